What follows belongs to an exercise in optimizing a design on an open flow for small area; a production flow would make more cautious choices.
At most, simulation tests tie the RTL to the original design; equivalence was not proved.
The runs stand in the order in which they began. Some may have run side by side, so a run need not build on the results above it, and the first need not be the original design.
Not every run is shown, and edits may drop behaviour that the tests do not exercise.
Function not checked in runs 7 and 12: the RTL went through the layout flow alone.
Power figures rest on the tool's default switching activity, not on a simulated workload.

$ cat flow/run.sh
#!/bin/bash
# synth_recipe.tcl (not shown) runs the flow's synth.tcl, then flattens the netlist and writes it again
# the make line also repeats each setting of config.mk as NAME=value (left out here)
make -C /OpenROAD-flow-scripts/flow DESIGN_CONFIG=/design/flow/config.mk WORK_HOME=/design/flow/orfs CLKGATE_MAP_FILE= SYNTH_SCRIPT=/design/flow/synth_recipe.tcl finish
$ cat flow/config.mk
export PLATFORM = sky130hd
export DESIGN_NAME = driver_top
export DESIGN_NICKNAME = driver_top
export VERILOG_FILES = /design/flow/design.v
export SDC_FILE = /design/flow/constraint.sdc
export NUM_CORES = 4
export LEC_CHECK = 0
export CAP_MARGIN = 20
export CORE_MARGIN = 2
export CORE_UTILIZATION = 40
export SLEW_MARGIN = 20
$ cat flow/constraint.sdc
create_clock -name core_clock -period 4.0 [get_ports {clock}]
set_input_delay 0.8000 -clock core_clock [delete_from_list [all_inputs] [get_ports {clock}]]
set_output_delay 0.8000 -clock core_clock [all_outputs]
set_load 0.01 [all_outputs]
$ cat flow/design.v
`default_nettype none
package driver_pkg;
  localparam int NUM_DRIVERS = 10;
  localparam int MEM_LENGTH  = 48;
  localparam int PIN_W       = 2;
endpackage
`default_nettype wire
`timescale 1ns/1ps
`default_nettype none
module driver_top (
  input  logic        clock,
  input  logic        reset_i,
  input  logic        sclk_i,
  input  logic        mosi_i,
  input  logic        ss_n_i,
  input  logic        control_trigger_i,
  input  logic        latch_data_i,
  output logic [19:0] driver_io_o,
  output logic [19:0] driver_oeb_o,
  output logic        update_cycle_complete_o
);
  logic ss_n_m, sclk_m, mosi_m, trig_m, latch_m;
  logic ss_n_s, sclk_s, mosi_s, trig_s, latch_s;
  logic sclk_prev, ss_n_prev, trig_prev, latch_prev;
  always_ff @(posedge clock) begin
    if (reset_i) begin
      ss_n_m <= 1'b1; sclk_m <= 1'b0; mosi_m <= 1'b0; trig_m <= 1'b0; latch_m <= 1'b0;
      ss_n_s <= 1'b1; sclk_s <= 1'b0; mosi_s <= 1'b0; trig_s <= 1'b0; latch_s <= 1'b0;
      sclk_prev <= 1'b0; ss_n_prev <= 1'b1; trig_prev <= 1'b0; latch_prev <= 1'b0;
    end else begin
      ss_n_m <= ss_n_i; sclk_m <= sclk_i; mosi_m <= mosi_i;
      trig_m <= control_trigger_i; latch_m <= latch_data_i;
      ss_n_s <= ss_n_m; sclk_s <= sclk_m; mosi_s <= mosi_m;
      trig_s <= trig_m; latch_s <= latch_m;
      sclk_prev <= sclk_s; ss_n_prev <= ss_n_s;
      trig_prev <= trig_s; latch_prev <= latch_s;
    end
  end
  logic sclk_rise, frame_end, trig_rise, latch_rise;
  assign sclk_rise  = sclk_s & ~sclk_prev;
  assign frame_end  = ss_n_s & ~ss_n_prev;
  assign trig_rise  = trig_s & ~trig_prev;
  assign latch_rise = latch_s & ~latch_prev;
  logic [5:0] bit_cnt;
  logic [3:0] c_opc, c_idx;
  logic [5:0] c_addr, c_dat;
  always_ff @(posedge clock) begin
    if (reset_i || ss_n_s) begin
      bit_cnt <= '0;
    end else if (sclk_rise && bit_cnt != 6'd63) begin
      bit_cnt <= bit_cnt + 1'b1;
    end
  end
  always_ff @(posedge clock) begin
    if (sclk_rise) begin
      case (bit_cnt)
        6'd0:  c_opc[3]  <= mosi_s;
        6'd1:  c_opc[2]  <= mosi_s;
        6'd2:  c_opc[1]  <= mosi_s;
        6'd3:  c_opc[0]  <= mosi_s;
        6'd4:  c_idx[3]  <= mosi_s;
        6'd5:  c_idx[2]  <= mosi_s;
        6'd6:  c_idx[1]  <= mosi_s;
        6'd7:  c_idx[0]  <= mosi_s;
        6'd10: c_addr[5] <= mosi_s;
        6'd11: c_addr[4] <= mosi_s;
        6'd12: c_addr[3] <= mosi_s;
        6'd13: c_addr[2] <= mosi_s;
        6'd14: c_addr[1] <= mosi_s;
        6'd15: c_addr[0] <= mosi_s;
        6'd26: c_dat[5]  <= mosi_s;
        6'd27: c_dat[4]  <= mosi_s;
        6'd28: c_dat[3]  <= mosi_s;
        6'd29: c_dat[2]  <= mosi_s;
        6'd30: c_dat[1]  <= mosi_s;
        6'd31: c_dat[0]  <= mosi_s;
        default: ;
      endcase
    end
  end
  localparam logic [1:0] T_NONE = 2'd0, T_WR = 2'd1, T_INV = 2'd2, T_LEN = 2'd3;
  logic       w_valid;
  logic [1:0] w_typ;
  logic [3:0] w_idx;
  logic [5:0] w_addr, w_dat;
  logic       take;
  logic       word_in;
  logic       c_idx_ok, c_addr_ok;
  logic [1:0] c_typ;
  assign word_in   = frame_end && !w_valid && bit_cnt == 6'd32;
  assign c_idx_ok  = c_idx < 4'd10;
  assign c_addr_ok = c_addr < 6'd48;
  always_comb begin
    c_typ = T_NONE;
    if (c_opc == 4'd1 && c_idx_ok && c_addr_ok) c_typ = T_WR;
    if (c_opc == 4'd2 && c_idx_ok)              c_typ = T_INV;
    if (c_opc == 4'd3)                          c_typ = T_LEN;
  end
  always_ff @(posedge clock) begin
    if (reset_i) begin
      w_valid <= 1'b0;
    end else if (w_valid) begin
      if (take) w_valid <= 1'b0;
    end else if (word_in) begin
      w_valid <= 1'b1;
    end
  end
  always_ff @(posedge clock) begin
    if (word_in) begin
      w_typ  <= c_typ;
      w_idx  <= c_idx;
      w_addr <= c_addr;
      w_dat  <= c_dat;
    end
  end
  logic       clear_active;
  logic [5:0] u;             
  logic       play;
  logic [5:0] pa;            
  logic [5:0] lm1;           
  logic [9:0] inv;
  assign take = w_valid & ~clear_active & ~play;
  always_ff @(posedge clock) begin
    if (reset_i) begin
      u            <= '0;
      clear_active <= 1'b1;
    end else begin
      u <= (u == 6'd47) ? 6'd0 : u + 1'b1;
      if (u == 6'd47) clear_active <= 1'b0;
    end
  end
  always_ff @(posedge clock) begin
    if (reset_i) begin
      inv <= '0;
      lm1 <= 6'd47;
    end else if (take) begin
      if (w_typ == T_INV) inv[w_idx] <= w_dat[0];
      if (w_typ == T_LEN) lm1 <= (w_dat == 6'd0 || w_dat > 6'd48) ? 6'd47 : w_dat - 1'b1;
    end
  end
  always_ff @(posedge clock) begin
    if (reset_i) begin
      play                    <= 1'b0;
      pa                      <= '0;
      update_cycle_complete_o <= 1'b0;
    end else begin
      update_cycle_complete_o <= 1'b0;
      if (!play) begin
        if (trig_rise) play <= 1'b1;
      end else if (latch_rise) begin
        if (pa == lm1) begin
          play                    <= 1'b0;
          pa                      <= '0;
          update_cycle_complete_o <= 1'b1;
        end else begin
          pa <= pa + 1'b1;
        end
      end
    end
  end
  logic       acc_wr, w_pend;
  logic       s_valid;
  logic [3:0] s_ch;
  logic [5:0] s_addr;
  logic [1:0] s_dat;
  logic       s_hit, s_load;
  logic [5:0] head_k;
  assign head_k = 6'd47 - u;
  assign s_hit  = s_valid && s_addr == head_k;
  assign s_load = (acc_wr | w_pend) & (~s_valid | s_hit);
  always_ff @(posedge clock) begin
    if (reset_i) begin
      acc_wr  <= 1'b0;
      w_pend  <= 1'b0;
      s_valid <= 1'b0;
    end else begin
      acc_wr  <= take && w_typ == T_WR;
      w_pend  <= (acc_wr | w_pend) & ~s_load;
      s_valid <= s_load | (s_valid & ~s_hit);
    end
  end
  always_ff @(posedge clock) begin
    if (s_load) begin
      s_ch   <= w_idx;
      s_addr <= w_addr;
      s_dat  <= w_dat[1:0];
    end
  end
  logic [959:0] ring;
  logic [19:0]  head;
  always_comb begin
    head = ring[959:940];
    for (int g = 0; g < 10; g++) begin
      if (s_hit && s_ch == 4'(g)) head[2*g +: 2] = s_dat;
    end
    if (clear_active) head = '0;
  end
  always_ff @(posedge clock) begin
    ring <= {ring[939:0], head};
  end
  logic [6:0]  pos_sum;
  logic [5:0]  pos;
  logic [47:0] sel;
  logic [19:0] rd, val;
  assign pos_sum = {1'b0, pa} + {1'b0, u};
  assign pos     = (pos_sum >= 7'd48) ? 6'(pos_sum - 7'd48) : pos_sum[5:0];
  always_comb begin
    for (int p = 0; p < 48; p++) sel[p] = pos == 6'(p);
    rd = '0;
    for (int p = 0; p < 48; p++) rd = rd | ({20{sel[p]}} & ring[20*p +: 20]);
  end
  always_comb begin
    val = rd;
    for (int g = 0; g < 10; g++) begin
      if (s_valid && s_ch == 4'(g) && s_addr == pa) val[2*g +: 2] = s_dat;
      if (w_pend && w_idx == 4'(g) && w_addr == pa) val[2*g +: 2] = w_dat[1:0];
    end
  end
  logic oeb_q;
  always_ff @(posedge clock) begin
    if (reset_i || !play) begin
      driver_io_o <= '0;
      oeb_q       <= 1'b1;
    end else begin
      for (int g = 0; g < 10; g++) driver_io_o[2*g +: 2] <= val[2*g +: 2] ^ {2{inv[g]}};
      oeb_q <= 1'b0;
    end
  end
  assign driver_oeb_o = {20{oeb_q}};
endmodule
`default_nettype wire
==> results of run 1 <==
-- kinds of logic after synthesis --
kind of cell	Yosys count	synth area share, %
AND/OR/NAND/NOR	783	11.2
multiplexers	67	1.96
AO/OA/AOI/OAI	812	17.9
flip-flops	1086	63.9
buffers and inverters	229	2.95
adder cells (fa/ha/maj)	21	0.777
XOR/XNOR	48	1.25
-- sequential cells by signal, summed over array words and instances (netlist names), 2 cells and up --
register     cells
w_dat            6
c_dat            6
s_addr           6
lm1              6
s_dat            2
c_opc            4
u                6
ring           960
w_typ            2
w_idx            4
c_idx            4
w_addr           6
bit_cnt          6
s_ch             4
driver_io_o     20
pa               6
c_addr           6
inv             10
-- worst register-to-register path: stages, from the launching register on --
cell       delay [ps]
dfxtp_2           340
ha_4              180
fa_2              680
buf_8             250
nand2b_1          180
buf_4             220
nor2_4            170
buf_4             270
o211a_4           250
o211ai_1          270
a22oi_2           300
a2111oi_2          70
and4_1            190
a31oi_4           290
buf_6             150
xnor2_1           120
nor2_1             90
-- routing by layer --
layer	vias to the layer above	wire length (µm)	track usage, %
met5	-	61	0
met4	10	9780	18.8
met3	531	16800	8.24
met2	2079	66100	50.0
met1	14785	60400	43.6
li1	12462	-	-
-- synthesized netlist by cell type, drive strengths merged, types with 7 or more instances --
library cell / number / share of area (%)
xor2: 22 / 0.58
and3: 25 / 0.45
o2111ai: 8 / 0.20
mux2i: 61 / 1.8
a222oi: 47 / 1.4
o211a: 14 / 0.40
o31ai: 8 / 0.17
o21a: 8 / 0.17
a22oi: 183 / 3.9
nor4: 26 / 0.47
o311ai: 9 / 0.31
and2: 18 / 0.32
nor2: 127 / 1.4
xnor2: 26 / 0.68
o22ai: 9 / 0.16
a21oi: 119 / 1.8
a32o: 21 / 0.60
buf: 107 / 1.6
a211oi: 21 / 0.50
edfxtp: 50 / 4.3
a21boi: 17 / 0.37
o211ai: 18 / 0.39
nand4b: 9 / 0.23
o221ai: 7 / 0.18
and4: 13 / 0.33
nand3: 119 / 1.7
inv: 27 / 0.29
clkbuf: 95 / 1.0
nand2: 252 / 2.7
a31oi: 38 / 0.68
ha: 20 / 0.72
a22o: 44 / 1.1
nor2b: 26 / 0.47
or2: 9 / 0.16
a221oi: 61 / 1.6
a21o: 7 / 0.15
nor3: 46 / 0.75
o21ai: 59 / 0.86
a221o: 9 / 0.26
nand4: 64 / 1.2
or3: 11 / 0.20
a2111oi: 29 / 0.78
a32oi: 34 / 0.86
nand2b: 19 / 0.34
dfxtp: 1036 / 60
-- power by group --
part,switching (µW),internal (µW)
clock,4410,6110
sequential,8.64,10900
combinational,514,264
-- final timing paths --
check / slack (ps) / to / depth (start not counted) / from
min: 320 / ring[239] / 0 / ring[219]
min reg2reg: 320 / ring[239] / 0 / ring[219]
max: -190 / driver_io_o[4] / 16 / pa[0]
max reg2reg: -190 / driver_io_o[4] / 16 / pa[0]
-- through the flow --
| step | power, µW | utilization (%) | setup TNS [ps] | cell area [µm²] | setup slack, ps |
|---|---|---|---|---|---|
| finish | 22200 | 52.9 | -760 | 45700 | -185 |
| detailed placement | 11800 | 46.8 | -4040 | 40400 | -581 |
| global route | 22700 | 52.9 | -2450 | 45700 | -262 |
| floorplan | 11300 | - | 0 | 34800 | 8.46 |
| CTS | 22200 | 51.8 | -18.9 | 44800 | -18.9 |
| global placement | 11800 | 46.8 | -5170 | 40400 | -644 |
-- what timing repair did --
action                     CTS  global route
gates resized for setup     95           133
setup buffers               28            36
hold buffers                 0             0
setup endpoints to repair   19            19
pin swaps                   17            67
-- layout make-up --
cell class                 instances  area (µm²)
antenna                            4        10.0
tap                             1155        1450
inverter                          27         101
sequential                      1086       22300
clock buffer                     140        2970
timing repair buffer             612        5590
multi-input combinational       1731       12600
fill                            7526       40800
clock inverter                    54         733
==> flow_summary.toml, run 1 <==
[outcome]
status = "complete, but fails checks"
violations = "setup timing"

[timing]
finalWorstSetupSlack_ps = -185
min_period_ps = 4190
min_period_over_period_pct = 105
maxSlewViolCount = 0
rsz0062_at_grt = "true"
hold_viol_final = 0
fmax_mhz = 239
worstMarginPinSlew_ps = 1040
slew_headroom_pct = 30.3
setup_viol = 11
hold_ws_ps = 322
fin_skew_ps = 42.0

[placed_design]
dpl.hpwl_um = 113000
gp_congestion = 1.06
dp.cells = 4551
port_buffers = 47

[synth]
synth.avg_cell_area_um2 = 11.4
synth.net_count = 3074
netlist_area_um2 = 34800
synthCells = 3046
yosysSeqAreaShare_pct = 63.9
async_reset_ff_share_pct = 0
ys_ff_latch = 1086
yosysWarnings = 1
post_synth_num_cell_types = 94
synthFlopType = "dfxtp_1"
synth_edf_count = 50

[routing]
num_vias = 29867
vias_per_cell = 6.21
wl_um = 153000
ant_nets = 0
wl_per_cell_um = 31.8
drt-initial-drc-count = 4238
dr.pass1.iters = 9
drc = 0

[cts]
cts_made_buffers = 106
cts_tree = "built"
cts_root_buffer = "clkbuf_16"
clock_latency_ps = 710
cts_max_level = 3
clkTransAtPathRegs_ps = 60
clock_sinks = 1086
ctsLongestPathBuffers = 3

[grt]
grt_pass1_vias = 29065
grt_usage_pct = 33.2
overflow = 0
antenna_found_initial = 11
grt_max_degree = 40
grt_pass1_wl_um = 213000

[setup_path]
path_cells = "ha_4 > fa_2 > buf_8 > nand2b_1 > buf_4 > nor2_4 > buf_4 > o211a_4 > o211ai_1 > a22oi_2 > a2111oi_2 > and4_1 > a31oi_4 > buf_6 > xnor2_1 > nor2_1"
crit_family = "compound AO/OA/AOI/OAI gates"
path_max_fanout = 14
slowest_stage = "fa_2"
cp-start-kind = "flop"
slowest_delay_ps = 680
required_ps = 4520
end_kind = "flop"
cp_common_cell = "buf_4"
path_buf_inv = 4
arrival_ps = 4700
path_class = "flop to flop"

[cells_and_area]
mostFrequentLayoutCell = "dfxtp_1"
final_cells = 4809
nNetsFinal = 3592
final_cell_mix = "1029 x dfxtp_1, 466 x buf_4, 243 x nand2_1"
area_growth_pct = 31.5
layout-drive-gt1-share_pct = 25.5

[hold_path]
hp-class = "flop to flop"

[die]
start_util_pct = 40.2
die_h_um = 299
die_w_um = 299
num_io_pins = 48
core_um2 = 86500
die_area_um2 = 89300
std_cell_rows = 108

[flow_run]
cap_violations = 0

[power_and_ir_drop]
ir_drop_mv = 0.363
power_density_nw_per_um2 = 485
leakagePower_uw = 0.0172
==> run 2, diff against run 1 <==
==> flow/design.v (replaced) <==
`default_nettype none
package driver_pkg;
  localparam int NUM_DRIVERS = 10;
  localparam int MEM_LENGTH  = 48;
  localparam int PIN_W       = 2;
endpackage
`default_nettype wire
`timescale 1ns/1ps
`default_nettype none
module driver_top (
  input  logic        clock,
  input  logic        reset_i,
  input  logic        sclk_i,
  input  logic        mosi_i,
  input  logic        ss_n_i,
  input  logic        control_trigger_i,
  input  logic        latch_data_i,
  output logic [19:0] driver_io_o,
  output logic [19:0] driver_oeb_o,
  output logic        update_cycle_complete_o
);
  logic ss_n_m, sclk_m, mosi_m, trig_m, latch_m;
  logic ss_n_s, sclk_s, mosi_s, trig_s, latch_s;
  logic sclk_prev, ss_n_prev, trig_prev, latch_prev;
  always_ff @(posedge clock) begin
    ss_n_m <= ss_n_i; sclk_m <= sclk_i; mosi_m <= mosi_i;
    trig_m <= control_trigger_i; latch_m <= latch_data_i;
    ss_n_s <= ss_n_m; sclk_s <= sclk_m; mosi_s <= mosi_m;
    latch_s <= latch_m;
    sclk_prev <= sclk_s; ss_n_prev <= ss_n_s;
    trig_prev <= trig_s; latch_prev <= latch_s;
  end
  always_ff @(posedge clock) begin
    if (reset_i) trig_s <= 1'b0;
    else         trig_s <= trig_m;
  end
  logic sclk_rise, frame_end, trig_rise, latch_rise;
  assign sclk_rise  = sclk_s & ~sclk_prev;
  assign frame_end  = ss_n_s & ~ss_n_prev;
  assign trig_rise  = trig_s & ~trig_prev;
  assign latch_rise = latch_s & ~latch_prev;
  logic [5:0] bit_cnt;
  logic [7:0] c_oi;
  logic [5:0] c_addr, c_dat;
  logic [3:0] c_opc, c_idx;
  always_ff @(posedge clock) begin
    if (reset_i || ss_n_s) begin
      bit_cnt <= '0;
    end else if (sclk_rise && bit_cnt != 6'd63) begin
      bit_cnt <= bit_cnt + 1'b1;
    end
  end
  always_ff @(posedge clock) begin
    if (sclk_rise) begin
      if (bit_cnt[5:3] == 3'b000)
        c_oi <= {c_oi[6:0], mosi_s};
      if (bit_cnt[5:3] == 3'b001 && (bit_cnt[2] || bit_cnt[1]))
        c_addr <= {c_addr[4:0], mosi_s};
      if (bit_cnt[5:3] == 3'b011 && (bit_cnt[2] || bit_cnt[1]))
        c_dat <= {c_dat[4:0], mosi_s};
    end
  end
  assign c_opc = c_oi[7:4];
  assign c_idx = c_oi[3:0];
  localparam logic [1:0] T_NONE = 2'd0, T_WR = 2'd1, T_INV = 2'd2, T_LEN = 2'd3;
  logic       w_valid;
  logic [1:0] w_typ;
  logic [3:0] w_idx;
  logic [5:0] w_x;
  logic [1:0] w_dat;
  logic       take;
  logic       word_in;
  logic       c_idx_ok;
  logic [1:0] c_typ;
  logic [5:0] c_lm1;
  assign word_in  = frame_end && !w_valid && bit_cnt == 6'd32;
  assign c_idx_ok = c_idx < 4'd10;
  assign c_lm1    = (c_dat == 6'd0 || c_dat > 6'd48) ? 6'd47 : c_dat - 1'b1;
  always_comb begin
    c_typ = T_NONE;
    if (c_opc == 4'd1 && c_idx_ok && c_addr < 6'd48) c_typ = T_WR;
    if (c_opc == 4'd2 && c_idx_ok)                   c_typ = T_INV;
    if (c_opc == 4'd3)                               c_typ = T_LEN;
  end
  always_ff @(posedge clock) begin
    if (reset_i) begin
      w_valid <= 1'b0;
    end else if (w_valid) begin
      if (take) w_valid <= 1'b0;
    end else if (word_in) begin
      w_valid <= 1'b1;
    end
  end
  always_ff @(posedge clock) begin
    if (word_in) begin
      w_typ <= c_typ;
      w_idx <= c_idx;
      w_x   <= (c_opc == 4'd3) ? c_lm1 : c_addr;
      w_dat <= c_dat[1:0];
    end
  end
  logic       clear_active;
  logic [2:0] u_hi, u_lo;
  logic       play;
  logic [5:0] pa;            
  logic [5:0] lm1;           
  logic [9:0] inv;
  assign take = w_valid & ~clear_active & ~play;
  logic [2:0] u_hi_nx, u_lo_nx;
  always_comb begin
    u_lo_nx = u_lo + 1'b1;
    u_hi_nx = u_hi;
    if (u_lo == 3'd7) u_hi_nx = (u_hi == 3'd5) ? 3'd0 : u_hi + 1'b1;
    if (reset_i) begin
      u_lo_nx = '0;
      u_hi_nx = '0;
    end
  end
  always_ff @(posedge clock) begin
    u_hi <= u_hi_nx;
    u_lo <= u_lo_nx;
    if (reset_i) begin
      clear_active <= 1'b1;
    end else if (u_lo == 3'd7 && u_hi == 3'd5) begin
      clear_active <= 1'b0;
    end
  end
  always_ff @(posedge clock) begin
    if (reset_i) begin
      inv <= '0;
      lm1 <= 6'd47;
    end else if (take) begin
      if (w_typ == T_INV) inv[w_idx] <= w_dat[0];
      if (w_typ == T_LEN) lm1 <= w_x;
    end
  end
  logic       play_nx, done_nx;
  logic [5:0] pa_nx;
  always_comb begin
    play_nx = play;
    pa_nx   = pa;
    done_nx = 1'b0;
    if (!play) begin
      if (trig_rise) play_nx = 1'b1;
    end else if (latch_rise) begin
      if (pa == lm1) begin
        play_nx = 1'b0;
        pa_nx   = '0;
        done_nx = 1'b1;
      end else begin
        pa_nx = pa + 1'b1;
      end
    end
    if (reset_i) begin
      play_nx = 1'b0;
      pa_nx   = '0;
      done_nx = 1'b0;
    end
  end
  always_ff @(posedge clock) begin
    play                    <= play_nx;
    pa                      <= pa_nx;
    update_cycle_complete_o <= done_nx;
  end
  logic       acc_wr, w_pend;
  logic       s_valid;
  logic [3:0] s_ch;
  logic [5:0] s_addr;
  logic [1:0] s_dat;
  logic       s_hit, s_load;
  assign s_hit  = s_valid && s_addr == {u_hi, u_lo};
  assign s_load = (acc_wr | w_pend) & (~s_valid | s_hit);
  always_ff @(posedge clock) begin
    if (reset_i) begin
      acc_wr  <= 1'b0;
      w_pend  <= 1'b0;
      s_valid <= 1'b0;
    end else begin
      acc_wr  <= take && w_typ == T_WR;
      w_pend  <= (acc_wr | w_pend) & ~s_load;
      s_valid <= s_load | (s_valid & ~s_hit);
    end
  end
  always_ff @(posedge clock) begin
    if (s_load) begin
      s_ch   <= w_idx;
      s_addr <= w_x;
      s_dat  <= w_dat;
    end
  end
  logic [959:0] ring;
  logic [19:0]  head;
  always_comb begin
    head = ring[19:0];
    for (int g = 0; g < 10; g++) begin
      if (s_hit && s_ch == 4'(g)) head[2*g +: 2] = s_dat;
    end
    if (clear_active) head = '0;
  end
  always_ff @(posedge clock) begin
    ring <= {head, ring[959:20]};
  end
  logic [3:0]  lo_diff;
  logic [2:0]  pos_lo;
  logic [3:0]  hi_diff;
  logic [2:0]  pos_hi;
  logic [5:0]  hi_sel;
  logic [7:0]  lo_sel;
  logic [47:0] sel;
  logic [19:0] rd, val;
  assign lo_diff = {1'b0, pa_nx[2:0]} - {1'b0, u_lo_nx};
  assign pos_lo  = lo_diff[2:0];
  assign hi_diff = {1'b0, pa_nx[5:3]} - {1'b0, u_hi_nx} - {3'b0, lo_diff[3]};
  assign pos_hi  = hi_diff[3] ? 3'(hi_diff + 4'd6) : hi_diff[2:0];
  always_ff @(posedge clock) begin
    for (int h = 0; h < 6; h++) hi_sel[h] <= pos_hi == 3'(h);
    for (int l = 0; l < 8; l++) lo_sel[l] <= pos_lo == 3'(l);
  end
  always_comb begin
    for (int p = 0; p < 48; p++) sel[p] = hi_sel[p / 8] & lo_sel[p % 8];
  end
  logic [15:0] grp_n [20];
  for (genvar l = 0; l < 20; l++) begin : g_lane
    for (genvar j = 0; j < 16; j++) begin : g_grp
      aoi222 i_aoi (
        .a0 (sel[3*j]),   .b0 (ring[20*(3*j)   + l]),
        .a1 (sel[3*j+1]), .b1 (ring[20*(3*j+1) + l]),
        .a2 (sel[3*j+2]), .b2 (ring[20*(3*j+2) + l]),
        .y  (grp_n[l][j])
      );
    end
    assign rd[l] = ~&grp_n[l];
  end
  always_comb begin
    val = rd;
    for (int g = 0; g < 10; g++) begin
      if (s_valid && s_ch == 4'(g) && s_addr == pa) val[2*g +: 2] = s_dat;
      if (w_pend && w_idx == 4'(g) && w_x == pa)    val[2*g +: 2] = w_dat;
    end
  end
  logic oeb_q;
  always_ff @(posedge clock) begin
    if (reset_i || !play) begin
      driver_io_o <= '0;
      oeb_q       <= 1'b1;
    end else begin
      for (int g = 0; g < 10; g++) driver_io_o[2*g +: 2] <= val[2*g +: 2] ^ {2{inv[g]}};
      oeb_q <= 1'b0;
    end
  end
  assign driver_oeb_o = {20{oeb_q}};
endmodule
module aoi222 (
  input  logic a0, b0, a1, b1, a2, b2,
  output logic y
);
  assign y = ~((a0 & b0) | (a1 & b1) | (a2 & b2));
endmodule
`default_nettype wire
--- a/flow/config.mk
+++ b/flow/config.mk
@@ -9,3 +9,4 @@
 export CORE_MARGIN = 2
-export CORE_UTILIZATION = 40
+export CORE_UTILIZATION = 55
 export SLEW_MARGIN = 20
+export SYNTH_HIERARCHICAL = 1
==> run 2 against run 1 <==
Against the previous run: the run now finishes clean; flip-flop and latch count grew 10; synthesized area shrank 13%; register-to-register slack better by 580 ps; largest cell class unchanged; worst setup slack better by 580 ps; sequential power hardly changed; critical path depth decreased by 3; power decreased by 4.1%; clock power decreased by 6%; critical endpoint is now hi_sel[0].
==> flow_summary.toml, run 2 <==
[synth]
yosys.area.top_type = "dfxtp_1"
synthCells = 2127
netlist_area_um2 = 30200
async_reset_ff_share_pct = 0
synth_commonest_cells = "1050 x dfxtp_1, 320 x a222oi_1, 104 x nor2_1"
ys_ff_latch = 1096
yosysSeqAreaShare_pct = 74.2
synth.net_count = 2153
synthFlopType = "dfxtp_1"
yosysTopAreaCellShare_pct = 69.7
yosysWarnings = 8
synth.avg_cell_area_um2 = 14.2
synth_edf_count = 46
synthTopCellsByArea = "dfxtp_1 70%, a222oi_1 11%, edfxtp_1 4.6%"
yosysMostFrequentCell = "dfxtp_1"
post_synth_num_cell_types = 61

[setup_path]
r2r-start = "pa[2]"
path_class = "flop to flop"
crit_family = "adder cells"
required_ps = 4560
arrival_ps = 4160
path_buf_inv = 1
slowest_stage = "dfxtp_1"
path_cells = "xor2_1 > nor4_1 > nand2_1 > nand3_1 > a21oi_1 > ha_1 > a21o_1 > a21o_1 > fa_1 > inv_1 > fa_1 > xnor3_2 > nor3_1"
cp-start-kind = "flop"
end_kind = "flop"
slowest_delay_ps = 490
crit_path_start = "pa[2]"
path_max_fanout = 6

[cells_and_area]
area_growth_pct = 17.1
multi_input_area_um2 = 7400
nNetsFinal = 2329
final_cells = 3081
fillers = 3969
final_cell_mix = "1050 x dfxtp_1, 320 x a222oi_1, 104 x nor2_1"
reg_top3 = "ring: 960 flops, driver_io_o: 20 flops, inv: 10 flops"
mostFrequentLayoutCell = "dfxtp_1"
regMostFlops = "ring"
largest_reg_flops = 960
seq_area_um2 = 22400
layout-drive-gt1-share_pct = 11.2

[power_and_ir_drop]
total_power_uw = 21300
power_frac_comb_pct = 1.7
power_frac_seq_pct = 52.0
switchingPower_uw = 4370
power_density_nw_per_um2 = 602
ir_drop_mv = 0.395
sw_frac_of_total_pct = 20.5
power_frac_clock_pct = 46.3
leakagePower_uw = 0.0134
internal_power_uw = 16900

[routing]
ant_nets = 0
wl_per_cell_um = 26.3
dr.pass1.iters = 9
drt-initial-drc-count = 2684
num_vias = 19266
wl_um = 80900
drc = 0
vias_per_cell = 6.25

[grt]
grt_max_degree = 27
grt_pass1_vias = 18798
antenna_found_initial = 6
grt_usage_pct = 28.3
overflow = 0
grt_pass1_wl_um = 119000

[placed_design]
dpl.hpwl_um = 54900
dp.cells = 2897
port_buffers = 47
gp_congestion = 0.877

[cts]
clock_latency_ps = 670
cts_max_level = 3
ctsLongestPathBuffers = 3
clkTransAtPathRegs_ps = 60
cts-resized-gates = 0
cts_tree = "built"
clock_sinks = 1096
holdBufCountCts = 0
post_cts_buffers = 0
cts_made_buffers = 100
cts_root_buffer = "clkbuf_16"

[timing]
rsz0062_at_grt = "false"
slew_headroom_pct = 25.3
timing.setup.tns_ps = 0
fin_skew_ps = 28.7
fmax_mhz = 278
hold_viol_final = 0
setup_viol = 0
maxSlewViolCount = 0
min_period_over_period_pct = 90.1
worstMarginPinSlew_ps = 1120
min_period_ps = 3600

[die]
std_cell_rows = 85
die_h_um = 238
core_um2 = 54000
die_w_um = 238
start_util_pct = 55.8
die_area_um2 = 56800
num_io_pins = 48

[hold_path]
hold_start = "latch_m"
hp-class = "flop to flop"

[outcome]
status = "timing/DRC/antenna clean"

[flow_run]
cap_violations = 0
## run 2: cell types whose count changed after synthesis, sizes merged, moves of 72 or more
| cell | delta |
|---|---|
| a21oi | -99 |
| clkbuf | -72 |
| a22oi | -179 |
| nand3 | -92 |
| buf | -79 |
| nand2 | -217 |
| a222oi | +273 |
## run 2: logic make-up (layout without fill, tap and decap cells)
logic type	after synthesis	count (layout)	synth area share, %
fa+ha+maj	19	19	0.862
buf+inv	77	334	1.26
mux	57	57	1.91
compound gates	393	393	12.4
other cells	0	1	0
simple gates	442	442	8.01
flops	1096	1096	74.2
xor+xnor	43	43	1.32
## run 2: layout make-up
class	count	share of cell area, %
diodes	1	0.00708
clock buffers	146	8.57
clock inverters	37	1.32
inverters	26	0.276
multi-input cells	954	20.9
flip-flops and latches	1096	63.4
well taps	696	2.46
repair buffers	125	3.02
## run 2: path summary, 6_finish.rpt
| path | endpoint | slack [ps] | cells after the start |
|---|---|---|---|
| worst max register to register | hi_sel[0] | 400 | 13 |
| worst max-delay path | hi_sel[0] | 400 | 13 |
| worst min-delay path | latch_s | 330 | 0 |
| worst min register to register | latch_s | 330 | 0 |
## run 2: power groups by stage
| stage | clock [µW] | combinational, µW | sequential, µW |
|---|---|---|---|
| after global routing | 10400 | 386 | 11100 |
| after floorplan | 0 | 187 | 11300 |
| after CTS | 9970 | 366 | 11100 |
| after global placement | 0 | 364 | 11300 |
| after detailed placement | 0 | 365 | 11300 |
| final | 9850 | 366 | 11100 |
## run 2: layer usage
layer	global-route usage [%]	vias to the layer above	share of wire, %
met1	41.2	9658	45
met3	6.47	128	8.6
met4	10.2	0	3.3
met5	0	-	0
li1	-	8713	-
met2	41.5	767	43
## run 2: modules after synthesis, one instance, submodules excluded
module / area [µm²] / cells / copies in the design / flops+latches
driver_top: 27000 / 1807 / 1 / 1096
aoi222: 10.0 / 1 / 320 / 0
## run 2: per-stage QoR
stage          instance area [µm²]  utilization [%]  hold slack (ps)  worst slack, ps
2_1_floorplan                30200                -              310              441
3_3_place_gp                 31800             58.9              310              156
3_5_place_dp                 31800             58.9              312             70.4
4_1_cts                      35300             65.4              326              393
5_1_grt                      35300             65.4              332              132
6_report                     35300             65.4              327              397
==> run 3, diff against run 2 <==
--- a/flow/config.mk
+++ b/flow/config.mk
@@ -10,2 +10,5 @@
 export CORE_UTILIZATION = 55
+export CTS_BUF_LIST = sky130_fd_sc_hd__clkbuf_8 sky130_fd_sc_hd__clkbuf_16
+export CTS_CLUSTER_DIAMETER = 45
+export CTS_CLUSTER_SIZE = 16
 export SLEW_MARGIN = 20
==> run 3 against run 2 <==
Against the previous run: die area did not move; via count down 1.3%; sequential share of layout area increased by 0.68 points; design area down 1.1%; clock skew down 6.8 ps; critical endpoint unchanged; maximum frequency down 1.0%; register-to-register slack worse by 40 ps; non-clock buffer count unchanged; synthesized cell count unchanged; cell count decreased by 0.91%.
==> flow_summary.toml, run 3 <==
[routing]
drt-initial-drc-count = 2838
num_vias = 19025
vias_per_cell = 6.23
ant_nets = 0
wl_um = 80300
wl_per_cell_um = 26.3
dr.pass1.iters = 6
drc = 0

[setup_path]
ff2ff_setup_slack_ps = 360
path_cells = "xor2_1 > nor4_1 > nand2_1 > nand3_1 > a21oi_1 > ha_1 > a21o_1 > a21o_1 > fa_1 > inv_1 > fa_1 > xnor3_2 > nor3_1"
path_max_fanout = 6
path_class = "flop to flop"
path_buf_inv = 1
cp-start-kind = "flop"
end_kind = "flop"
slowest_delay_ps = 490
arrival_ps = 4170
crit_family = "adder cells"
required_ps = 4530
slowest_stage = "dfxtp_1"

[timing]
min_period_over_period_pct = 91.0
setup_viol = 0
maxSlewViolCount = 0
fmax_mhz = 275
hold_ws_ps = 327
slew_headroom_pct = 24.1
worstMarginPinSlew_ps = 1140
timing.setup.tns_ps = 0
fin_skew_ps = 21.9
hold_viol_final = 0
min_period_ps = 3640
rsz0062_at_grt = "false"

[cts]
clkTransAtPathRegs_ps = 60
holdBufCountCts = 0
cts_max_level = 3
cts_tree = "built"
cts_root_buffer = "clkbuf_16"
clock_sinks = 1096
ctsLongestPathBuffers = 3
clock_latency_ps = 640
post_cts_buffers = 0
cts_made_buffers = 96
cts-resized-gates = 0

[outcome]
status = "timing/DRC/antenna clean"

[synth]
netlist_area_um2 = 30200
yosysMostFrequentCell = "dfxtp_1"
synth_edf_count = 46
yosysWarnings = 8
synthFlopType = "dfxtp_1"
async_reset_ff_share_pct = 0
ys_ff_latch = 1096
yosys.area.top_type = "dfxtp_1"
yosysSeqAreaShare_pct = 74.2
synth.net_count = 2153
synthTopCellsByArea = "dfxtp_1 70%, a222oi_1 11%, edfxtp_1 4.6%"
synth_commonest_cells = "1050 x dfxtp_1, 320 x a222oi_1, 104 x nor2_1"
synth.avg_cell_area_um2 = 14.2
post_synth_num_cell_types = 61
synthCells = 2127
yosysTopAreaCellShare_pct = 69.7

[cells_and_area]
regMostFlops = "ring"
nNetsFinal = 2325
largest_reg_flops = 960
layout-drive-gt1-share_pct = 10.6
final_cell_mix = "1050 x dfxtp_1, 320 x a222oi_1, 104 x nor2_1"
mostFrequentLayoutCell = "dfxtp_1"
fin_util_pct = 64.7
area_growth_pct = 15.9
seq_area_um2 = 22400
fillers = 4001
multi_input_area_um2 = 7400
reg_top3 = "ring: 960 flops, driver_io_o: 20 flops, inv: 10 flops"

[grt]
grtUsageMet1_pct = 41.2
antenna_found_initial = 2
overflow = 0
grt_pass1_vias = 18728
grt_max_degree = 27
use_met2_pct = 41.1
grt_busiest_layer = "met1"
grtUsageMet3_pct = 6.24
grt_pass1_wl_um = 118000
grt_usage_pct = 28.2

[die]
core_um2 = 54000
std_cell_rows = 85
die_w_um = 238
die_h_um = 238
start_util_pct = 55.8
num_io_pins = 48
die_area_um2 = 56800

[hold_path]
hp-class = "flop to flop"

[placed_design]
port_buffers = 47
gp_congestion = 0.877
dpl.hpwl_um = 54900

[power_and_ir_drop]
leakagePower_uw = 0.0132
power_density_nw_per_um2 = 589
ir_drop_mv = 0.435

[flow_run]
cap_violations = 0
## run 3: cell types whose count changed in the layout (fill, tap and decap cells not counted), sizes merged
cell      change
inv          +15
clkinv        -2
clkbuf       -41
bufinv        -2
clkinvlp      +2
## run 3: per-module statistics from Yosys, one instance, submodules excluded
module      times used  cells inside  flops+latches
aoi222             320             1              0
driver_top           1          1807           1096
## run 3: layout make-up
| cell class | instances | share of cell area, % |
|---|---|---|
| Timing Repair Buffer | 125 | 3.06 |
| Antenna cell | 1 | 0.00716 |
| Clock buffer | 105 | 7.32 |
| Tap cell | 696 | 2.49 |
| Multi-Input combinational cell | 954 | 21.2 |
| Clock inverter | 50 | 1.61 |
| Sequential cell | 1096 | 64.1 |
| Inverter | 26 | 0.279 |
## run 3: worst paths after layout
path	startpoint	to	depth (start not counted)
max	pa[2]	hi_sel[0]	13
min	latch_m	latch_s	0
max reg2reg	pa[2]	hi_sel[0]	13
min reg2reg	latch_m	latch_s	0
## run 3: cell families (layout without fill, tap and decap cells)
family | Yosys count | in the layout | share of synthesized area, %
mux | 57 | 57 | 1.91
simple gates | 442 | 442 | 8.01
flops | 1096 | 1096 | 74.2
buf+inv | 77 | 306 | 1.26
xor+xnor | 43 | 43 | 1.32
compound gates | 393 | 393 | 12.4
other cells | 0 | 1 | 0
fa+ha+maj | 19 | 19 | 0.862
## run 3: per-stage QoR
stage / power (µW) / cells / setup WS [ps] / area, µm²
global placement: 11700 / 2897 / 156 / 31800
finish: 20600 / 3053 / 360 / 35000
global route: 21200 / 3052 / 143 / 35000
detailed placement: 11700 / 2897 / 70.4 / 31800
floorplan: 11500 / 2127 / 441 / 30200
CTS: 20700 / 3052 / 400 / 35000
## run 3: per-layer routing
metal  vias up  wire (µm)
met1      9442      36300
li1       8678          -
met4         0       2930
met2       770      34300
met3       135       6740
met5         -          0
## run 3: where the power goes
group | total (µW) | leakage [µW] | internal, µW | switching [µW]
clock | 9150 | 0.00154 | 5070 | 4080
sequential | 11100 | 0.00888 | 11000 | 58.6
combinational | 367 | 0.00278 | 108 | 260
total | 20600 | 0.0132 | 16200 | 4400
## run 3: worst register-to-register path, delay by kind of cell, from the launching register on
family	cells	cell delay, ps
AND/OR/NAND/NOR	4	820
flip-flops	1	490
XOR/XNOR	2	560
buffers and inverters	1	90
adder cells (fa/ha/maj)	3	1150
AO/OA/AOI/OAI	3	430
==> run 4, diff against run 3 <==
--- a/flow/config.mk
+++ b/flow/config.mk
@@ -9,6 +9,6 @@
 export CORE_MARGIN = 2
-export CORE_UTILIZATION = 55
-export CTS_BUF_LIST = sky130_fd_sc_hd__clkbuf_8 sky130_fd_sc_hd__clkbuf_16
-export CTS_CLUSTER_DIAMETER = 45
-export CTS_CLUSTER_SIZE = 16
+export CORE_UTILIZATION = 70
+export CTS_BUF_LIST = sky130_fd_sc_hd__clkbuf_16
+export CTS_CLUSTER_DIAMETER = 60
+export CTS_CLUSTER_SIZE = 30
 export SLEW_MARGIN = 20
==> run 4 against run 3 <==
Against the previous run: utilization up 12 points; sequential share of layout area up 3.9 points; clock power down 35%; cell count down 8.6%; sequential power about the same; maximum frequency down 1.2%; first-iteration DRC count up 9.2%; routed wire length down 6.9%.
==> flow_summary.toml, run 4 <==
[cts]
ctsLongestPathBuffers = 3
clkTransAtPathRegs_ps = 110
cts-resized-gates = 0
cts_tree = "built"
clock_sinks = 1096
holdBufCountCts = 0
cts_made_buffers = 48
cts_root_buffer = "clkbuf_16"
cts_max_level = 2
post_cts_buffers = 0
clock_latency_ps = 640

[routing]
dr.pass1.iters = 7
drt-initial-drc-count = 3100
drc = 0
wl_um = 74700
ant_nets = 0
wl_per_cell_um = 26.8
num_vias = 18944
vias_per_cell = 6.79

[synth]
ys_ff_latch = 1096
netlist_area_um2 = 30200
muxShareOfSynthArea_pct = 1.91
synth_edf_count = 46
synthAdderAreaFrac_pct = 0.862
async_reset_ff_share_pct = 0
yosysWarnings = 8
yosysMostFrequentCell = "dfxtp_1"
synth.net_count = 2153
yosysSeqAreaShare_pct = 74.2
yosys.area.top_type = "dfxtp_1"
post_synth_num_cell_types = 61
synthTopCellsByArea = "dfxtp_1 70%, a222oi_1 11%, edfxtp_1 4.6%"
synthXorXnorAreaFrac_pct = 1.32
synth-simple-area-share_pct = 8.01
synth_comb_area_leader = "compound AO/OA/AOI/OAI gates"
synth_compound_area_share_pct = 12.4
synthCells = 2127
yosysTopAreaCellShare_pct = 69.7
synth.avg_cell_area_um2 = 14.2
synthFlopType = "dfxtp_1"
synth_commonest_cells = "1050 x dfxtp_1, 320 x a222oi_1, 104 x nor2_1"

[cells_and_area]
reg_top3 = "ring: 960 flops, driver_io_o: 20 flops, inv: 10 flops"
largest_reg_flops = 960
area_growth_pct = 9.16
layout-drive-gt1-share_pct = 6.16
final_cells = 2789
fin_util_pct = 77.0
fillers = 2671
nNetsFinal = 2239
mostFrequentLayoutCell = "dfxtp_1"
regMostFlops = "ring"
final_cell_mix = "1050 x dfxtp_1, 320 x a222oi_1, 104 x nor2_1"

[setup_path]
arrival_ps = 4240
required_ps = 4560
slowest_delay_ps = 510
cp-start-kind = "flop"
path_max_fanout = 6
path_buf_inv = 0
path_cells = "xor2_1 > nor4_1 > nand2_1 > nand3_1 > a21oi_1 > ha_1 > a21o_1 > a21o_1 > fa_1 > ha_1 > a311oi_2 > xor2_1 > mux2i_1"
slowest_stage = "dfxtp_1"
path_class = "flop to flop"
end_kind = "flop"
crit_family = "adder cells"

[grt]
grt_max_degree = 32
overflow = 0
grt_pass1_wl_um = 111000
grt_pass1_vias = 18377
antenna_found_initial = 10
grt_usage_pct = 33.4

[placed_design]
port_buffers = 47
dp.cells = 2709
gp_congestion = 0.907
dpl.hpwl_um = 50000
place_ws_ps = -23.8

[timing]
worstMarginPinSlew_ps = 1240
fmax_mhz = 271
rsz0062_at_grt = "false"
hold_viol_final = 0
min_period_over_period_pct = 92.1
maxSlewViolCount = 0
setup_viol = 0
finalWorstSetupSlack_ps = 315
fin_skew_ps = 22.3
min_period_ps = 3690
slew_headroom_pct = 17.1

[power_and_ir_drop]
ir_drop_mv = 0.443
leakagePower_uw = 0.0122
power_density_nw_per_um2 = 527

[die]
die_w_um = 212
num_io_pins = 48
core_um2 = 42800
std_cell_rows = 76
start_util_pct = 70.5
die_area_um2 = 44800
die_h_um = 212

[outcome]
status = "timing/DRC/antenna clean"

[flow_run]
cap_violations = 0

[hold_path]
hp-class = "flop to flop"
[run 4: changes by cell type in the layout (fill, tap and decap cells not counted), moves of 6 or more]
cell	previous run	this run
and2_1	49	42
and2_2	0	7
buf_4	77	40
clkbuf_16	99	49
clkbuf_8	6	0
clkinv_2	8	2
clkinv_4	8	1
inv_6	11	4
[run 4: path summary, 6_finish.rpt]
kind / start / endpoint / slack [ps] / cells past startpoint
setup / recovery: pa[2] / hi_sel[3] / 310 / 13
hold / removal: ring[662] / ring[642] / 340 / 0
setup reg to reg: pa[2] / hi_sel[3] / 310 / 13
hold reg to reg: ring[662] / ring[642] / 340 / 0
[run 4: area by class of cell]
class | instances | area [µm²] | share of cell area (%)
multi-input combinational | 954 | 7400 | 22.5
tap | 546 | 683 | 2.07
timing repair buffer | 87 | 771 | 2.34
sequential | 1096 | 22400 | 68.0
antenna | 1 | 2.50 | 0.00760
clock inverter | 30 | 350 | 1.06
clock buffer | 49 | 1230 | 3.72
inverter | 26 | 97.6 | 0.296
[run 4: kinds of logic (layout without fill, tap and decap cells)]
family | Yosys count | in the layout
xor gates and xnor gates | 43 | 43
adders and majority gates | 19 | 19
buffers and inverters | 77 | 192
muxes | 57 | 57
and+or+nand+nor | 442 | 442
DFF | 1096 | 1096
other | 0 | 1
AOI/OAI and AO/OA | 393 | 393
[run 4: per-module statistics from Yosys (local to each module, per instance)]
module	cell area, µm²	flops+latches
driver_top	27000	1096
aoi222	10.0	0
[run 4: power by group]
group	internal (µW)	switching (µW)	total (µW)	leakage, µW
clock	2550	3420	5970	0.000771
sequential	11000	48.6	11100	0.00888
combinational	89.0	251	340	0.00257
[run 4: routing by layer]
| metal | share of wire, % | global-route usage, % | up-vias |
|---|---|---|---|
| li1 | - | - | 8474 |
| met1 | 43 | 49.2 | 9385 |
| met2 | 43 | 49.1 | 958 |
| met3 | 10 | 6.19 | 127 |
| met4 | 3.4 | 13.0 | 0 |
| met5 | 0 | 0 | - |
[run 4: through the flow]
step	power [µW]	TNS, ps	cell area [µm²]	hold slack, ps
finish	17400	0	32900	337
global route	17800	0	32900	347
CTS	17400	0	32900	340
detailed placement	11600	-27.4	31400	317
global placement	11600	0	31300	310
floorplan	11500	0	30200	310
==> run 5, diff against run 4 <==
--- a/flow/config.mk
+++ b/flow/config.mk
@@ -9,6 +9,6 @@
 export CORE_MARGIN = 2
-export CORE_UTILIZATION = 70
+export CORE_UTILIZATION = 55
 export CTS_BUF_LIST = sky130_fd_sc_hd__clkbuf_16
-export CTS_CLUSTER_DIAMETER = 60
-export CTS_CLUSTER_SIZE = 30
+export CTS_CLUSTER_DIAMETER = 50
+export CTS_CLUSTER_SIZE = 26
 export SLEW_MARGIN = 20
==> run 5 against run 4 <==
Against the previous run: synthesized cell count stayed put; highest routed layer unchanged; maximum frequency is 2.5% higher; first-iteration DRC count is 13% lower; die area is 27% higher; via count is 0.67% higher; still clean; clock power is 38% higher; cell count is 8.9% higher; sequential power hardly changed; critical path type unchanged; largest cell class unchanged; sequential share of layout area is 3.1 points lower; utilization is 13 points lower.
==> flow_summary.toml, run 5 <==
[cells_and_area]
nNetsFinal = 2304
final_cell_mix = "1050 x dfxtp_1, 320 x a222oi_1, 104 x nor2_1"
n_antenna_cell = 0
layout-drive-gt1-share_pct = 9.83
regMostFlops = "ring"
reg_top3 = "ring: 960 flops, driver_io_o: 20 flops, inv: 10 flops"
mostFrequentLayoutCell = "dfxtp_1"
area_growth_pct = 14.4
largest_reg_flops = 960
fin_util_pct = 63.9

[setup_path]
slowest_delay_ps = 490
r2r-start = "pa[2]"
crit_family = "adder cells"
ff2ff_setup_slack_ps = 400
path_buf_inv = 1
required_ps = 4520
r2r_cells = 13
end_kind = "flop"
path_cells = "xor2_1 > nor4_1 > nand2_1 > nand3_1 > a21oi_1 > ha_1 > a21o_1 > a21o_1 > fa_1 > inv_1 > fa_1 > xnor3_2 > nor3_1"
arrival_ps = 4120
regToRegEndpoint = "hi_sel[0]"
slowest_stage = "dfxtp_1"
path_max_fanout = 6
cp-start-kind = "flop"
path_class = "flop to flop"

[synth]
ys_ff_latch = 1096
synth.net_count = 2153
synth.avg_cell_area_um2 = 14.2
synth_edf_count = 46
synth_commonest_cells = "1050 x dfxtp_1, 320 x a222oi_1, 104 x nor2_1"
netlist_area_um2 = 30200
synthTopCellsByArea = "dfxtp_1 70%, a222oi_1 11%, edfxtp_1 4.6%"
synthFlopType = "dfxtp_1"
async_reset_ff_share_pct = 0
yosysTopAreaCellShare_pct = 69.7
yosysWarnings = 8
yosysSeqAreaShare_pct = 74.2
post_synth_num_cell_types = 61
yosysMostFrequentCell = "dfxtp_1"
yosys.area.top_type = "dfxtp_1"
synthCells = 2127

[placed_design]
dpl.hpwl_um = 54900
gp_congestion = 0.877
port_buffers = 47
place_ws_ps = 70.4

[die]
std_cell_rows = 85
start_util_pct = 55.8
num_io_pins = 48
die_area_um2 = 56800
core_um2 = 54000
die_w_um = 238
die_h_um = 238

[grt]
grt_max_degree = 27
overflow = 0
grt_pass1_vias = 18419
grt_pass1_wl_um = 118000
grt_usage_pct = 28.0
antenna_found_initial = 5

[hold_path]
worstHoldPathCells = 0
hp-class = "flop to flop"
hold_path_end = "ring[5]"
hold_start = "ring[25]"

[cts]
clock_sinks = 1096
cts_max_level = 3
ctsLongestPathBuffers = 3
cts-resized-gates = 0
cts_tree = "built"
cts_root_buffer = "clkbuf_16"
cts_made_buffers = 75
clock_latency_ps = 640
post_cts_buffers = 0
clkTransAtPathRegs_ps = 90
holdBufCountCts = 0

[routing]
drt-initial-drc-count = 2705
wl_per_cell_um = 26.3
ant_nets = 0
wl_um = 79900
drc = 0
dr.pass1.iters = 9
vias_per_cell = 6.28
num_vias = 19070

[flow_run]
cap_violations = 0

[timing]
setup_viol = 0
fmax_mhz = 278
worstMarginPinSlew_ps = 1130
fin_skew_ps = 37.9
hold_ws_ps = 316
slew_headroom_pct = 24.7
finalWorstSetupSlack_ps = 405
maxSlewViolCount = 0
timing.setup.tns_ps = 0
min_period_over_period_pct = 89.9
min_period_ps = 3600
hold_viol_final = 0
rsz0062_at_grt = "false"

[power_and_ir_drop]
ir_drop_mv = 0.416
total_power_uw = 19600
leakagePower_uw = 0.0130
power_density_nw_per_um2 = 569

[outcome]
status = "timing/DRC/antenna clean"
==> run 5: cell counts after synthesis <==
No cell type changed its count.
==> run 5: layout make-up <==
type                    instances  area (µm²)
clock buffers                  76        1900
clock inverters                63         776
fillers                      4070       19500
inverters                      26        97.6
multi-input cells             954        7400
flip-flops and latches       1096       22400
well taps                     696         871
repair buffers                125        1070
==> run 5: kinds of logic after synthesis <==
family / after synthesis / synth area share [%]
flops: 1096 / 74.2
simple gates: 442 / 8.01
compound gates: 393 / 12.4
buf+inv: 77 / 1.26
mux: 57 / 1.91
xor+xnor: 43 / 1.32
fa+ha+maj: 19 / 0.862
==> run 5: per-stage QoR <==
step                std cells  cell area [µm²]
CTS                      3036            34500
global route             3036            34500
detailed placement       2897            31800
floorplan                2127            30200
global placement         2897            31800
finish                   3036            34500
==> run 5: power breakdown <==
group          internal (µW)  switching, µW  total [µW]
clock                   4020           4190        8210
combinational            108            258         366
sequential             11000           59.1       11100
total                  15100           4500       19600
==> run 5: per-module statistics from Yosys (local to each module, per instance) <==
module	cells inside	flip-flops and latches
driver_top	1807	1096
aoi222	1	0
==> run 5: metal layers <==
metal / vias up / GRT usage (%) / part of all wire (%)
met4: 0 / 10.0 / 3.6
met1: 9504 / 40.9 / 45
li1: 8652 / - / -
met2: 781 / 40.9 / 43
met3: 133 / 6.06 / 8.3
met5: - / 0 / 0
==> run 5: worst max path at each step <==
| stage | startpoint | end | slack, ps | depth (start not counted) |
|---|---|---|---|---|
| CTS | pa[2] | hi_sel[0] | 400 | 13 |
| floorplan | reset_i | hi_sel[0] | 440 | 11 |
| global placement | reset_i | hi_sel[1] | 160 | 11 |
| global route | pa[2] | hi_sel[0] | 140 | 13 |
| finish | pa[2] | hi_sel[0] | 400 | 13 |
| detailed placement | reset_i | hi_sel[0] | 70 | 11 |
==> run 6, diff against run 5 <==
==> flow/flow/run.sh (new file) <==
#!/bin/bash
set -e
cat >> config.mk <<'EOF'
export BUFFER_PORTS_ARGS = -buffer_cell sky130_fd_sc_hd__buf_1
export CTS_ARGS = -sink_clustering_enable -repair_clock_nets -sink_clustering_size 30 -sink_clustering_max_diameter 60 -buf_list sky130_fd_sc_hd__clkbuf_16 -dont_use_dummy_load
EOF
bash standard.sh > standard.log 2>&1
==> flow/standard.sh (new file) <==
#!/bin/bash
# synth_recipe.tcl (not shown) runs the flow's synth.tcl, then flattens the netlist and writes it again
# the make line also repeats each setting of config.mk as NAME=value (left out here)
make -C /OpenROAD-flow-scripts/flow DESIGN_CONFIG=/design/flow/config.mk WORK_HOME=/design/flow/orfs CLKGATE_MAP_FILE= SYNTH_SCRIPT=/design/flow/synth_recipe.tcl "${@:-finish}"
--- a/flow/config.mk
+++ b/flow/config.mk
@@ -9,7 +9,6 @@
 export CORE_MARGIN = 2
-export CORE_UTILIZATION = 55
-export CTS_BUF_LIST = sky130_fd_sc_hd__clkbuf_16
-export CTS_CLUSTER_DIAMETER = 50
-export CTS_CLUSTER_SIZE = 26
+export CORE_UTILIZATION = 70
 export SLEW_MARGIN = 20
 export SYNTH_HIERARCHICAL = 1
+export BUFFER_PORTS_ARGS = -buffer_cell sky130_fd_sc_hd__buf_1
+export CTS_ARGS = -sink_clustering_enable -repair_clock_nets -sink_clustering_size 30 -sink_clustering_max_diameter 60 -buf_list sky130_fd_sc_hd__clkbuf_16 -dont_use_dummy_load
removed: flow/run.sh
==> run 6 against run 5 <==
Against the previous run: synthesized cell count stayed put; die area is 21% lower; global-route usage is 5.6 points higher.
==> flow_summary.toml, run 6 <==
[setup_path]
end_kind = "flop"
cp-start-kind = "flop"
arrival_ps = 4270
path_class = "flop to flop"
regToRegEndpoint = "hi_sel[0]"
required_ps = 4510
r2r_cells = 13
r2r-start = "pa[1]"
ff2ff_setup_slack_ps = 250
path_max_fanout = 6

[routing]
drt-initial-drc-count = 3014
dr.pass1.iters = 9
wl_um = 75000
vias_per_cell = 6.84
wl_per_cell_um = 27.2
ant_nets = 0
num_vias = 18869
drc = 0

[power_and_ir_drop]
internal_power_uw = 13200
power_density_nw_per_um2 = 515
sw_frac_of_total_pct = 20.5
ir_drop_mv = 0.427
power_frac_seq_pct = 66.4
power_frac_comb_pct = 1.9
leakagePower_uw = 0.0119
power_frac_clock_pct = 31.6
switchingPower_uw = 3410

[synth]
synth.net_count = 2153
yosysTopAreaCellShare_pct = 69.7
synth_edf_count = 46
synthCells = 2127
synth.avg_cell_area_um2 = 14.2
netlist_area_um2 = 30200
synthFlopType = "dfxtp_1"
post_synth_num_cell_types = 61
yosysMostFrequentCell = "dfxtp_1"
yosysWarnings = 8
yosys.area.top_type = "dfxtp_1"
async_reset_ff_share_pct = 0
synth_commonest_cells = "1050 x dfxtp_1, 320 x a222oi_1, 104 x nor2_1"
synthTopCellsByArea = "dfxtp_1 70%, a222oi_1 11%, edfxtp_1 4.6%"
yosysSeqAreaShare_pct = 74.2
ys_ff_latch = 1096

[cells_and_area]
fillers = 2752
regMostFlops = "ring"
final_cells = 2758
final_cell_mix = "1049 x dfxtp_1, 320 x a222oi_1, 104 x nor2_1"
area_growth_pct = 7.01
layout-drive-gt1-share_pct = 5.20
n_antenna_cell = 0
nNetsFinal = 2240
largest_reg_flops = 960
reg_top3 = "ring: 960 flops, driver_io_o: 20 flops, inv: 10 flops"
mostFrequentLayoutCell = "dfxtp_1"

[die]
std_cell_rows = 76
die_h_um = 212
core_um2 = 42800
die_area_um2 = 44800
die_w_um = 212
num_io_pins = 48
start_util_pct = 70.5

[timing]
fmax_mhz = 266
setup_viol = 0
worstMarginPinSlew_ps = 1160
fin_skew_ps = 68.8
maxSlewViolCount = 0
min_period_ps = 3750
slew_headroom_pct = 22.4
timing.setup.tns_ps = 0
rsz0062_at_grt = "false"
min_period_over_period_pct = 93.9
hold_ws_ps = 295
hold_viol_final = 0

[cts]
cts_tree = "built"
clock_sinks = 1096
cts_max_level = 2
post_cts_buffers = 0
cts_root_buffer = "clkbuf_16"
clock_latency_ps = 630
cts_made_buffers = 48
clkTransAtPathRegs_ps = 100
ctsLongestPathBuffers = 3

[placed_design]
port_buffers = 47
gp_congestion = 0.903
dp.cells = 2710
dpl.hpwl_um = 50900

[grt]
grt_max_degree = 31
grt_pass1_wl_um = 111000
antenna_found_initial = 3
grt_pass1_vias = 18074
grt_usage_pct = 33.6
overflow = 0

[flow_run]
cap_violations = 0

[hold_path]
hp-class = "primary input to flop"
hold_path_end = "sclk_m"
hold_start = "sclk_i"
worstHoldPathCells = 1

[outcome]
status = "timing/DRC/antenna clean"
==> run 6: cell counts after synthesis <==
No cell type changed its count.
==> run 6: layer usage <==
layer	global-route usage, %	routed length (µm)	vias to the layer above
met2	48.6	31800	968
met4	12.2	2710	0
met5	0	0	-
met3	10.0	8790	134
li1	-	-	8436
met1	48.1	31700	9331
==> run 6: final cells by class <==
| class | count | area, µm² | area share [%] |
|---|---|---|---|
| sequential | 1096 | 22400 | 69.4 |
| multi-input combinational | 954 | 7410 | 23.0 |
| clock buffer | 48 | 1200 | 3.72 |
| tap | 546 | 683 | 2.12 |
| timing repair buffer | 88 | 492 | 1.52 |
| inverter | 26 | 97.6 | 0.302 |
==> run 6: what timing repair did <==
item / CTS / global route
setup endpoints to repair: 0 / 2
gates resized for setup: 0 / 1
hold buffers: 0 / 0
==> run 6: logic make-up after synthesis <==
group,synth area share [%]
flops,74.2
simple gates,8.01
compound gates,12.4
buf+inv,1.26
mux,1.91
xor+xnor,1.32
fa+ha+maj,0.862
==> run 6: power groups by stage <==
stage	Combinational (µW)	Sequential (µW)	Clock, µW
after global routing	342	11100	5680
after floorplan	187	11300	0
after detailed placement	315	11300	0
final	324	11100	5260
after global placement	311	11300	0
after CTS	317	11100	5310
==> run 6: critical path, cell delays in order, from the launching register on <==
cell and delay, ps:
dfxtp_1 480, xor2_1 300, nor4_2 120, nand2_1 100, nand3_1 80, a21oi_1 320, ha_1 300, a21o_1 160
a21o_1 190, fa_1 390, inv_1 100, fa_1 500, xnor3_2 430, nor3_1 190
==> run 6: how the worst max path moves through the flow <==
stage / from / cells after the start / endpoint / slack, ps
after floorplan: reset_i / 11 / hi_sel[0] / 440
after global placement: reset_i / 10 / hi_sel[5] / 340
after detailed placement: reset_i / 10 / hi_sel[0] / 230
after CTS: pa[1] / 13 / hi_sel[0] / 240
after global routing: pa[1] / 13 / hi_sel[0] / 50
final: pa[1] / 13 / hi_sel[0] / 250
==> run 6: per-module statistics from Yosys (local to each module, per instance) <==
module,times used,cells inside,cell area [µm²]
aoi222,320,1,10.0
driver_top,1,1807,27000
==> run 6: stage by stage <==
stage	area, µm²	setup WS [ps]	utilization [%]	power [µW]
2_1_floorplan	30200	441	-	11500
3_3_place_gp	31100	339	72.6	11600
3_5_place_dp	31100	228	72.6	11600
4_1_cts	32300	240	75.4	16700
5_1_grt	32300	48.7	75.5	17100
6_report	32300	246	75.5	16600
==> run 7, diff against run 6 <==
--- a/flow/design.v
+++ b/flow/design.v
@@ -209,3 +209,2 @@
   logic [47:0] sel;
-  logic [19:0] rd, val;
   assign lo_diff = {1'b0, pa_nx[2:0]} - {1'b0, u_lo_nx};
@@ -221,4 +220,22 @@
   end
-  logic [15:0] grp_n [20];
+  logic       en;
+  logic [9:0] k_rd, k_w, k_s, inv_e;
+  logic [9:0] w_m, s_m;
+  logic       w_at_pa, s_at_pa;
+  logic [19:0] io_d;
+  assign en      = play & ~reset_i;
+  assign w_at_pa = w_pend & (w_x == pa);
+  assign s_at_pa = s_valid & (s_addr == pa);
+  always_comb begin
+    for (int g = 0; g < 10; g++) begin
+      w_m[g]   = w_at_pa & (w_idx == 4'(g));
+      s_m[g]   = s_at_pa & (s_ch == 4'(g));
+      k_rd[g]  = en & ~w_m[g] & ~s_m[g];
+      k_w[g]   = en & w_m[g];
+      k_s[g]   = en & ~w_m[g] & s_m[g];
+      inv_e[g] = en & inv[g];
+    end
+  end
   for (genvar l = 0; l < 20; l++) begin : g_lane
+    logic [15:0] grp_n;
     for (genvar j = 0; j < 16; j++) begin : g_grp
@@ -228,13 +245,15 @@
         .a2 (sel[3*j+2]), .b2 (ring[20*(3*j+2) + l]),
-        .y  (grp_n[l][j])
+        .y  (grp_n[j])
       );
     end
-    assign rd[l] = ~&grp_n[l];
-  end
-  always_comb begin
-    val = rd;
-    for (int g = 0; g < 10; g++) begin
-      if (s_valid && s_ch == 4'(g) && s_addr == pa) val[2*g +: 2] = s_dat;
-      if (w_pend && w_idx == 4'(g) && w_x == pa)    val[2*g +: 2] = w_dat;
-    end
+    lane_out i_out (
+      .grp_n (grp_n),
+      .k_rd  (k_rd[l/2]),
+      .k_w   (k_w[l/2]),
+      .w_d   (w_dat[l%2]),
+      .k_s   (k_s[l/2]),
+      .s_d   (s_dat[l%2]),
+      .inv_e (inv_e[l/2]),
+      .d     (io_d[l])
+    );
   end
@@ -242,9 +261,4 @@
   always_ff @(posedge clock) begin
-    if (reset_i || !play) begin
-      driver_io_o <= '0;
-      oeb_q       <= 1'b1;
-    end else begin
-      for (int g = 0; g < 10; g++) driver_io_o[2*g +: 2] <= val[2*g +: 2] ^ {2{inv[g]}};
-      oeb_q <= 1'b0;
-    end
+    driver_io_o <= io_d;
+    oeb_q       <= ~en;
   end
@@ -259 +273,16 @@
 `default_nettype wire
+module lane_out (
+  input  logic [15:0] grp_n,
+  input  logic        k_rd, k_w, w_d, k_s, s_d, inv_e,
+  output logic        d
+);
+  logic rd, val_n;
+  assign rd = ~&grp_n;
+  aoi222 i_sel (
+    .a0 (k_rd), .b0 (rd),
+    .a1 (k_w),  .b1 (w_d),
+    .a2 (k_s),  .b2 (s_d),
+    .y  (val_n)
+  );
+  assign d = ~(val_n ^ inv_e);
+endmodule
==> flow/run.sh (new file) <==
#!/bin/bash
# synth_recipe.tcl (not shown) runs the flow's synth.tcl, then flattens the netlist and writes it again
# the make line also repeats each setting of config.mk as NAME=value (left out here)
make -C /OpenROAD-flow-scripts/flow DESIGN_CONFIG=/design/flow/config.mk WORK_HOME=/design/flow/orfs CLKGATE_MAP_FILE= SYNTH_SCRIPT=/design/flow/synth_recipe.tcl finish
==> flow/config.mk (replaced) <==
export PLATFORM = sky130hd
export DESIGN_NAME = driver_top
export DESIGN_NICKNAME = driver_top
export VERILOG_FILES = /design/flow/design.v
export SDC_FILE = /design/flow/constraint.sdc
export NUM_CORES = 4
export LEC_CHECK = 0
export CAP_MARGIN = 20
export CORE_MARGIN = 2
export CORE_UTILIZATION = 70
export CTS_BUF_LIST = sky130_fd_sc_hd__clkbuf_16
export CTS_CLUSTER_DIAMETER = 60
export CTS_CLUSTER_SIZE = 30
export SLEW_MARGIN = 20
export SYNTH_HIERARCHICAL = 1
removed: flow/flow/run.sh
removed: flow/standard.sh
==> run 7 against run 6 <==
Against the previous run: still clean; non-clock buffer count rose by 23; synthesized area fell by 1.3%; register-to-register slack better by 160 ps; utilization increased by 2.6 points; global-route usage increased by 2.1 points; largest power group unchanged; highest routed layer unchanged.
==> flow_summary.toml, run 7 <==
[synth]
synth.net_count = 2090
ys_ff_latch = 1096
yosysMostFrequentCell = "dfxtp_1"
post_synth_num_cell_types = 46
synth.avg_cell_area_um2 = 14.4
async_reset_ff_share_pct = 0
netlist_area_um2 = 29800
yosysTopAreaCellShare_pct = 70.6
synthCells = 2064
yosys.area.top_type = "dfxtp_1"
synthTopCellsByArea = "dfxtp_1 71%, a222oi_1 11%, edfxtp_1 4.6%"
synth_edf_count = 46
yosysSeqAreaShare_pct = 75.2
yosysWarnings = 7
synthFlopType = "dfxtp_1"
synth_commonest_cells = "1050 x dfxtp_1, 340 x a222oi_1, 94 x nor2_1"

[power_and_ir_drop]
ir_drop_mv = 0.412
power_density_nw_per_um2 = 531
leakagePower_uw = 0.0122

[cells_and_area]
mostFrequentLayoutCell = "dfxtp_1"
seq_area_um2 = 22400
multi_input_area_um2 = 7060
fin_util_pct = 78.1
regMostFlops = "ring"
largest_reg_flops = 960
nNetsFinal = 2210
layout-drive-gt1-share_pct = 7.14
fillers = 2580
final_cell_mix = "1050 x dfxtp_1, 340 x a222oi_1, 94 x nor2_1"
n_antenna_cell = 0
area_growth_pct = 9.94
reg_top3 = "ring: 960 flops, driver_io_o: 20 flops, inv: 10 flops"

[timing]
worstMarginPinSlew_ps = 1250
hold_viol_final = 0
fmax_mhz = 278
min_period_ps = 3590
rsz0062_at_grt = "false"
slew_headroom_pct = 16.4
fin_skew_ps = 32.5
maxSlewViolCount = 0
min_period_over_period_pct = 89.8
hold_ws_ps = 333
setup_viol = 0

[setup_path]
end_kind = "flop"
arrival_ps = 4150
crit_family = "simple AND/OR/NAND/NOR gates"
path_class = "flop to flop"
slowest_stage = "or3b_2"
slowest_delay_ps = 510
path_buf_inv = 1
path_max_fanout = 6
cp-start-kind = "flop"
required_ps = 4550
path_cells = "nand3b_1 > nor3_1 > nand2_1 > nand2b_1 > nor2_1 > ha_1 > a21o_1 > a21o_1 > fa_1 > inv_1 > fa_1 > or3b_2 > mux2i_1"

[routing]
num_vias = 18945
drc = 0
dr.pass1.iters = 10
wl_um = 79400
drt-initial-drc-count = 3248
wl_per_cell_um = 28.9
vias_per_cell = 6.88
ant_nets = 0

[grt]
grt_max_degree = 31
grt_usage_pct = 35.7
grt_pass1_wl_um = 117000
grt_pass1_vias = 18636
overflow = 0
antenna_found_initial = 1

[cts]
clock_sinks = 1096
cts_tree = "built"
post_cts_buffers = 0
holdBufCountCts = 0
cts_root_buffer = "clkbuf_16"
cts_max_level = 2
cts-resized-gates = 0
ctsLongestPathBuffers = 3
clkTransAtPathRegs_ps = 110
clock_latency_ps = 650
cts_made_buffers = 48

[outcome]
status = "timing/DRC/antenna clean"

[hold_path]
hp-class = "flop to flop"

[placed_design]
port_buffers = 47
dpl.hpwl_um = 50900
gp_congestion = 0.897

[die]
std_cell_rows = 75
core_um2 = 41900
num_io_pins = 48
die_h_um = 210
die_w_um = 210
start_util_pct = 71.0
die_area_um2 = 44200

[flow_run]
cap_violations = 0
run 7: cell types whose count changed in the layout (fill, tap and decap cells not counted), sizes merged, moves of 10 or more:
cell	change
nor3	-11
a21oi	+12
buf	-24
nand3	-16
and2	+11
nor2b	-10
clkdlybuf4s50	+47
nand4	-10
a222oi	+20
xnor2	+13
inv	+16
mux2i	-26
nor2	-10
run 7: path summary, 6_finish.rpt:
path,startpoint,endpoint,slack [ps],cells past startpoint
setup / recovery,play,hi_sel[3],410,13
hold / removal,ring[257],ring[237],330,0
setup reg to reg,play,hi_sel[3],410,13
hold reg to reg,ring[257],ring[237],330,0
run 7: kinds of logic (layout without fill, tap and decap cells):
group / after synthesis / count (layout) / synth area share [%]
XOR/XNOR: 64 / 64 / 1.96
buffers and inverters: 66 / 215 / 1.14
adder cells (fa/ha/maj): 19 / 19 / 0.874
flip-flops: 1096 / 1096 / 75.2
AND/OR/NAND/NOR: 387 / 387 / 7.17
multiplexers: 27 / 27 / 0.907
AO/OA/AOI/OAI: 405 / 405 / 12.7
run 7: final cells by class:
cell class | instances | share of cell area (%)
Sequential cell | 1096 | 68.4
Multi-Input combinational cell | 902 | 21.6
Clock buffer | 50 | 3.82
Timing Repair Buffer | 111 | 2.95
Tap cell | 539 | 2.06
Clock inverter | 29 | 0.921
Inverter | 25 | 0.287
run 7: routing by layer:
metal	GRT usage [%]	share of wire (%)	vias to the layer above
met1	48.5	40	9319
met4	14.7	4.3	0
met5	0	0	-
li1	-	-	8313
met2	56.2	45	1119
met3	7.60	11	194
run 7: where the power goes:
| group | leakage [µW] | internal, µW | switching, µW |
|---|---|---|---|
| logic | 0.00254 | 105 | 299 |
| registers | 0.00888 | 11000 | 43.1 |
| clock network | 0.000766 | 2460 | 3480 |
| total | 0.0122 | 13600 | 3820 |
run 7: per-module statistics from Yosys, one instance, submodules excluded:
module | copies in the design | cells | flops+latches | area [µm²]
driver_top | 1 | 1604 | 1096 | 25600
lane_out | 20 | 6 | 0 | 41.3
aoi222 | 340 | 1 | 0 | 10.0
run 7: stage by stage:
stage	power (µW)	cells	worst slack, ps	instance area (µm²)	TNS [ps]
after CTS	17400	2751	419	32700	0
after detailed placement	11700	2672	-33.5	31200	-33.5
after global placement	11700	2671	27.8	31200	0
after floorplan	11500	2064	574	29800	0
final	17400	2752	409	32800	0
after global routing	17800	2752	99.4	32800	0
==> run 8, diff against run 7 <==
--- a/flow/design.v
+++ b/flow/design.v
@@ -206,4 +206,2 @@
   logic [2:0]  pos_hi;
-  logic [5:0]  hi_sel;
-  logic [7:0]  lo_sel;
   logic [47:0] sel;
@@ -213,8 +211,10 @@
   assign pos_hi  = hi_diff[3] ? 3'(hi_diff + 4'd6) : hi_diff[2:0];
-  always_ff @(posedge clock) begin
-    for (int h = 0; h < 6; h++) hi_sel[h] <= pos_hi == 3'(h);
-    for (int l = 0; l < 8; l++) lo_sel[l] <= pos_lo == 3'(l);
-  end
-  always_comb begin
-    for (int p = 0; p < 48; p++) sel[p] = hi_sel[p / 8] & lo_sel[p % 8];
+  logic [5:0] hi_sel_n;
+  logic [7:0] lo_sel_n;
+  always_ff @(posedge clock) begin
+    for (int h = 0; h < 6; h++) hi_sel_n[h] <= pos_hi != 3'(h);
+    for (int l = 0; l < 8; l++) lo_sel_n[l] <= pos_lo != 3'(l);
+  end
+  for (genvar p = 0; p < 48; p++) begin : g_sel
+    nor2 i_sel (.a (hi_sel_n[p / 8]), .b (lo_sel_n[p % 8]), .y (sel[p]));
   end
@@ -288 +288,7 @@
 endmodule
+module nor2 (
+  input  logic a, b,
+  output logic y
+);
+  assign y = ~(a | b);
+endmodule
==> flow/flow/run.sh (new file) <==
#!/bin/bash
set -e
cat >> config.mk <<'EOF'
export BUFFER_PORTS_ARGS = -buffer_cell sky130_fd_sc_hd__buf_1
export CTS_ARGS = -sink_clustering_enable -repair_clock_nets -sink_clustering_size 30 -sink_clustering_max_diameter 60 -buf_list sky130_fd_sc_hd__clkbuf_16 -dont_use_dummy_load
EOF
bash standard.sh > standard.log 2>&1
==> flow/standard.sh (new file) <==
#!/bin/bash
# synth_recipe.tcl (not shown) runs the flow's synth.tcl, then flattens the netlist and writes it again
# the make line also repeats each setting of config.mk as NAME=value (left out here)
make -C /OpenROAD-flow-scripts/flow DESIGN_CONFIG=/design/flow/config.mk WORK_HOME=/design/flow/orfs CLKGATE_MAP_FILE= SYNTH_SCRIPT=/design/flow/synth_recipe.tcl "${@:-finish}"
--- a/flow/config.mk
+++ b/flow/config.mk
@@ -10,6 +10,5 @@
 export CORE_UTILIZATION = 70
-export CTS_BUF_LIST = sky130_fd_sc_hd__clkbuf_16
-export CTS_CLUSTER_DIAMETER = 60
-export CTS_CLUSTER_SIZE = 30
 export SLEW_MARGIN = 20
 export SYNTH_HIERARCHICAL = 1
+export BUFFER_PORTS_ARGS = -buffer_cell sky130_fd_sc_hd__buf_1
+export CTS_ARGS = -sink_clustering_enable -repair_clock_nets -sink_clustering_size 30 -sink_clustering_max_diameter 60 -buf_list sky130_fd_sc_hd__clkbuf_16 -dont_use_dummy_load
removed: flow/run.sh
==> run 8 against run 7 <==
Against the previous run: cell count is 1.8% lower; utilization shrank 1.8 points; combinational power up 4%; routed wire length increased by 3.0%; clock-buffer cell count is 3 lower; non-clock buffer count shrank 17; synthesized area is 0.26% lower; hold slack lost 64 ps; maximum frequency up 0.48%; synthesized cell count did not move.
==> flow_summary.toml, run 8 <==
[grt]
grt_usage_pct = 36.7
grt_pass1_wl_um = 118000
grt_pass1_vias = 18633
grtUsageMet1_pct = 48.0
grt_max_degree = 31
grt_busiest_layer = "met2"
overflow = 0
use_met2_pct = 56.1
antenna_found_initial = 0
grtUsageMet3_pct = 8.98

[synth]
yosysTopAreaCellShare_pct = 70.7
synthCells = 2064
synthFlopType = "dfxtp_1"
post_synth_num_cell_types = 59
async_reset_ff_share_pct = 0
synth.net_count = 2090
yosysSeqAreaShare_pct = 75.4
synth_commonest_cells = "1050 x dfxtp_1, 340 x a222oi_1, 132 x nor2_1"
netlist_area_um2 = 29700
synth_edf_count = 46
synthTopCellsByArea = "dfxtp_1 71%, a222oi_1 11%, edfxtp_1 4.6%"
yosys.area.top_type = "dfxtp_1"
ys_ff_latch = 1096
yosysMostFrequentCell = "dfxtp_1"
synth.avg_cell_area_um2 = 14.4
yosysWarnings = 7

[power_and_ir_drop]
power_frac_comb_pct = 2.5
leakagePower_uw = 0.0117
ir_drop_mv = 0.458
sw_frac_of_total_pct = 20.9
power_density_nw_per_um2 = 522
switchingPower_uw = 3500
power_frac_clock_pct = 31.2
internal_power_uw = 13200
power_frac_seq_pct = 66.3

[cells_and_area]
largest_reg_flops = 960
layout-drive-gt1-share_pct = 6.85
regMostFlops = "ring"
area_growth_pct = 7.75
final_cell_mix = "1050 x dfxtp_1, 340 x a222oi_1, 98 x nor2_1"
reg_top3 = "ring: 960 flops, driver_io_o: 20 flops, inv: 10 flops"
mostFrequentLayoutCell = "dfxtp_1"
final_cell_area_um2 = 32000
nNetsFinal = 2190

[placed_design]
gp_congestion = 0.876
port_buffers = 47
place_area_um2 = 30800
dpl.hpwl_um = 50600

[timing]
min_period_over_period_pct = 89.4
rsz0062_at_grt = "false"
timing.setup.tns_ps = 0
fin_skew_ps = 65.8
min_period_ps = 3570
fmax_mhz = 280
hold_viol_final = 0
setup_viol = 0
worstMarginPinSlew_ps = 1160
maxSlewViolCount = 0
slew_headroom_pct = 22.5

[setup_path]
path_class = "flop to flop"
arrival_ps = 4080
path_max_fanout = 7
regToRegEndpoint = "hi_sel_n[4]"
required_ps = 4510
end_kind = "flop"
r2r-start = "pa[0]"
r2r_cells = 13
cp-start-kind = "flop"
ff2ff_setup_slack_ps = 430

[die]
die_h_um = 210
core_um2 = 41900
std_cell_rows = 75
die_w_um = 210
start_util_pct = 70.8
die_area_um2 = 44100
num_io_pins = 48

[cts]
cts_max_level = 2
cts_tree = "built"
ctsLongestPathBuffers = 3
post_cts_buffers = 0
cts_root_buffer = "clkbuf_16"
clock_sinks = 1096
cts_made_buffers = 47
clkTransAtPathRegs_ps = 100
clock_latency_ps = 630
cts-resized-gates = 0
holdBufCountCts = 0

[routing]
drc = 0
wl_per_cell_um = 30.3
wl_um = 81800
vias_per_cell = 7.02
dr.pass1.iters = 7
num_vias = 18962
drt-initial-drc-count = 3459
ant_nets = 0

[flow_run]
cap_violations = 0

[hold_path]
hp-class = "primary input to flop"
hold_path_end = "sclk_m"
hold_start = "sclk_i"
worstHoldPathCells = 1

[outcome]
status = "timing/DRC/antenna clean"
[run 8: power by group through the flow]
stage / Combinational (µW) / Clock (µW) / Sequential (µW)
finish: 421 / 5210 / 11100
global route: 424 / 5630 / 11100
CTS: 399 / 5240 / 11100
detailed placement: 398 / 0 / 11300
global placement: 392 / 0 / 11300
floorplan: 183 / 0 / 11300
[run 8: area by class of cell]
type	count	area (µm²)
fillers	2672	9930
diodes	1	2.50
well taps	539	674
clock buffers	47	1180
repair buffers	94	529
inverters	24	90.1
multi-input cells	901	7140
flip-flops and latches	1096	22400
[run 8: worst max-delay path by stage]
stage               startpoint           to  cells past startpoint  slack (ps)
global route             pa[0]  hi_sel_n[4]                     13         200
CTS                      pa[0]  hi_sel_n[4]                     13         420
global placement       reset_i  hi_sel_n[4]                     10         330
detailed placement     reset_i  hi_sel_n[5]                     10         290
floorplan              reset_i  hi_sel_n[4]                     12         180
finish                   pa[0]  hi_sel_n[4]                     13         430
[run 8: worst max-delay path: stages (launching register included)]
cell and delay [ps]:
dfxtp_1 510, xor2_1 270, nor4_4 70, nand2_1 130, nand3_1 90, a21oi_1 280
ha_1 300, a21o_1 180, a21o_1 180, fa_1 380, inv_1 90, fa_1 490
xor3_2 450, nand3b_1 100
[run 8: Yosys stat by module, one instance, submodules excluded]
module      flops+latches  cells
lane_out                0      6
aoi222                  0      1
driver_top           1096   1556
nor2                    0      1
[run 8: kinds of logic (layout without fill, tap and decap cells)]
| group | Yosys count | in the layout | synth area share, % |
|---|---|---|---|
| compound gates | 400 | 400 | 12.7 |
| xor+xnor | 62 | 62 | 1.91 |
| fa+ha+maj | 19 | 19 | 0.876 |
| buf+inv | 67 | 165 | 1.16 |
| flops | 1096 | 1096 | 75.4 |
| mux | 26 | 26 | 0.876 |
| other cells | 0 | 1 | 0 |
| simple gates | 394 | 394 | 7.04 |
[run 8: metal layers]
layer	up-vias	routed length, µm
met3	271	10200
met4	0	5320
met5	-	0
met1	9247	30100
li1	8240	-
met2	1204	36200
[run 8: stage by stage]
stage / util [%] / setup WS (ps) / cells / hold slack, ps / total power [µW]
2_1_floorplan: - / 181 / 2064 / 310 / 11500
3_3_place_gp: 73.5 / 329 / 2654 / 311 / 11700
3_5_place_dp: 73.5 / 288 / 2654 / 317 / 11700
4_1_cts: 76.3 / 421 / 2701 / 242 / 16700
5_1_grt: 76.3 / 197 / 2701 / 255 / 17100
6_report: 76.3 / 426 / 2702 / 269 / 16700
==> run 9, diff against run 8 <==
--- a/flow/design.v
+++ b/flow/design.v
@@ -129,6 +129,4 @@
     if (reset_i) begin
-      inv <= '0;
       lm1 <= 6'd47;
     end else if (take) begin
-      if (w_typ == T_INV) inv[w_idx] <= w_dat[0];
       if (w_typ == T_LEN) lm1 <= w_x;
@@ -136,2 +134,7 @@
   end
+  always_ff @(posedge clock) begin
+    for (int g = 0; g < 10; g++) begin
+      if (reset_i || (take && w_typ == T_INV && w_idx == 4'(g))) inv[g] <= w_dat[0] & ~reset_i;
+    end
+  end
   logic       play_nx, done_nx;
@@ -170,4 +173,5 @@
   logic       s_hit, s_load;
+  logic       s_lag;         
   assign s_hit  = s_valid && s_addr == {u_hi, u_lo};
-  assign s_load = (acc_wr | w_pend) & (~s_valid | s_hit);
+  assign s_load = (acc_wr | w_pend) & ~s_valid & ~s_lag;
   always_ff @(posedge clock) begin
@@ -177,2 +181,3 @@
       s_valid <= 1'b0;
+      s_lag   <= 1'b0;
     end else begin
@@ -181,2 +186,3 @@
       s_valid <= s_load | (s_valid & ~s_hit);
+      s_lag   <= s_hit;
     end
@@ -192,8 +198,15 @@
   logic [19:0]  head;
+  logic [9:0] head_we, head_keep;
+  logic [1:0] head_dat;
   always_comb begin
-    head = ring[19:0];
-    for (int g = 0; g < 10; g++) begin
-      if (s_hit && s_ch == 4'(g)) head[2*g +: 2] = s_dat;
-    end
-    if (clear_active) head = '0;
+    head_dat = clear_active ? 2'b00 : s_dat;
+    for (int g = 0; g < 10; g++) head_we[g] = clear_active | (s_hit && s_ch == 4'(g));
+    head_keep = ~head_we;
+  end
+  for (genvar l = 0; l < 20; l++) begin : g_head
+    ao22 i_head (
+      .a0 (head_we[l/2]),   .b0 (head_dat[l%2]),
+      .a1 (head_keep[l/2]), .b1 (ring[l]),
+      .y  (head[l])
+    );
   end
@@ -206,3 +219,5 @@
   logic [2:0]  pos_hi;
-  logic [47:0] sel;
+  logic [2:0]  ev_hi;
+  logic [1:0]  ev_lo;
+  logic [23:0] sel;
   assign lo_diff = {1'b0, pa_nx[2:0]} - {1'b0, u_lo_nx};
@@ -211,10 +226,14 @@
   assign pos_hi  = hi_diff[3] ? 3'(hi_diff + 4'd6) : hi_diff[2:0];
+  assign ev_lo   = pos_lo[2:1] + {1'b0, pos_lo[0]};
+  assign ev_hi   = (pos_lo == 3'd7) ? ((pos_hi == 3'd5) ? 3'd0 : pos_hi + 1'b1) : pos_hi;
   logic [5:0] hi_sel_n;
-  logic [7:0] lo_sel_n;
+  logic [3:0] lo_sel_n;
+  logic       q_odd;
   always_ff @(posedge clock) begin
-    for (int h = 0; h < 6; h++) hi_sel_n[h] <= pos_hi != 3'(h);
-    for (int l = 0; l < 8; l++) lo_sel_n[l] <= pos_lo != 3'(l);
+    for (int h = 0; h < 6; h++) hi_sel_n[h] <= ev_hi != 3'(h);
+    for (int l = 0; l < 4; l++) lo_sel_n[l] <= ev_lo != 2'(l);
+    q_odd <= pos_lo[0];
   end
-  for (genvar p = 0; p < 48; p++) begin : g_sel
-    nor2 i_sel (.a (hi_sel_n[p / 8]), .b (lo_sel_n[p % 8]), .y (sel[p]));
+  for (genvar r = 0; r < 24; r++) begin : g_sel
+    nor2 i_sel (.a (hi_sel_n[r / 4]), .b (lo_sel_n[r % 4]), .y (sel[r]));
   end
@@ -224,6 +243,6 @@
   logic       w_at_pa, s_at_pa;
-  logic [19:0] io_d;
+  logic [19:0] io_d, rd, pf;
   assign en      = play & ~reset_i;
   assign w_at_pa = w_pend & (w_x == pa);
-  assign s_at_pa = s_valid & (s_addr == pa);
+  assign s_at_pa = (s_valid | s_lag) & (s_addr == pa);
   always_comb begin
@@ -239,8 +258,8 @@
   for (genvar l = 0; l < 20; l++) begin : g_lane
-    logic [15:0] grp_n;
-    for (genvar j = 0; j < 16; j++) begin : g_grp
+    logic [7:0] grp_n;
+    for (genvar j = 0; j < 8; j++) begin : g_grp
       aoi222 i_aoi (
-        .a0 (sel[3*j]),   .b0 (ring[20*(3*j)   + l]),
-        .a1 (sel[3*j+1]), .b1 (ring[20*(3*j+1) + l]),
-        .a2 (sel[3*j+2]), .b2 (ring[20*(3*j+2) + l]),
+        .a0 (sel[3*j]),   .b0 (ring[20*(6*j)     + l]),
+        .a1 (sel[3*j+1]), .b1 (ring[20*(6*j + 2) + l]),
+        .a2 (sel[3*j+2]), .b2 (ring[20*(6*j + 4) + l]),
         .y  (grp_n[j])
@@ -248,4 +267,5 @@
     end
+    assign rd[l] = ~&grp_n;
     lane_out i_out (
-      .grp_n (grp_n),
+      .rd    (q_odd ? pf[l] : rd[l]),
       .k_rd  (k_rd[l/2]),
@@ -259,2 +279,5 @@
   end
+  always_ff @(posedge clock) begin
+    pf <= rd;
+  end
   logic oeb_q;
@@ -274,8 +297,7 @@
 module lane_out (
-  input  logic [15:0] grp_n,
-  input  logic        k_rd, k_w, w_d, k_s, s_d, inv_e,
-  output logic        d
+  input  logic rd,
+  input  logic k_rd, k_w, w_d, k_s, s_d, inv_e,
+  output logic d
 );
-  logic rd, val_n;
-  assign rd = ~&grp_n;
+  logic val_n;
   aoi222 i_sel (
@@ -294 +316,7 @@
 endmodule
+module ao22 (
+  input  logic a0, b0, a1, b1,
+  output logic y
+);
+  assign y = (a0 & b0) | (a1 & b1);
+endmodule
==> run 9 against run 8 <==
Against the previous run: sequential share of layout area increased by 5.2 points; combinational power rose by 22%; routed wire length down 28%; design area is 5.1% lower; hold slack gained 10 ps; via count down 22%; maximum frequency down 4.6%; worst setup slack got worse by 170 ps; clock skew is 3.5 ps lower; critical path type unchanged.
==> flow_summary.toml, run 9 <==
[placed_design]
dpl.hpwl_um = 36900
gp_congestion = 0.849
port_buffers = 47
dp.cells = 2432

[setup_path]
r2r-start = "lm1[2]"
path_max_fanout = 5
path_class = "flop to flop"
crit_path_start = "lm1[2]"
end_kind = "flop"
required_ps = 4500
cp-start-kind = "flop"
arrival_ps = 4240

[cells_and_area]
area_growth_pct = 7.42
n_antenna_cell = 0
reg_top3 = "ring: 960 flops, driver_io_o: 20 flops, pf: 20 flops"
nNetsFinal = 1981
fillers = 2443
final_cell_mix = "1058 x dfxtp_1, 180 x a222oi_1, 101 x nor2_1"
layout-drive-gt1-share_pct = 8.18
largest_reg_flops = 960
final_cells = 2480
mostFrequentLayoutCell = "dfxtp_1"
regMostFlops = "ring"

[timing]
fmax_mhz = 267
slew_headroom_pct = 22.9
min_period_over_period_pct = 93.7
worstMarginPinSlew_ps = 1150
min_period_ps = 3750
hold_viol_final = 0
maxSlewViolCount = 0
fin_skew_ps = 62.4
setup_viol = 0

[grt]
grt_max_degree = 31
grt_pass1_vias = 14865
grt_pass1_wl_um = 89200
antenna_found_initial = 1
overflow = 0
grt_usage_pct = 28.6

[synth]
synth_commonest_cells = "1058 x dfxtp_1, 180 x a222oi_1, 105 x nor2_1"
synthCells = 1859
ys_ff_latch = 1114
yosys.area.top_type = "dfxtp_1"
synth.net_count = 1883
yosysWarnings = 7
yosysSeqAreaShare_pct = 80.8
synthTopCellsByArea = "dfxtp_1 75%, a222oi_1 6.4%, edfxtp_1 5.9%"
async_reset_ff_share_pct = 0
synthFlopType = "dfxtp_1"
yosysMostFrequentCell = "dfxtp_1"
post_synth_num_cell_types = 55
yosysTopAreaCellShare_pct = 74.9
netlist_area_um2 = 28300
synth.avg_cell_area_um2 = 15.2
synth_edf_count = 56

[hold_path]
hold_start = "ring[31]"
hp-class = "flop to flop"

[cts]
clock_latency_ps = 620
cts_root_buffer = "clkbuf_16"
clock_sinks = 1114
cts_made_buffers = 46
ctsLongestPathBuffers = 3
cts_max_level = 2
cts_tree = "built"
clkTransAtPathRegs_ps = 110
holdBufCountCts = 0

[power_and_ir_drop]
power_density_nw_per_um2 = 558
leakagePower_uw = 0.0116
ir_drop_mv = 0.510
total_power_uw = 17000

[die]
die_h_um = 205
core_um2 = 39800
die_area_um2 = 42000
die_w_um = 205
num_io_pins = 48
std_cell_rows = 73
start_util_pct = 71.1

[routing]
dr.pass1.iters = 6
drc = 0
wl_um = 59200
drt-initial-drc-count = 1891
wl_per_cell_um = 23.9
vias_per_cell = 5.97
num_vias = 14816
ant_nets = 0

[outcome]
status = "timing/DRC/antenna clean"

[flow_run]
cap_violations = 0
==> run 9: cell types whose count changed in the layout (fill, tap and decap cells not counted), sizes merged, moves of 19 or more <==
cell    before  now
a222oi     340  180
a22o         1   22
mux2         0   20
mux2i       26    3
nand2       49   29
nand4       94   44
nor2       132  105
or2          3   32
or4         21    2
==> run 9: per-stage QoR <==
stage	hold WS (ps)	cell area (µm²)	setup TNS, ps	setup slack, ps	utilization [%]
final	279	30400	0	253	76.3
after global routing	285	30400	-0.998	-0.998	76.3
after CTS	286	30400	0	77.0	76.3
after detailed placement	312	29200	0	51.9	73.4
after global placement	310	29200	0	118	73.4
after floorplan	310	28300	0	20.1	-
==> run 9: report_power, final <==
group / switching, µW / internal [µW] / total, µW
sequential: 84.1 / 11200 / 11300
clock: 3060 / 2070 / 5130
combinational: 379 / 134 / 513
==> run 9: path summary, 6_finish.rpt <==
kind | to | slack, ps | cells after the start
worst max-delay path | hi_sel_n[4] | 250 | 16
worst min-delay path | ring[11] | 280 | 0
worst max register to register | hi_sel_n[4] | 250 | 16
worst min register to register | ring[11] | 280 | 0
==> run 9: area by class of cell <==
class | count | area (µm²) | area share [%]
Sequential cell | 1114 | 22900 | 75.2
Multi-Input combinational cell | 675 | 5110 | 16.8
Clock buffer | 46 | 1150 | 3.79
Inverter | 28 | 105 | 0.346
Tap cell | 525 | 657 | 2.16
Timing Repair Buffer | 92 | 514 | 1.69
==> run 9: critical path: stages (launching register included) <==
cell and delay, ps:
dfxtp_1 320, xor2_1 170, nor4_2 330, nand2_1 140, nand3_1 110, a21oi_1 90
ha_1 280, a21o_1 150, a21o_1 180, fa_1 380, inv_1 100, fa_2 480
and3b_1 210, a21oi_1 140, o311ai_1 160, a22o_1 270, a32oi_1 160
==> run 9: what timing repair did <==
item                       4_1_cts  5_1_grt
setup endpoints to repair        0        3
resized for setup                0        2
setup buffers                    0        2
==> run 9: routing by layer <==
metal	GRT usage (%)	routed length (µm)	vias up	share of wire [%]
met1	40.4	25600	7304	43
li1	-	-	6869	-
met3	3.82	3980	104	6.7
met4	9.92	1770	0	3.0
met5	0	0	-	0
met2	45.9	27900	539	47
==> run 9: cells by family after synthesis <==
logic type,count (synthesis),synth area share (%)
mux,23,0.902
simple gates,306,5.65
xor+xnor,62,1.95
flops,1114,80.8
buf+inv,70,1.22
fa+ha+maj,17,0.831
compound gates,267,8.66
==> run 9: per-module statistics from Yosys, one instance, submodules excluded <==
module	flip-flops and latches	cells	cell area, µm²
nor2	0	1	3.75
driver_top	1114	1615	26100
ao22	0	1	8.76
aoi222	0	1	10.0
lane_out	0	1	8.76
==> run 10, diff against run 9 <==
==> flow/flow/run.sh (replaced) <==
#!/bin/bash
set -e
cat >> config.mk <<'EOF'
export BUFFER_PORTS_ARGS = -buffer_cell sky130_fd_sc_hd__buf_1
export CTS_ARGS = -sink_clustering_enable -repair_clock_nets -sink_clustering_size 35 -sink_clustering_max_diameter 55 -buf_list sky130_fd_sc_hd__clkbuf_16 -dont_use_dummy_load
EOF
bash standard.sh > standard.log 2>&1
--- a/flow/config.mk
+++ b/flow/config.mk
@@ -13,2 +13,2 @@
 export BUFFER_PORTS_ARGS = -buffer_cell sky130_fd_sc_hd__buf_1
-export CTS_ARGS = -sink_clustering_enable -repair_clock_nets -sink_clustering_size 30 -sink_clustering_max_diameter 60 -buf_list sky130_fd_sc_hd__clkbuf_16 -dont_use_dummy_load
+export CTS_ARGS = -sink_clustering_enable -repair_clock_nets -sink_clustering_size 35 -sink_clustering_max_diameter 55 -buf_list sky130_fd_sc_hd__clkbuf_16 -dont_use_dummy_load
==> run 10 against run 9 <==
Against the previous run: routed wire length rose by 0.10%; still clean; hold slack worse by 14 ps; maximum frequency increased by 0.64%; highest routed layer unchanged; critical endpoint unchanged; global-route usage is essentially flat; synthesized cell count is the same; clock power is 2% higher; power grew 0.64%; worst setup slack better by 24 ps; die area is the same; clock skew about the same; cell count is essentially flat; combinational power about the same.
==> flow_summary.toml, run 10 <==
[outcome]
status = "timing/DRC/antenna clean"

[grt]
grt_pass1_wl_um = 88800
grt_usage_pct = 28.5
grt_pass1_vias = 14757
grt_max_degree = 36
overflow = 0
antenna_found_initial = 2

[synth]
yosysTopAreaCellShare_pct = 74.9
synth_comb_area_leader = "compound AO/OA/AOI/OAI gates"
synth_edf_count = 56
async_reset_ff_share_pct = 0
post_synth_num_cell_types = 55
synth-simple-area-share_pct = 5.65
synthFlopType = "dfxtp_1"
synth_compound_area_share_pct = 8.66
yosysMostFrequentCell = "dfxtp_1"
ys_ff_latch = 1114
synthCells = 1859
yosysSeqAreaShare_pct = 80.8
synthTopCellsByArea = "dfxtp_1 75%, a222oi_1 6.4%, edfxtp_1 5.9%"
synth.avg_cell_area_um2 = 15.2
muxShareOfSynthArea_pct = 0.902
yosysWarnings = 7
yosys.area.top_type = "dfxtp_1"
synth.net_count = 1883
synth_commonest_cells = "1058 x dfxtp_1, 180 x a222oi_1, 105 x nor2_1"
synthAdderAreaFrac_pct = 0.831
synthXorXnorAreaFrac_pct = 1.95
netlist_area_um2 = 28300

[timing]
min_period_over_period_pct = 93.1
finalWorstSetupSlack_ps = 277
timing.setup.tns_ps = 0
worstMarginPinSlew_ps = 1150
slew_headroom_pct = 22.9
rsz0062_at_grt = "false"
hold_viol_final = 0
maxSlewViolCount = 0
setup_viol = 0
min_period_ps = 3720
fmax_mhz = 269
fin_skew_ps = 62.2

[die]
std_cell_rows = 73
die_h_um = 205
start_util_pct = 71.1
die_area_um2 = 42000
num_io_pins = 48
core_um2 = 39800
die_w_um = 205

[routing]
dr.pass1.iters = 9
wl_per_cell_um = 23.9
ant_nets = 0
num_vias = 14856
wl_um = 59300
drt-initial-drc-count = 1976
drc = 0
vias_per_cell = 5.99

[cells_and_area]
layout-drive-gt1-share_pct = 8.28
mostFrequentLayoutCell = "dfxtp_1"
fillers = 2425
seq_area_um2 = 22900
largest_reg_flops = 960
final_cell_area_um2 = 30400
regMostFlops = "ring"
area_growth_pct = 7.60
nNetsFinal = 1983
reg_top3 = "ring: 960 flops, driver_io_o: 20 flops, pf: 20 flops"
multi_input_area_um2 = 5110
final_cells = 2482
n_antenna_cell = 0
final_cell_mix = "1058 x dfxtp_1, 180 x a222oi_1, 101 x nor2_1"

[setup_path]
cp-start-kind = "flop"
arrival_ps = 4230
path_class = "flop to flop"
path_max_fanout = 5
end_kind = "flop"
required_ps = 4510

[cts]
cts_root_buffer = "clkbuf_16"
cts_max_level = 2
cts_tree = "built"
clock_sinks = 1114
ctsLongestPathBuffers = 3
clkTransAtPathRegs_ps = 120
cts_made_buffers = 48
clock_latency_ps = 630

[placed_design]
place_ws_ps = 51.9
place_area_um2 = 29200
port_buffers = 47
dpl.hpwl_um = 36900
dp.cells = 2432
gp_congestion = 0.849

[power_and_ir_drop]
ir_drop_mv = 0.494
leakagePower_uw = 0.0117
total_power_uw = 17100
power_density_nw_per_um2 = 561

[flow_run]
cap_violations = 0

[hold_path]
hp-class = "flop to flop"
==> run 10: cell counts after synthesis <==
No cell type changed its count.
==> run 10: final cells by class <==
cell class / instances / area share, %
flip-flops and latches: 1114 / 75.1
multi-input cells: 675 / 16.8
well taps: 525 / 2.16
clock buffers: 48 / 3.95
inverters: 28 / 0.345
repair buffers: 92 / 1.69
==> run 10: worst max-delay path, cell delays in order, from the launching register on <==
cell and delay [ps]:
dfxtp_1 320, xor2_1 180, nor4_2 330, nand2_1 140, nand3_1 110, a21oi_1 90, ha_1 280, a21o_1 150
a21o_1 180, fa_1 380, inv_1 100, fa_2 480, and3b_1 210, a21oi_1 140, o311ai_1 150, a22o_1 260
a32oi_1 160
==> run 10: layer usage <==
layer	wire [µm]	GRT usage [%]	up-vias	part of all wire, %
met5	0	0	-	0
met1	25600	40.3	7304	43
met3	4510	5.00	121	7.6
met4	2180	11.2	0	3.7
met2	27000	44.4	562	46
li1	-	-	6869	-
==> run 10: power by group <==
group / internal (µW) / switching (µW)
combinational: 134 / 379
sequential: 11200 / 84.2
clock: 2150 / 3080
total: 13500 / 3540
==> run 10: path summary, 6_finish.rpt <==
check                start     endpoint  slack [ps]  cells after the start
hold reg to reg   ring[31]     ring[11]         270                      0
setup / recovery    lm1[2]  hi_sel_n[4]         280                     16
hold / removal    ring[31]     ring[11]         270                      0
setup reg to reg    lm1[2]  hi_sel_n[4]         280                     16
==> run 10: logic make-up after synthesis <==
| group | Yosys count |
|---|---|
| fa+ha+maj | 17 |
| buf+inv | 70 |
| xor+xnor | 62 |
| mux | 23 |
| compound gates | 267 |
| flops | 1114 |
| simple gates | 306 |
==> run 10: modules after synthesis (local to each module, per instance) <==
module / flops+latches / cells inside / copies in the design
ao22: 0 / 1 / 20
aoi222: 0 / 1 / 180
driver_top: 1114 / 1615 / 1
lane_out: 0 / 1 / 20
nor2: 0 / 1 / 24
==> run 10: what timing repair did <==
action                                  CTS  global route
endpoints found under the setup margin    0             3
setup buffers                             0             2
gates resized for setup                   0             2
hold buffers                              0             0
==> run 10: stage by stage <==
step / utilization, % / hold slack, ps
2_1_floorplan: - / 310
3_3_place_gp: 73.4 / 310
3_5_place_dp: 73.4 / 312
4_1_cts: 76.4 / 269
5_1_grt: 76.5 / 261
6_report: 76.5 / 265
==> run 11, diff against run 10 <==
--- a/flow/design.v
+++ b/flow/design.v
@@ -43,3 +43,4 @@
   logic [7:0] c_oi;
-  logic [5:0] c_addr, c_dat;
+  logic [5:0] c_x;
+  logic [1:0] c_d;
   logic [3:0] c_opc, c_idx;
@@ -56,6 +57,7 @@
         c_oi <= {c_oi[6:0], mosi_s};
-      if (bit_cnt[5:3] == 3'b001 && (bit_cnt[2] || bit_cnt[1]))
-        c_addr <= {c_addr[4:0], mosi_s};
-      if (bit_cnt[5:3] == 3'b011 && (bit_cnt[2] || bit_cnt[1]))
-        c_dat <= {c_dat[4:0], mosi_s};
+      if ((bit_cnt[5:3] == 3'b001 || (bit_cnt[5:3] == 3'b011 && c_opc == 4'd3)) &&
+          (bit_cnt[2] || bit_cnt[1]))
+        c_x <= {c_x[4:0], mosi_s};
+      if (bit_cnt[5:1] == 5'b01111)
+        c_d <= {c_d[0], mosi_s};
     end
@@ -77,6 +79,6 @@
   assign c_idx_ok = c_idx < 4'd10;
-  assign c_lm1    = (c_dat == 6'd0 || c_dat > 6'd48) ? 6'd47 : c_dat - 1'b1;
+  assign c_lm1    = (c_x == 6'd0 || c_x > 6'd48) ? 6'd47 : c_x - 1'b1;
   always_comb begin
     c_typ = T_NONE;
-    if (c_opc == 4'd1 && c_idx_ok && c_addr < 6'd48) c_typ = T_WR;
+    if (c_opc == 4'd1 && c_idx_ok && c_x < 6'd48)    c_typ = T_WR;
     if (c_opc == 4'd2 && c_idx_ok)                   c_typ = T_INV;
@@ -97,4 +99,4 @@
       w_idx <= c_idx;
-      w_x   <= (c_opc == 4'd3) ? c_lm1 : c_addr;
-      w_dat <= c_dat[1:0];
+      w_x   <= (c_opc == 4'd3) ? c_lm1 : c_x;
+      w_dat <= c_d;
     end
==> flow/flow/run.sh (replaced) <==
#!/bin/bash
set -e
cat >> config.mk <<'EOF'
export BUFFER_PORTS_ARGS = -buffer_cell sky130_fd_sc_hd__buf_1
export CTS_ARGS = -sink_clustering_enable -repair_clock_nets -sink_clustering_size 30 -sink_clustering_max_diameter 60 -buf_list sky130_fd_sc_hd__clkbuf_16 -dont_use_dummy_load
EOF
bash standard.sh > standard.log 2>&1
--- a/flow/config.mk
+++ b/flow/config.mk
@@ -13,2 +13,2 @@
 export BUFFER_PORTS_ARGS = -buffer_cell sky130_fd_sc_hd__buf_1
-export CTS_ARGS = -sink_clustering_enable -repair_clock_nets -sink_clustering_size 35 -sink_clustering_max_diameter 55 -buf_list sky130_fd_sc_hd__clkbuf_16 -dont_use_dummy_load
+export CTS_ARGS = -sink_clustering_enable -repair_clock_nets -sink_clustering_size 30 -sink_clustering_max_diameter 60 -buf_list sky130_fd_sc_hd__clkbuf_16 -dont_use_dummy_load
==> run 11 against run 10 <==
Against the previous run: still clean; non-clock buffer count decreased by 4; hold slack improved by 12 ps; register-to-register slack got worse by 80 ps; highest routed layer is now met5; combinational power decreased by 2%; synthesized area decreased by 0.42%; first-iteration DRC count decreased by 13%; power decreased by 0.71%; clock-buffer cell count decreased by 1; maximum frequency decreased by 2.2%.
==> flow_summary.toml, run 11 <==
[outcome]
status = "timing/DRC/antenna clean"

[routing]
dr.pass1.iters = 6
vias_per_cell = 5.98
drc = 0
num_vias = 14794
wl_per_cell_um = 24.1
wl_um = 59600
ant_nets = 0
drt-initial-drc-count = 1713

[flow_run]
cap_violations = 0

[cts]
clock_sinks = 1110
cts_made_buffers = 47
cts_root_buffer = "clkbuf_16"
ctsLongestPathBuffers = 3
cts_max_level = 2
cts_tree = "built"
clkTransAtPathRegs_ps = 100
clock_latency_ps = 620
holdBufCountCts = 0

[placed_design]
port_buffers = 47
dpl.hpwl_um = 36700
dp.cells = 2423
gp_congestion = 0.908

[grt]
grt_max_degree = 31
grt_pass1_wl_um = 88500
antenna_found_initial = 2
grt_pass1_vias = 14568
overflow = 0
grt_usage_pct = 28.6

[die]
core_um2 = 39700
die_area_um2 = 41900
num_io_pins = 48
die_h_um = 205
std_cell_rows = 73
start_util_pct = 70.9
die_w_um = 205

[timing]
fmax_mhz = 263
fin_skew_ps = 61.8
worstMarginPinSlew_ps = 1100
timing.setup.tns_ps = 0
setup_viol = 0
min_period_ps = 3810
maxSlewViolCount = 0
slew_headroom_pct = 26.5
hold_ws_ps = 277
min_period_over_period_pct = 95.2
hold_viol_final = 0

[synth]
synth_compound_area_share_pct = 8.75
synthCells = 1854
synthAdderAreaFrac_pct = 0.835
yosys.area.top_type = "dfxtp_1"
synth_comb_area_leader = "compound AO/OA/AOI/OAI gates"
ys_ff_latch = 1110
synthTopCellsByArea = "dfxtp_1 75%, a222oi_1 6.4%, edfxtp_1 5.5%"
yosysWarnings = 7
yosysSeqAreaShare_pct = 80.7
yosysMostFrequentCell = "dfxtp_1"
synthFlopType = "dfxtp_1"
muxShareOfSynthArea_pct = 0.941
post_synth_num_cell_types = 56
synth-simple-area-share_pct = 5.62
synthXorXnorAreaFrac_pct = 1.89
synth.avg_cell_area_um2 = 15.2
synth.net_count = 1878
synth_commonest_cells = "1058 x dfxtp_1, 180 x a222oi_1, 101 x nor2_1"
yosysTopAreaCellShare_pct = 75.2
synth_edf_count = 52
netlist_area_um2 = 28200
async_reset_ff_share_pct = 0

[cells_and_area]
mostFrequentLayoutCell = "dfxtp_1"
final_cell_mix = "1058 x dfxtp_1, 180 x a222oi_1, 97 x nor2_1"
largest_reg_flops = 960
final_cells = 2472
area_growth_pct = 7.43
layout-drive-gt1-share_pct = 8.12
nNetsFinal = 1972
reg_top3 = "ring: 960 flops, driver_io_o: 20 flops, pf: 20 flops"
regMostFlops = "ring"

[setup_path]
path_max_fanout = 5
path_class = "flop to flop"
required_ps = 4540
end_kind = "flop"
arrival_ps = 4350
cp-start-kind = "flop"

[power_and_ir_drop]
power_density_nw_per_um2 = 560
leakagePower_uw = 0.0116
ir_drop_mv = 0.445

[hold_path]
hp-class = "flop to flop"
run 11: kinds of logic after synthesis:
logic type               after synthesis
adder cells (fa/ha/maj)               17
buffers and inverters                 72
multiplexers                          24
AND/OR/NAND/NOR                      302
AO/OA/AOI/OAI                        269
XOR/XNOR                              60
flip-flops                          1110
run 11: final timing paths:
| kind | startpoint | endpoint | slack (ps) | depth (start not counted) |
|---|---|---|---|---|
| max | pa[2] | hi_sel_n[4] | 190 | 16 |
| max reg2reg | pa[2] | hi_sel_n[4] | 190 | 16 |
| min | ring[542] | ring[522] | 280 | 0 |
| min reg2reg | ring[542] | ring[522] | 280 | 0 |
run 11: worst max-delay path: stages (launching register included):
cell and delay (ps):
dfxtp_1 330, xor2_1 150, nor4_2 360, nand2_1 150, nand3_1 110, a21oi_1 110, ha_1 300, a21o_1 170
a21o_1 190, fa_1 380, inv_1 100, fa_2 490, and3b_1 220, a21oi_1 140, o311ai_1 160, a22o_1 290
a32oi_1 140
run 11: per-layer routing:
metal / up-vias / track usage, % / routed length [µm] / part of all wire, %
li1: 6844 / - / - / -
met1: 7326 / 40.8 / 26300 / 44
met2: 525 / 45.2 / 27400 / 46
met3: 97 / 4.57 / 4130 / 6.9
met4: 2 / 9.03 / 1730 / 2.9
met5: - / 0 / 13 / 0.022
run 11: layout make-up:
| class | instances | area, µm² |
|---|---|---|
| antenna | 1 | 2.50 |
| clock buffer | 47 | 1180 |
| fill | 2360 | 9460 |
| inverter | 29 | 109 |
| multi-input combinational | 672 | 5100 |
| sequential | 1110 | 22700 |
| tap | 525 | 657 |
| timing repair buffer | 88 | 484 |
run 11: Yosys stat by module, one instance, submodules excluded:
module	times used	cells inside	area, µm²
lane_out	20	1	8.76
driver_top	1	1610	25900
nor2	24	1	3.75
aoi222	180	1	10.0
ao22	20	1	8.76
run 11: through the flow:
| stage | total power, µW | cell area, µm² | utilization (%) | setup slack (ps) |
|---|---|---|---|---|
| 2_1_floorplan | 11800 | 28200 | - | 13.8 |
| 5_1_grt | 17400 | 30300 | 76.2 | -44.8 |
| 4_1_cts | 17000 | 30300 | 76.1 | 58.0 |
| 3_3_place_gp | 12000 | 29100 | 73.2 | 78.7 |
| 6_report | 17000 | 30300 | 76.2 | 193 |
| 3_5_place_dp | 12000 | 29100 | 73.2 | 9.15 |
run 11: timing repair:
| item | in CTS | in global routing |
|---|---|---|
| gates resized for setup | 0 | 2 |
| setup buffers | 0 | 1 |
| setup endpoints to repair | 0 | 5 |
run 11: power by group:
group | switching (µW) | internal, µW | leakage [µW]
clock network | 3060 | 2110 | 0.000579
registers | 83.7 | 11200 | 0.00902
logic | 369 | 132 | 0.00201
==> run 12, diff against run 11 <==
--- a/flow/design.v
+++ b/flow/design.v
@@ -238,4 +238,6 @@
   end
+  logic [23:0] sel_b;
   for (genvar r = 0; r < 24; r++) begin : g_sel
-    nor2 i_sel (.a (hi_sel_n[r / 4]), .b (lo_sel_n[r % 4]), .y (sel[r]));
+    nor2 i_sel_a (.a (hi_sel_n[r / 4]), .b (lo_sel_n[r % 4]), .y (sel[r]));
+    nor2 i_sel_b (.a (hi_sel_n[r / 4]), .b (lo_sel_n[r % 4]), .y (sel_b[r]));
   end
@@ -263,5 +265,5 @@
       aoi222 i_aoi (
-        .a0 (sel[3*j]),   .b0 (ring[20*(6*j)     + l]),
-        .a1 (sel[3*j+1]), .b1 (ring[20*(6*j + 2) + l]),
-        .a2 (sel[3*j+2]), .b2 (ring[20*(6*j + 4) + l]),
+        .a0 (l < 10 ? sel[3*j]   : sel_b[3*j]),   .b0 (ring[20*(6*j)     + l]),
+        .a1 (l < 10 ? sel[3*j+1] : sel_b[3*j+1]), .b1 (ring[20*(6*j + 2) + l]),
+        .a2 (l < 10 ? sel[3*j+2] : sel_b[3*j+2]), .b2 (ring[20*(6*j + 4) + l]),
         .y  (grp_n[j])
==> run 12 against run 11 <==
Against the previous run: first-iteration DRC count grew 7.7%; power grew 0.48%; synthesized area grew 0.32%; sequential share of layout area grew 0.081 points; maximum frequency is essentially flat; non-clock buffer count shrank 21; largest cell class unchanged; register-to-register slack is essentially flat; critical path type unchanged; still clean on timing, DRC and antenna; design area shrank 0.11%; critical path depth is the same; utilization shrank 0.26 points; cell count grew 0.12%.
==> flow_summary.toml, run 12 <==
[outcome]
status = "timing/DRC/antenna clean"

[synth]
yosysWarnings = 7
netlist_area_um2 = 28300
synth.avg_cell_area_um2 = 15.1
synth.net_count = 1902
synthFlopType = "dfxtp_1"
synth_edf_count = 52
async_reset_ff_share_pct = 0
ys_ff_latch = 1110
yosys.area.top_type = "dfxtp_1"
yosysSeqAreaShare_pct = 80.5
synthCells = 1878
post_synth_num_cell_types = 56
synth_commonest_cells = "1058 x dfxtp_1, 180 x a222oi_1, 125 x nor2_1"
yosysTopAreaCellShare_pct = 74.9
yosysMostFrequentCell = "dfxtp_1"
synthTopCellsByArea = "dfxtp_1 75%, a222oi_1 6.4%, edfxtp_1 5.5%"

[die]
die_h_um = 205
std_cell_rows = 73
die_w_um = 205
start_util_pct = 71.0
core_um2 = 39800
die_area_um2 = 42000
num_io_pins = 48

[cts]
cts-resized-gates = 0
clock_sinks = 1110
cts_tree = "built"
post_cts_buffers = 0
cts_max_level = 2
cts_made_buffers = 48
holdBufCountCts = 0
cts_root_buffer = "clkbuf_16"
clock_latency_ps = 620
clkTransAtPathRegs_ps = 110
ctsLongestPathBuffers = 3

[routing]
vias_per_cell = 5.98
dr.pass1.iters = 6
drc = 0
num_vias = 14803
wl_um = 57500
drt-initial-drc-count = 1845
top_layer_used = "met4"
ant_nets = 0
wl_per_cell_um = 23.2
met1_length_um = 25200
dr_wl_met3_um = 3470
met2_length_um = 26900

[cells_and_area]
fillers = 2465
mostFrequentLayoutCell = "dfxtp_1"
nNetsFinal = 1976
final_cell_mix = "1058 x dfxtp_1, 180 x a222oi_1, 124 x nor2_1"
largest_reg_flops = 960
regMostFlops = "ring"
final_cell_area_um2 = 30200
n_antenna_cell = 0
area_growth_pct = 6.98
layout-drive-gt1-share_pct = 7.18
reg_top3 = "ring: 960 flops, driver_io_o: 20 flops, pf: 20 flops"

[placed_design]
port_buffers = 47
place_area_um2 = 29000
dpl.hpwl_um = 36900
gp_congestion = 0.889
place_ws_ps = 8.66

[timing]
worstMarginPinSlew_ps = 1190
fin_skew_ps = 64.7
min_period_ps = 3800
finalWorstSetupSlack_ps = 195
hold_viol_final = 0
fmax_mhz = 263
setup_viol = 0
maxSlewViolCount = 0
min_period_over_period_pct = 95.1
slew_headroom_pct = 20.4
hold_ws_ps = 288

[flow_run]
cap_violations = 0

[power_and_ir_drop]
ir_drop_mv = 0.502
leakagePower_uw = 0.0115
power_frac_clock_pct = 30.7
power_frac_comb_pct = 2.8
sw_frac_of_total_pct = 20.8
internal_power_uw = 13500
power_density_nw_per_um2 = 563
power_frac_seq_pct = 66.5
switchingPower_uw = 3550

[grt]
grt_pass1_wl_um = 87100
grt_usage_pct = 27.6
grt_pass1_vias = 14988
antenna_found_initial = 0
grt_max_degree = 31
overflow = 0

[setup_path]
crit_path_start = "lm1[2]"
required_ps = 4540
regToRegEndpoint = "hi_sel_n[4]"
r2r_cells = 16
critPathCapture = "hi_sel_n[4]"
ff2ff_setup_slack_ps = 200
path_class = "flop to flop"
r2r-start = "lm1[2]"
arrival_ps = 4340
cp-start-kind = "flop"
path_max_fanout = 5
end_kind = "flop"

[hold_path]
hp-class = "flop to flop"
## run 12: changes by cell type after synthesis, sizes merged
cell	delta
nor2	+24
## run 12: how the worst min path moves through the flow
stage | cells after the start | to | slack (ps) | start
floorplan | 0 | latch_s | 310 | latch_m
global placement | 0 | ring[492] | 310 | ring[512]
detailed placement | 0 | ring[207] | 310 | ring[227]
CTS | 1 | ss_n_m | 280 | ss_n_i
global route | 1 | mosi_m | 290 | mosi_i
finish | 0 | ring[17] | 290 | ring[37]
## run 12: worst max-delay path: stages (launching register included)
cell and delay, ps:
dfxtp_1 320, xor2_1 170, nor4_2 370, nand2_1 180, nand3_2 120, a21oi_1 90, ha_1 290, a21o_1 170
a21o_1 190, fa_2 350, inv_1 90, fa_2 470, and3b_2 250, a21oi_2 150, o311ai_2 150, a22o_1 260
a32oi_1 150
## run 12: area by class of cell
cell class / instances / area [µm²] / area share [%]
sequential: 1110 / 22700 / 75.2
multi-input combinational: 696 / 5200 / 17.2
clock buffer: 48 / 1200 / 3.97
tap: 525 / 657 / 2.17
timing repair buffer: 67 / 327 / 1.08
inverter: 29 / 109 / 0.360
## run 12: per-stage QoR
stage                     std cells  util, %  total power (µW)  setup TNS [ps]
final                          2475     75.9             17000               0
after global routing           2475     75.9             17500           -12.6
after CTS                      2474     75.8             17100               0
after detailed placement       2426     72.8             12000               0
after global placement         2426     72.8             12000               0
after floorplan                1878        -             11800               0
## run 12: cell families (layout without fill, tap and decap cells)
kind of cell	after synthesis	count (layout)	synth area share, %
buffers and inverters	72	144	1.24
xor gates and xnor gates	60	60	1.89
adders and majority gates	17	17	0.832
muxes	24	24	0.938
and+or+nand+nor	326	326	5.92
DFF	1110	1110	80.5
AOI/OAI and AO/OA	269	269	8.72
## run 12: per-module statistics from Yosys, one instance, submodules excluded
module      times used  cell area (µm²)  flops+latches  cells
driver_top           1            25900           1110   1610
aoi222             180             10.0              0      1
ao22                20             8.76              0      1
lane_out            20             8.76              0      1
nor2                48             3.75              0      1
## run 12: power by group through the flow
stage	clock (µW)	sequential, µW	combinational, µW
6_report	5230	11300	474
2_1_floorplan	0	11500	261
5_1_grt	5690	11300	504
3_3_place_gp	0	11600	447
4_1_cts	5300	11300	459
3_5_place_dp	0	11600	454
## run 12: per-layer routing
layer,track usage [%],vias up
li1,-,6879
met1,37.9,7294
met3,4.12,110
met5,0,-
met2,44.6,520
met4,10.9,0
==> run 13, diff against run 12 <==
--- a/flow/design.v
+++ b/flow/design.v
@@ -76,6 +76,4 @@
   logic [1:0] c_typ;
-  logic [5:0] c_lm1;
   assign word_in  = frame_end && !w_valid && bit_cnt == 6'd32;
   assign c_idx_ok = c_idx < 4'd10;
-  assign c_lm1    = (c_x == 6'd0 || c_x > 6'd48) ? 6'd47 : c_x - 1'b1;
   always_comb begin
@@ -99,3 +97,3 @@
       w_idx <= c_idx;
-      w_x   <= (c_opc == 4'd3) ? c_lm1 : c_x;
+      w_x   <= c_x;
       w_dat <= c_d;
@@ -133,3 +131,3 @@
     end else if (take) begin
-      if (w_typ == T_LEN) lm1 <= w_x;
+      if (w_typ == T_LEN) lm1 <= (w_x == 6'd0 || w_x > 6'd48) ? 6'd47 : w_x - 1'b1;
     end
@@ -238,6 +236,4 @@
   end
-  logic [23:0] sel_b;
   for (genvar r = 0; r < 24; r++) begin : g_sel
-    nor2 i_sel_a (.a (hi_sel_n[r / 4]), .b (lo_sel_n[r % 4]), .y (sel[r]));
-    nor2 i_sel_b (.a (hi_sel_n[r / 4]), .b (lo_sel_n[r % 4]), .y (sel_b[r]));
+    nor2 i_sel (.a (hi_sel_n[r / 4]), .b (lo_sel_n[r % 4]), .y (sel[r]));
   end
@@ -265,5 +261,5 @@
       aoi222 i_aoi (
-        .a0 (l < 10 ? sel[3*j]   : sel_b[3*j]),   .b0 (ring[20*(6*j)     + l]),
-        .a1 (l < 10 ? sel[3*j+1] : sel_b[3*j+1]), .b1 (ring[20*(6*j + 2) + l]),
-        .a2 (l < 10 ? sel[3*j+2] : sel_b[3*j+2]), .b2 (ring[20*(6*j + 4) + l]),
+        .a0 (sel[3*j]),   .b0 (ring[20*(6*j)     + l]),
+        .a1 (sel[3*j+1]), .b1 (ring[20*(6*j + 2) + l]),
+        .a2 (sel[3*j+2]), .b2 (ring[20*(6*j + 4) + l]),
         .y  (grp_n[j])
==> run 13 against run 12 <==
Against the previous run: first-iteration DRC count rose by 1.4%; combinational power up 4.2%; highest routed layer unchanged; sequential share of layout area barely moved; flip-flop and latch count did not move; power rose by 0.29%; largest cell class unchanged; register-to-register slack improved by 20 ps; synthesized area down 0.58%; utilization is 0.31 points higher; clock skew grew 2.1 ps; cell count shrank 0.93%; synthesized cell count decreased by 2.4%; largest power group unchanged; still clean on timing, DRC and antenna; critical path depth grew 1.
==> flow_summary.toml, run 13 <==
[cts]
cts_made_buffers = 49
post_cts_buffers = 0
ctsLongestPathBuffers = 3
cts_root_buffer = "clkbuf_16"
clkTransAtPathRegs_ps = 90
clock_sinks = 1110
cts_tree = "built"
cts_max_level = 2
clock_latency_ps = 630

[timing]
min_period_over_period_pct = 94.6
timing.setup.tns_ps = 0
hold_ws_ps = 288
worstMarginPinSlew_ps = 1140
fmax_mhz = 264
finalWorstSetupSlack_ps = 215
rsz0062_at_grt = "false"
maxSlewViolCount = 0
setup_viol = 0
hold_viol_final = 0
fin_skew_ps = 66.8
min_period_ps = 3790
slew_headroom_pct = 24.0

[synth]
synth.net_count = 1857
synthFlopType = "dfxtp_1"
synth_commonest_cells = "1058 x dfxtp_1, 180 x a222oi_1, 84 x nor2_1"
post_synth_num_cell_types = 54
synth.avg_cell_area_um2 = 15.3
yosysSeqAreaShare_pct = 80.9
ys_ff_latch = 1110
yosysMostFrequentCell = "dfxtp_1"
yosysTopAreaCellShare_pct = 75.4
async_reset_ff_share_pct = 0
yosysWarnings = 7
netlist_area_um2 = 28100
synthTopCellsByArea = "dfxtp_1 75%, a222oi_1 6.4%, edfxtp_1 5.6%"
yosys.area.top_type = "dfxtp_1"
synth_edf_count = 52
synthCells = 1833

[hold_path]
hold_path_end = "ss_n_m"
hold_start = "ss_n_i"
worstHoldPathCells = 1
hp-class = "primary input to flop"

[routing]
drt-initial-drc-count = 1870
wl_um = 59500
ant_nets = 0
dr.pass1.iters = 9
vias_per_cell = 5.98
wl_per_cell_um = 24.3
num_vias = 14656
drc = 0

[cells_and_area]
nNetsFinal = 1953
final_cell_area_um2 = 30200
largest_reg_flops = 960
n_antenna_cell = 0
reg_top3 = "ring: 960 flops, driver_io_o: 20 flops, pf: 20 flops"
mostFrequentLayoutCell = "dfxtp_1"
fillers = 2409
final_cells = 2452
layout-drive-gt1-share_pct = 7.94
final_cell_mix = "1058 x dfxtp_1, 180 x a222oi_1, 82 x nor2_1"
regMostFlops = "ring"
area_growth_pct = 7.54

[power_and_ir_drop]
leakagePower_uw = 0.0116
ir_drop_mv = 0.520
power_density_nw_per_um2 = 565

[grt]
grt_max_degree = 31
grt_pass1_vias = 14666
overflow = 0
antenna_found_initial = 1
grt_pass1_wl_um = 88700
grt_usage_pct = 28.6

[setup_path]
path_max_fanout = 5
arrival_ps = 4220
cp-start-kind = "flop"
ff2ff_setup_slack_ps = 210
path_class = "flop to flop"
required_ps = 4430
regToRegEndpoint = "hi_sel_n[1]"
r2r-start = "lm1[4]"
end_kind = "flop"
r2r_cells = 17

[die]
std_cell_rows = 73
die_area_um2 = 41800
num_io_pins = 48
die_w_um = 204
die_h_um = 204
start_util_pct = 70.9
core_um2 = 39600

[placed_design]
port_buffers = 47
gp_congestion = 0.837
dp.cells = 2403
place_ws_ps = 156
place_area_um2 = 29000
dpl.hpwl_um = 36000

[outcome]
status = "timing/DRC/antenna clean"

[flow_run]
cap_violations = 0
==> run 13: changes by cell type in the layout (fill, tap and decap cells not counted), moves of 3 or more <==
cell | before | now
a21o_1 | 14 | 18
xor2_1 | 26 | 23
nor2_1 | 124 | 82
nand2b_1 | 11 | 15
nand3_1 | 10 | 7
a211o_1 | 5 | 1
o21ai_0 | 15 | 7
a311oi_1 | 0 | 4
nand2_1 | 29 | 26
xnor2_1 | 33 | 37
a221oi_1 | 0 | 3
a21oi_1 | 11 | 15
a211oi_1 | 3 | 7
buf_4 | 20 | 38
==> run 13: per-module statistics from Yosys, one instance, submodules excluded <==
module | cell area (µm²) | cells inside | flip-flops and latches
driver_top | 25900 | 1589 | 1110
aoi222 | 10.0 | 1 | 0
ao22 | 8.76 | 1 | 0
nor2 | 3.75 | 1 | 0
lane_out | 8.76 | 1 | 0
==> run 13: area by class of cell <==
class,instances,area [µm²],share of cell area [%]
multi-input combinational,655,5030,16.6
inverter,28,105,0.348
sequential,1110,22700,75.3
tap,525,657,2.17
clock buffer,49,1230,4.06
timing repair buffer,85,462,1.53
==> run 13: power breakdown <==
group	switching (µW)	leakage (µW)	internal (µW)	total, µW
Combinational	367	0.00197	127	494
Sequential	73.1	0.00902	11200	11300
Clock	3120	0.000604	2200	5320
==> run 13: what timing repair did <==
item,in CTS,in global routing
endpoints found under the hold margin,0,0
setup endpoints to repair,0,6
hold buffers,0,0
gates resized for setup,0,2
==> run 13: worst max-delay path by stage <==
stage                        from          end  slack (ps)  depth (start not counted)
final                      lm1[4]  hi_sel_n[1]         210                         17
after global routing       lm1[4]  hi_sel_n[1]           2                         17
after CTS                  lm1[5]  hi_sel_n[1]         120                         17
after detailed placement   lm1[5]  hi_sel_n[0]         160                         17
after global placement     lm1[5]  hi_sel_n[0]         230                         17
after floorplan           reset_i  hi_sel_n[0]         310                         13
==> run 13: cells by family (layout without fill, tap and decap cells) <==
kind of cell | Yosys count | after routing | share of synthesized area (%)
flip-flops | 1110 | 1110 | 80.9
AND/OR/NAND/NOR | 284 | 284 | 5.37
AO/OA/AOI/OAI | 271 | 271 | 8.81
buffers and inverters | 68 | 162 | 1.26
XOR/XNOR | 61 | 61 | 1.93
multiplexers | 22 | 22 | 0.873
adder cells (fa/ha/maj) | 17 | 17 | 0.837
==> run 13: layer usage <==
metal  vias up  part of all wire [%]  wire length [µm]  global-route usage (%)
met5         -                     0                 0                       0
met4         0                   2.9              1740                    10.2
met3       103                   6.4              3790                    3.78
met2       501                    47             27700                    45.7
met1      7256                    44             26300                    40.6
li1       6796                     -                 -                       -
==> run 13: critical path, stage by stage (launching register included) <==
cell and delay [ps]:
dfxtp_1 340, xor2_1 170, nor4_2 340, nand2_1 160
nand2_1 100, nor2_1 40, a21oi_1 150, nor2_2 70
ha_1 280, a21o_1 160, a21o_1 190, fa_1 390
ha_1 310, nand2_1 50, or3_1 340, and3_4 210
xnor2_2 220, nand3_1 100
==> run 13: metrics by stage <==
| step | total power (µW) | util (%) |
|---|---|---|
| finish | 17100 | 76.2 |
| CTS | 17100 | 76.2 |
| detailed placement | 12000 | 73.1 |
| global route | 17500 | 76.2 |
| floorplan | 11700 | - |
| global placement | 12000 | 73.1 |
==> run 14, diff against run 13 <==
--- a/flow/design.v
+++ b/flow/design.v
@@ -41,3 +41,3 @@
   assign latch_rise = latch_s & ~latch_prev;
-  logic [5:0] bit_cnt;
+  logic [5:0] bit_cnt;       
   logic [7:0] c_oi;
@@ -49,3 +49,3 @@
       bit_cnt <= '0;
-    end else if (sclk_rise && bit_cnt != 6'd63) begin
+    end else if (sclk_rise && !(bit_cnt[5] && bit_cnt[0])) begin
       bit_cnt <= bit_cnt + 1'b1;
@@ -76,3 +76,3 @@
   logic [1:0] c_typ;
-  assign word_in  = frame_end && !w_valid && bit_cnt == 6'd32;
+  assign word_in  = frame_end && !w_valid && bit_cnt[5] && !bit_cnt[0];
   assign c_idx_ok = c_idx < 4'd10;
==> run 14 against run 13 <==
Against the previous run: design area fell by 0.30%; hold slack improved by 3.1 ps; flip-flop and latch count is the same; first-iteration DRC count down 12%; clock power decreased by 3%; clock skew grew 20 ps; largest power group unchanged.
==> flow_summary.toml, run 14 <==
[outcome]
status = "timing/DRC/antenna clean"

[synth]
synthTopCellsByArea = "dfxtp_1 75%, a222oi_1 6.4%, edfxtp_1 5.6%"
yosysTopAreaCellShare_pct = 75.5
synthXorXnorAreaFrac_pct = 1.87
synth_comb_area_leader = "compound AO/OA/AOI/OAI gates"
ys_ff_latch = 1110
yosysSeqAreaShare_pct = 81.1
yosys.area.top_type = "dfxtp_1"
synthFlopType = "dfxtp_1"
synth.avg_cell_area_um2 = 15.3
yosysWarnings = 7
synth_commonest_cells = "1058 x dfxtp_1, 180 x a222oi_1, 90 x nor2_1"
post_synth_num_cell_types = 54
synth.net_count = 1854
synth-simple-area-share_pct = 5.49
async_reset_ff_share_pct = 0
synth_compound_area_share_pct = 8.74
yosysMostFrequentCell = "dfxtp_1"
synth_edf_count = 52
synthAdderAreaFrac_pct = 0.794
netlist_area_um2 = 28100
muxShareOfSynthArea_pct = 0.874
synthCells = 1831

[cells_and_area]
layout-drive-gt1-share_pct = 7.90
seq_area_um2 = 22700
final_cells = 2450
area_growth_pct = 7.39
reg_top3 = "ring: 960 flops, driver_io_o: 20 flops, pf: 20 flops"
fillers = 2407
mostFrequentLayoutCell = "dfxtp_1"
nNetsFinal = 1950
largest_reg_flops = 960
n_antenna_cell = 0
multi_input_area_um2 = 5000
regMostFlops = "ring"
final_cell_mix = "1057 x dfxtp_1, 180 x a222oi_1, 90 x nor2_1"

[grt]
overflow = 0
antenna_found_initial = 1
grt_max_degree = 31
grt_usage_pct = 28.4
grt_pass1_vias = 14418
grt_pass1_wl_um = 88200

[routing]
wl_um = 58800
drt-initial-drc-count = 1650
wl_per_cell_um = 24.0
num_vias = 14600
drc = 0
ant_nets = 0
dr.pass1.iters = 7
vias_per_cell = 5.96

[setup_path]
ff2ff_setup_slack_ps = 320
end_kind = "flop"
regToRegEndpoint = "hi_sel_n[0]"
slowest_stage = "fa_1"
arrival_ps = 4120
path_class = "flop to flop"
cp-start-kind = "flop"
cp_common_cell = "a21o_1"
required_ps = 4440
path_cells = "xor2_1 > nor4_2 > nand2_1 > nand2_1 > nor2_1 > a21oi_1 > nor2_1 > ha_1 > a21o_1 > a21o_1 > fa_1 > ha_1 > nand2b_1 > nor3_1 > a21o_1 > a21oi_2 > and3_4 > xnor2_2 > a32oi_1"
crit_path_start = "lm1[3]"
r2r-start = "lm1[3]"
r2r_cells = 19
slowest_delay_ps = 380
path_max_fanout = 5
critPathCapture = "hi_sel_n[0]"

[cts]
clock_sinks = 1110
clkTransAtPathRegs_ps = 110
clock_latency_ps = 620
cts_tree = "built"
cts_made_buffers = 47
ctsLongestPathBuffers = 3
cts_max_level = 2
cts_root_buffer = "clkbuf_16"

[timing]
maxSlewViolCount = 0
setup_viol = 0
fmax_mhz = 272
hold_ws_ps = 291
hold_viol_final = 0
rsz0062_at_grt = "false"
timing.setup.tns_ps = 0
worstMarginPinSlew_ps = 1070
min_period_ps = 3680
min_period_over_period_pct = 92.0
slew_headroom_pct = 28.3
fin_skew_ps = 86.4

[die]
std_cell_rows = 73
num_io_pins = 48
start_util_pct = 70.8
core_um2 = 39600
die_area_um2 = 41700
die_h_um = 204
die_w_um = 204

[hold_path]
hp-class = "flop to flop"

[power_and_ir_drop]
sw_frac_of_total_pct = 20.7
ir_drop_mv = 0.522
power_frac_clock_pct = 30.6
leakagePower_uw = 0.0116
power_density_nw_per_um2 = 562
switchingPower_uw = 3500
internal_power_uw = 13400
power_frac_seq_pct = 66.6
power_frac_comb_pct = 2.8

[flow_run]
cap_violations = 0

[placed_design]
port_buffers = 47
dp.cells = 2402
dpl.hpwl_um = 36200
gp_congestion = 0.869
-- run 14: cell count changes in the layout (fill, tap and decap cells not counted), moves of 3 or more --
cell,delta
a221oi_1,-3
nor4_1,+3
nor2_1,+8
o21ai_0,+4
a311oi_1,-3
-- run 14: area by class of cell --
class                      instances  share of cell area, %
timing repair buffer              84                   1.51
clock buffer                      47                   3.90
tap                              525                   2.18
sequential                      1110                   75.5
multi-input combinational        657                   16.6
inverter                          27                  0.336
-- run 14: routing by layer --
layer | vias up | track usage, % | part of all wire, %
met2 | 487 | 45.0 | 46
met5 | - | 0 | 0
met3 | 93 | 4.19 | 6.5
met4 | 0 | 8.93 | 2.6
li1 | 6779 | - | -
met1 | 7241 | 40.6 | 45
-- run 14: what timing repair did --
item | in CTS | in global routing
hold buffers | 0 | 0
setup buffers | 0 | 1
resized for setup | 0 | 3
endpoints found under the setup margin | 0 | 6
-- run 14: power groups by stage --
stage | Sequential [µW] | Clock [µW] | Combinational (µW)
floorplan | 11500 | 0 | 252
global placement | 11500 | 0 | 464
detailed placement | 11500 | 0 | 467
CTS | 11300 | 5240 | 471
global route | 11300 | 5620 | 501
finish | 11300 | 5180 | 480
-- run 14: metrics by stage --
stage          total power, µW  setup slack [ps]  instance area (µm²)  utilization (%)
2_1_floorplan            11700               298                28100                -
6_report                 16900               318                30100             76.0
3_5_place_dp             12000               178                28900             73.0
5_1_grt                  17400              18.2                30100             76.0
4_1_cts                  17000               184                30100             75.9
3_3_place_gp             12000               217                28900             73.0
-- run 14: cell families after synthesis --
family	after synthesis
DFF	1110
and+or+nand+nor	290
AOI/OAI and AO/OA	270
buffers and inverters	64
xor gates and xnor gates	59
muxes	22
adders and majority gates	16
-- run 14: worst min path at each step --
| stage | slack [ps] | depth (start not counted) | start | to |
|---|---|---|---|---|
| after floorplan | 310 | 0 | latch_m | latch_s |
| after global placement | 310 | 0 | ring[77] | ring[57] |
| after detailed placement | 310 | 0 | ring[307] | ring[287] |
| after CTS | 280 | 1 | control_trigger_i | trig_m |
| after global routing | 280 | 1 | control_trigger_i | trig_m |
| final | 290 | 0 | ring[268] | ring[248] |
-- run 14: Yosys stat by module (local to each module, per instance) --
module | cell area, µm² | cells inside | copies in the design
ao22 | 8.76 | 1 | 20
driver_top | 25800 | 1587 | 1
nor2 | 3.75 | 1 | 24
aoi222 | 10.0 | 1 | 180
lane_out | 8.76 | 1 | 20
-- run 14: critical path, delay by kind of cell (launching register included) --
family,cells,cell delay (ps)
flops,1,320
simple gates,8,1250
compound gates,6,750
fa+ha+maj,3,870
xor+xnor,2,380
==> run 15, diff against run 14 <==
--- a/flow/design.v
+++ b/flow/design.v
@@ -230,3 +230,3 @@
   logic [3:0] lo_sel_n;
-  logic       q_odd;
+  logic       q_odd, q_even;
   always_ff @(posedge clock) begin
@@ -234,6 +234,9 @@
     for (int l = 0; l < 4; l++) lo_sel_n[l] <= ev_lo != 2'(l);
-    q_odd <= pos_lo[0];
+    q_odd  <= pos_lo[0];
+    q_even <= ~pos_lo[0];
   end
+  logic [23:0] sel_b;
   for (genvar r = 0; r < 24; r++) begin : g_sel
-    nor2 i_sel (.a (hi_sel_n[r / 4]), .b (lo_sel_n[r % 4]), .y (sel[r]));
+    nor2 i_sel_a (.a (hi_sel_n[r / 4]), .b (lo_sel_n[r % 4]), .y (sel[r]));
+    nor2 i_sel_b (.a (hi_sel_n[r / 4]), .b (lo_sel_n[r % 4]), .y (sel_b[r]));
   end
@@ -261,5 +264,5 @@
       aoi222 i_aoi (
-        .a0 (sel[3*j]),   .b0 (ring[20*(6*j)     + l]),
-        .a1 (sel[3*j+1]), .b1 (ring[20*(6*j + 2) + l]),
-        .a2 (sel[3*j+2]), .b2 (ring[20*(6*j + 4) + l]),
+        .a0 (l < 10 ? sel[3*j]   : sel_b[3*j]),   .b0 (ring[20*(6*j)     + l]),
+        .a1 (l < 10 ? sel[3*j+1] : sel_b[3*j+1]), .b1 (ring[20*(6*j + 2) + l]),
+        .a2 (l < 10 ? sel[3*j+2] : sel_b[3*j+2]), .b2 (ring[20*(6*j + 4) + l]),
         .y  (grp_n[j])
@@ -268,4 +271,6 @@
     assign rd[l] = ~&grp_n;
+    logic rd_q;
+    ao22 i_rdq (.a0 (q_odd), .b0 (pf[l]), .a1 (q_even), .b1 (rd[l]), .y (rd_q));
     lane_out i_out (
-      .rd    (q_odd ? pf[l] : rd[l]),
+      .rd    (rd_q),
       .k_rd  (k_rd[l/2]),
==> run 15 against run 14 <==
Against the previous run: still clean on timing, DRC and antenna; synthesized cell count up 1.3%; critical path depth shrank 2; non-clock buffer count shrank 22; routed wire length down 2.2%; clock skew shrank 18 ps; global-route usage decreased by 0.59 points; synthesized area increased by 0.26%; highest routed layer unchanged.
==> flow_summary.toml, run 15 <==
[outcome]
status = "timing/DRC/antenna clean"

[setup_path]
cp-start-kind = "flop"
required_ps = 4490
arrival_ps = 4240
end_kind = "flop"
path_max_fanout = 3
path_class = "flop to flop"

[hold_path]
hp-class = "flop to flop"

[cts]
clkTransAtPathRegs_ps = 100
cts_max_level = 2
holdBufCountCts = 0
cts_made_buffers = 46
clock_latency_ps = 620
clock_sinks = 1111
ctsLongestPathBuffers = 3
cts_root_buffer = "clkbuf_16"
cts_tree = "built"

[synth]
yosys.area.top_type = "dfxtp_1"
muxShareOfSynthArea_pct = 0.0712
synthAdderAreaFrac_pct = 0.792
synth-simple-area-share_pct = 5.74
synthTopCellsByArea = "dfxtp_1 75%, a222oi_1 6.4%, edfxtp_1 5.6%"
synthXorXnorAreaFrac_pct = 1.86
synth_edf_count = 52
yosysWarnings = 7
synth_compound_area_share_pct = 9.40
synth.avg_cell_area_um2 = 15.2
async_reset_ff_share_pct = 0
synthFlopType = "dfxtp_1"
synth.net_count = 1877
synthCells = 1854
ys_ff_latch = 1111
post_synth_num_cell_types = 53
yosysMostFrequentCell = "dfxtp_1"
yosysTopAreaCellShare_pct = 75.4
yosysSeqAreaShare_pct = 80.9
synth_comb_area_leader = "compound AO/OA/AOI/OAI gates"
synth_commonest_cells = "1059 x dfxtp_1, 180 x a222oi_1, 115 x nor2_1"
netlist_area_um2 = 28100

[die]
die_area_um2 = 41800
num_io_pins = 48
std_cell_rows = 73
start_util_pct = 70.8
core_um2 = 39700
die_w_um = 204
die_h_um = 204

[routing]
ant_nets = 0
wl_um = 57500
dr.pass1.iters = 8
num_vias = 14643
wl_per_cell_um = 23.5
drt-initial-drc-count = 1799
drc = 0
vias_per_cell = 5.97

[timing]
hold_ws_ps = 276
worstMarginPinSlew_ps = 1190
rsz0062_at_grt = "false"
maxSlewViolCount = 0
fmax_mhz = 267
fin_skew_ps = 68.0
finalWorstSetupSlack_ps = 248
slew_headroom_pct = 20.5
hold_viol_final = 0
setup_viol = 0
timing.setup.tns_ps = 0
min_period_ps = 3750
min_period_over_period_pct = 93.8

[flow_run]
cap_violations = 0

[cells_and_area]
fillers = 2452
nNetsFinal = 1951
largest_reg_flops = 960
final_cell_mix = "1058 x dfxtp_1, 180 x a222oi_1, 115 x nor2_1"
seq_area_um2 = 22800
n_antenna_cell = 0
regMostFlops = "ring"
area_growth_pct = 6.73
multi_input_area_um2 = 5060
layout-drive-gt1-share_pct = 5.66
final_cells = 2451
mostFrequentLayoutCell = "dfxtp_1"
reg_top3 = "ring: 960 flops, driver_io_o: 20 flops, pf: 20 flops"

[grt]
antenna_found_initial = 0
overflow = 0
grt_pass1_wl_um = 87200
grt_pass1_vias = 14739
grt_usage_pct = 27.8
grt_max_degree = 31

[power_and_ir_drop]
ir_drop_mv = 0.527
power_density_nw_per_um2 = 564
leakagePower_uw = 0.0114

[placed_design]
gp_congestion = 0.836
port_buffers = 47
dpl.hpwl_um = 37500
place_ws_ps = -64.4
dp.cells = 2404
## run 15: worst paths after layout
check	from	end	slack, ps	cells past startpoint
setup / recovery	lm1[3]	hi_sel_n[4]	250	17
hold / removal	ring[21]	ring[1]	280	0
setup reg to reg	lm1[3]	hi_sel_n[4]	250	17
hold reg to reg	ring[21]	ring[1]	280	0
## run 15: final cells by class
type | count | share of cell area, %
tap | 525 | 2.19
clock buffer | 46 | 3.83
timing repair buffer | 62 | 0.963
inverter | 27 | 0.338
multi-input combinational | 680 | 16.9
sequential | 1111 | 75.8
## run 15: modules after synthesis (local to each module, per instance)
module / times used / area (µm²) / cells
ao22: 40 / 8.76 / 1
nor2: 48 / 3.75 / 1
lane_out: 20 / 8.76 / 1
driver_top: 1 / 25600 / 1566
aoi222: 180 / 10.0 / 1
## run 15: critical path, stage by stage (launching register included)
cell,delay [ps]
dfxtp_1,330
xor2_1,170
nor4_2,340
nand2_1,110
nand2_1,80
nor2_1,40
a21oi_1,120
nor2_1,100
ha_1,300
a21o_1,170
a21o_1,190
fa_1,390
ha_1,310
nand2_1,50
or3_1,350
and3_4,220
a22o_1,230
a32oi_2,190
## run 15: where the power goes
part	switching [µW]	total [µW]	internal [µW]
clock	3070	5140	2070
sequential	124	11300	11200
combinational	335	453	119
## run 15: timing repair
| item | 4_1_cts | 5_1_grt |
|---|---|---|
| setup endpoints to repair | 5 | 6 |
| resized for setup | 1 | 4 |
| pin swaps | 0 | 2 |
| setup buffers | 0 | 1 |
| hold endpoints to repair | 0 | 0 |
## run 15: kinds of logic (layout without fill, tap and decap cells)
kind of cell,Yosys count,count (layout)
AND/OR/NAND/NOR,311,311
buffers and inverters,63,135
adder cells (fa/ha/maj),16,16
multiplexers,2,2
XOR/XNOR,59,59
flip-flops,1111,1111
AO/OA/AOI/OAI,292,292
## run 15: routing by layer
layer / up-vias / global-route usage (%) / routed length [µm]
met3: 96 / 3.08 / 2800
met2: 459 / 46.7 / 28000
met5: - / 0 / 0
li1: 6840 / - / -
met4: 0 / 10.8 / 1990
met1: 7248 / 37.2 / 24700
## run 15: through the flow
| step | power [µW] | util, % | cell area (µm²) |
|---|---|---|---|
| 3_3_place_gp | 12000 | 72.6 | 28800 |
| 2_1_floorplan | 11800 | - | 28100 |
| 6_report | 16900 | 75.6 | 30000 |
| 5_1_grt | 17400 | 75.6 | 30000 |
| 4_1_cts | 17000 | 75.5 | 30000 |
| 3_5_place_dp | 12000 | 72.6 | 28800 |

==> port drivers added, routing unchanged <==
In the flow no input, the clock included, has a driving cell. The finished layouts below were timed again as built, in two steps. Step 1, drivers: a clkbuf_16 drives clock and a buf_2 each remaining input, both assumed. Step 2 times the ports against the registers' clock, not the clock port: input delays grow and output delays shrink by t, the midpoint of the rising clock arrivals with the driver on. Slacks: ideal / step 1 / step 2; pairs: ideal / step 1.
run | t, ns | setup WS [ns] | clock arrival spread, ns | worst data-port slew with drivers (ns) | cell pins on the clock port's net
run 1 | 0.760 | -0.185 / -0.185 / -0.185 | 0.042 / 0.043 | 0.03 | 1
run 2 | 0.713 | 0.397 / 0.397 / 0.083 | 0.031 / 0.030 | 0.03 | 1
run 3 | 0.696 | 0.360 / 0.360 / 0.037 | 0.026 / 0.026 | 0.03 | 1
run 4 | 0.684 | 0.315 / 0.315 / -0.078 | 0.027 / 0.028 | 0.05 | 1
run 5 | 0.685 | 0.405 / 0.405 / 0.043 | 0.039 / 0.039 | 0.03 | 1
run 6 | 0.659 | 0.246 / 0.246 / 0.158 | 0.074 / 0.074 | 0.03 | 1
run 7 | 0.693 | 0.409 / 0.409 / -0.037 | 0.034 / 0.034 | 0.04 | 1
run 8 | 0.660 | 0.426 / 0.426 / 0.253 | 0.069 / 0.068 | 0.04 | 1
run 9 | 0.645 | 0.253 / 0.253 / 0.148 | 0.063 / 0.062 | 0.03 | 1
run 10 | 0.653 | 0.277 / 0.277 / 0.155 | 0.074 / 0.073 | 0.03 | 1
run 11 | 0.647 | 0.193 / 0.192 / 0.072 | 0.064 / 0.065 | 0.04 | 1
run 12 | 0.643 | 0.195 / 0.195 / 0.167 | 0.065 / 0.065 | 0.03 | 1
run 13 | 0.653 | 0.215 / 0.215 / 0.215 | 0.071 / 0.071 | 0.03 | 1
run 14 | 0.635 | 0.318 / 0.318 / 0.250 | 0.087 / 0.087 | 0.05 | 1
run 15 | 0.649 | 0.248 / 0.248 / 0.122 | 0.071 / 0.071 | 0.03 | 1
With both steps, setup timing fails in run 4 and run 7, where it was met with ideal ports. For run 7, which loses most, drivers alone change the setup slack by 0.000 ns; drivers and shift together by -0.446 ns.
